This design comes from an exercise in tuning for small area, a short achievable clock period and few clock cycles on the open sky130 flow, not from production work. Where RTL was checked, it was by simulation tests only, not by an equivalence proof against the original. Order is by start time. A run may have started before the one above it ended, and the first run may already hold edits. Some runs may be left out. An edit can pass the tests and still lose a function that they never use. For run 9, only the layout was checked, not whether the RTL still works.

[flow/design.v]
package bmcd_pkg;
    localparam int VOLT_W = 13;
    localparam int PCT_W = 7;
    localparam int TIME_W = 32;
    localparam int READ_W = 12;
    localparam int CAL_W = 16;
    localparam int RUN_W = 8;
    localparam int TMO_W = 16;
    localparam int ACT_W = 3;
    localparam int CFG_IDX_W = 3;
    localparam int CFG_DATA_W = 32;
    localparam int NUM_W = 21;
    localparam int DEN_W = 14;
    localparam int DIV_CNT_W = 5;
    localparam logic [TIME_W-1:0] TREND_AGE_MS = 32'd90000;
    localparam logic [VOLT_W:0] TREND_RISE_MV = 14'd30;
    localparam logic [VOLT_W:0] TREND_FALL_MV = 14'd90;
    localparam logic [VOLT_W-1:0] TREND_HIGH_MV = 13'd4000;
    localparam logic [VOLT_W-1:0] SPIKE_MV = 13'd500;
    localparam logic [VOLT_W:0] PLUG_MV = 14'd250;
    localparam logic [VOLT_W:0] UNPLUG_MV = 14'd200;
    localparam logic [VOLT_W-1:0] CRITICAL_MV = 13'd3000;
    localparam logic [TMO_W-1:0] MS_PER_MIN = 16'd60000;
    localparam logic [PCT_W-1:0] PCT_FULL = 7'd100;
    localparam logic [7:0] PCT_SCALE = 8'd200;
    localparam logic [RUN_W-1:0] RUN_MAX = 8'd255;
    typedef enum logic [ACT_W-1:0] {
        ACT_UPDATE   = 3'd0,
        ACT_QUERY    = 3'd1,
        ACT_REFRESH  = 3'd2,
        ACT_ACTIVITY = 3'd3,
        ACT_INIT     = 3'd4
    } action_t;
    typedef enum logic [CFG_IDX_W-1:0] {
        CFG_FULL_MV      = 3'd0,
        CFG_EMPTY_MV     = 3'd1,
        CFG_CALIBRATION  = 3'd2,
        CFG_HIST_INTV    = 3'd3,
        CFG_CACHE_DUR    = 3'd4,
        CFG_GRACE        = 3'd5,
        CFG_CRIT_CONFIRM = 3'd6,
        CFG_SLEEP_TMO    = 3'd7
    } cfg_index_t;
    typedef enum logic [3:0] {
        ST_IDLE,
        ST_DECODE,
        ST_PUSH_STALE,
        ST_PUSH,
        ST_TREND,
        ST_CRIT_STALE,
        ST_CRITICAL,
        ST_SLEEP,
        ST_INIT_FILL,
        ST_MEAS_MUL,
        ST_MEAS_APPLY,
        ST_MEAS_PCT,
        ST_MEAS_DIV,
        ST_FINISH
    } state_t;
    typedef enum logic [1:0] {
        PH_PUSH,
        PH_CRIT,
        PH_DONE,
        PH_INIT
    } phase_t;
    typedef struct packed {
        logic capture;
        logic mul;
        logic apply;
        logic pct_init;
        logic div_step;
        logic push;
        logic trend;
        logic crit;
        logic sleep;
        logic activity;
        logic init_fill;
        logic load_out;
    } cmd_t;
    typedef struct packed {
        logic [ACT_W-1:0] action;
        logic push_due;
        logic stale;
        logic div_done;
    } status_t;
endpackage
module bmcd_ctrl (
    input  logic             clk,
    input  logic             rst_n,
    input  logic             in_valid,
    output logic             in_ready,
    output logic             out_valid,
    input  logic             out_ready,
    input  bmcd_pkg::status_t status,
    output bmcd_pkg::cmd_t    cmd
);
    bmcd_pkg::state_t state_reg;
    bmcd_pkg::state_t state_next;
    bmcd_pkg::phase_t phase_reg;
    bmcd_pkg::phase_t phase_next;
    logic out_valid_reg, out_valid_next;
    always_ff @(posedge clk or negedge rst_n)
    begin
        if (!rst_n)
        begin
            state_reg <= bmcd_pkg::ST_IDLE;
            phase_reg <= bmcd_pkg::PH_DONE;
            out_valid_reg <= 1'b0;
        end
        else
        begin
            state_reg <= state_next;
            phase_reg <= phase_next;
            out_valid_reg <= out_valid_next;
        end
    end
    always_comb
    begin
        state_next = state_reg;
        phase_next = phase_reg;
        cmd = '0;
        out_valid_next = out_valid_reg && !out_ready;
        unique case (state_reg)
            bmcd_pkg::ST_IDLE:
            begin
                if (in_valid)
                begin
                    cmd.capture = 1'b1;
                    state_next = bmcd_pkg::ST_DECODE;
                end
            end
            bmcd_pkg::ST_DECODE:
            begin
                if (status.action == bmcd_pkg::ACT_UPDATE)
                begin
                    state_next = status.push_due ? bmcd_pkg::ST_PUSH_STALE : bmcd_pkg::ST_CRIT_STALE;
                end
                else if (status.action == bmcd_pkg::ACT_QUERY)
                begin
                    phase_next = bmcd_pkg::PH_DONE;
                    state_next = status.stale ? bmcd_pkg::ST_MEAS_MUL : bmcd_pkg::ST_FINISH;
                end
                else if (status.action == bmcd_pkg::ACT_REFRESH)
                begin
                    phase_next = bmcd_pkg::PH_DONE;
                    state_next = bmcd_pkg::ST_MEAS_MUL;
                end
                else if (status.action == bmcd_pkg::ACT_ACTIVITY)
                begin
                    cmd.activity = 1'b1;
                    state_next = bmcd_pkg::ST_FINISH;
                end
                else if (status.action == bmcd_pkg::ACT_INIT)
                begin
                    phase_next = bmcd_pkg::PH_INIT;
                    state_next = bmcd_pkg::ST_MEAS_MUL;
                end
                else
                begin
                    state_next = bmcd_pkg::ST_FINISH;
                end
            end
            bmcd_pkg::ST_PUSH_STALE:
            begin
                phase_next = bmcd_pkg::PH_PUSH;
                state_next = status.stale ? bmcd_pkg::ST_MEAS_MUL : bmcd_pkg::ST_PUSH;
            end
            bmcd_pkg::ST_PUSH:
            begin
                cmd.push = 1'b1;
                state_next = bmcd_pkg::ST_TREND;
            end
            bmcd_pkg::ST_TREND:
            begin
                cmd.trend = 1'b1;
                state_next = bmcd_pkg::ST_CRIT_STALE;
            end
            bmcd_pkg::ST_CRIT_STALE:
            begin
                phase_next = bmcd_pkg::PH_CRIT;
                state_next = status.stale ? bmcd_pkg::ST_MEAS_MUL : bmcd_pkg::ST_CRITICAL;
            end
            bmcd_pkg::ST_CRITICAL:
            begin
                cmd.crit = 1'b1;
                state_next = bmcd_pkg::ST_SLEEP;
            end
            bmcd_pkg::ST_SLEEP:
            begin
                cmd.sleep = 1'b1;
                state_next = bmcd_pkg::ST_FINISH;
            end
            bmcd_pkg::ST_INIT_FILL:
            begin
                cmd.init_fill = 1'b1;
                state_next = bmcd_pkg::ST_FINISH;
            end
            bmcd_pkg::ST_MEAS_MUL:
            begin
                cmd.mul = 1'b1;
                state_next = bmcd_pkg::ST_MEAS_APPLY;
            end
            bmcd_pkg::ST_MEAS_APPLY:
            begin
                cmd.apply = 1'b1;
                state_next = bmcd_pkg::ST_MEAS_PCT;
            end
            bmcd_pkg::ST_MEAS_PCT:
            begin
                cmd.pct_init = 1'b1;
                state_next = bmcd_pkg::ST_MEAS_DIV;
            end
            bmcd_pkg::ST_MEAS_DIV:
            begin
                if (!status.div_done)
                begin
                    cmd.div_step = 1'b1;
                end
                else
                begin
                    unique case (phase_reg)
                        bmcd_pkg::PH_PUSH: state_next = bmcd_pkg::ST_PUSH;
                        bmcd_pkg::PH_CRIT: state_next = bmcd_pkg::ST_CRITICAL;
                        bmcd_pkg::PH_INIT: state_next = bmcd_pkg::ST_INIT_FILL;
                        bmcd_pkg::PH_DONE: state_next = bmcd_pkg::ST_FINISH;
                        default: state_next = bmcd_pkg::ST_FINISH;
                    endcase
                end
            end
            bmcd_pkg::ST_FINISH:
            begin
                if (!out_valid_reg || out_ready)
                begin
                    cmd.load_out = 1'b1;
                    out_valid_next = 1'b1;
                    state_next = bmcd_pkg::ST_IDLE;
                end
            end
            default: state_next = bmcd_pkg::ST_IDLE;
        endcase
    end
    assign in_ready = (state_reg == bmcd_pkg::ST_IDLE);
    assign out_valid = out_valid_reg;
endmodule
module bmcd_datapath #(
    parameter int HISTORY_DEPTH = 5
) (
    input  logic                                clk,
    input  logic                                rst_n,
    input  logic                                cfg_wr_en,
    input  logic [bmcd_pkg::CFG_IDX_W-1:0]      cfg_index,
    input  logic [bmcd_pkg::CFG_DATA_W-1:0]     cfg_data,
    input  logic [bmcd_pkg::ACT_W-1:0]          in_action,
    input  logic [bmcd_pkg::TIME_W-1:0]         in_now_ms,
    input  logic [bmcd_pkg::READ_W-1:0]         in_reading_mv,
    input  bmcd_pkg::cmd_t                      cmd,
    output bmcd_pkg::status_t                   status,
    output logic [bmcd_pkg::VOLT_W-1:0]         out_voltage_mv,
    output logic [bmcd_pkg::PCT_W-1:0]          out_percent,
    output logic                                out_charging,
    output logic                                out_shutdown_request,
    output logic                                out_sleep_request
);
    localparam int SLOT_W = $clog2(HISTORY_DEPTH);
    localparam logic [SLOT_W-1:0] SLOT_LAST = SLOT_W'(HISTORY_DEPTH - 1);
    logic [bmcd_pkg::VOLT_W-1:0] full_reg, empty_reg;
    logic [bmcd_pkg::CAL_W-1:0] cal_reg;
    logic [bmcd_pkg::TIME_W-1:0] hist_intv_reg, cache_dur_reg, grace_reg;
    logic [bmcd_pkg::RUN_W-1:0] confirm_reg;
    logic [bmcd_pkg::TMO_W-1:0] sleep_tmo_reg;
    logic [bmcd_pkg::TIME_W-1:0] sleep_limit_reg;
    logic [bmcd_pkg::ACT_W-1:0] action_reg;
    logic [bmcd_pkg::TIME_W-1:0] now_reg;
    logic [bmcd_pkg::READ_W-1:0] reading_reg;
    logic [bmcd_pkg::READ_W+bmcd_pkg::CAL_W-1:0] prod_reg;
    logic [bmcd_pkg::VOLT_W-1:0] cv_reg, cv_next;
    logic [bmcd_pkg::PCT_W-1:0] pct_reg, pct_next;
    logic chg_reg, chg_next;
    logic [bmcd_pkg::VOLT_W-1:0] prior_reg, prior_next;
    logic [bmcd_pkg::VOLT_W-1:0] lg_reg, lg_next;
    logic [bmcd_pkg::TIME_W-1:0] read_time_reg, read_time_next;
    logic [bmcd_pkg::TIME_W-1:0] push_time_reg, push_time_next;
    logic [SLOT_W-1:0] slot_reg, slot_next;
    logic [bmcd_pkg::VOLT_W-1:0] hist_v_reg [HISTORY_DEPTH];
    logic [bmcd_pkg::VOLT_W-1:0] hist_v_next [HISTORY_DEPTH];
    logic [bmcd_pkg::TIME_W-1:0] hist_t_reg [HISTORY_DEPTH];
    logic [bmcd_pkg::TIME_W-1:0] hist_t_next [HISTORY_DEPTH];
    logic [bmcd_pkg::TIME_W-1:0] seen_reg, seen_next;
    logic [bmcd_pkg::RUN_W-1:0] run_reg, run_next;
    logic [bmcd_pkg::TIME_W-1:0] act_time_reg, act_time_next;
    logic shut_reg, shut_next;
    logic sleep_reg, sleep_next;
    logic [bmcd_pkg::NUM_W-1:0] num_reg, num_next;
    logic [bmcd_pkg::DEN_W-1:0] den_reg, den_next;
    logic [bmcd_pkg::DEN_W-1:0] rem_reg, rem_next;
    logic [bmcd_pkg::DIV_CNT_W-1:0] cnt_reg, cnt_next;
    logic [bmcd_pkg::VOLT_W-1:0] out_v_reg;
    logic [bmcd_pkg::PCT_W-1:0] out_pct_reg;
    logic out_chg_reg, out_shut_reg, out_sleep_reg;
    logic [bmcd_pkg::READ_W+bmcd_pkg::CAL_W:0] round_sum;
    logic [bmcd_pkg::READ_W+bmcd_pkg::CAL_W-13:0] raw_v;
    logic [bmcd_pkg::VOLT_W-1:0] clamp_v, meas_v, spike_diff, span;
    logic [bmcd_pkg::DEN_W:0] trial;
    logic [SLOT_W-1:0] slot_eff;
    logic [bmcd_pkg::RUN_W-1:0] run_inc;
    logic [bmcd_pkg::VOLT_W-1:0] old_v;
    logic [bmcd_pkg::TIME_W-1:0] old_t;
    logic meas_chg;
    always_ff @(posedge clk or negedge rst_n)
    begin
        if (!rst_n)
        begin
            full_reg <= 13'd4200;
            empty_reg <= 13'd3300;
            cal_reg <= 16'd16384;
            hist_intv_reg <= 32'd30000;
            cache_dur_reg <= 32'd5000;
            grace_reg <= 32'd60000;
            confirm_reg <= 8'd3;
            sleep_tmo_reg <= '0;
            sleep_limit_reg <= '0;
        end
        else
        begin
            sleep_limit_reg <= sleep_tmo_reg * bmcd_pkg::MS_PER_MIN;
            if (cfg_wr_en)
            begin
                unique case (cfg_index)
                    bmcd_pkg::CFG_FULL_MV:      full_reg <= cfg_data[bmcd_pkg::VOLT_W-1:0];
                    bmcd_pkg::CFG_EMPTY_MV:     empty_reg <= cfg_data[bmcd_pkg::VOLT_W-1:0];
                    bmcd_pkg::CFG_CALIBRATION:  cal_reg <= cfg_data[bmcd_pkg::CAL_W-1:0];
                    bmcd_pkg::CFG_HIST_INTV:    hist_intv_reg <= cfg_data;
                    bmcd_pkg::CFG_CACHE_DUR:    cache_dur_reg <= cfg_data;
                    bmcd_pkg::CFG_GRACE:        grace_reg <= cfg_data;
                    bmcd_pkg::CFG_CRIT_CONFIRM: confirm_reg <= cfg_data[bmcd_pkg::RUN_W-1:0];
                    bmcd_pkg::CFG_SLEEP_TMO:    sleep_tmo_reg <= cfg_data[bmcd_pkg::TMO_W-1:0];
                    default:          full_reg <= full_reg;
                endcase
            end
        end
    end
    always_ff @(posedge clk)
    begin
        if (cmd.capture)
        begin
            action_reg <= in_action;
            now_reg <= in_now_ms;
            reading_reg <= in_reading_mv;
        end
        if (cmd.mul)
        begin
            prod_reg <= reading_reg * cal_reg;
        end
        num_reg <= num_next;
        den_reg <= den_next;
        rem_reg <= rem_next;
        if (cmd.load_out)
        begin
            out_v_reg <= cv_reg;
            out_pct_reg <= pct_reg;
            out_chg_reg <= chg_reg;
            out_shut_reg <= shut_reg;
            out_sleep_reg <= sleep_reg;
        end
    end
    always_ff @(posedge clk or negedge rst_n)
    begin
        if (!rst_n)
        begin
            cv_reg <= '0;
            pct_reg <= '0;
            chg_reg <= 1'b0;
            prior_reg <= '0;
            lg_reg <= '0;
            read_time_reg <= '0;
            push_time_reg <= '0;
            slot_reg <= '0;
            for (int i = 0; i < HISTORY_DEPTH; i++)
            begin
                hist_v_reg[i] <= '0;
                hist_t_reg[i] <= '0;
            end
            seen_reg <= '0;
            run_reg <= '0;
            act_time_reg <= '0;
            shut_reg <= 1'b0;
            sleep_reg <= 1'b0;
            cnt_reg <= '0;
        end
        else
        begin
            cv_reg <= cv_next;
            pct_reg <= pct_next;
            chg_reg <= chg_next;
            prior_reg <= prior_next;
            lg_reg <= lg_next;
            read_time_reg <= read_time_next;
            push_time_reg <= push_time_next;
            slot_reg <= slot_next;
            for (int i = 0; i < HISTORY_DEPTH; i++)
            begin
                hist_v_reg[i] <= hist_v_next[i];
                hist_t_reg[i] <= hist_t_next[i];
            end
            seen_reg <= seen_next;
            run_reg <= run_next;
            act_time_reg <= act_time_next;
            shut_reg <= shut_next;
            sleep_reg <= sleep_next;
            cnt_reg <= cnt_next;
        end
    end
    always_comb
    begin
        round_sum = {1'b0, prod_reg} + (bmcd_pkg::READ_W+bmcd_pkg::CAL_W+1)'(4096);
        raw_v = round_sum[bmcd_pkg::READ_W+bmcd_pkg::CAL_W:13];
        clamp_v = (raw_v > {3'b000, full_reg}) ? full_reg : raw_v[bmcd_pkg::VOLT_W-1:0];
        spike_diff = (clamp_v >= lg_reg) ? clamp_v - lg_reg : lg_reg - clamp_v;
        meas_v = (lg_reg != '0 && spike_diff > bmcd_pkg::SPIKE_MV) ? lg_reg : clamp_v;
        meas_chg = (action_reg == bmcd_pkg::ACT_REFRESH) ? 1'b0 : chg_reg;
        span = full_reg - empty_reg;
        trial = {rem_reg, num_reg[bmcd_pkg::NUM_W-1]};
        slot_eff = (32'(slot_reg) < HISTORY_DEPTH) ? slot_reg : '0;
        run_inc = (run_reg < bmcd_pkg::RUN_MAX) ? run_reg + 8'd1 : run_reg;
        old_v = hist_v_reg[slot_reg];
        old_t = hist_t_reg[slot_reg];
        cv_next = cv_reg;
        pct_next = pct_reg;
        chg_next = chg_reg;
        prior_next = prior_reg;
        lg_next = lg_reg;
        read_time_next = read_time_reg;
        push_time_next = push_time_reg;
        slot_next = slot_reg;
        for (int i = 0; i < HISTORY_DEPTH; i++)
        begin
            hist_v_next[i] = hist_v_reg[i];
            hist_t_next[i] = hist_t_reg[i];
        end
        seen_next = seen_reg;
        run_next = run_reg;
        act_time_next = act_time_reg;
        shut_next = shut_reg;
        sleep_next = sleep_reg;
        num_next = num_reg;
        den_next = den_reg;
        rem_next = rem_reg;
        cnt_next = cnt_reg;
        if (cmd.capture)
        begin
            shut_next = 1'b0;
            sleep_next = 1'b0;
        end
        if (cmd.apply)
        begin
            if (lg_reg == '0 || spike_diff <= bmcd_pkg::SPIKE_MV)
            begin
                lg_next = clamp_v;
            end
            chg_next = meas_chg;
            if (prior_reg != '0 && {1'b0, meas_v} > {1'b0, prior_reg} + bmcd_pkg::PLUG_MV)
            begin
                chg_next = 1'b1;
                seen_next = now_reg;
            end
            else if (prior_reg != '0 && {1'b0, meas_v} + bmcd_pkg::UNPLUG_MV < {1'b0, prior_reg})
            begin
                chg_next = 1'b0;
            end
            prior_next = meas_v;
            cv_next = meas_v;
            read_time_next = now_reg;
        end
        if (cmd.pct_init)
        begin
            rem_next = '0;
            den_next = {span, 1'b0};
            if (cv_reg >= full_reg)
            begin
                pct_next = bmcd_pkg::PCT_FULL;
                cnt_next = '0;
            end
            else if (cv_reg <= empty_reg)
            begin
                pct_next = '0;
                cnt_next = '0;
            end
            else
            begin
                num_next = bmcd_pkg::NUM_W'(cv_reg - empty_reg) * bmcd_pkg::NUM_W'(bmcd_pkg::PCT_SCALE)
                           + bmcd_pkg::NUM_W'(span);
                cnt_next = bmcd_pkg::DIV_CNT_W'(bmcd_pkg::NUM_W);
            end
        end
        if (cmd.div_step)
        begin
            if (trial >= {1'b0, den_reg})
            begin
                rem_next = bmcd_pkg::DEN_W'(trial - {1'b0, den_reg});
                num_next = {num_reg[bmcd_pkg::NUM_W-2:0], 1'b1};
            end
            else
            begin
                rem_next = trial[bmcd_pkg::DEN_W-1:0];
                num_next = {num_reg[bmcd_pkg::NUM_W-2:0], 1'b0};
            end
            cnt_next = cnt_reg - 5'd1;
            if (cnt_reg == 5'd1)
            begin
                pct_next = num_next[bmcd_pkg::PCT_W-1:0];
            end
        end
        if (cmd.push)
        begin
            hist_v_next[slot_eff] = cv_reg;
            hist_t_next[slot_eff] = now_reg;
            slot_next = (slot_eff == SLOT_LAST) ? '0 : slot_eff + 1'b1;
            push_time_next = now_reg;
        end
        if (cmd.trend)
        begin
            if (old_t != '0 && (now_reg - old_t) >= bmcd_pkg::TREND_AGE_MS)
            begin
                if ({1'b0, cv_reg} > {1'b0, old_v} + bmcd_pkg::TREND_RISE_MV)
                begin
                    chg_next = 1'b1;
                    seen_next = now_reg;
                end
                else if (cv_reg < bmcd_pkg::TREND_HIGH_MV
                         && {1'b0, cv_reg} + bmcd_pkg::TREND_FALL_MV < {1'b0, old_v})
                begin
                    chg_next = 1'b0;
                end
            end
        end
        if (cmd.crit)
        begin
            if (seen_reg != '0 && (now_reg - seen_reg) < grace_reg)
            begin
                run_next = '0;
            end
            else if (cv_reg <= bmcd_pkg::CRITICAL_MV && !chg_reg)
            begin
                run_next = run_inc;
                shut_next = (run_inc >= confirm_reg);
            end
            else
            begin
                run_next = '0;
            end
        end
        if (cmd.sleep)
        begin
            sleep_next = !shut_reg && sleep_tmo_reg != '0 && !chg_reg
                         && (now_reg - act_time_reg) >= sleep_limit_reg;
        end
        if (cmd.activity)
        begin
            act_time_next = now_reg;
        end
        if (cmd.init_fill)
        begin
            for (int i = 0; i < HISTORY_DEPTH; i++)
            begin
                hist_v_next[i] = cv_reg;
                hist_t_next[i] = now_reg;
            end
            push_time_next = now_reg;
            act_time_next = now_reg;
        end
    end
    assign status.action = action_reg;
    assign status.push_due = (now_reg - push_time_reg) >= hist_intv_reg;
    assign status.stale = (now_reg - read_time_reg) >= cache_dur_reg;
    assign status.div_done = (cnt_reg == '0);
    assign out_voltage_mv = out_v_reg;
    assign out_percent = out_pct_reg;
    assign out_charging = out_chg_reg;
    assign out_shutdown_request = out_shut_reg;
    assign out_sleep_request = out_sleep_reg;
endmodule
module battery_monitor_charge_detect #(
    parameter int HISTORY_DEPTH = 5
) (
    input  logic                              clk,
    input  logic                              rst_n,
    input  logic                              cfg_wr_en,
    input  logic [bmcd_pkg::CFG_IDX_W-1:0]    cfg_index,
    input  logic [bmcd_pkg::CFG_DATA_W-1:0]   cfg_data,
    input  logic                              in_valid,
    output logic                              in_ready,
    input  logic [2:0]                        in_action,
    input  logic [31:0]                       in_now_ms,
    input  logic [11:0]                       in_reading_mv,
    output logic                              out_valid,
    input  logic                              out_ready,
    output logic [12:0]                       out_voltage_mv,
    output logic [6:0]                        out_percent,
    output logic                              out_charging,
    output logic                              out_shutdown_request,
    output logic                              out_sleep_request
);
    bmcd_pkg::cmd_t cmd;
    bmcd_pkg::status_t status;
    bmcd_ctrl u_ctrl (
        .clk       (clk),
        .rst_n     (rst_n),
        .in_valid  (in_valid),
        .in_ready  (in_ready),
        .out_valid (out_valid),
        .out_ready (out_ready),
        .status    (status),
        .cmd       (cmd)
    );
    bmcd_datapath #(
        .HISTORY_DEPTH (HISTORY_DEPTH)
    ) u_datapath (
        .clk                  (clk),
        .rst_n                (rst_n),
        .cfg_wr_en            (cfg_wr_en),
        .cfg_index            (cfg_index),
        .cfg_data             (cfg_data),
        .in_action            (in_action),
        .in_now_ms            (in_now_ms),
        .in_reading_mv        (in_reading_mv),
        .cmd                  (cmd),
        .status               (status),
        .out_voltage_mv       (out_voltage_mv),
        .out_percent          (out_percent),
        .out_charging         (out_charging),
        .out_shutdown_request (out_shutdown_request),
        .out_sleep_request    (out_sleep_request)
    );
endmodule
[flow/run.sh]
#!/bin/bash
# synth_recipe.tcl (not shown) runs the flow's synth.tcl, then flattens the netlist and writes it again
# the make line also repeats each setting of config.mk as NAME=value (left out here)
make -C /OpenROAD-flow-scripts/flow DESIGN_CONFIG=/design/flow/config.mk WORK_HOME=/design/flow/orfs CLKGATE_MAP_FILE= SYNTH_SCRIPT=/design/flow/synth_recipe.tcl finish
[flow/config.mk]
export PLATFORM = sky130hd
export DESIGN_NAME = battery_monitor_charge_detect
export DESIGN_NICKNAME = battery_monitor_charge_detect
export VERILOG_FILES = /design/flow/design.v
export SDC_FILE = /design/flow/constraint.sdc
export NUM_CORES = 4
export LEC_CHECK = 0
export CAP_MARGIN = 20
export CORE_MARGIN = 2
export CORE_UTILIZATION = 40
export PLACE_DENSITY = 0.6
export SLEW_MARGIN = 20
[flow/constraint.sdc]
create_clock -name core_clock -period 11.0 [get_ports {clk}]
set_input_delay 2.2000 -clock core_clock [delete_from_list [all_inputs] [get_ports {clk}]]
set_output_delay 2.2000 -clock core_clock [all_outputs]
set_load 0.01 [all_outputs]
==> qor.tcl, run 1 <==
set qor(min_period_over_period_pct) 93.3
set qor(report.final.setup_viol) 0
set qor(clock_insertion_delay_worst_skew_ps) 730
set qor(synth-simple-area-share_pct) 11.3
set qor(synth_comb_area_leader) {adder cells}
set qor(post_synth_fa_ha_maj_area_fraction_pct) 22.0
set qor(synth_cell_type_count) 86
set qor(final_hold_viol_count) 0
set qor(place.port_buffers) 111
set qor(clk_path_buf_depth) 3
set qor(routability_congestion_estimate_from_global_placement) 0.882
set qor(num_rows) 137
set qor(min_delay_path_depth) 0
set qor(synth_edf_count) 134
set qor(first_iter_violations) 2701
set qor(skew_ps) 60.1
set qor(worst_slack_at_placement_ps) 861
set qor(number_of_max_capacitance_violations_reported) 0
set qor(top_level_ports) 112
set qor(largest_reg_flops) 160
set qor(cts.reportedPaths.clkPinSlew_ps) 60
set qor(path_max_fanout) 13
set qor(critPathRequiredTime_ps) 11580
set qor(cts_tree) {done}
set qor(routed_antenna_nets) 0
set qor(tritoncts.num_buffers) 89
set qor(synth_area_mm2) 0.0561
set qor(detail_route.wl_per_cell_um) 19.6
set qor(grt_antenna_before_repair) 10
set qor(pin_count_of_the_biggest_net_entering_global_routing) 142
set qor(area_delta_synth_final_pct) 12.1
set qor(vias_per_cell) 5.31
set qor(final_critical_period_ps) 10260
set qor(ctsHtreeMaxLevel) 3
set qor(synth_compound_area_share_pct) 13.0
set qor(synth.mux.area_fraction_pct) 9.74
set qor(globalRoute.totalOverflow) 0
set qor(critical_path_at_ps) 10840
set qor(synth_sequential_area_ratio_pct) 34.1
set qor(unrepaired_setup_endpoints_after_global_routing) {no}
set qor(post_route_cells_drive_above_1_share_pct) 12.6
set qor(reg2regPathDepth) 44
set qor(tightest_slew_ps) 1100
set qor(yosys_register_bits) 735
set qor(path_class) {reg -> reg}
set qor(vias_in_the_first_global_route) 41280
set qor(core_mm2) 0.139
set qor(finalWirelength_um) 151000
set qor(run_status) {finished clean}
set qor(vias) 41112
set qor(numClockSinks) 735
set qor(avg_cell_area_syn_um2) 9.89
set qor(final_net_count) 6724
set qor(timing.critical_path.to_type) {flop}
set qor(grt_use_total_pct) 21.4
set qor(worst_hold_path_type) {reg -> reg}
set qor(dp_hpwl_um) 113000
set qor(final_max_slew_viol_count) 0
set qor(cts.root.buffer_cell) {sky130_fd_sc_hd__clkbuf_16}
set qor(mappedNetlistNets) 6611
set qor(startpoint_type) {flop}
set qor(drt_first_pass_iters) 6
set qor(die_area_mm2) 0.143
set qor(setup_tns_ps) 0
set qor(worst_path_largest_cell_delay_ps) 500
set qor(synthXorXnorAreaFrac_pct) 4.09
set qor(reg2reg_slack_ps) 740
set qor(synth-async-reset-ratio_pct) 81.8
set qor(drc_viols) 0
set qor(setup_slack_ps) 738
set qor(die_width_um) 378
set qor(finish.utilization_pct) 45.1
set qor(postSynthCellCount) 5671
set qor(timing.fmax_mhz) 97.4
set qor(start_util_pct) 40.2
set qor(die_height_um) 378
set qor(fillCellCount) 13219
set qor(ys.warnings.count) 6
set qor(most_used_flip_flop_cell_after_synthesis) {sky130_fd_sc_hd__dfrtp_1}
set qor(cp_slowest_cell) {sky130_fd_sc_hd__ha_1}
set qor(crit_top_cell) {sky130_fd_sc_hd__o21a_1}
set qor(timing.max_slew.rel_slack_pct) 26.5
set qor(grt_pass1_wl_um) 238000
[placed cells by master, fill, tap and decap left out, drive strengths merged, types with 14 or more instances in the layout]
cell	n
inv	688
ha	631
dfrtp	568
nand2	493
mux2	385
o21ai	383
nor2	276
a21oi	276
fa	222
xnor2	185
edfxtp	134
clkbuf	122
a21o	113
clkdlybuf4s50	110
nand3	100
o21a	88
buf	88
nor3	78
xor2	77
and2	74
nor2b	62
nand2b	55
mux2i	46
nand4	44
o21bai	37
and3	36
dfstp	33
a211oi	30
mux4	29
a21boi	28
clkinv	26
a31oi	24
or2	22
nor4	21
or3	21
o211ai	19
o31ai	14
nor3b	14
[Yosys cell counts, types with 28 or more instances]
cell type	n	area (um2)
sky130_fd_sc_hd__a211oi_1	30	225
sky130_fd_sc_hd__a21boi_0	28	210
sky130_fd_sc_hd__a21o_1	113	848
sky130_fd_sc_hd__a21oi_1	276	1380
sky130_fd_sc_hd__and2_1	74	463
sky130_fd_sc_hd__and3_1	36	225
sky130_fd_sc_hd__clkbuf_1	160	601
sky130_fd_sc_hd__dfrtp_1	568	14200
sky130_fd_sc_hd__dfstp_2	33	867
sky130_fd_sc_hd__edfxtp_1	134	4020
sky130_fd_sc_hd__fa_1	222	4440
sky130_fd_sc_hd__ha_1	631	7900
sky130_fd_sc_hd__inv_1	686	2570
sky130_fd_sc_hd__mux2_2	382	4300
sky130_fd_sc_hd__mux2i_1	46	460
sky130_fd_sc_hd__mux4_2	29	653
sky130_fd_sc_hd__nand2_1	493	1850
sky130_fd_sc_hd__nand2b_1	55	344
sky130_fd_sc_hd__nand3_1	99	495
sky130_fd_sc_hd__nand4_1	44	275
sky130_fd_sc_hd__nor2_1	276	1040
sky130_fd_sc_hd__nor2b_1	62	388
sky130_fd_sc_hd__nor3_1	77	385
sky130_fd_sc_hd__o21a_1	88	661
sky130_fd_sc_hd__o21ai_0	383	1920
sky130_fd_sc_hd__o21bai_1	37	278
sky130_fd_sc_hd__xnor2_1	185	1620
sky130_fd_sc_hd__xor2_1	77	674
[layout make-up]
class / instances / area, um2 / area share [%]
timing repair buffer: 198 / 1810 / 2.88
sequential: 735 / 19100 / 30.4
inverter: 686 / 2570 / 4.10
tap: 1876 / 2350 / 3.74
clock inverter: 43 / 639 / 1.02
multi-input combinational: 4074 / 33800 / 53.9
clock buffer: 122 / 2480 / 3.95
antenna: 4 / 10.0 / 0.0159
[path summary, 6_finish.rpt]
check | end | start
max | u_datapath.chg_reg | u_datapath.prod_reg[12]
min | u_datapath.out_pct_reg[6] | u_datapath.pct_reg[6]
max reg2reg | u_datapath.chg_reg | u_datapath.prod_reg[12]
min reg2reg | u_datapath.out_pct_reg[6] | u_datapath.pct_reg[6]
max in group asynchronous | u_datapath.slot_reg[0] | rst_n
min in group asynchronous | u_datapath.read_time_reg[24] | rst_n
[through the flow]
step / instance area (um2) / std cells / hold slack (ps)
3_5_place_dp: 59700 / 7569 / 443
4_1_cts: 62800 / 7734 / 456
2_1_floorplan: 56100 / 5671 / 419
5_1_grt: 62800 / 7734 / 470
3_3_place_gp: 59700 / 7568 / 438
6_report: 62800 / 7738 / 458
[layer usage]
layer	up-vias	global-route usage (%)	share of wire (%)
met1	20321	29.7	47
li1	19876	-	-
met2	758	35.4	47
met3	157	3.31	4.8
met4	0	4.46	1.8
met5	-	0	0
[worst max-delay path, delay by kind of cell (launching register included)]
kind / cells / cell delay [ps]
DFF: 1 / 400
xor gates and xnor gates: 1 / 250
and+or+nand+nor: 11 / 1780
buffers and inverters: 2 / 500
adders and majority gates: 4 / 1370
AOI/OAI and AO/OA: 26 / 5840
[repair_timing]
item	4_1_cts	5_1_grt
setup buffers	0	0
hold buffers	0	0
endpoints found under the hold margin	0	0
endpoints found under the setup margin	0	31
gates resized for setup	0	2
[cell families (layout without fill, tap and decap cells)]
| family | Yosys count | after routing |
|---|---|---|
| AOI/OAI and AO/OA | 1164 | 1164 |
| xor gates and xnor gates | 262 | 262 |
| adders and majority gates | 853 | 853 |
| buffers and inverters | 862 | 1049 |
| DFF | 735 | 735 |
| muxes | 460 | 460 |
| other | 0 | 4 |
| and+or+nand+nor | 1335 | 1335 |
Testbench counts, summed over its fixed seeds: cycles 39,785.
Power of run 1 is not shown: default switching activity piles up to over one toggle a cycle in this logic, so the estimate is an artifact.
==> inputs of run 2 (changes only) <==
==> flow/design.v (replaced) <==
package bmcd_pkg;
    localparam int VOLT_W = 13;
    localparam int PCT_W = 7;
    localparam int TIME_W = 32;
    localparam int READ_W = 12;
    localparam int CAL_W = 16;
    localparam int RUN_W = 8;
    localparam int TMO_W = 16;
    localparam int ACT_W = 3;
    localparam int CFG_IDX_W = 3;
    localparam int CFG_DATA_W = 32;
    localparam int NUM_W = 21;
    localparam int DEN_W = 14;
    localparam logic [TIME_W-1:0] TREND_AGE_MS = 32'd90000;
    localparam logic [VOLT_W:0] TREND_RISE_MV = 14'd30;
    localparam logic [VOLT_W:0] TREND_FALL_MV = 14'd90;
    localparam logic [VOLT_W-1:0] TREND_HIGH_MV = 13'd4000;
    localparam logic [VOLT_W:0] SPIKE_MV = 14'd500;
    localparam logic [VOLT_W:0] PLUG_MV = 14'd250;
    localparam logic [VOLT_W:0] UNPLUG_MV = 14'd200;
    localparam logic [VOLT_W-1:0] CRITICAL_MV = 13'd3000;
    localparam logic [TIME_W-1:0] MS_PER_MIN = 32'd60000;
    localparam logic [PCT_W-1:0] PCT_FULL = 7'd100;
    localparam logic [RUN_W-1:0] RUN_MAX = 8'd255;
endpackage
module battery_monitor_charge_detect #(
    parameter int HISTORY_DEPTH = 5
) (
    input  logic                              clk,
    input  logic                              rst_n,
    input  logic                              cfg_wr_en,
    input  logic [bmcd_pkg::CFG_IDX_W-1:0]    cfg_index,
    input  logic [bmcd_pkg::CFG_DATA_W-1:0]   cfg_data,
    input  logic                              in_valid,
    output logic                              in_ready,
    input  logic [2:0]                        in_action,
    input  logic [31:0]                       in_now_ms,
    input  logic [11:0]                       in_reading_mv,
    output logic                              out_valid,
    input  logic                              out_ready,
    output logic [12:0]                       out_voltage_mv,
    output logic [6:0]                        out_percent,
    output logic                              out_charging,
    output logic                              out_shutdown_request,
    output logic                              out_sleep_request
);
    localparam int HD = HISTORY_DEPTH;
    logic [12:0] full_r, empty_r;
    logic [15:0] cal_r;
    logic [31:0] hi_r, cd_r, grace_r;
    logic [7:0]  confirm_r;
    logic [15:0] tmo_r;
    always_ff @(posedge clk or negedge rst_n)
    begin
        if (!rst_n)
        begin
            full_r <= 13'd4200;
            empty_r <= 13'd3300;
            cal_r <= 16'd16384;
            hi_r <= 32'd30000;
            cd_r <= 32'd5000;
            grace_r <= 32'd60000;
            confirm_r <= 8'd3;
            tmo_r <= '0;
        end
        else if (cfg_wr_en)
        begin
            case (cfg_index)
                3'd0: full_r <= cfg_data[12:0];
                3'd1: empty_r <= cfg_data[12:0];
                3'd2: cal_r <= cfg_data[15:0];
                3'd3: hi_r <= cfg_data;
                3'd4: cd_r <= cfg_data;
                3'd5: grace_r <= cfg_data;
                3'd6: confirm_r <= cfg_data[7:0];
                default: tmo_r <= cfg_data[15:0];
            endcase
        end
    end
    logic [31:0] limit_r;
    logic [12:0] span_r;
    always_ff @(posedge clk)
    begin
        limit_r <= 32'(tmo_r) * bmcd_pkg::MS_PER_MIN;
        span_r <= full_r - empty_r;
    end
    logic s_v, o_v;
    logic adv;
    assign adv = !s_v;
    assign in_ready = adv;
    logic        c_v;
    logic [2:0]  c_act;
    logic [31:0] c_now;
    logic [11:0] c_rd;
    always_ff @(posedge clk or negedge rst_n)
    begin
        if (!rst_n)
            c_v <= 1'b0;
        else if (adv)
            c_v <= in_valid;
    end
    always_ff @(posedge clk)
    begin
        if (adv)
        begin
            c_act <= in_action;
            c_now <= in_now_ms;
            c_rd <= in_reading_mv;
        end
    end
    logic [12:0] cv_r;
    logic        chg_r;
    logic [31:0] rt_r, pt_r, seen_r, at_r;
    logic [HD-1:0] slot_r;
    logic [12:0] hv_r [HD];
    logic [31:0] ht_r [HD];
    logic [7:0]  run_r;
    logic l_meas, l_pt, l_push, l_init, l_seen, l_at;
    logic        m_v, m_upd, m_qry, m_ref, m_act, m_ini;
    logic [31:0] m_now;
    logic [12:0] m_c;
    logic m_stale_a, m_stale_b, m_pd_a, m_pd_b;
    logic m_age_a, m_age_b, m_age_c;
    logic m_g_a, m_g_b, m_g_self;
    logic m_sl_a, m_sl_b;
    logic [27:0] prod;
    logic [28:0] rsum;
    logic [15:0] raw;
    logic [12:0] clamp_v;
    logic [HD-1:0] slot1, slot2;
    logic [31:0] ta, tb;
    logic [31:0] dn, d_rt, d_pt, d_ta, d_tb, d_seen, d_at;
    always_comb
    begin
        prod = c_rd * cal_r;
        rsum = {1'b0, prod} + 29'd4096;
        raw = rsum[28:13];
        clamp_v = (raw > {3'b000, full_r}) ? full_r : raw[12:0];
        slot1 = {slot_r[HD-2:0], slot_r[HD-1]};
        slot2 = {slot1[HD-2:0], slot1[HD-1]};
        ta = '0;
        tb = '0;
        for (int k = 0; k < HD; k++)
        begin
            ta = ta | (ht_r[k] & {32{slot1[k]}});
            tb = tb | (ht_r[k] & {32{slot2[k]}});
        end
        dn = c_now - m_now;
        d_rt = c_now - rt_r;
        d_pt = c_now - pt_r;
        d_ta = c_now - ta;
        d_tb = c_now - tb;
        d_seen = c_now - seen_r;
        d_at = c_now - at_r;
    end
    always_ff @(posedge clk or negedge rst_n)
    begin
        if (!rst_n)
        begin
            m_v <= 1'b0;
            m_upd <= 1'b0;
            m_qry <= 1'b0;
            m_ref <= 1'b0;
            m_act <= 1'b0;
            m_ini <= 1'b0;
        end
        else if (adv)
        begin
            m_v <= c_v;
            m_upd <= c_v && c_act == 3'd0;
            m_qry <= c_v && c_act == 3'd1;
            m_ref <= c_v && c_act == 3'd2;
            m_act <= c_v && c_act == 3'd3;
            m_ini <= c_v && c_act == 3'd4;
        end
    end
    always_ff @(posedge clk)
    begin
        if (adv)
        begin
            m_now <= c_now;
            m_c <= clamp_v;
            m_stale_a <= d_rt >= cd_r;
            m_stale_b <= dn >= cd_r;
            m_pd_a <= d_pt >= hi_r;
            m_pd_b <= dn >= hi_r;
            m_age_a <= (ta != '0) && (d_ta >= bmcd_pkg::TREND_AGE_MS);
            m_age_b <= (tb != '0) && (d_tb >= bmcd_pkg::TREND_AGE_MS);
            m_age_c <= (m_now != '0) && (dn >= bmcd_pkg::TREND_AGE_MS);
            m_g_a <= (seen_r != '0) && (d_seen < grace_r);
            m_g_b <= (m_now != '0) && (dn < grace_r);
            m_g_self <= (c_now != '0) && (grace_r != '0);
            m_sl_a <= (tmo_r != '0) && (d_at >= limit_r);
            m_sl_b <= (tmo_r != '0) && (dn >= limit_r);
        end
    end
    logic stale, pd, age, gr, sl, meas;
    logic cv_nz;
    logic [13:0] c_e, cv_e;
    logic spike, plug, unplug, take;
    logic [12:0] cv_new;
    logic chg1, seen1;
    logic [HD-1:0] oslot;
    logic [12:0] old_v;
    logic [13:0] old_e;
    logic rise, fall, do_trend, chg2, seen_set, grace_ok, low;
    logic [7:0] run_inc, run_n;
    logic inc_ge, shut, sleep, push;
    always_comb
    begin
        stale = l_meas ? m_stale_b : m_stale_a;
        pd = l_pt ? m_pd_b : m_pd_a;
        age = l_push ? m_age_b : (l_init ? m_age_c : m_age_a);
        gr = l_seen ? m_g_b : m_g_a;
        sl = l_at ? m_sl_b : m_sl_a;
        meas = m_ref || m_ini || ((m_upd || m_qry) && stale);
        c_e = {1'b0, m_c};
        cv_e = {1'b0, cv_r};
        cv_nz = (cv_r != '0);
        spike = cv_nz && ((c_e > cv_e + bmcd_pkg::SPIKE_MV) || (cv_e > c_e + bmcd_pkg::SPIKE_MV));
        plug = cv_nz && (c_e > cv_e + bmcd_pkg::PLUG_MV);
        unplug = cv_nz && (c_e + bmcd_pkg::UNPLUG_MV < cv_e);
        take = meas && !spike;
        cv_new = take ? m_c : cv_r;
        if (!meas)
            chg1 = chg_r;
        else if (take && plug)
            chg1 = 1'b1;
        else if (take && unplug)
            chg1 = 1'b0;
        else
            chg1 = m_ref ? 1'b0 : chg_r;
        seen1 = take && plug;
        oslot = {slot_r[HD-2:0], slot_r[HD-1]};
        old_v = '0;
        for (int k = 0; k < HD; k++)
            old_v = old_v | (hv_r[k] & {13{oslot[k]}});
        old_e = {1'b0, old_v};
        if (take)
        begin
            rise = c_e > old_e + bmcd_pkg::TREND_RISE_MV;
            fall = (m_c < bmcd_pkg::TREND_HIGH_MV) && (c_e + bmcd_pkg::TREND_FALL_MV < old_e);
            low = (m_c <= bmcd_pkg::CRITICAL_MV);
        end
        else
        begin
            rise = cv_e > old_e + bmcd_pkg::TREND_RISE_MV;
            fall = (cv_r < bmcd_pkg::TREND_HIGH_MV) && (cv_e + bmcd_pkg::TREND_FALL_MV < old_e);
            low = (cv_r <= bmcd_pkg::CRITICAL_MV);
        end
        push = m_upd && pd;
        do_trend = push && age;
        if (do_trend && rise)
            chg2 = 1'b1;
        else if (do_trend && fall)
            chg2 = 1'b0;
        else
            chg2 = chg1;
        seen_set = seen1 || (do_trend && rise);
        grace_ok = seen_set ? m_g_self : gr;
        run_inc = (run_r != bmcd_pkg::RUN_MAX) ? run_r + 8'd1 : run_r;
        inc_ge = (run_inc >= confirm_r);
        shut = m_upd && !grace_ok && low && !chg2 && inc_ge;
        if (!m_upd)
            run_n = run_r;
        else if (!grace_ok && low && !chg2)
            run_n = run_inc;
        else
            run_n = '0;
        sleep = m_upd && !shut && !chg2 && sl;
    end
    logic r_v, r_shut, r_sleep, r_meas;
    always_ff @(posedge clk or negedge rst_n)
    begin
        if (!rst_n)
        begin
            cv_r <= '0;
            chg_r <= 1'b0;
            rt_r <= '0;
            pt_r <= '0;
            seen_r <= '0;
            at_r <= '0;
            slot_r <= HD'(1);
            for (int k = 0; k < HD; k++)
                ht_r[k] <= '0;
            run_r <= '0;
            l_meas <= 1'b0;
            l_pt <= 1'b0;
            l_push <= 1'b0;
            l_init <= 1'b0;
            l_seen <= 1'b0;
            l_at <= 1'b0;
            r_v <= 1'b0;
        end
        else if (adv)
        begin
            cv_r <= cv_new;
            chg_r <= chg2;
            if (meas)
                rt_r <= m_now;
            if (push || m_ini)
                pt_r <= m_now;
            if (seen_set)
                seen_r <= m_now;
            if (m_act || m_ini)
                at_r <= m_now;
            for (int k = 0; k < HD; k++)
                if (m_ini || (push && slot_r[k]))
                    ht_r[k] <= m_now;
            if (push)
                slot_r <= oslot;
            run_r <= run_n;
            l_meas <= meas;
            l_pt <= push || m_ini;
            l_push <= push;
            l_init <= m_ini;
            l_seen <= seen_set;
            l_at <= m_act || m_ini;
            r_v <= m_v;
        end
    end
    always_ff @(posedge clk)
    begin
        if (adv)
        begin
            for (int k = 0; k < HD; k++)
                if (m_ini || (push && slot_r[k]))
                    hv_r[k] <= cv_new;
            r_shut <= shut;
            r_sleep <= sleep;
            r_meas <= meas;
        end
    end
    logic        d_v, d_chg, d_shut, d_sleep, d_meas, d_full, d_zero;
    logic [12:0] d_cv;
    logic [20:0] d_num;
    logic [12:0] xe;
    assign xe = cv_r - empty_r;
    always_ff @(posedge clk or negedge rst_n)
    begin
        if (!rst_n)
            d_v <= 1'b0;
        else if (adv)
            d_v <= r_v;
    end
    always_ff @(posedge clk)
    begin
        if (adv)
        begin
            d_cv <= cv_r;
            d_chg <= chg_r;
            d_shut <= r_shut;
            d_sleep <= r_sleep;
            d_meas <= r_meas;
            d_full <= (cv_r >= full_r);
            d_zero <= (cv_r <= empty_r);
            d_num <= 21'(xe) * 21'd200 + 21'(span_r);
        end
    end
    logic [20:0] rem;
    logic [20:0] dsh;
    logic [6:0]  q;
    logic [6:0]  pct_calc, pct_res, pct_r;
    always_comb
    begin
        rem = d_num;
        for (int k = 6; k >= 0; k--)
        begin
            dsh = 21'({span_r, 1'b0}) << k;
            if (rem >= dsh)
            begin
                rem = rem - dsh;
                q[k] = 1'b1;
            end
            else
            begin
                q[k] = 1'b0;
            end
        end
        if (d_full)
            pct_calc = bmcd_pkg::PCT_FULL;
        else if (d_zero)
            pct_calc = '0;
        else
            pct_calc = q;
        pct_res = d_meas ? pct_calc : pct_r;
    end
    logic [22:0] res, o_d, s_d;
    assign res = {d_cv, pct_res, d_chg, d_shut, d_sleep};
    always_ff @(posedge clk or negedge rst_n)
    begin
        if (!rst_n)
        begin
            pct_r <= '0;
            o_v <= 1'b0;
            s_v <= 1'b0;
        end
        else
        begin
            if (adv && d_v && d_meas)
                pct_r <= pct_calc;
            if (adv)
            begin
                if (o_v && !out_ready)
                    s_v <= d_v;
                else
                    o_v <= d_v;
            end
            else if (out_ready)
            begin
                s_v <= 1'b0;
            end
        end
    end
    always_ff @(posedge clk)
    begin
        if (adv)
        begin
            if (o_v && !out_ready)
                s_d <= res;
            else
                o_d <= res;
        end
        else if (out_ready)
        begin
            o_d <= s_d;
        end
    end
    assign out_valid = o_v;
    assign {out_voltage_mv, out_percent, out_charging, out_shutdown_request, out_sleep_request} = o_d;
endmodule
==> qor.tcl, run 2 <==
set qor(report.final.setup_viol) 9 ;# +9
set qor(timing.fmax_mhz) 61.7 ;# -37%
set qor(drc_viols) 0 ;# unchanged
set qor(largest_reg_flops) 160 ;# unchanged
set qor(place.port_buffers) 111 ;# unchanged
set qor(ys.warnings.count) 3 ;# -3
set qor(clk_path_buf_depth) 3 ;# unchanged
set qor(grt_use_total_pct) 23.4 ;# +2.0 points
set qor(final_net_count) 8921 ;# +33%
set qor(tritoncts.num_buffers) 93 ;# +4.5%
set qor(check-failures) {negative setup slack}
set qor(vias_in_the_first_global_route) 53740 ;# +30%
set qor(top_level_ports) 112 ;# unchanged
set qor(synth_most_common_cell) {sky130_fd_sc_hd__ha_1}
set qor(grt_antenna_before_repair) 13 ;# +3
set qor(final.hold.worst_slack_ps) 419 ;# -39.0 ps
set qor(num_rows) 149 ;# +8.8%
set qor(avg_cell_area_syn_um2) 9.34 ;# -5.5%
set qor(cts.reportedPaths.clkPinSlew_ps) 60 ;# about the same
set qor(tightest_slew_ps) 1040 ;# -55.7 ps
set qor(netlist_top_cells_count) {sky130_fd_sc_hd__ha_1 (938), sky130_fd_sc_hd__nand2_1 (828), sky130_fd_sc_hd__inv_1 (736)}
set qor(synth_area_leaders) {sky130_fd_sc_hd__ha_1 (18%), sky130_fd_sc_hd__dfrtp_1 (18%), sky130_fd_sc_hd__edfxtp_1 (12%), sky130_fd_sc_hd__fa_1 (6.8%), sky130_fd_sc_hd__nand2_1 (4.7%)}
set qor(post_route_cells_drive_above_1_share_pct) 14.0 ;# +1.4 points
set qor(ctsHtreeMaxLevel) 3 ;# unchanged
set qor(drt_first_pass_iters) 9 ;# +3
set qor(min_period_over_period_pct) 147 ;# +54 points
set qor(final_critical_period_ps) 16200 ;# +5940 ps
set qor(yosys_register_bits) 799 ;# +8.7%
set qor(critPathRequiredTime_ps) 11430 ;# -150 ps
set qor(netlist.top_cell.by_area) {sky130_fd_sc_hd__ha_1}
set qor(synth_top_area_share_pct) 17.6 ;# -7.7 points
set qor(unrepaired_setup_endpoints_after_global_routing) {yes}
set qor(run_status) {complete, but fails checks}
set qor(timing.critical_path.to_type) {flop}
set qor(numClockSinks) 799 ;# +8.7%
set qor(synth-async-reset-ratio_pct) 62.7 ;# -19 points
set qor(first_iter_violations) 3881 ;# +44%
set qor(pin_count_of_the_biggest_net_entering_global_routing) 91 ;# -36%
set qor(cts.root.buffer_cell) {sky130_fd_sc_hd__clkbuf_16}
set qor(path_class) {reg -> reg}
set qor(setup_slack_ps) -5200 ;# -5940 ps
set qor(path_max_fanout) 8 ;# -5
set qor(cts_tree) {done}
set qor(cp_slowest_cell) {sky130_fd_sc_hd__or4_4}
set qor(detail_route.wl_per_cell_um) 20.2 ;# +3.1%
set qor(clock_insertion_delay_worst_skew_ps) 760 ;# +30 ps
set qor(globalRoute.totalOverflow) 0 ;# unchanged
set qor(worst_path_largest_cell_delay_ps) 440 ;# -60 ps
set qor(vias) 54218 ;# +32%
set qor(dp_hpwl_um) 153000 ;# +36%
set qor(startpoint_type) {flop}
set qor(place.detailed.instances) 9663 ;# +28%
set qor(synth_edf_count) 258 ;# +93%
set qor(post_layout_nonfiller_instances) 9946 ;# +29%
set qor(start_util_pct) 40.4 ;# +0.14 points
set qor(area_delta_synth_final_pct) 16.9
set qor(layout.cells.most_common) {sky130_fd_sc_hd__ha_1}
set qor(vias_per_cell) 5.45 ;# +2.6%
set qor(final_max_slew_viol_count) 0 ;# unchanged
set qor(final_hold_viol_count) 0 ;# unchanged
set qor(die_area_mm2) 0.170 ;# +19%
set qor(grt_pass1_wl_um) 312000 ;# +31%
set qor(finalWirelength_um) 201000 ;# +32%
set qor(synth_cell_type_count) 102 ;# +19%
set qor(synth_area_mm2) 0.0667 ;# +19%
set qor(skew_ps) 76.8 ;# +16.7 ps
set qor(most_used_flip_flop_cell_after_synthesis) {sky130_fd_sc_hd__dfrtp_1}
set qor(number_of_max_capacitance_violations_reported) 0 ;# unchanged
set qor(critical_path_at_ps) 16640 ;# +5800 ps
set qor(postSynthCellCount) 7140 ;# +26%
set qor(routed_antenna_nets) 0 ;# unchanged
set qor(final_cell_mix) {sky130_fd_sc_hd__ha_1 (928), sky130_fd_sc_hd__nand2_1 (826), sky130_fd_sc_hd__inv_1 (730), sky130_fd_sc_hd__o21ai_0 (562), sky130_fd_sc_hd__buf_4 (512)}
set qor(routability_congestion_estimate_from_global_placement) 0.909 ;# +3.1%
set qor(core_mm2) 0.165 ;# +19%
set qor(mappedNetlistNets) 8390 ;# +27%
set qor(die_height_um) 412 ;# +9.0%
set qor(setup_tns_ps) -26780 ;# -26780 ps
set qor(die_width_um) 412 ;# +9.0%
set qor(worst_hold_path_type) {reg -> reg}
set qor(crit_top_cell) {sky130_fd_sc_hd__a21o_1}
set qor(timing.max_slew.rel_slack_pct) 29.8 ;# +3.3 points
set qor(synth_sequential_area_ratio_pct) 31.7 ;# -2.4 points
run 2: cell count changes after synthesis, sizes merged, moves of 100 or more:
cell,delta
dfrtp,-100
o21ai,+211
edfxtp,+124
ha,+307
mux2,-192
nand2,+336
run 2: routing by layer:
layer / wire length, um / GRT usage [%]
met5: 27 / 0
met4: 7330 / 8.00
met3: 9080 / 3.03
met2: 96800 / 40.2
met1: 87300 / 30.4
run 2: kinds of logic after synthesis:
group / Yosys count / share of synthesized area [%]
AO/OA/AOI/OAI: 1688 / 16.2
XOR/XNOR: 371 / 4.87
adder cells (fa/ha/maj): 1163 / 24.4
buffers and inverters: 950 / 5.38
flip-flops: 799 / 31.7
multiplexers: 213 / 3.58
AND/OR/NAND/NOR: 1956 / 13.9
run 2: repair_timing:
| item | 4_1_cts | 5_1_grt |
|---|---|---|
| endpoints found under the hold margin | 0 | 0 |
| setup buffers | 71 | 28 |
| pin swaps | 52 | 72 |
| cloned | 1 | 0 |
| gates resized for setup | 68 | 59 |
| hold buffers | 0 | 0 |
| endpoints found under the setup margin | 9 | 9 |
run 2: area by class of cell:
type | instances | area (um2)
fill | 15669 | 87300
multi-input combinational | 5391 | 42600
sequential | 799 | 21100
timing repair buffer | 645 | 5250
inverter | 741 | 2790
tap | 2189 | 2740
clock buffer | 124 | 2580
clock inverter | 52 | 751
antenna | 5 | 12.5
run 2: path summary, 6_finish.rpt:
path,startpoint,endpoint,slack (ps),depth (start not counted)
worst min register to register,r_shut,d_shut,420,0
min in group asynchronous,rst_n,ht_r[1][27],1420,1
max in group asynchronous,rst_n,s_v,7210,3
worst min-delay path,r_shut,d_shut,420,0
worst max-delay path,d_num[12],s_d[3],-5200,88
worst max register to register,d_num[12],s_d[3],-5200,88
run 2: critical path: cells and delay by family (launching register included):
family | cells | cell delay [ps]
AOI/OAI and AO/OA | 46 | 7960
adders and majority gates | 7 | 1850
buffers and inverters | 8 | 1030
DFF | 1 | 430
muxes | 4 | 990
and+or+nand+nor | 23 | 3580
run 2: metrics by stage:
step / instance area [um2] / utilization [%] / setup WS (ps)
after floorplan: 66900 / - / -5570
after global placement: 73200 / 44.3 / -5460
after detailed placement: 73200 / 44.3 / -5690
after CTS: 77400 / 46.9 / -5150
after global routing: 77900 / 47.2 / -6170
final: 77900 / 47.2 / -5200
Testbench counts for the RTL of run 2, summed over its fixed seeds: cycles 2,440.
Power of run 2 is left out for the same reason.
==> inputs of run 3 (changes only) <==
--- a/flow/design.v
+++ b/flow/design.v
@@ -357,19 +357,64 @@
             d_num <= 21'(xe) * 21'd200 + 21'(span_r);
         end
     end
-    logic [20:0] rem;
-    logic [20:0] dsh;
+    logic [13:0] den;
+    assign den = {span_r, 1'b0};
+    logic [20:0] e_rem_c;
+    logic [6:4]  e_q_c;
+    always_comb
+    begin
+        e_rem_c = d_num;
+        for (int k = 6; k >= 4; k--)
+        begin
+            if ((e_rem_c >> k) >= 21'(den))
+            begin
+                e_rem_c = e_rem_c - (21'(den) << k);
+                e_q_c[k] = 1'b1;
+            end
+            else
+            begin
+                e_q_c[k] = 1'b0;
+            end
+        end
+    end
+    logic        e_v, e_chg, e_shut, e_sleep, e_meas, e_full, e_zero;
+    logic [12:0] e_cv;
+    logic [17:0] e_rem;
+    logic [6:4]  e_q;
+    always_ff @(posedge clk or negedge rst_n)
+    begin
+        if (!rst_n)
+            e_v <= 1'b0;
+        else if (adv)
+            e_v <= d_v;
+    end
+    always_ff @(posedge clk)
+    begin
+        if (adv)
+        begin
+            e_cv <= d_cv;
+            e_chg <= d_chg;
+            e_shut <= d_shut;
+            e_sleep <= d_sleep;
+            e_meas <= d_meas;
+            e_full <= d_full;
+            e_zero <= d_zero;
+            e_rem <= e_rem_c[17:0];
+            e_q <= e_q_c;
+        end
+    end
+    logic [17:0] rem;
     logic [6:0]  q;
     logic [6:0]  pct_calc, pct_res, pct_r;
     always_comb
     begin
-        rem = d_num;
-        for (int k = 6; k >= 0; k--)
+        rem = e_rem;
+        q[6:4] = e_q;
+        for (int k = 3; k >= 0; k--)
         begin
-            dsh = 21'({span_r, 1'b0}) << k;
-            if (rem >= dsh)
+            if ((rem >> k) >= 18'(den))
             begin
-                rem = rem - dsh;
+                rem = rem - (18'(den) << k);
                 q[k] = 1'b1;
             end
             else
@@ -377,16 +422,16 @@
                 q[k] = 1'b0;
             end
         end
-        if (d_full)
+        if (e_full)
             pct_calc = bmcd_pkg::PCT_FULL;
-        else if (d_zero)
+        else if (e_zero)
             pct_calc = '0;
         else
             pct_calc = q;
-        pct_res = d_meas ? pct_calc : pct_r;
+        pct_res = e_meas ? pct_calc : pct_r;
     end
     logic [22:0] res, o_d, s_d;
-    assign res = {d_cv, pct_res, d_chg, d_shut, d_sleep};
+    assign res = {e_cv, pct_res, e_chg, e_shut, e_sleep};
     always_ff @(posedge clk or negedge rst_n)
     begin
         if (!rst_n)
@@ -397,14 +442,14 @@
         end
         else
         begin
-            if (adv && d_v && d_meas)
+            if (adv && e_v && e_meas)
                 pct_r <= pct_calc;
             if (adv)
             begin
                 if (o_v && !out_ready)
-                    s_v <= d_v;
+                    s_v <= e_v;
                 else
-                    o_v <= d_v;
+                    o_v <= e_v;
             end
             else if (out_ready)
             begin
==> qor.tcl, run 3 <==
set qor(run_status) {finished clean}
set qor(ctsHtreeMaxLevel) 3 ;# unchanged
set qor(top_level_ports) 112 ;# unchanged
set qor(final_net_count) 8580 ;# -3.8%
set qor(crit_top_cell) {sky130_fd_sc_hd__o21ai_0}
set qor(synth_most_common_cell) {sky130_fd_sc_hd__ha_1}
set qor(vias) 53563 ;# -1.2%
set qor(fillCellCount) 16240 ;# +3.6%
set qor(drt_first_pass_iters) 7 ;# -2
set qor(die_height_um) 417 ;# +1.1%
set qor(avg_cell_area_syn_um2) 9.44 ;# +1.1%
set qor(routed_antenna_nets) 0 ;# unchanged
set qor(tightest_slew_ps) 1100 ;# +56.0 ps
set qor(timing.critical_path.to_type) {flop}
set qor(area_delta_synth_final_pct) 11.1
set qor(path_max_fanout) 19 ;# +11
set qor(number_of_max_capacitance_violations_reported) 0 ;# unchanged
set qor(post_route_cells_drive_above_1_share_pct) 8.04 ;# -5.9 points
set qor(dp_hpwl_um) 154000 ;# +0.80%
set qor(core_mm2) 0.169 ;# +2.5%
set qor(layout.cells.most_common) {sky130_fd_sc_hd__ha_1}
set qor(synth_edf_count) 298 ;# +16%
set qor(setup_tns_ps) 0 ;# +26780 ps
set qor(final_hold_viol_count) 0 ;# unchanged
set qor(setup_slack_ps) 1060 ;# +6270 ps
set qor(timing.max_slew.rel_slack_pct) 26.7 ;# -3.1 points
set qor(worst_hold_path_type) {reg -> reg}
set qor(final.hold.worst_slack_ps) 415 ;# -3.13 ps
set qor(postCtsSetupBuffers) 0 ;# -100%
set qor(grt_use_total_pct) 23.0 ;# -0.50 points
set qor(mappedNetlistNets) 8476 ;# +1.0%
set qor(timing.fmax_mhz) 101 ;# +63%
set qor(place.port_buffers) 111 ;# unchanged
set qor(synth_cell_type_count) 100 ;# -2.0%
set qor(vias_in_the_first_global_route) 52471 ;# -2.4%
set qor(clk_path_buf_depth) 3 ;# unchanged
set qor(grt_antenna_before_repair) 23 ;# +10
set qor(synth_area_mm2) 0.0682 ;# +2.3%
set qor(die_width_um) 417 ;# +1.1%
set qor(start_util_pct) 40.3 ;# -0.078 points
set qor(startpoint_type) {flop}
set qor(cts-resized-gates) 0 ;# -100%
set qor(most_used_flip_flop_cell_after_synthesis) {sky130_fd_sc_hd__dfrtp_1}
set qor(worst_slack_at_placement_ps) 1100 ;# +6790 ps
set qor(drc_viols) 0 ;# unchanged
set qor(synth-async-reset-ratio_pct) 59.8 ;# -2.9 points
set qor(first_iter_violations) 4105 ;# +5.8%
set qor(largest_reg_flops) 160 ;# unchanged
set qor(vias_per_cell) 5.55 ;# +1.9%
set qor(final_max_slew_viol_count) 0 ;# unchanged
set qor(num_rows) 151 ;# +1.3%
set qor(cts.reportedPaths.clkPinSlew_ps) 60 ;# about the same
set qor(synth_top_area_share_pct) 17.2 ;# -0.39 points
set qor(final_cell_mix) {sky130_fd_sc_hd__ha_1 (938), sky130_fd_sc_hd__nand2_1 (858), sky130_fd_sc_hd__inv_1 (744), sky130_fd_sc_hd__o21ai_0 (599), sky130_fd_sc_hd__dfrtp_1 (464)}
set qor(netlist.top_cell.by_area) {sky130_fd_sc_hd__dfrtp_1}
set qor(numClockSinks) 840 ;# +5.1%
set qor(netlist_top_cells_count) {sky130_fd_sc_hd__ha_1 (938), sky130_fd_sc_hd__nand2_1 (858), sky130_fd_sc_hd__inv_1 (744)}
set qor(skew_ps) 47.5 ;# -29.3 ps
set qor(cts.root.buffer_cell) {sky130_fd_sc_hd__clkbuf_16}
set qor(postSynthCellCount) 7226 ;# +1.2%
set qor(finalWirelength_um) 201000 ;# +0.24%
set qor(critical_path_at_ps) 10410 ;# -6230 ps
set qor(detail_route.wl_per_cell_um) 20.8 ;# +3.4%
set qor(unrepaired_setup_endpoints_after_global_routing) {no}
set qor(cts_tree) {done}
set qor(path_class) {reg -> reg}
set qor(min_period_over_period_pct) 90.3 ;# -57 points
set qor(die_area_mm2) 0.174 ;# +2.3%
set qor(report.final.setup_viol) 0 ;# -9
set qor(cp_slowest_cell) {sky130_fd_sc_hd__dfxtp_1}
set qor(clock_insertion_delay_worst_skew_ps) 760 ;# about the same
set qor(yosys_register_bits) 840 ;# +5.1%
set qor(grt_pass1_wl_um) 311000 ;# -0.31%
set qor(worst_path_largest_cell_delay_ps) 550 ;# +110 ps
set qor(finish.instance_area_mm2) 0.0758 ;# -2.7%
set qor(globalRoute.totalOverflow) 0 ;# unchanged
set qor(ys.warnings.count) 3 ;# unchanged
set qor(synth_sequential_area_ratio_pct) 32.8 ;# +1.1 points
set qor(tritoncts.num_buffers) 100 ;# +7.5%
set qor(pin_count_of_the_biggest_net_entering_global_routing) 141 ;# +55%
set qor(synth_area_leaders) {sky130_fd_sc_hd__dfrtp_1 (17%), sky130_fd_sc_hd__ha_1 (17%), sky130_fd_sc_hd__edfxtp_1 (13%), sky130_fd_sc_hd__fa_1 (6.6%), sky130_fd_sc_hd__nand2_1 (4.7%)}
set qor(post_dp_cell_area_mm2) 0.0722 ;# -1.4%
set qor(cts.hold.buffers_added) 0 ;# unchanged
set qor(final_critical_period_ps) 9940 ;# -6270 ps
set qor(routability_congestion_estimate_from_global_placement) 0.921 ;# +1.3%
set qor(critPathRequiredTime_ps) 11470 ;# +40 ps
==> run 3: changes by cell type after synthesis, sizes merged, moves of 14 or more <==
cell	before	now
mux2	193	220
nand4	75	89
nor4	52	66
nand2	829	858
o211ai	20	36
a21oi	338	383
edfxtp	258	298
o21ai	594	611
nor2	326	281
o21a	128	81
or3	32	16
nand2b	94	108
nand3	86	110
nor3	110	82
==> run 3: metal layers <==
| layer | routed length (um) | share of wire [%] | GRT usage [%] | up-vias |
|---|---|---|---|---|
| met5 | 0 | 0 | 0 | - |
| met4 | 7880 | 3.9 | 8.55 | 0 |
| met3 | 9490 | 4.7 | 2.83 | 348 |
| met2 | 94200 | 47 | 38.2 | 1425 |
| met1 | 89500 | 45 | 30.5 | 25952 |
| li1 | - | - | - | 25838 |
==> run 3: critical path: cells and delay by family, from the launching register on <==
kind / cells / cell delay (ps)
multiplexers: 1 / 260
AND/OR/NAND/NOR: 11 / 1500
AO/OA/AOI/OAI: 25 / 5520
buffers and inverters: 2 / 320
adder cells (fa/ha/maj): 5 / 1530
flip-flops: 1 / 550
==> run 3: worst paths after layout <==
path / slack, ps / end / start / cells after the start
max: 1060 / o_d[3] / span_r[0] / 44
min: 420 / d_meas / r_meas / 0
max reg2reg: 1060 / o_d[3] / span_r[0] / 44
min reg2reg: 420 / d_meas / r_meas / 0
max in group asynchronous: 7230 / at_r[1] / rst_n / 3
min in group asynchronous: 1440 / pct_r[0] / rst_n / 1
==> run 3: cells by family (layout without fill, tap and decap cells) <==
group                      count (synthesis)  after routing  share of synthesized area (%)
buffers and inverters                    956           1147                           5.30
muxes                                    240            240                           3.93
DFF                                      840            840                           32.8
and+or+nand+nor                         1940           1940                           13.5
AOI/OAI and AO/OA                       1724           1724                           16.0
other                                      0             10                              0
adders and majority gates               1163           1163                           23.8
xor gates and xnor gates                 363            363                           4.66
==> run 3: final cells by class <==
type / instances / area, um2 / area share, %
tap: 2218 / 2780 / 3.66
clock inverter: 52 / 663 / 0.875
multi-input combinational: 5430 / 42400 / 55.9
sequential: 840 / 22400 / 29.5
clock buffer: 137 / 2890 / 3.81
inverter: 746 / 2810 / 3.70
timing repair buffer: 212 / 1910 / 2.52
antenna: 10 / 25.0 / 0.0330
==> run 3: through the flow <==
| step | cells | utilization (%) |
|---|---|---|
| finish | 9645 | 44.8 |
| global route | 9643 | 44.8 |
| CTS | 9634 | 44.7 |
| detailed placement | 9445 | 42.6 |
| global placement | 9445 | 42.6 |
| floorplan | 7226 | - |
Testbench counts for the RTL of run 3, summed over its fixed seeds: cycles 2,448.
Power of run 3 is left out for the same reason.
==> inputs of run 4 (changes only) <==
--- a/flow/config.mk
+++ b/flow/config.mk
@@ -9,4 +9,5 @@
 export CORE_MARGIN = 2
 export CORE_UTILIZATION = 40
 export PLACE_DENSITY = 0.6
+export SETUP_SLACK_MARGIN = 5
 export SLEW_MARGIN = 20
==> qor.tcl, run 4 <==
set qor(final.hold.worst_slack_ps) 418 ;# +2.92 ps
set qor(critical_path_at_ps) 9020 ;# -1390 ps
set qor(die_area_mm2) 0.174 ;# unchanged
set qor(synth-async-reset-ratio_pct) 59.8 ;# unchanged
set qor(synth_area_mm2) 0.0682 ;# unchanged
set qor(synth_cell_type_count) 100 ;# unchanged
set qor(place.port_buffers) 111 ;# unchanged
set qor(most_used_flip_flop_cell_after_synthesis) {sky130_fd_sc_hd__dfrtp_1}
set qor(clock_insertion_delay_worst_skew_ps) 730 ;# -30 ps
set qor(setup_tns_ps) 0 ;# unchanged
set qor(yosys_register_bits) 840 ;# unchanged
set qor(die_width_um) 417 ;# unchanged
set qor(setup_slack_ps) 2440 ;# +1370 ps
set qor(final_cell_mix) {sky130_fd_sc_hd__ha_1 (904), sky130_fd_sc_hd__nand2_1 (842), sky130_fd_sc_hd__inv_1 (723), sky130_fd_sc_hd__o21ai_0 (567), sky130_fd_sc_hd__dfrtp_1 (452)}
set qor(multi_input_comb_area_mm2) 0.0439 ;# +3.7%
set qor(globalRoute.totalOverflow) 0 ;# unchanged
set qor(drc_viols) 0 ;# unchanged
set qor(cp_slowest_cell) {sky130_fd_sc_hd__edfxtp_1}
set qor(ctsHtreeMaxLevel) 3 ;# unchanged
set qor(drt_first_pass_iters) 10 ;# +3
set qor(worst_slack_at_placement_ps) 1470 ;# +371 ps
set qor(timing.fmax_mhz) 117 ;# +16%
set qor(final_net_count) 8802 ;# +2.6%
set qor(cts.reportedPaths.clkPinSlew_ps) 60 ;# about the same
set qor(worst_setup_path_startpoint) {e_rem[4]}
set qor(cts.root.buffer_cell) {sky130_fd_sc_hd__clkbuf_16}
set qor(grt_use_total_pct) 23.6 ;# +0.62 points
set qor(netlist.top_cell.by_area) {sky130_fd_sc_hd__dfrtp_1}
set qor(crit_top_cell) {sky130_fd_sc_hd__buf_6}
set qor(largest_reg_flops) 160 ;# unchanged
set qor(mappedNetlistNets) 8476 ;# unchanged
set qor(fillCellCount) 15864 ;# -2.3%
set qor(report.final.setup_viol) 0 ;# unchanged
set qor(timing.critical_path.to_type) {flop}
set qor(routability_congestion_estimate_from_global_placement) 0.943 ;# +2.3%
set qor(run_status) {finished clean}
set qor(synth_most_common_cell) {sky130_fd_sc_hd__ha_1}
set qor(timing.max_slew.rel_slack_pct) 28.1 ;# +1.4 points
set qor(dp_hpwl_um) 154000 ;# about the same
set qor(grt_antenna_before_repair) 22 ;# -4.3%
set qor(vias_per_cell) 5.56 ;# about the same
set qor(area_delta_synth_final_pct) 16.0
set qor(critPathRequiredTime_ps) 11460 ;# about the same
set qor(synth_sequential_area_ratio_pct) 32.8 ;# unchanged
set qor(path_class) {reg -> reg}
set qor(post_route_cells_drive_above_1_share_pct) 13.5 ;# +5.5 points
set qor(grt_pass1_wl_um) 320000 ;# +3.0%
set qor(numClockSinks) 840 ;# unchanged
set qor(worst_path_largest_cell_delay_ps) 410 ;# -140 ps
set qor(final_max_slew_viol_count) 0 ;# unchanged
set qor(cts_tree) {done}
set qor(netlist_top_cells_count) {sky130_fd_sc_hd__ha_1 (938), sky130_fd_sc_hd__nand2_1 (858), sky130_fd_sc_hd__inv_1 (744)}
set qor(startpoint_type) {flop}
set qor(vias_in_the_first_global_route) 54296 ;# +3.5%
set qor(tritoncts.num_buffers) 98 ;# -2.0%
set qor(synth_area_leaders) {sky130_fd_sc_hd__dfrtp_1 (17%), sky130_fd_sc_hd__ha_1 (17%), sky130_fd_sc_hd__edfxtp_1 (13%), sky130_fd_sc_hd__fa_1 (6.6%), sky130_fd_sc_hd__nand2_1 (4.7%)}
set qor(hold_path.startpoint) {d_num[1]}
set qor(detail_route.wl_per_cell_um) 21.0 ;# +0.88%
set qor(die_height_um) 417 ;# unchanged
set qor(vias) 54817 ;# +2.3%
set qor(synth_edf_count) 298 ;# unchanged
set qor(r2r-start) {e_rem[4]}
set qor(tightest_slew_ps) 1070 ;# -24.6 ps
set qor(seqCellArea_mm2) 0.0224 ;# +0.12%
set qor(top_level_ports) 112 ;# unchanged
set qor(finalWirelength_um) 207000 ;# +3.2%
set qor(synth_top_area_share_pct) 17.2 ;# unchanged
set qor(number_of_max_capacitance_violations_reported) 0 ;# unchanged
set qor(final_hold_viol_count) 0 ;# unchanged
set qor(core_mm2) 0.169 ;# unchanged
set qor(path_max_fanout) 7 ;# -12
set qor(postSynthCellCount) 7226 ;# unchanged
set qor(layout.cells.most_common) {sky130_fd_sc_hd__ha_1}
set qor(avg_cell_area_syn_um2) 9.44 ;# unchanged
set qor(pin_count_of_the_biggest_net_entering_global_routing) 154 ;# +9.2%
set qor(unrepaired_setup_endpoints_after_global_routing) {yes}
set qor(place.detailed.instances) 9438 ;# -0.074%
set qor(post_layout_nonfiller_instances) 9863 ;# +2.3%
set qor(worst_hold_path_type) {reg -> reg}
set qor(min_period_over_period_pct) 77.8 ;# -12 points
set qor(start_util_pct) 40.3 ;# unchanged
set qor(ys.warnings.count) 3 ;# unchanged
set qor(clk_path_buf_depth) 3 ;# unchanged
set qor(cts.hold.buffers_added) 0 ;# unchanged
set qor(final_critical_period_ps) 8560 ;# -1370 ps
set qor(routed_antenna_nets) 0 ;# unchanged
set qor(first_iter_violations) 4486 ;# +9.3%
set qor(skew_ps) 35.3 ;# -12.2 ps
set qor(num_rows) 151 ;# unchanged
run 4: kinds of logic (layout without fill, tap and decap cells):
group,count (synthesis),after routing,synth area share (%)
simple gates,1940,1942,13.5
compound gates,1724,1725,16.0
fa+ha+maj,1163,1163,23.8
buf+inv,956,1363,5.30
flops,840,840,32.8
xor+xnor,363,363,4.66
mux,240,240,3.93
other cells,0,9,0
run 4: area by class of cell:
type                       count  area share [%]
clock buffer                 138            3.51
inverter                     746            3.59
timing repair buffer         433            4.81
antenna                        9          0.0285
sequential                   840            28.3
multi-input combinational   5433            55.5
tap                         2218            3.51
clock inverter                46           0.729
run 4: final timing paths:
path | endpoint | slack [ps] | cells after the start
max | o_d[3] | 2440 | 52
min | e_rem[1] | 420 | 0
max reg2reg | o_d[3] | 2440 | 52
min reg2reg | e_rem[1] | 420 | 0
max in group asynchronous | slot_r[1] | 7990 | 2
min in group asynchronous | pct_r[3] | 1460 | 1
run 4: metrics by stage:
stage	utilization [%]	area, um2
6_report	46.7	79100
5_1_grt	46.7	79100
4_1_cts	46.1	78000
3_5_place_dp	42.8	72400
3_3_place_gp	42.8	72400
2_1_floorplan	-	68600
run 4: layer usage:
layer  wire length, um  up-vias  track usage [%]
met5                13        -                0
met4              8400        2             9.19
met3             10800      388             3.13
met2             98800     1529             39.7
met1             89400    26585             30.7
li1                  -    26313                -
run 4: critical path: cells and delay by family, from the launching register on:
kind	cells	cell delay (ps)
muxes	1	250
adders and majority gates	4	950
AOI/OAI and AO/OA	18	3250
and+or+nand+nor	9	1140
DFF	1	410
buffers and inverters	20	2270
run 4: timing repair:
| action | in CTS | in global routing |
|---|---|---|
| endpoints found under the setup margin | 40 | 83 |
| cloned | 6 | 0 |
| resized for setup | 188 | 123 |
| pin swaps | 98 | 91 |
| setup buffers | 160 | 65 |
Power of run 4 is left out for the same reason.
==> inputs of run 5 (changes only) <==
--- a/flow/design.v
+++ b/flow/design.v
@@ -84,6 +84,8 @@
         limit_r <= 32'(tmo_r) * bmcd_pkg::MS_PER_MIN;
         span_r <= full_r - empty_r;
     end
+    logic [13:0] den;
+    assign den = {span_r, 1'b0};
     logic s_v, o_v;
     logic adv;
     assign adv = !s_v;
@@ -108,12 +110,49 @@
             c_rd <= in_reading_mv;
         end
     end
+    logic        p_v, p_upd, p_qry, p_ref, p_act, p_ini;
+    logic [31:0] p_now;
+    logic [19:0] p_lo, p_hi;
+    always_ff @(posedge clk or negedge rst_n)
+    begin
+        if (!rst_n)
+        begin
+            p_v <= 1'b0;
+            p_upd <= 1'b0;
+            p_qry <= 1'b0;
+            p_ref <= 1'b0;
+            p_act <= 1'b0;
+            p_ini <= 1'b0;
+        end
+        else if (adv)
+        begin
+            p_v <= c_v;
+            p_upd <= c_v && c_act == 3'd0;
+            p_qry <= c_v && c_act == 3'd1;
+            p_ref <= c_v && c_act == 3'd2;
+            p_act <= c_v && c_act == 3'd3;
+            p_ini <= c_v && c_act == 3'd4;
+        end
+    end
+    always_ff @(posedge clk)
+    begin
+        if (adv)
+        begin
+            p_now <= c_now;
+            p_lo <= c_rd * cal_r[7:0];
+            p_hi <= c_rd * cal_r[15:8];
+        end
+    end
     logic [12:0] cv_r;
     logic        chg_r;
-    logic [31:0] rt_r, pt_r, seen_r, at_r;
+    logic [31:0] rt_r, pt_r, at_r;
+    logic [31:0] seen_r;
+    logic        seen_v;
     logic [HD-1:0] slot_r;
     logic [12:0] hv_r [HD];
     logic [31:0] ht_r [HD];
+    logic [HD-1:0] hvld_r;
+    logic [12:0] ov_r;
     logic [7:0]  run_r;
     logic l_meas, l_pt, l_push, l_init, l_seen, l_at;
     logic        m_v, m_upd, m_qry, m_ref, m_act, m_ini;
@@ -124,17 +163,16 @@
     logic m_g_a, m_g_b, m_g_self;
     logic m_sl_a, m_sl_b;
     logic [27:0] prod;
-    logic [28:0] rsum;
     logic [15:0] raw;
     logic [12:0] clamp_v;
     logic [HD-1:0] slot1, slot2;
     logic [31:0] ta, tb;
+    logic va, vb;
     logic [31:0] dn, d_rt, d_pt, d_ta, d_tb, d_seen, d_at;
     always_comb
     begin
-        prod = c_rd * cal_r;
-        rsum = {1'b0, prod} + 29'd4096;
-        raw = rsum[28:13];
+        prod = 28'(p_lo) + {p_hi, 8'b0};
+        raw = 16'((29'(prod) + 29'd4096) >> 13);
         clamp_v = (raw > {3'b000, full_r}) ? full_r : raw[12:0];
         slot1 = {slot_r[HD-2:0], slot_r[HD-1]};
         slot2 = {slot1[HD-2:0], slot1[HD-1]};
@@ -145,13 +183,15 @@
             ta = ta | (ht_r[k] & {32{slot1[k]}});
             tb = tb | (ht_r[k] & {32{slot2[k]}});
         end
-        dn = c_now - m_now;
-        d_rt = c_now - rt_r;
-        d_pt = c_now - pt_r;
-        d_ta = c_now - ta;
-        d_tb = c_now - tb;
-        d_seen = c_now - seen_r;
-        d_at = c_now - at_r;
+        va = |(hvld_r & slot1);
+        vb = |(hvld_r & slot2);
+        dn = p_now - m_now;
+        d_rt = p_now - rt_r;
+        d_pt = p_now - pt_r;
+        d_ta = p_now - ta;
+        d_tb = p_now - tb;
+        d_seen = p_now - seen_r;
+        d_at = p_now - at_r;
     end
     always_ff @(posedge clk or negedge rst_n)
     begin
@@ -166,43 +206,42 @@
         end
         else if (adv)
         begin
-            m_v <= c_v;
-            m_upd <= c_v && c_act == 3'd0;
-            m_qry <= c_v && c_act == 3'd1;
-            m_ref <= c_v && c_act == 3'd2;
-            m_act <= c_v && c_act == 3'd3;
-            m_ini <= c_v && c_act == 3'd4;
+            m_v <= p_v;
+            m_upd <= p_upd;
+            m_qry <= p_qry;
+            m_ref <= p_ref;
+            m_act <= p_act;
+            m_ini <= p_ini;
         end
     end
     always_ff @(posedge clk)
     begin
         if (adv)
         begin
-            m_now <= c_now;
+            m_now <= p_now;
             m_c <= clamp_v;
             m_stale_a <= d_rt >= cd_r;
             m_stale_b <= dn >= cd_r;
             m_pd_a <= d_pt >= hi_r;
             m_pd_b <= dn >= hi_r;
-            m_age_a <= (ta != '0) && (d_ta >= bmcd_pkg::TREND_AGE_MS);
-            m_age_b <= (tb != '0) && (d_tb >= bmcd_pkg::TREND_AGE_MS);
+            m_age_a <= va && (ta != '0) && (d_ta >= bmcd_pkg::TREND_AGE_MS);
+            m_age_b <= vb && (tb != '0) && (d_tb >= bmcd_pkg::TREND_AGE_MS);
             m_age_c <= (m_now != '0) && (dn >= bmcd_pkg::TREND_AGE_MS);
-            m_g_a <= (seen_r != '0) && (d_seen < grace_r);
+            m_g_a <= seen_v && (seen_r != '0) && (d_seen < grace_r);
             m_g_b <= (m_now != '0) && (dn < grace_r);
-            m_g_self <= (c_now != '0) && (grace_r != '0);
+            m_g_self <= (p_now != '0) && (grace_r != '0);
             m_sl_a <= (tmo_r != '0) && (d_at >= limit_r);
             m_sl_b <= (tmo_r != '0) && (dn >= limit_r);
         end
     end
     logic stale, pd, age, gr, sl, meas;
     logic cv_nz;
-    logic [13:0] c_e, cv_e;
+    logic [13:0] c_e, cv_e, old_e;
     logic spike, plug, unplug, take;
     logic [12:0] cv_new;
     logic chg1, seen1;
-    logic [HD-1:0] oslot;
-    logic [12:0] old_v;
-    logic [13:0] old_e;
+    logic [HD-1:0] oslot, oslot2;
+    logic [12:0] ov_next;
     logic rise, fall, do_trend, chg2, seen_set, grace_ok, low;
     logic [7:0] run_inc, run_n;
     logic inc_ge, shut, sleep, push;
@@ -231,11 +270,7 @@
         else
             chg1 = m_ref ? 1'b0 : chg_r;
         seen1 = take && plug;
-        oslot = {slot_r[HD-2:0], slot_r[HD-1]};
-        old_v = '0;
-        for (int k = 0; k < HD; k++)
-            old_v = old_v | (hv_r[k] & {13{oslot[k]}});
-        old_e = {1'b0, old_v};
+        old_e = {1'b0, ov_r};
         if (take)
         begin
             rise = c_e > old_e + bmcd_pkg::TREND_RISE_MV;
@@ -268,6 +303,11 @@
         else
             run_n = '0;
         sleep = m_upd && !shut && !chg2 && sl;
+        oslot = {slot_r[HD-2:0], slot_r[HD-1]};
+        oslot2 = {oslot[HD-2:0], oslot[HD-1]};
+        ov_next = '0;
+        for (int k = 0; k < HD; k++)
+            ov_next = ov_next | (hv_r[k] & {13{oslot2[k]}});
     end
     logic r_v, r_shut, r_sleep, r_meas;
     always_ff @(posedge clk or negedge rst_n)
@@ -278,11 +318,10 @@
             chg_r <= 1'b0;
             rt_r <= '0;
             pt_r <= '0;
-            seen_r <= '0;
             at_r <= '0;
+            seen_v <= 1'b0;
             slot_r <= HD'(1);
-            for (int k = 0; k < HD; k++)
-                ht_r[k] <= '0;
+            hvld_r <= '0;
             run_r <= '0;
             l_meas <= 1'b0;
             l_pt <= 1'b0;
@@ -300,13 +339,14 @@
                 rt_r <= m_now;
             if (push || m_ini)
                 pt_r <= m_now;
-            if (seen_set)
-                seen_r <= m_now;
             if (m_act || m_ini)
                 at_r <= m_now;
-            for (int k = 0; k < HD; k++)
-                if (m_ini || (push && slot_r[k]))
-                    ht_r[k] <= m_now;
+            if (seen_set)
+                seen_v <= 1'b1;
+            if (m_ini)
+                hvld_r <= '1;
+            else if (push)
+                hvld_r <= hvld_r | slot_r;
             if (push)
                 slot_r <= oslot;
             run_r <= run_n;
@@ -325,7 +365,16 @@
         begin
             for (int k = 0; k < HD; k++)
                 if (m_ini || (push && slot_r[k]))
+                begin
                     hv_r[k] <= cv_new;
+                    ht_r[k] <= m_now;
+                end
+            if (m_ini)
+                ov_r <= cv_new;
+            else if (push)
+                ov_r <= ov_next;
+            if (seen_set)
+                seen_r <= m_now;
             r_shut <= shut;
             r_sleep <= sleep;
             r_meas <= meas;
@@ -357,81 +406,130 @@
             d_num <= 21'(xe) * 21'd200 + 21'(span_r);
         end
     end
-    logic [13:0] den;
-    assign den = {span_r, 1'b0};
-    logic [20:0] e_rem_c;
-    logic [6:4]  e_q_c;
+    logic [20:0] e1_rc;
+    logic [6:5]  e1_qc;
+    logic [18:0] e2_rc_in;
+    logic [18:0] e2_rc;
+    logic [4:3]  e2_qc;
+    logic [16:0] e3_rc;
+    logic [2:1]  e3_qc;
+    logic        e1_v, e1_chg, e1_shut, e1_sleep, e1_meas, e1_full, e1_zero;
+    logic [12:0] e1_cv;
+    logic [18:0] e1_rem;
+    logic [6:5]  e1_q;
+    logic        e2_v, e2_chg, e2_shut, e2_sleep, e2_meas, e2_full, e2_zero;
+    logic [12:0] e2_cv;
+    logic [16:0] e2_rem;
+    logic [6:3]  e2_q;
+    logic        e3_v, e3_chg, e3_shut, e3_sleep, e3_meas, e3_full, e3_zero;
+    logic [12:0] e3_cv;
+    logic [14:0] e3_rem;
+    logic [6:1]  e3_q;
     always_comb
     begin
-        e_rem_c = d_num;
-        for (int k = 6; k >= 4; k--)
+        e1_rc = d_num;
+        for (int k = 6; k >= 5; k--)
         begin
-            if ((e_rem_c >> k) >= 21'(den))
+            if ((e1_rc >> k) >= 21'(den))
             begin
-                e_rem_c = e_rem_c - (21'(den) << k);
-                e_q_c[k] = 1'b1;
+                e1_rc = e1_rc - (21'(den) << k);
+                e1_qc[k] = 1'b1;
             end
             else
             begin
-                e_q_c[k] = 1'b0;
+                e1_qc[k] = 1'b0;
+            end
+        end
+        e2_rc = e1_rem;
+        for (int k = 4; k >= 3; k--)
+        begin
+            if ((e2_rc >> k) >= 19'(den))
+            begin
+                e2_rc = e2_rc - (19'(den) << k);
+                e2_qc[k] = 1'b1;
+            end
+            else
+            begin
+                e2_qc[k] = 1'b0;
+            end
+        end
+        e3_rc = e2_rem;
+        for (int k = 2; k >= 1; k--)
+        begin
+            if ((e3_rc >> k) >= 17'(den))
+            begin
+                e3_rc = e3_rc - (17'(den) << k);
+                e3_qc[k] = 1'b1;
+            end
+            else
+            begin
+                e3_qc[k] = 1'b0;
             end
         end
     end
-    logic        e_v, e_chg, e_shut, e_sleep, e_meas, e_full, e_zero;
-    logic [12:0] e_cv;
-    logic [17:0] e_rem;
-    logic [6:4]  e_q;
     always_ff @(posedge clk or negedge rst_n)
     begin
         if (!rst_n)
-            e_v <= 1'b0;
+        begin
+            e1_v <= 1'b0;
+            e2_v <= 1'b0;
+            e3_v <= 1'b0;
+        end
         else if (adv)
-            e_v <= d_v;
+        begin
+            e1_v <= d_v;
+            e2_v <= e1_v;
+            e3_v <= e2_v;
+        end
     end
     always_ff @(posedge clk)
     begin
         if (adv)
         begin
-            e_cv <= d_cv;
-            e_chg <= d_chg;
-            e_shut <= d_shut;
-            e_sleep <= d_sleep;
-            e_meas <= d_meas;
-            e_full <= d_full;
-            e_zero <= d_zero;
-            e_rem <= e_rem_c[17:0];
-            e_q <= e_q_c;
+            e1_cv <= d_cv;
+            e1_chg <= d_chg;
+            e1_shut <= d_shut;
+            e1_sleep <= d_sleep;
+            e1_meas <= d_meas;
+            e1_full <= d_full;
+            e1_zero <= d_zero;
+            e1_rem <= e1_rc[18:0];
+            e1_q <= e1_qc;
+            e2_cv <= e1_cv;
+            e2_chg <= e1_chg;
+            e2_shut <= e1_shut;
+            e2_sleep <= e1_sleep;
+            e2_meas <= e1_meas;
+            e2_full <= e1_full;
+            e2_zero <= e1_zero;
+            e2_rem <= e2_rc[16:0];
+            e2_q <= {e1_q, e2_qc};
+            e3_cv <= e2_cv;
+            e3_chg <= e2_chg;
+            e3_shut <= e2_shut;
+            e3_sleep <= e2_sleep;
+            e3_meas <= e2_meas;
+            e3_full <= e2_full;
+            e3_zero <= e2_zero;
+            e3_rem <= e3_rc[14:0];
+            e3_q <= {e2_q, e3_qc};
         end
     end
-    logic [17:0] rem;
     logic [6:0]  q;
     logic [6:0]  pct_calc, pct_res, pct_r;
     always_comb
     begin
-        rem = e_rem;
-        q[6:4] = e_q;
-        for (int k = 3; k >= 0; k--)
-        begin
-            if ((rem >> k) >= 18'(den))
-            begin
-                rem = rem - (18'(den) << k);
-                q[k] = 1'b1;
-            end
-            else
-            begin
-                q[k] = 1'b0;
-            end
-        end
-        if (e_full)
+        q = {e3_q, (e3_rem >= 15'(den))};
+        if (e3_full)
             pct_calc = bmcd_pkg::PCT_FULL;
-        else if (e_zero)
+        else if (e3_zero)
             pct_calc = '0;
         else
             pct_calc = q;
-        pct_res = e_meas ? pct_calc : pct_r;
+        pct_res = e3_meas ? pct_calc : pct_r;
     end
     logic [22:0] res, o_d, s_d;
-    assign res = {e_cv, pct_res, e_chg, e_shut, e_sleep};
+    assign res = {e3_cv, pct_res, e3_chg, e3_shut, e3_sleep};
     always_ff @(posedge clk or negedge rst_n)
     begin
         if (!rst_n)
@@ -442,14 +540,14 @@
         end
         else
         begin
-            if (adv && e_v && e_meas)
+            if (adv && e3_v && e3_meas)
                 pct_r <= pct_calc;
             if (adv)
             begin
                 if (o_v && !out_ready)
-                    s_v <= e_v;
+                    s_v <= e3_v;
                 else
-                    o_v <= e_v;
+                    o_v <= e3_v;
             end
             else if (out_ready)
             begin
==> qor.tcl, run 5 <==
set qor(layout.cells.most_common) {sky130_fd_sc_hd__ha_1}
set qor(finish.utilization_pct) 45.1 ;# -1.6 points
set qor(cts.hold.buffers_added) 0 ;# unchanged
set qor(route.met3.wl_um) 9080 ;# -16%
set qor(tritoncts.num_buffers) 116 ;# +18%
set qor(routability_congestion_estimate_from_global_placement) 0.917 ;# -2.7%
set qor(detail_route.wl_per_cell_um) 20.3 ;# -3.2%
set qor(final_net_count) 8491 ;# -3.5%
set qor(mappedNetlistNets) 8309 ;# -2.0%
set qor(synth_sequential_area_ratio_pct) 39.0 ;# +6.2 points
set qor(vias) 53644 ;# -2.1%
set qor(worst_hold_path_type) {reg -> reg}
set qor(worst_path_largest_cell_delay_ps) 680 ;# +270 ps
set qor(yosys_register_bits) 1011 ;# +20%
set qor(numClockSinks) 1011 ;# +20%
set qor(vias_per_cell) 5.51 ;# -0.77%
set qor(core_mm2) 0.181 ;# +6.8%
set qor(drt_first_pass_iters) 6 ;# -4
set qor(area_delta_synth_final_pct) 12.1
set qor(skew_ps) 68.2 ;# +33.0 ps
set qor(clk_path_buf_depth) 3 ;# unchanged
set qor(cp_slowest_cell) {sky130_fd_sc_hd__xor2_1}
set qor(clock_insertion_delay_worst_skew_ps) 810 ;# +80 ps
set qor(final_max_slew_viol_count) 0 ;# unchanged
set qor(wl_met1_um) 87700 ;# -1.9%
set qor(dp_hpwl_um) 149000 ;# -3.4%
set qor(post_dp_cell_area_mm2) 0.0769 ;# +6.2%
set qor(grt_antenna_before_repair) 9 ;# -59%
set qor(die_area_mm2) 0.185 ;# +6.6%
set qor(top_signal_layer_used) {met4}
set qor(post_route_cells_drive_above_1_share_pct) 9.18 ;# -4.4 points
set qor(timing.critical_path.to_type) {flop}
set qor(synth_top_area_share_pct) 26.7 ;# +9.5 points
set qor(grt_use_total_pct) 21.2 ;# -2.4 points
set qor(start_util_pct) 40.2 ;# about the same
set qor(path_class) {reg -> reg}
set qor(finish.instance_area_mm2) 0.0816 ;# +3.1%
set qor(synth_area_mm2) 0.0727 ;# +6.7%
set qor(postSynthCellCount) 7070 ;# -2.2%
set qor(finalWirelength_um) 198000 ;# -4.6%
set qor(grt_pass1_wl_um) 308000 ;# -3.8%
set qor(crit_top_cell) {sky130_fd_sc_hd__o21ai_0}
set qor(first_iter_violations) 4201 ;# -6.4%
set qor(synth-async-reset-ratio_pct) 32.0 ;# -28 points
set qor(place.port_buffers) 111 ;# unchanged
set qor(critPathRequiredTime_ps) 11560 ;# +100 ps
set qor(timing.fmax_mhz) 173 ;# +48%
set qor(path_max_fanout) 7 ;# unchanged
set qor(die_width_um) 430 ;# +3.2%
set qor(final_hold_viol_count) 0 ;# unchanged
set qor(run_status) {finished clean}
set qor(avg_cell_area_syn_um2) 10.3 ;# +9.0%
set qor(unrepaired_setup_endpoints_after_global_routing) {yes}
set qor(startpoint_type) {flop}
set qor(final_cell_mix) {sky130_fd_sc_hd__ha_1 (947), sky130_fd_sc_hd__inv_1 (701), sky130_fd_sc_hd__edfxtp_1 (647), sky130_fd_sc_hd__nand2_1 (631), sky130_fd_sc_hd__o21ai_0 (417)}
set qor(timing.max_slew.rel_slack_pct) 27.9 ;# -0.16 points
set qor(num_rows) 156 ;# +3.3%
set qor(fillCellCount) 17001 ;# +7.2%
set qor(die_height_um) 430 ;# +3.2%
set qor(min_period_over_period_pct) 52.6 ;# -25 points
set qor(number_of_max_capacitance_violations_reported) 0 ;# unchanged
set qor(most_used_flip_flop_cell_after_synthesis) {sky130_fd_sc_hd__edfxtp_1}
set qor(globalRoute.totalOverflow) 0 ;# unchanged
set qor(final_critical_period_ps) 5790 ;# -2770 ps
set qor(synth_most_common_cell) {sky130_fd_sc_hd__ha_1}
set qor(drc_viols) 0 ;# unchanged
set qor(netlist.top_cell.by_area) {sky130_fd_sc_hd__edfxtp_1}
set qor(top_level_ports) 112 ;# unchanged
set qor(netlist_top_cells_count) {sky130_fd_sc_hd__ha_1 (948), sky130_fd_sc_hd__inv_1 (706), sky130_fd_sc_hd__edfxtp_1 (647)}
set qor(synth_area_leaders) {sky130_fd_sc_hd__edfxtp_1 (27%), sky130_fd_sc_hd__ha_1 (16%), sky130_fd_sc_hd__dfrtp_1 (10%), sky130_fd_sc_hd__fa_1 (5.6%), sky130_fd_sc_hd__inv_1 (3.6%)}
set qor(largest_reg_flops) 160 ;# unchanged
set qor(wl_met2_um) 95200 ;# -3.7%
set qor(ctsHtreeMaxLevel) 3 ;# unchanged
set qor(synth_cell_type_count) 88 ;# -12%
set qor(pin_count_of_the_biggest_net_entering_global_routing) 144 ;# -6.5%
set qor(cts_tree) {done}
set qor(synth_edf_count) 647 ;# +120%
set qor(cts.reportedPaths.clkPinSlew_ps) 70 ;# about the same
set qor(routed_antenna_nets) 0 ;# unchanged
set qor(critical_path_at_ps) 6350 ;# -2670 ps
set qor(tightest_slew_ps) 1070 ;# -5.49 ps
set qor(cts.root.buffer_cell) {sky130_fd_sc_hd__clkbuf_16}
set qor(ys.warnings.count) 3 ;# unchanged
set qor(report.final.setup_viol) 0 ;# unchanged
set qor(setup_tns_ps) 0 ;# unchanged
set qor(vias_in_the_first_global_route) 52928 ;# -2.5%
-- run 5: cell types whose count changed after synthesis, sizes merged, moves of 17 or more --
| cell | previous run | this run |
|---|---|---|
| and2 | 76 | 109 |
| and3 | 77 | 102 |
| o21ai | 611 | 438 |
| nand2 | 858 | 632 |
| fa | 225 | 204 |
| nor2 | 281 | 325 |
| inv | 745 | 706 |
| o211ai | 36 | 19 |
| clkbuf | 174 | 142 |
| a21o | 176 | 204 |
| dfrtp | 469 | 291 |
| edfxtp | 298 | 647 |
| nor2b | 84 | 110 |
-- run 5: stage by stage --
| step | std cells | hold slack [ps] | setup WS (ps) |
|---|---|---|---|
| global placement | 9463 | 400 | 4190 |
| detailed placement | 9463 | 405 | 4370 |
| global route | 9726 | 422 | 4870 |
| CTS | 9697 | 415 | 5010 |
| finish | 9727 | 413 | 5210 |
| floorplan | 7070 | 400 | 5000 |
-- run 5: final cells by class --
class	count	area [um2]	area share [%]
antenna	1	2.50	0.00307
clock buffer	149	3200	3.93
clock inverter	73	783	0.960
inverter	711	2680	3.29
multi-input combinational	5178	41400	50.7
sequential	1011	28400	34.8
tap	2370	2970	3.64
timing repair buffer	234	2160	2.65
-- run 5: kinds of logic after synthesis --
group,count (synthesis),synth area share (%)
compound gates,1562,13.8
xor+xnor,386,4.65
fa+ha+maj,1154,21.9
buf+inv,881,4.56
flops,1011,39.0
mux,235,3.61
simple gates,1841,12.4
-- run 5: repair_timing --
| item | 4_1_cts | 5_1_grt |
|---|---|---|
| pin swaps | 4 | 20 |
| cloned | 1 | 1 |
| setup endpoints to repair | 46 | 57 |
| hold endpoints to repair | 0 | 0 |
| resized for setup | 18 | 46 |
| setup buffers | 11 | 27 |
-- run 5: worst max-delay path: cells and delay by family, from the launching register on --
family                   cells  cell delay, ps
AO/OA/AOI/OAI               13            2320
adder cells (fa/ha/maj)      3             800
flip-flops                   1             420
XOR/XNOR                     1             680
AND/OR/NAND/NOR              6            1000
buffers and inverters        2             310
-- run 5: worst paths after layout --
kind                            from         to  cells past startpoint  slack (ps)
max                         p_now[0]      m_g_b                     25        5210
min                        e1_cv[11]  e2_cv[11]                      0         410
max reg2reg                 p_now[0]      m_g_b                     25        5210
min reg2reg                e1_cv[11]  e2_cv[11]                      0         410
max in group asynchronous      rst_n   cal_r[8]                      3        7480
min in group asynchronous      rst_n   pct_r[3]                      1        1410
-- run 5: routing by layer --
layer,up-vias,global-route usage (%)
li1,25778,-
met1,26188,28.3
met2,1354,36.1
met3,324,2.44
met4,0,6.17
met5,-,0
Testbench counts for the RTL of run 5, summed over its fixed seeds: cycles 2,472.
Power of run 5 is left out for the same reason.
==> inputs of run 6 (changes only) <==
--- a/flow/config.mk
+++ b/flow/config.mk
@@ -7,7 +7,7 @@
 export LEC_CHECK = 0
 export CAP_MARGIN = 20
 export CORE_MARGIN = 2
-export CORE_UTILIZATION = 40
-export PLACE_DENSITY = 0.6
+export CORE_UTILIZATION = 65
+export PLACE_DENSITY = 0.75
 export SETUP_SLACK_MARGIN = 5
 export SLEW_MARGIN = 20
==> qor.tcl, run 6 <==
set qor(run_status) {finished clean}
set qor(cts.root.buffer_cell) {sky130_fd_sc_hd__clkbuf_16}
set qor(netlist_top_cells_count) {sky130_fd_sc_hd__ha_1 (948), sky130_fd_sc_hd__inv_1 (706), sky130_fd_sc_hd__edfxtp_1 (647)}
set qor(clock_insertion_delay_worst_skew_ps) 720 ;# -90 ps
set qor(layout.cells.most_common) {sky130_fd_sc_hd__ha_1}
set qor(first_iter_violations) 4835 ;# +15%
set qor(final_net_count) 8472 ;# -0.22%
set qor(area_delta_synth_final_pct) 10.0
set qor(setup_tns_ps) 0 ;# unchanged
set qor(clk_path_buf_depth) 3 ;# unchanged
set qor(globalRoute.totalOverflow) 0 ;# unchanged
set qor(drc_viols) 0 ;# unchanged
set qor(start_util_pct) 65.6 ;# +25 points
set qor(cp.buffers_inverters) 2 ;# unchanged
set qor(synth_top_area_share_pct) 26.7 ;# unchanged
set qor(yosys_register_bits) 1011 ;# unchanged
set qor(grt_use_total_pct) 33.4 ;# +12 points
set qor(synth_area_mm2) 0.0727 ;# unchanged
set qor(pin_count_of_the_biggest_net_entering_global_routing) 152 ;# +5.6%
set qor(cts.reportedPaths.clkPinSlew_ps) 60 ;# about the same
set qor(final_critical_period_ps) 5900 ;# +114 ps
set qor(vias_in_the_first_global_route) 53916 ;# +1.9%
set qor(largest_reg_flops) 160 ;# unchanged
set qor(unrepaired_setup_endpoints_after_global_routing) {yes}
set qor(cts_tree) {done}
set qor(routability_congestion_estimate_from_global_placement) 0.964 ;# +5.1%
set qor(num_rows) 122 ;# -22%
set qor(path_class) {reg -> reg}
set qor(timing.max_slew.rel_slack_pct) 22.2 ;# -5.7 points
set qor(core_mm2) 0.111 ;# -39%
set qor(skew_ps) 33.4 ;# -34.8 ps
set qor(die_height_um) 339 ;# -21%
set qor(tritoncts.num_buffers) 108 ;# -6.9%
set qor(synth_sequential_area_ratio_pct) 39.0 ;# unchanged
set qor(fillCellCount) 8189 ;# -52%
set qor(place.port_buffers) 111 ;# unchanged
set qor(drt_first_pass_iters) 10 ;# +4
set qor(most_used_flip_flop_cell_after_synthesis) {sky130_fd_sc_hd__edfxtp_1}
set qor(die_width_um) 339 ;# -21%
set qor(vias_per_cell) 6.22 ;# +13%
set qor(post_layout_nonfiller_instances) 8825 ;# -9.3%
set qor(worst_hold_path_type) {reg -> reg}
set qor(final_hold_viol_count) 0 ;# unchanged
set qor(vias) 54858 ;# +2.3%
set qor(netlist.top_cell.by_area) {sky130_fd_sc_hd__edfxtp_1}
set qor(path_max_fanout) 7 ;# unchanged
set qor(synth_area_leaders) {sky130_fd_sc_hd__edfxtp_1 (27%), sky130_fd_sc_hd__ha_1 (16%), sky130_fd_sc_hd__dfrtp_1 (10%), sky130_fd_sc_hd__fa_1 (5.6%), sky130_fd_sc_hd__inv_1 (3.6%)}
set qor(place.detailed.instances) 8573 ;# -9.4%
set qor(mappedNetlistNets) 8309 ;# unchanged
set qor(top_level_ports) 112 ;# unchanged
set qor(ctsHtreeMaxLevel) 3 ;# unchanged
set qor(postSynthCellCount) 7070 ;# unchanged
set qor(die_area_mm2) 0.115 ;# -38%
set qor(crit_top_cell) {sky130_fd_sc_hd__a21oi_1}
set qor(synth_most_common_cell) {sky130_fd_sc_hd__ha_1}
set qor(detail_route.wl_per_cell_um) 21.8 ;# +7.1%
set qor(critPathRequiredTime_ps) 11430 ;# -130 ps
set qor(cts.hold.buffers_added) 0 ;# unchanged
set qor(grt_pass1_wl_um) 302000 ;# -2.0%
set qor(numClockSinks) 1011 ;# unchanged
set qor(avg_cell_area_syn_um2) 10.3 ;# unchanged
set qor(critical_path_at_ps) 6340 ;# about the same
set qor(number_of_max_capacitance_violations_reported) 0 ;# unchanged
set qor(synth-async-reset-ratio_pct) 32.0 ;# unchanged
set qor(crit_family) {compound AO/OA/AOI/OAI gates}
set qor(cp_slowest_cell) {sky130_fd_sc_hd__a211oi_1}
set qor(startpoint_type) {flop}
set qor(timing.fmax_mhz) 169 ;# -1.9%
set qor(final_max_slew_viol_count) 0 ;# unchanged
set qor(synth_cell_type_count) 88 ;# unchanged
set qor(seqCellArea_mm2) 0.0284 ;# about the same
set qor(final_cell_mix) {sky130_fd_sc_hd__ha_1 (946), sky130_fd_sc_hd__inv_1 (701), sky130_fd_sc_hd__edfxtp_1 (647), sky130_fd_sc_hd__nand2_1 (631), sky130_fd_sc_hd__o21ai_0 (413)}
set qor(min_period_over_period_pct) 53.7 ;# +1.0 points
set qor(grt_antenna_before_repair) 11 ;# +2
set qor(routed_antenna_nets) 0 ;# unchanged
set qor(report.final.setup_viol) 0 ;# unchanged
set qor(timing.critical_path.to_type) {flop}
set qor(cp_cell_sequence) {clkinvlp_4, ha_1, inv_1, fa_1, a21o_1, a21o_1, a21oi_1, o21ai_0, a21oi_1, o31ai_1, a21oi_1, a21oi_1, a21oi_1, xnor2_1, ha_1, nor2b_1, o21ai_0, nand2b_1, a211oi_1, o31ai_1}
set qor(tightest_slew_ps) 1150 ;# +84.6 ps
set qor(synth_edf_count) 647 ;# unchanged
set qor(worst_path_largest_cell_delay_ps) 760 ;# +80 ps
set qor(multi_input_comb_area_mm2) 0.0414 ;# about the same
set qor(ys.warnings.count) 3 ;# unchanged
set qor(post_route_cells_drive_above_1_share_pct) 8.90 ;# -0.28 points
set qor(dp_hpwl_um) 144000 ;# -3.3%
set qor(finalWirelength_um) 192000 ;# -2.8%
==> run 6: cell counts after synthesis <==
Identical to the previous run, type by type.
==> run 6: layer usage <==
metal | global-route usage (%) | wire [um] | vias up
met1 | 44.9 | 79800 | 26569
met4 | 15.0 | 8750 | 4
met3 | 4.95 | 14100 | 465
li1 | - | - | 25746
met5 | 0 | 28 | -
met2 | 53.8 | 89500 | 2074
==> run 6: metrics by stage <==
step	instance area [um2]	hold slack [ps]	worst slack, ps	utilization (%)
finish	80000	412	5100	72.2
global route	80000	418	4910	72.2
CTS	79600	415	4980	71.8
detailed placement	75800	405	4400	68.4
global placement	75800	400	4230	68.4
floorplan	72800	400	5000	-
==> run 6: what timing repair did <==
item | CTS | global route
setup endpoints to repair | 46 | 71
pin swaps | 4 | 22
setup buffers | 17 | 18
gates cloned | 1 | 1
resized for setup | 15 | 59
==> run 6: cell families (layout without fill, tap and decap cells) <==
group | count (synthesis) | after routing | synth area share, %
and+or+nand+nor | 1841 | 1841 | 12.4
AOI/OAI and AO/OA | 1562 | 1562 | 13.8
adders and majority gates | 1154 | 1154 | 21.9
DFF | 1011 | 1011 | 39.0
buffers and inverters | 881 | 1139 | 4.56
xor gates and xnor gates | 386 | 386 | 4.65
muxes | 235 | 235 | 3.61
other | 0 | 9 | 0
==> run 6: worst register-to-register path: stages (launching register included) <==
cell                         delay (ps)
sky130_fd_sc_hd__edfxtp_1           420
sky130_fd_sc_hd__clkinvlp_4         250
sky130_fd_sc_hd__ha_1               280
sky130_fd_sc_hd__inv_1               70
sky130_fd_sc_hd__fa_1               190
sky130_fd_sc_hd__a21o_1             110
sky130_fd_sc_hd__a21o_1             150
sky130_fd_sc_hd__a21oi_1            100
sky130_fd_sc_hd__o21ai_0            390
sky130_fd_sc_hd__a21oi_1            180
sky130_fd_sc_hd__o31ai_1            490
sky130_fd_sc_hd__a21oi_1            200
sky130_fd_sc_hd__a21oi_1            410
sky130_fd_sc_hd__a21oi_1            180
sky130_fd_sc_hd__xnor2_1            580
sky130_fd_sc_hd__ha_1               370
sky130_fd_sc_hd__nor2b_1            130
sky130_fd_sc_hd__o21ai_0            160
sky130_fd_sc_hd__nand2b_1            90
sky130_fd_sc_hd__a211oi_1           760
sky130_fd_sc_hd__o31ai_1            110
==> run 6: cell type report <==
class                   count  share of cell area [%]
flip-flops and latches   1011                    35.5
clock inverters            65                   0.816
well taps                1488                    2.33
multi-input cells        5178                    51.7
diodes                      9                  0.0281
inverters                 711                    3.35
repair buffers            223                    2.59
clock buffers             140                    3.70
==> run 6: path summary, 6_finish.rpt <==
path | from | end | slack (ps) | depth (start not counted)
max | p_now[0] | m_stale_a | 5100 | 20
min | d_num[0] | e1_rem[0] | 410 | 0
max reg2reg | p_now[0] | m_stale_a | 5100 | 20
min reg2reg | d_num[0] | e1_rem[0] | 410 | 0
max in group asynchronous | rst_n | hi_r[28] | 7630 | 3
min in group asynchronous | rst_n | pct_r[3] | 1460 | 1
Power of run 6 is left out for the same reason.
==> inputs of run 7 (changes only) <==
--- a/flow/design.v
+++ b/flow/design.v
@@ -86,9 +86,9 @@
     end
     logic [13:0] den;
     assign den = {span_r, 1'b0};
-    logic s_v, o_v;
+    logic o_v;
     logic adv;
-    assign adv = !s_v;
+    assign adv = !o_v || out_ready;
     assign in_ready = adv;
     logic        c_v;
     logic [2:0]  c_act;
@@ -236,7 +236,7 @@
     end
     logic stale, pd, age, gr, sl, meas;
     logic cv_nz;
-    logic [13:0] c_e, cv_e, old_e;
+    logic signed [13:0] dc, dco, dvo;
     logic spike, plug, unplug, take;
     logic [12:0] cv_new;
     logic chg1, seen1;
@@ -253,12 +253,13 @@
         gr = l_seen ? m_g_b : m_g_a;
         sl = l_at ? m_sl_b : m_sl_a;
         meas = m_ref || m_ini || ((m_upd || m_qry) && stale);
-        c_e = {1'b0, m_c};
-        cv_e = {1'b0, cv_r};
+        dc = {1'b0, m_c} - {1'b0, cv_r};
+        dco = {1'b0, m_c} - {1'b0, ov_r};
+        dvo = {1'b0, cv_r} - {1'b0, ov_r};
         cv_nz = (cv_r != '0);
-        spike = cv_nz && ((c_e > cv_e + bmcd_pkg::SPIKE_MV) || (cv_e > c_e + bmcd_pkg::SPIKE_MV));
-        plug = cv_nz && (c_e > cv_e + bmcd_pkg::PLUG_MV);
-        unplug = cv_nz && (c_e + bmcd_pkg::UNPLUG_MV < cv_e);
+        spike = cv_nz && ((dc > 14'sd500) || (dc < -14'sd500));
+        plug = cv_nz && (dc > 14'sd250);
+        unplug = cv_nz && (dc < -14'sd200);
         take = meas && !spike;
         cv_new = take ? m_c : cv_r;
         if (!meas)
@@ -270,17 +271,16 @@
         else
             chg1 = m_ref ? 1'b0 : chg_r;
         seen1 = take && plug;
-        old_e = {1'b0, ov_r};
         if (take)
         begin
-            rise = c_e > old_e + bmcd_pkg::TREND_RISE_MV;
-            fall = (m_c < bmcd_pkg::TREND_HIGH_MV) && (c_e + bmcd_pkg::TREND_FALL_MV < old_e);
+            rise = dco > 14'sd30;
+            fall = (m_c < bmcd_pkg::TREND_HIGH_MV) && (dco < -14'sd90);
             low = (m_c <= bmcd_pkg::CRITICAL_MV);
         end
         else
         begin
-            rise = cv_e > old_e + bmcd_pkg::TREND_RISE_MV;
-            fall = (cv_r < bmcd_pkg::TREND_HIGH_MV) && (cv_e + bmcd_pkg::TREND_FALL_MV < old_e);
+            rise = dvo > 14'sd30;
+            fall = (cv_r < bmcd_pkg::TREND_HIGH_MV) && (dvo < -14'sd90);
             low = (cv_r <= bmcd_pkg::CRITICAL_MV);
         end
         push = m_upd && pd;
@@ -380,59 +380,47 @@
             r_meas <= meas;
         end
     end
-    logic        d_v, d_chg, d_shut, d_sleep, d_meas, d_full, d_zero;
-    logic [12:0] d_cv;
-    logic [20:0] d_num;
-    logic [12:0] xe;
-    assign xe = cv_r - empty_r;
-    always_ff @(posedge clk or negedge rst_n)
+    logic [20:0] e200_r, k2_r;
+    always_ff @(posedge clk)
     begin
-        if (!rst_n)
-            d_v <= 1'b0;
-        else if (adv)
-            d_v <= r_v;
+        e200_r <= 21'(empty_r) * 21'd200;
+        k2_r <= 21'(span_r) - e200_r;
     end
-    always_ff @(posedge clk)
+    logic [20:0] num;
+    logic [20:0] d_rc;
+    logic        d_qc;
+    always_comb
     begin
-        if (adv)
-        begin
-            d_cv <= cv_r;
-            d_chg <= chg_r;
-            d_shut <= r_shut;
-            d_sleep <= r_sleep;
-            d_meas <= r_meas;
-            d_full <= (cv_r >= full_r);
-            d_zero <= (cv_r <= empty_r);
-            d_num <= 21'(xe) * 21'd200 + 21'(span_r);
-        end
+        num = {1'b0, cv_r, 7'b0} + {2'b0, cv_r, 6'b0} + {5'b0, cv_r, 3'b0} + k2_r;
+        d_rc = num;
+        d_qc = ((d_rc >> 6) >= 21'(den));
+        if (d_qc)
+            d_rc = d_rc - (21'(den) << 6);
     end
-    logic [20:0] e1_rc;
-    logic [6:5]  e1_qc;
-    logic [18:0] e2_rc_in;
-    logic [18:0] e2_rc;
-    logic [4:3]  e2_qc;
-    logic [16:0] e3_rc;
-    logic [2:1]  e3_qc;
+    logic        d_v, d_chg, d_shut, d_sleep, d_meas, d_full, d_zero;
+    logic [12:0] d_cv;
+    logic [19:0] d_rem;
+    logic        d_q;
+    logic [19:0] e1_rc;
+    logic [5:4]  e1_qc;
+    logic [17:0] e2_rc;
+    logic [3:2]  e2_qc;
     logic        e1_v, e1_chg, e1_shut, e1_sleep, e1_meas, e1_full, e1_zero;
     logic [12:0] e1_cv;
-    logic [18:0] e1_rem;
-    logic [6:5]  e1_q;
+    logic [17:0] e1_rem;
+    logic [6:4]  e1_q;
     logic        e2_v, e2_chg, e2_shut, e2_sleep, e2_meas, e2_full, e2_zero;
     logic [12:0] e2_cv;
-    logic [16:0] e2_rem;
-    logic [6:3]  e2_q;
-    logic        e3_v, e3_chg, e3_shut, e3_sleep, e3_meas, e3_full, e3_zero;
-    logic [12:0] e3_cv;
-    logic [14:0] e3_rem;
-    logic [6:1]  e3_q;
+    logic [15:0] e2_rem;
+    logic [6:2]  e2_q;
     always_comb
     begin
-        e1_rc = d_num;
-        for (int k = 6; k >= 5; k--)
+        e1_rc = d_rem;
+        for (int k = 5; k >= 4; k--)
         begin
-            if ((e1_rc >> k) >= 21'(den))
+            if ((e1_rc >> k) >= 20'(den))
             begin
-                e1_rc = e1_rc - (21'(den) << k);
+                e1_rc = e1_rc - (20'(den) << k);
                 e1_qc[k] = 1'b1;
             end
             else
@@ -441,11 +429,11 @@
             end
         end
         e2_rc = e1_rem;
-        for (int k = 4; k >= 3; k--)
+        for (int k = 3; k >= 2; k--)
         begin
-            if ((e2_rc >> k) >= 19'(den))
+            if ((e2_rc >> k) >= 18'(den))
             begin
-                e2_rc = e2_rc - (19'(den) << k);
+                e2_rc = e2_rc - (18'(den) << k);
                 e2_qc[k] = 1'b1;
             end
             else
@@ -453,39 +441,35 @@
                 e2_qc[k] = 1'b0;
             end
         end
-        e3_rc = e2_rem;
-        for (int k = 2; k >= 1; k--)
-        begin
-            if ((e3_rc >> k) >= 17'(den))
-            begin
-                e3_rc = e3_rc - (17'(den) << k);
-                e3_qc[k] = 1'b1;
-            end
-            else
-            begin
-                e3_qc[k] = 1'b0;
-            end
-        end
     end
     always_ff @(posedge clk or negedge rst_n)
     begin
         if (!rst_n)
         begin
+            d_v <= 1'b0;
             e1_v <= 1'b0;
             e2_v <= 1'b0;
-            e3_v <= 1'b0;
         end
         else if (adv)
         begin
+            d_v <= r_v;
             e1_v <= d_v;
             e2_v <= e1_v;
-            e3_v <= e2_v;
         end
     end
     always_ff @(posedge clk)
     begin
         if (adv)
         begin
+            d_cv <= cv_r;
+            d_chg <= chg_r;
+            d_shut <= r_shut;
+            d_sleep <= r_sleep;
+            d_meas <= r_meas;
+            d_full <= (cv_r >= full_r);
+            d_zero <= (cv_r <= empty_r);
+            d_rem <= d_rc[19:0];
+            d_q <= d_qc;
             e1_cv <= d_cv;
             e1_chg <= d_chg;
             e1_shut <= d_shut;
@@ -493,8 +477,8 @@
             e1_meas <= d_meas;
             e1_full <= d_full;
             e1_zero <= d_zero;
-            e1_rem <= e1_rc[18:0];
-            e1_q <= e1_qc;
+            e1_rem <= e1_rc[17:0];
+            e1_q <= {d_q, e1_qc};
             e2_cv <= e1_cv;
             e2_chg <= e1_chg;
             e2_shut <= e1_shut;
@@ -502,72 +486,57 @@
             e2_meas <= e1_meas;
             e2_full <= e1_full;
             e2_zero <= e1_zero;
-            e2_rem <= e2_rc[16:0];
+            e2_rem <= e2_rc[15:0];
             e2_q <= {e1_q, e2_qc};
-            e3_cv <= e2_cv;
-            e3_chg <= e2_chg;
-            e3_shut <= e2_shut;
-            e3_sleep <= e2_sleep;
-            e3_meas <= e2_meas;
-            e3_full <= e2_full;
-            e3_zero <= e2_zero;
-            e3_rem <= e3_rc[14:0];
-            e3_q <= {e2_q, e3_qc};
         end
     end
+    logic [15:0] o_rc;
+    logic [1:0]  o_qc;
     logic [6:0]  q;
     logic [6:0]  pct_calc, pct_res, pct_r;
     always_comb
     begin
-        q = {e3_q, (e3_rem >= 15'(den))};
-        if (e3_full)
+        o_rc = e2_rem;
+        for (int k = 1; k >= 0; k--)
+        begin
+            if ((o_rc >> k) >= 16'(den))
+            begin
+                o_rc = o_rc - (16'(den) << k);
+                o_qc[k] = 1'b1;
+            end
+            else
+            begin
+                o_qc[k] = 1'b0;
+            end
+        end
+        q = {e2_q, o_qc};
+        if (e2_full)
             pct_calc = bmcd_pkg::PCT_FULL;
-        else if (e3_zero)
+        else if (e2_zero)
             pct_calc = '0;
         else
             pct_calc = q;
-        pct_res = e3_meas ? pct_calc : pct_r;
+        pct_res = e2_meas ? pct_calc : pct_r;
     end
-    logic [22:0] res, o_d, s_d;
-    assign res = {e3_cv, pct_res, e3_chg, e3_shut, e3_sleep};
+    logic [22:0] o_d;
     always_ff @(posedge clk or negedge rst_n)
     begin
         if (!rst_n)
         begin
             pct_r <= '0;
             o_v <= 1'b0;
-            s_v <= 1'b0;
         end
-        else
+        else if (adv)
         begin
-            if (adv && e3_v && e3_meas)
+            if (e2_v && e2_meas)
                 pct_r <= pct_calc;
-            if (adv)
-            begin
-                if (o_v && !out_ready)
-                    s_v <= e3_v;
-                else
-                    o_v <= e3_v;
-            end
-            else if (out_ready)
-            begin
-                s_v <= 1'b0;
-            end
+            o_v <= e2_v;
         end
     end
     always_ff @(posedge clk)
     begin
         if (adv)
-        begin
-            if (o_v && !out_ready)
-                s_d <= res;
-            else
-                o_d <= res;
-        end
-        else if (out_ready)
-        begin
-            o_d <= s_d;
-        end
+            o_d <= {e2_cv, pct_res, e2_chg, e2_shut, e2_sleep};
     end
     assign out_valid = o_v;
     assign {out_voltage_mv, out_percent, out_charging, out_shutdown_request, out_sleep_request} = o_d;
--- a/flow/config.mk
+++ b/flow/config.mk
@@ -7,7 +7,7 @@
 export LEC_CHECK = 0
 export CAP_MARGIN = 20
 export CORE_MARGIN = 2
-export CORE_UTILIZATION = 65
-export PLACE_DENSITY = 0.75
+export CORE_UTILIZATION = 40
+export PLACE_DENSITY = 0.6
 export SETUP_SLACK_MARGIN = 5
 export SLEW_MARGIN = 20
==> qor.tcl, run 7 <==
set qor(final_max_slew_viol_count) 0 ;# unchanged
set qor(routability_congestion_estimate_from_global_placement) 0.919 ;# -4.7%
set qor(largest_reg_flops) 160 ;# unchanged
set qor(final_cell_mix) {sky130_fd_sc_hd__ha_1 (918), sky130_fd_sc_hd__inv_1 (730), sky130_fd_sc_hd__nand2_1 (661), sky130_fd_sc_hd__edfxtp_1 (584), sky130_fd_sc_hd__o21ai_0 (423)}
set qor(startpoint_type) {input pin}
set qor(timing.fmax_mhz) 169 ;# about the same
set qor(unrepaired_setup_endpoints_after_global_routing) {yes}
set qor(cts.hold.buffers_added) 0 ;# unchanged
set qor(core_mm2) 0.179 ;# +61%
set qor(place.port_buffers) 111 ;# unchanged
set qor(synth_most_common_cell) {sky130_fd_sc_hd__ha_1}
set qor(setup_tns_ps) 0 ;# unchanged
set qor(final_critical_period_ps) 5910 ;# +5.00 ps
set qor(cts.reportedPaths.clkPinSlew_ps) 60 ;# about the same
set qor(final_net_count) 8496 ;# +0.28%
set qor(wl_met1_um) 89500 ;# +12%
set qor(cp_slowest_cell) {sky130_fd_sc_hd__clkdlybuf4s50_1}
set qor(timing.max_slew.rel_slack_pct) 31.9 ;# +9.6 points
set qor(detail_route.wl_per_cell_um) 20.8 ;# -4.7%
set qor(vias) 53977 ;# -1.6%
set qor(min_period_over_period_pct) 53.7 ;# about the same
set qor(synth_area_mm2) 0.0721 ;# -0.89%
set qor(netlist_top_cells_count) {sky130_fd_sc_hd__ha_1 (918), sky130_fd_sc_hd__inv_1 (732), sky130_fd_sc_hd__nand2_1 (669)}
set qor(path_max_fanout) 38 ;# +31
set qor(number_of_max_capacitance_violations_reported) 0 ;# unchanged
set qor(crit_top_cell) {sky130_fd_sc_hd__clkdlybuf4s50_1}
set qor(avg_cell_area_syn_um2) 10.1 ;# -1.6%
set qor(critPathRequiredTime_ps) 8800 ;# -2630 ps
set qor(worst_hold_path_type) {reg -> reg}
set qor(tightest_slew_ps) 1020 ;# -136 ps
set qor(dp_hpwl_um) 152000 ;# +6.1%
set qor(clock_insertion_delay_worst_skew_ps) 760 ;# +40 ps
set qor(first_iter_violations) 4173 ;# -14%
set qor(yosys_register_bits) 985 ;# -2.6%
set qor(worst_path_largest_cell_delay_ps) 530 ;# -230 ps
set qor(synth-async-reset-ratio_pct) 32.7 ;# +0.64 points
set qor(top_level_ports) 112 ;# unchanged
set qor(synth_top_area_share_pct) 24.3 ;# -2.4 points
set qor(vias_per_cell) 5.55 ;# -11%
set qor(grt_pass1_wl_um) 311000 ;# +2.9%
set qor(clk_path_buf_depth) 3 ;# unchanged
set qor(drc_viols) 0 ;# unchanged
set qor(die_height_um) 429 ;# +27%
set qor(die_width_um) 429 ;# +27%
set qor(synth_cell_type_count) 113 ;# +28%
set qor(postSynthCellCount) 7118 ;# +0.68%
set qor(most_used_flip_flop_cell_after_synthesis) {sky130_fd_sc_hd__edfxtp_1}
set qor(synth_sequential_area_ratio_pct) 37.8 ;# -1.3 points
set qor(synth_area_leaders) {sky130_fd_sc_hd__edfxtp_1 (24%), sky130_fd_sc_hd__ha_1 (16%), sky130_fd_sc_hd__dfrtp_1 (10%), sky130_fd_sc_hd__fa_1 (6.4%), sky130_fd_sc_hd__inv_1 (3.8%)}
set qor(numClockSinks) 985 ;# -2.6%
set qor(drt_first_pass_iters) 10 ;# unchanged
set qor(path_class) {in -> out}
set qor(layout.cells.most_common) {sky130_fd_sc_hd__ha_1}
set qor(vias_in_the_first_global_route) 52298 ;# -3.0%
set qor(cp_cell_sequence) {clkdlybuf4s50_1, nor2b_4, buf_12, clkinv_16, clkdlybuf4s50_1}
set qor(tritoncts.num_buffers) 113 ;# +4.6%
set qor(cts_tree) {done}
set qor(report.final.setup_viol) 0 ;# unchanged
set qor(final_hold_viol_count) 0 ;# unchanged
set qor(pin_count_of_the_biggest_net_entering_global_routing) 156 ;# +2.6%
set qor(synth_edf_count) 584 ;# -9.7%
set qor(mappedNetlistNets) 8352 ;# +0.52%
set qor(run_status) {finished clean}
set qor(start_util_pct) 40.3 ;# -25 points
set qor(routed_antenna_nets) 0 ;# unchanged
set qor(post_route_cells_drive_above_1_share_pct) 7.69 ;# -1.2 points
set qor(globalRoute.totalOverflow) 0 ;# unchanged
set qor(die_area_mm2) 0.184 ;# +60%
set qor(ys.warnings.count) 3 ;# unchanged
set qor(top_signal_layer_used) {met5}
set qor(finalWirelength_um) 202000 ;# +5.0%
set qor(grt_antenna_before_repair) 25 ;# +14
set qor(route.met3.wl_um) 9880 ;# -30%
set qor(wl_met2_um) 95200 ;# +6.3%
set qor(critical_path_at_ps) 3710 ;# -2630 ps
set qor(timing.critical_path.to_type) {output port}
set qor(ctsHtreeMaxLevel) 3 ;# unchanged
set qor(fillCellCount) 16885 ;# +110%
set qor(cts.root.buffer_cell) {sky130_fd_sc_hd__clkbuf_16}
set qor(num_rows) 155 ;# +27%
set qor(grt_use_total_pct) 21.6 ;# -12 points
set qor(area_delta_synth_final_pct) 11.3
set qor(skew_ps) 33.5 ;# +0.150 ps
set qor(netlist.top_cell.by_area) {sky130_fd_sc_hd__edfxtp_1}
==> run 7: cell types whose count changed after synthesis, sizes merged, moves of 36 or more <==
cell / before / now
a21o: 204 / 168
dfxtp: 40 / 79
edfxtp: 647 / 584
mux2: 219 / 167
nand2: 632 / 669
xnor2: 272 / 235
==> run 7: cell type report <==
cell class / count / area (um2) / share of cell area, %
inverter: 733 / 2790 / 3.47
timing repair buffer: 196 / 1810 / 2.25
tap: 2355 / 2950 / 3.67
timing repair inverter: 1 / 8.76 / 0.0109
antenna: 9 / 22.5 / 0.0281
clock buffer: 148 / 3130 / 3.90
clock inverter: 65 / 641 / 0.798
multi-input combinational: 5232 / 41700 / 51.9
sequential: 985 / 27200 / 33.9
==> run 7: path summary, 6_finish.rpt <==
| check | from | to | slack [ps] | cells after the start |
|---|---|---|---|---|
| min in group asynchronous | rst_n | pct_r[0] | 1380 | 1 |
| setup / recovery | out_ready | in_ready | 5090 | 5 |
| hold reg to reg | span_r[2] | k2_r[2] | 360 | 0 |
| max in group asynchronous | rst_n | cd_r[4] | 7470 | 3 |
| hold / removal | span_r[2] | k2_r[2] | 360 | 0 |
| setup reg to reg | p_now[8] | m_stale_b | 5260 | 21 |
==> run 7: per-layer routing <==
metal  up-vias  track usage (%)
li1      26047                -
met1     26201             28.8
met2      1376             36.0
met3       351             2.57
met4         2             8.24
met5         -                0
==> run 7: through the flow <==
step | instances | hold slack (ps) | worst slack (ps) | util [%] | cell area [um2]
5_1_grt | 9723 | 365 | 4940 | 44.9 | 80300
3_3_place_gp | 9471 | 335 | 3520 | 42.5 | 76000
2_1_floorplan | 7118 | 331 | 5030 | - | 72100
3_5_place_dp | 9472 | 348 | 3490 | 42.5 | 76000
6_report | 9724 | 358 | 5090 | 44.9 | 80300
4_1_cts | 9692 | 359 | 5000 | 44.7 | 79900
==> run 7: kinds of logic (layout without fill, tap and decap cells) <==
logic type / after synthesis / count (layout) / share of synthesized area, %
fa+ha+maj: 1147 / 1147 / 22.3
flops: 985 / 985 / 37.8
simple gates: 1886 / 1886 / 12.9
mux: 197 / 197 / 3.03
other cells: 0 / 9 / 0
compound gates: 1660 / 1660 / 15.2
xor+xnor: 342 / 342 / 4.17
buf+inv: 901 / 1143 / 4.76
==> run 7: repair_timing <==
action | CTS | global route
setup buffers | 6 | 22
gates cloned | 1 | 0
pin swaps | 2 | 7
endpoints found under the setup margin | 45 | 61
resized for setup | 27 | 34
==> run 7: worst max-delay path: cells and delay by family <==
kind	cells	cell delay, ps
AND/OR/NAND/NOR	1	140
buffers and inverters	4	1370
Testbench counts for the RTL of run 7, summed over its fixed seeds: cycles 2,464.
Power of run 7 is left out for the same reason.
==> inputs of run 8 (changes only) <==
--- a/flow/config.mk
+++ b/flow/config.mk
@@ -7,7 +7,7 @@
 export LEC_CHECK = 0
 export CAP_MARGIN = 20
 export CORE_MARGIN = 2
-export CORE_UTILIZATION = 40
-export PLACE_DENSITY = 0.6
+export CORE_UTILIZATION = 65
+export PLACE_DENSITY = 0.75
 export SETUP_SLACK_MARGIN = 5
 export SLEW_MARGIN = 20
==> qor.tcl, run 8 <==
set qor(run_status) {finished clean}
set qor(report.final.setup_viol) 0 ;# unchanged
set qor(netlist.top_cell.by_area) {sky130_fd_sc_hd__edfxtp_1}
set qor(worst_setup_path_startpoint) {out_ready}
set qor(synth-simple-area-share_pct) 12.9 ;# unchanged
set qor(synth_area_mm2) 0.0721 ;# unchanged
set qor(final_max_slew_viol_count) 0 ;# unchanged
set qor(tightest_slew_ps) 1070 ;# +47.6 ps
set qor(drc_viols) 0 ;# unchanged
set qor(synth_sequential_area_ratio_pct) 37.8 ;# unchanged
set qor(postSynthCellCount) 7118 ;# unchanged
set qor(timing.fmax_mhz) 167 ;# -1.1%
set qor(finalWirelength_um) 196000 ;# -3.0%
set qor(vias) 55374 ;# +2.6%
set qor(busiest_layer_in_global_routing) {met2}
set qor(cts.hold.buffers_added) 0 ;# unchanged
set qor(startpoint_type) {input pin}
set qor(critPathRequiredTime_ps) 8800 ;# about the same
set qor(first_iter_violations) 5219 ;# +25%
set qor(cts.reportedPaths.clkPinSlew_ps) 70 ;# about the same
set qor(synth-async-reset-ratio_pct) 32.7 ;# unchanged
set qor(critical_path_at_ps) 3770 ;# +60 ps
set qor(post_route_cells_drive_above_1_share_pct) 7.92 ;# +0.23 points
set qor(ctsHtreeMaxLevel) 3 ;# unchanged
set qor(vias_per_cell) 6.26 ;# +13%
set qor(detail_route.wl_per_cell_um) 22.1 ;# +6.6%
set qor(grt_use_total_pct) 34.3 ;# +13 points
set qor(dp_hpwl_um) 147000 ;# -3.5%
set qor(numClockSinks) 985 ;# unchanged
set qor(netlist_top_cells_count) {sky130_fd_sc_hd__ha_1 (918), sky130_fd_sc_hd__inv_1 (732), sky130_fd_sc_hd__nand2_1 (669)}
set qor(die_area_mm2) 0.114 ;# -38%
set qor(top_level_ports) 112 ;# unchanged
set qor(routability_congestion_estimate_from_global_placement) 0.964 ;# +4.9%
set qor(final_cell_mix) {sky130_fd_sc_hd__ha_1 (918), sky130_fd_sc_hd__inv_1 (730), sky130_fd_sc_hd__nand2_1 (661), sky130_fd_sc_hd__edfxtp_1 (584), sky130_fd_sc_hd__o21ai_0 (425)}
set qor(synth.mux.area_fraction_pct) 3.03 ;# unchanged
set qor(min_period_over_period_pct) 54.3 ;# +0.57 points
set qor(avg_cell_area_syn_um2) 10.1 ;# unchanged
set qor(num_rows) 122 ;# -21%
set qor(routed_antenna_nets) 0 ;# unchanged
set qor(timing.max_slew.rel_slack_pct) 28.9 ;# -3.0 points
set qor(number_of_max_capacitance_violations_reported) 0 ;# unchanged
set qor(clock_insertion_delay_worst_skew_ps) 740 ;# -20 ps
set qor(start_util_pct) 65.3 ;# +25 points
set qor(drt_first_pass_iters) 9 ;# -1
set qor(reg2regPathDepth) 17 ;# -19%
set qor(reg2reg_to) {m_age_b}
set qor(mappedNetlistNets) 8352 ;# unchanged
set qor(r2r-start) {slot_r[0]}
set qor(final_net_count) 8500 ;# +0.047%
set qor(skew_ps) 33.7 ;# +0.159 ps
set qor(largest_reg_flops) 160 ;# unchanged
set qor(reg2reg_slack_ps) 5210 ;# -50 ps
set qor(synthXorXnorAreaFrac_pct) 4.17 ;# unchanged
set qor(worst_hold_path_type) {reg -> reg}
set qor(pin_count_of_the_biggest_net_entering_global_routing) 198 ;# +27%
set qor(setup_tns_ps) 0 ;# unchanged
set qor(path_class) {in -> out}
set qor(post_synth_fa_ha_maj_area_fraction_pct) 22.3 ;# unchanged
set qor(grt_antenna_before_repair) 13 ;# -48%
set qor(synth_compound_area_share_pct) 15.2 ;# unchanged
set qor(most_used_flip_flop_cell_after_synthesis) {sky130_fd_sc_hd__edfxtp_1}
set qor(synth_area_leaders) {sky130_fd_sc_hd__edfxtp_1 (24%), sky130_fd_sc_hd__ha_1 (16%), sky130_fd_sc_hd__dfrtp_1 (10%), sky130_fd_sc_hd__fa_1 (6.4%), sky130_fd_sc_hd__inv_1 (3.8%)}
set qor(vias_in_the_first_global_route) 53671 ;# +2.6%
set qor(place.port_buffers) 111 ;# unchanged
set qor(layout.cells.most_common) {sky130_fd_sc_hd__ha_1}
set qor(cts.root.buffer_cell) {sky130_fd_sc_hd__clkbuf_16}
set qor(path_max_fanout) 32 ;# -16%
set qor(die_height_um) 337 ;# -21%
set qor(synth_top_area_share_pct) 24.3 ;# unchanged
set qor(final_critical_period_ps) 5970 ;# +62.9 ps
set qor(grt_pass1_wl_um) 301000 ;# -3.1%
set qor(timing.critical_path.to_type) {output port}
set qor(clk_path_buf_depth) 3 ;# unchanged
set qor(final_hold_viol_count) 0 ;# unchanged
set qor(groute.layer.met3.usage_pct) 6.09 ;# +3.5 points
set qor(grtUsageMet1_pct) 47.1 ;# +18 points
set qor(cts_tree) {done}
set qor(synth_most_common_cell) {sky130_fd_sc_hd__ha_1}
set qor(unrepaired_setup_endpoints_after_global_routing) {yes}
set qor(worst_setup_path_endpoint) {in_ready}
set qor(core_mm2) 0.110 ;# -38%
set qor(yosys_register_bits) 985 ;# unchanged
set qor(synth_edf_count) 584 ;# unchanged
set qor(synth_comb_area_leader) {adder cells}
set qor(final.hold.worst_slack_ps) 355 ;# -2.58 ps
set qor(synth_cell_type_count) 113 ;# unchanged
set qor(area_delta_synth_final_pct) 9.73
set qor(die_width_um) 337 ;# -21%
set qor(tritoncts.num_buffers) 107 ;# -5.3%
set qor(global_route.usage.met2_pct) 55.0 ;# +19 points
set qor(ys.warnings.count) 3 ;# unchanged
set qor(globalRoute.totalOverflow) 0 ;# unchanged
run 8: cells by family after synthesis:
| logic type | Yosys count |
|---|---|
| adder cells (fa/ha/maj) | 1147 |
| XOR/XNOR | 342 |
| AO/OA/AOI/OAI | 1660 |
| multiplexers | 197 |
| flip-flops | 985 |
| AND/OR/NAND/NOR | 1886 |
| buffers and inverters | 901 |
run 8: layout make-up:
class | count | area [um2]
Antenna cell | 3 | 7.51
Clock buffer | 131 | 2890
Clock inverter | 72 | 766
Fill cell | 8251 | 31300
Inverter | 733 | 2770
Multi-Input combinational cell | 5233 | 41700
Sequential cell | 985 | 27200
Tap cell | 1488 | 1860
Timing Repair Buffer | 206 | 1880
run 8: worst max-delay path, stage by stage:
cell	delay, ps
sky130_fd_sc_hd__clkdlybuf4s50_1	580
sky130_fd_sc_hd__nor2b_4	110
sky130_fd_sc_hd__inv_8	230
sky130_fd_sc_hd__clkdlybuf4s50_1	600
run 8: worst min path at each step:
stage	startpoint	endpoint	slack, ps	depth (start not counted)
3_3_place_gp	span_r[2]	k2_r[2]	340	0
3_5_place_dp	span_r[2]	k2_r[2]	340	0
6_report	span_r[2]	k2_r[2]	360	0
4_1_cts	span_r[2]	k2_r[2]	360	0
5_1_grt	span_r[2]	k2_r[2]	360	0
2_1_floorplan	span_r[2]	k2_r[2]	330	0
run 8: layer usage:
layer  vias to the layer above  wire (um)  share of wire (%)
met2                      2210      88700                 45
met5                         -        183              0.093
met4                        10       6990                3.6
li1                      26026          -                  -
met1                     26715      82800                 42
met3                       413      17300                8.8
run 8: timing repair:
action / 4_1_cts / 5_1_grt
setup buffers: 5 / 31
endpoints found under the setup margin: 43 / 59
resized for setup: 26 / 36
pin swaps: 1 / 9
cloned: 1 / 0
run 8: through the flow:
step	util (%)	setup WS, ps	instance area, um2	instances
3_5_place_dp	67.9	3570	74900	8606
4_1_cts	71.3	4990	78700	8815
2_1_floorplan	-	5030	72100	7118
3_3_place_gp	67.9	3690	74900	8606
6_report	71.7	5030	79100	8851
5_1_grt	71.7	4930	79100	8849
Power of run 8 is left out for the same reason.
==> inputs of run 9 (changes only) <==
--- a/flow/design.v
+++ b/flow/design.v
@@ -380,11 +380,10 @@
             r_meas <= meas;
         end
     end
-    logic [20:0] e200_r, k2_r;
+    logic [20:0] k2_r;
     always_ff @(posedge clk)
     begin
-        e200_r <= 21'(empty_r) * 21'd200;
-        k2_r <= 21'(span_r) - e200_r;
+        k2_r <= 21'(full_r - empty_r) - 21'(empty_r) * 21'd200;
     end
     logic [20:0] num;
     logic [20:0] d_rc;
--- a/flow/config.mk
+++ b/flow/config.mk
@@ -5,9 +5,10 @@
 export SDC_FILE = /design/flow/constraint.sdc
 export NUM_CORES = 4
 export LEC_CHECK = 0
+export ABC_AREA = 1
 export CAP_MARGIN = 20
 export CORE_MARGIN = 2
-export CORE_UTILIZATION = 65
-export PLACE_DENSITY = 0.75
+export CORE_UTILIZATION = 40
+export PLACE_DENSITY = 0.6
 export SETUP_SLACK_MARGIN = 5
 export SLEW_MARGIN = 20
==> qor.tcl, run 9 <==
set qor(run_status) {finished clean}
set qor(place.port_buffers) 111 ;# unchanged
set qor(die_height_um) 434 ;# +29%
set qor(postSynthCellCount) 8602 ;# +21%
set qor(grt_pass1_wl_um) 343000 ;# +14%
set qor(timing.critical_path.to_type) {output port}
set qor(worst_hold_path_type) {reg -> reg}
set qor(cts.root.buffer_cell) {sky130_fd_sc_hd__clkbuf_16}
set qor(startpoint_type) {input pin}
set qor(core_mm2) 0.184 ;# +66%
set qor(final_cell_mix) {sky130_fd_sc_hd__nand2_1 (1738), sky130_fd_sc_hd__inv_1 (1382), sky130_fd_sc_hd__ha_1 (925), sky130_fd_sc_hd__edfxtp_1 (584), sky130_fd_sc_hd__a21oi_1 (583)}
set qor(drc_viols) 0 ;# unchanged
set qor(unrepaired_setup_endpoints_after_global_routing) {no}
set qor(post_dp_cell_area_mm2) 0.0782 ;# +4.4%
set qor(globalRoute.totalOverflow) 0 ;# unchanged
set qor(vias) 60191 ;# +8.7%
set qor(routed_antenna_nets) 0 ;# unchanged
set qor(layout.cells.most_common) {sky130_fd_sc_hd__nand2_1}
set qor(finalWirelength_um) 222000 ;# +13%
set qor(post_route_cells_drive_above_1_share_pct) 5.11 ;# -2.8 points
set qor(ctsHtreeMaxLevel) 3 ;# unchanged
set qor(r2r-start) {cv_r[6]}
set qor(synth_area_leaders) {sky130_fd_sc_hd__edfxtp_1 (24%), sky130_fd_sc_hd__ha_1 (16%), sky130_fd_sc_hd__dfrtp_1 (9.8%), sky130_fd_sc_hd__nand2_1 (8.8%), sky130_fd_sc_hd__inv_1 (7.0%)}
set qor(synth_most_common_cell) {sky130_fd_sc_hd__nand2_1}
set qor(tritoncts.num_buffers) 114 ;# +6.5%
set qor(die_width_um) 434 ;# +29%
set qor(netlist_top_cells_count) {sky130_fd_sc_hd__nand2_1 (1747), sky130_fd_sc_hd__inv_1 (1383), sky130_fd_sc_hd__ha_1 (925)}
set qor(path_max_fanout) 30 ;# -6.3%
set qor(skew_ps) 70.5 ;# +36.8 ps
set qor(final_critical_period_ps) 5930 ;# -44.5 ps
set qor(dp_hpwl_um) 172000 ;# +17%
set qor(drt_first_pass_iters) 8 ;# -1
set qor(grt_use_total_pct) 23.4 ;# -11 points
set qor(setup_tns_ps) 0 ;# unchanged
set qor(first_iter_violations) 4573 ;# -12%
set qor(clock_insertion_delay_worst_skew_ps) 810 ;# +70 ps
set qor(mappedNetlistNets) 9843 ;# +18%
set qor(routability_congestion_estimate_from_global_placement) 0.966 ;# +0.21%
set qor(largest_reg_flops) 160 ;# unchanged
set qor(synth_sequential_area_ratio_pct) 36.2 ;# -1.6 points
set qor(die_area_mm2) 0.189 ;# +66%
set qor(grt_antenna_before_repair) 5 ;# -8
set qor(synth_cell_type_count) 74 ;# -35%
set qor(synth_edf_count) 584 ;# unchanged
set qor(vias_in_the_first_global_route) 58543 ;# +9.1%
set qor(finish.instance_area_mm2) 0.0824 ;# +4.2%
set qor(final_net_count) 9977 ;# +17%
set qor(cts.reportedPaths.clkPinSlew_ps) 60 ;# about the same
set qor(critical_path_at_ps) 3730 ;# -40 ps
set qor(tightest_slew_ps) 1020 ;# -45.1 ps
set qor(start_util_pct) 40.3 ;# -25 points
set qor(worst_setup_path_startpoint) {out_ready}
set qor(netlist.top_cell.by_area) {sky130_fd_sc_hd__edfxtp_1}
set qor(hold_path.startpoint) {c_now[21]}
set qor(synth_top_area_share_pct) 23.7 ;# -0.66 points
set qor(final_max_slew_viol_count) 0 ;# unchanged
set qor(critPathRequiredTime_ps) 8800 ;# about the same
set qor(clk_path_buf_depth) 3 ;# unchanged
set qor(cts_tree) {done}
set qor(pin_count_of_the_biggest_net_entering_global_routing) 164 ;# -17%
set qor(report.final.setup_viol) 0 ;# unchanged
set qor(synth_area_mm2) 0.0741 ;# +2.8%
set qor(synth-async-reset-ratio_pct) 33.4 ;# +0.71 points
set qor(cts.hold.buffers_added) 0 ;# unchanged
set qor(yosys_register_bits) 964 ;# -2.1%
set qor(final_hold_viol_count) 0 ;# unchanged
set qor(min_period_over_period_pct) 53.9 ;# -0.40 points
set qor(vias_per_cell) 5.32 ;# -15%
set qor(ys.warnings.count) 3 ;# unchanged
set qor(timing.fmax_mhz) 169 ;# +0.75%
set qor(number_of_max_capacitance_violations_reported) 0 ;# unchanged
set qor(numClockSinks) 964 ;# -2.1%
set qor(num_rows) 157 ;# +29%
set qor(detail_route.wl_per_cell_um) 19.7 ;# -11%
set qor(timing.max_slew.rel_slack_pct) 31.4 ;# +2.5 points
set qor(top_level_ports) 112 ;# unchanged
set qor(path_class) {in -> out}
set qor(most_used_flip_flop_cell_after_synthesis) {sky130_fd_sc_hd__edfxtp_1}
set qor(avg_cell_area_syn_um2) 8.61 ;# -15%
set qor(area_delta_synth_final_pct) 11.3
[run 9: final cells by class]
type,instances,area (um2)
antenna,2,5.00
clock buffer,137,3030
clock inverter,81,1040
fill,17884,101000
inverter,1399,5280
multi-input combinational,6075,41500
sequential,964,26800
tap,2464,3080
timing repair buffer,181,1720
timing repair inverter,1,11.3
[run 9: critical path, stage by stage]
cell and delay, ps:
sky130_fd_sc_hd__clkdlybuf4s50_1 440, sky130_fd_sc_hd__nor2_4 130, sky130_fd_sc_hd__buf_12 220, sky130_fd_sc_hd__clkinv_16 180, sky130_fd_sc_hd__clkdlybuf4s50_1 520
[run 9: timing repair]
item                                    CTS  global route
setup buffers                             0             1
pin swaps                                 0             1
endpoints found under the setup margin   15            44
gates resized for setup                   3            15
cloned                                    0             2
[run 9: metal layers]
metal | global-route usage, % | routed length [um] | up-vias
met5 | 0 | 13 | -
met4 | 7.77 | 7780 | 2
met3 | 3.09 | 12100 | 362
met2 | 39.1 | 104000 | 1711
met1 | 31.2 | 98300 | 28814
li1 | - | - | 29302
[run 9: cells by family (layout without fill, tap and decap cells)]
| family | after synthesis | count (layout) | synth area share, % |
|---|---|---|---|
| XOR/XNOR | 375 | 375 | 4.46 |
| other | 0 | 2 | 0 |
| buffers and inverters | 1563 | 1799 | 7.99 |
| AND/OR/NAND/NOR | 2855 | 2855 | 16.4 |
| adder cells (fa/ha/maj) | 1154 | 1154 | 21.8 |
| flip-flops | 964 | 964 | 36.2 |
| AO/OA/AOI/OAI | 1691 | 1691 | 13.2 |
[run 9: through the flow]
step	util, %	hold WS [ps]	setup slack (ps)	std cells
6_report	44.9	411	5070	11304
2_1_floorplan	-	400	5290	8602
5_1_grt	44.9	413	5020	11303
3_3_place_gp	42.6	401	4590	11080
3_5_place_dp	42.6	405	4600	11080
4_1_cts	44.8	402	4810	11298
[run 9: final timing paths]
path / slack, ps / cells after the start / to
worst max-delay path: 5070 / 5 / in_ready
worst min-delay path: 410 / 0 / p_now[21]
worst max register to register: 5450 / 23 / d_rem[12]
worst min register to register: 410 / 0 / p_now[21]
max in group asynchronous: 7460 / 3 / grace_r[10]
min in group asynchronous: 1420 / 1 / pt_r[26]
Power of run 9 is left out for the same reason.
==> inputs of run 10 (changes only) <==
--- a/flow/design.v
+++ b/flow/design.v
@@ -23,6 +23,40 @@
     localparam logic [PCT_W-1:0] PCT_FULL = 7'd100;
     localparam logic [RUN_W-1:0] RUN_MAX = 8'd255;
 endpackage
+module bmcd_tcmp #(
+    parameter int W = 32
+) (
+    input  logic [W-1:0] n,
+    input  logic [W-1:0] x,
+    input  logic [W-1:0] k,
+    output logic         ge
+);
+    logic [W-1:0] xb, kb, s, c;
+    logic [W+1:0] t;
+    always_comb
+    begin
+        xb = ~x;
+        kb = ~k;
+        s = n ^ xb ^ kb;
+        c = (n & xb) | (n & kb) | (xb & kb);
+        t = {2'b00, s} + {1'b0, c, 1'b1} + (W+2)'(1);
+        ge = (n >= x) ? t[W+1] : (t[W+1] | t[W]);
+    end
+endmodule
+module bmcd_csa #(
+    parameter int W = 8
+) (
+    input  logic [W-1:0] a,
+    input  logic [W-1:0] b,
+    input  logic [W-1:0] c,
+    output logic [W-1:0] s,
+    output logic [W-1:0] cy
+);
+    logic [W-1:0] m;
+    assign s = a ^ b ^ c;
+    assign m = (a & b) | (a & c) | (b & c);
+    assign cy = {m[W-2:0], 1'b0};
+endmodule
 module battery_monitor_charge_detect #(
     parameter int HISTORY_DEPTH = 5
 ) (
@@ -77,18 +111,29 @@
             endcase
         end
     end
-    logic [31:0] limit_r;
+    logic [22:0] tmo125_r;
+    logic [26:0] tmo1875_r;
+    logic [31:0] limit;
+    logic        tmo_nz_r;
     logic [12:0] span_r;
+    logic [13:0] den;
+    logic [15:0] den3_r;
+    logic [21:0] e200_r, k2_r;
     always_ff @(posedge clk)
     begin
-        limit_r <= 32'(tmo_r) * bmcd_pkg::MS_PER_MIN;
+        tmo125_r <= {tmo_r, 7'b0} - {5'b0, tmo_r, 2'b0} + 23'(tmo_r);
+        tmo1875_r <= {tmo125_r, 4'b0} - 27'(tmo125_r);
+        tmo_nz_r <= (tmo_r != '0);
         span_r <= full_r - empty_r;
+        den3_r <= 16'({span_r, 1'b0}) + 16'({span_r, 2'b0});
+        e200_r <= 22'(empty_r) * 22'd200;
+        k2_r <= 22'(span_r) - e200_r;
     end
-    logic [13:0] den;
+    assign limit = {tmo1875_r, 5'b0};
     assign den = {span_r, 1'b0};
-    logic o_v;
+    logic s_v, o_v;
     logic adv;
-    assign adv = !o_v || out_ready;
+    assign adv = !s_v;
     assign in_ready = adv;
     logic        c_v;
     logic [2:0]  c_act;
@@ -112,7 +157,7 @@
     end
     logic        p_v, p_upd, p_qry, p_ref, p_act, p_ini;
     logic [31:0] p_now;
-    logic [19:0] p_lo, p_hi;
+    logic [19:0] p_m0, p_m1, p_m2;
     always_ff @(posedge clk or negedge rst_n)
     begin
         if (!rst_n)
@@ -139,8 +184,9 @@
         if (adv)
         begin
             p_now <= c_now;
-            p_lo <= c_rd * cal_r[7:0];
-            p_hi <= c_rd * cal_r[15:8];
+            p_m0 <= c_rd[3:0] * cal_r;
+            p_m1 <= c_rd[7:4] * cal_r;
+            p_m2 <= c_rd[11:8] * cal_r;
         end
     end
     logic [12:0] cv_r;
@@ -162,18 +208,33 @@
     logic m_age_a, m_age_b, m_age_c;
     logic m_g_a, m_g_b, m_g_self;
     logic m_sl_a, m_sl_b;
-    logic [27:0] prod;
+    logic [29:0] pa, pb, pc, pnf;
+    logic [29:0] s1, c1, s2, c2;
+    logic [29:0] ptot, rsum;
     logic [15:0] raw;
+    logic        clamp;
     logic [12:0] clamp_v;
+    assign pa = 30'(p_m0);
+    assign pb = {6'b0, p_m1, 4'b0};
+    assign pc = {2'b0, p_m2, 8'b0};
+    assign pnf = {4'b1111, ~full_r, 1'b1, 12'b0};
+    bmcd_csa #(.W(30)) u_csa1 (.a(pa), .b(pb), .c(pc), .s(s1), .cy(c1));
+    bmcd_csa #(.W(30)) u_csa2 (.a(s1), .b(c1), .c(pnf), .s(s2), .cy(c2));
+    always_comb
+    begin
+        ptot = s2 + c2;
+        clamp = !ptot[29];
+        rsum = s1 + c1 + 30'd4096;
+        raw = rsum[28:13];
+        clamp_v = clamp ? full_r : raw[12:0];
+    end
     logic [HD-1:0] slot1, slot2;
     logic [31:0] ta, tb;
     logic va, vb;
-    logic [31:0] dn, d_rt, d_pt, d_ta, d_tb, d_seen, d_at;
+    logic ge_rt, ge_pt, ge_ta, ge_tb, ge_seen, ge_at;
+    logic ge_ncd, ge_nhi, ge_nage, ge_ngr, ge_nlim;
     always_comb
     begin
-        prod = 28'(p_lo) + {p_hi, 8'b0};
-        raw = 16'((29'(prod) + 29'd4096) >> 13);
-        clamp_v = (raw > {3'b000, full_r}) ? full_r : raw[12:0];
         slot1 = {slot_r[HD-2:0], slot_r[HD-1]};
         slot2 = {slot1[HD-2:0], slot1[HD-1]};
         ta = '0;
@@ -185,14 +246,18 @@
         end
         va = |(hvld_r & slot1);
         vb = |(hvld_r & slot2);
-        dn = p_now - m_now;
-        d_rt = p_now - rt_r;
-        d_pt = p_now - pt_r;
-        d_ta = p_now - ta;
-        d_tb = p_now - tb;
-        d_seen = p_now - seen_r;
-        d_at = p_now - at_r;
     end
+    bmcd_tcmp u_t_rt   (.n(p_now), .x(rt_r),   .k(cd_r),    .ge(ge_rt));
+    bmcd_tcmp u_t_ncd  (.n(p_now), .x(m_now),  .k(cd_r),    .ge(ge_ncd));
+    bmcd_tcmp u_t_pt   (.n(p_now), .x(pt_r),   .k(hi_r),    .ge(ge_pt));
+    bmcd_tcmp u_t_nhi  (.n(p_now), .x(m_now),  .k(hi_r),    .ge(ge_nhi));
+    bmcd_tcmp u_t_ta   (.n(p_now), .x(ta),     .k(bmcd_pkg::TREND_AGE_MS), .ge(ge_ta));
+    bmcd_tcmp u_t_tb   (.n(p_now), .x(tb),     .k(bmcd_pkg::TREND_AGE_MS), .ge(ge_tb));
+    bmcd_tcmp u_t_nage (.n(p_now), .x(m_now),  .k(bmcd_pkg::TREND_AGE_MS), .ge(ge_nage));
+    bmcd_tcmp u_t_seen (.n(p_now), .x(seen_r), .k(grace_r), .ge(ge_seen));
+    bmcd_tcmp u_t_ngr  (.n(p_now), .x(m_now),  .k(grace_r), .ge(ge_ngr));
+    bmcd_tcmp u_t_at   (.n(p_now), .x(at_r),   .k(limit),   .ge(ge_at));
+    bmcd_tcmp u_t_nlim (.n(p_now), .x(m_now),  .k(limit),   .ge(ge_nlim));
     always_ff @(posedge clk or negedge rst_n)
     begin
         if (!rst_n)
@@ -220,18 +285,18 @@
         begin
             m_now <= p_now;
             m_c <= clamp_v;
-            m_stale_a <= d_rt >= cd_r;
-            m_stale_b <= dn >= cd_r;
-            m_pd_a <= d_pt >= hi_r;
-            m_pd_b <= dn >= hi_r;
-            m_age_a <= va && (ta != '0) && (d_ta >= bmcd_pkg::TREND_AGE_MS);
-            m_age_b <= vb && (tb != '0) && (d_tb >= bmcd_pkg::TREND_AGE_MS);
-            m_age_c <= (m_now != '0) && (dn >= bmcd_pkg::TREND_AGE_MS);
-            m_g_a <= seen_v && (seen_r != '0) && (d_seen < grace_r);
-            m_g_b <= (m_now != '0) && (dn < grace_r);
+            m_stale_a <= ge_rt;
+            m_stale_b <= ge_ncd;
+            m_pd_a <= ge_pt;
+            m_pd_b <= ge_nhi;
+            m_age_a <= va && (ta != '0) && ge_ta;
+            m_age_b <= vb && (tb != '0) && ge_tb;
+            m_age_c <= (m_now != '0) && ge_nage;
+            m_g_a <= seen_v && (seen_r != '0) && !ge_seen;
+            m_g_b <= (m_now != '0) && !ge_ngr;
             m_g_self <= (p_now != '0) && (grace_r != '0);
-            m_sl_a <= (tmo_r != '0) && (d_at >= limit_r);
-            m_sl_b <= (tmo_r != '0) && (dn >= limit_r);
+            m_sl_a <= tmo_nz_r && ge_at;
+            m_sl_b <= tmo_nz_r && ge_nlim;
         end
     end
     logic stale, pd, age, gr, sl, meas;
@@ -380,30 +445,37 @@
             r_meas <= meas;
         end
     end
-    logic [20:0] k2_r;
-    always_ff @(posedge clk)
-    begin
-        k2_r <= 21'(full_r - empty_r) - 21'(empty_r) * 21'd200;
-    end
-    logic [20:0] num;
-    logic [20:0] d_rc;
+    logic [21:0] na, nb, nc, nden6;
+    logic [21:0] ns1, nc1, ns2, nc2, ns3, nc3;
+    logic [21:0] num, t6;
     logic        d_qc;
+    logic [19:0] d_rc;
+    assign na = {2'b0, cv_r, 7'b0};
+    assign nb = {3'b0, cv_r, 6'b0};
+    assign nc = {6'b0, cv_r, 3'b0};
+    assign nden6 = ~{2'b0, den, 6'b0};
+    bmcd_csa #(.W(22)) u_nsa1 (.a(na), .b(nb), .c(nc), .s(ns1), .cy(nc1));
+    bmcd_csa #(.W(22)) u_nsa2 (.a(ns1), .b(nc1), .c(k2_r), .s(ns2), .cy(nc2));
+    bmcd_csa #(.W(22)) u_nsa3 (.a(ns2), .b(nc2), .c(nden6), .s(ns3), .cy(nc3));
     always_comb
     begin
-        num = {1'b0, cv_r, 7'b0} + {2'b0, cv_r, 6'b0} + {5'b0, cv_r, 3'b0} + k2_r;
-        d_rc = num;
-        d_qc = ((d_rc >> 6) >= 21'(den));
-        if (d_qc)
-            d_rc = d_rc - (21'(den) << 6);
+        num = ns2 + nc2;
+        t6 = ns3 + nc3 + 22'd1;
+        d_qc = !t6[21];
+        d_rc = d_qc ? t6[19:0] : num[19:0];
     end
     logic        d_v, d_chg, d_shut, d_sleep, d_meas, d_full, d_zero;
     logic [12:0] d_cv;
     logic [19:0] d_rem;
     logic        d_q;
-    logic [19:0] e1_rc;
-    logic [5:4]  e1_qc;
-    logic [17:0] e2_rc;
-    logic [3:2]  e2_qc;
+    logic [20:0] e1_r1, e1_r2, e1_r3;
+    logic [17:0] e1_rc;
+    logic [1:0]  e1_qc;
+    logic [18:0] e2_r1, e2_r2, e2_r3;
+    logic [15:0] e2_rc;
+    logic [1:0]  e2_qc;
+    logic [16:0] o_r1, o_r2, o_r3;
+    logic [1:0]  o_qc;
     logic        e1_v, e1_chg, e1_shut, e1_sleep, e1_meas, e1_full, e1_zero;
     logic [12:0] e1_cv;
     logic [17:0] e1_rem;
@@ -414,32 +486,63 @@
     logic [6:2]  e2_q;
     always_comb
     begin
-        e1_rc = d_rem;
-        for (int k = 5; k >= 4; k--)
+        e1_r1 = {1'b0, d_rem} - {3'b0, den, 4'b0};
+        e1_r2 = {1'b0, d_rem} - {2'b0, den, 5'b0};
+        e1_r3 = {1'b0, d_rem} - {1'b0, den3_r, 4'b0};
+        if (!e1_r3[20])
         begin
-            if ((e1_rc >> k) >= 20'(den))
-            begin
-                e1_rc = e1_rc - (20'(den) << k);
-                e1_qc[k] = 1'b1;
-            end
-            else
-            begin
-                e1_qc[k] = 1'b0;
-            end
+            e1_qc = 2'd3;
+            e1_rc = e1_r3[17:0];
         end
-        e2_rc = e1_rem;
-        for (int k = 3; k >= 2; k--)
+        else if (!e1_r2[20])
         begin
-            if ((e2_rc >> k) >= 18'(den))
-            begin
-                e2_rc = e2_rc - (18'(den) << k);
-                e2_qc[k] = 1'b1;
-            end
-            else
-            begin
-                e2_qc[k] = 1'b0;
-            end
+            e1_qc = 2'd2;
+            e1_rc = e1_r2[17:0];
+        end
+        else if (!e1_r1[20])
+        begin
+            e1_qc = 2'd1;
+            e1_rc = e1_r1[17:0];
+        end
+        else
+        begin
+            e1_qc = 2'd0;
+            e1_rc = d_rem[17:0];
         end
+        e2_r1 = {1'b0, e1_rem} - {3'b0, den, 2'b0};
+        e2_r2 = {1'b0, e1_rem} - {2'b0, den, 3'b0};
+        e2_r3 = {1'b0, e1_rem} - {1'b0, den3_r, 2'b0};
+        if (!e2_r3[18])
+        begin
+            e2_qc = 2'd3;
+            e2_rc = e2_r3[15:0];
+        end
+        else if (!e2_r2[18])
+        begin
+            e2_qc = 2'd2;
+            e2_rc = e2_r2[15:0];
+        end
+        else if (!e2_r1[18])
+        begin
+            e2_qc = 2'd1;
+            e2_rc = e2_r1[15:0];
+        end
+        else
+        begin
+            e2_qc = 2'd0;
+            e2_rc = e1_rem[15:0];
+        end
+        o_r1 = {1'b0, e2_rem} - {3'b0, den};
+        o_r2 = {1'b0, e2_rem} - {2'b0, den, 1'b0};
+        o_r3 = {1'b0, e2_rem} - {1'b0, den3_r};
+        if (!o_r3[16])
+            o_qc = 2'd3;
+        else if (!o_r2[16])
+            o_qc = 2'd2;
+        else if (!o_r1[16])
+            o_qc = 2'd1;
+        else
+            o_qc = 2'd0;
     end
     always_ff @(posedge clk or negedge rst_n)
     begin
@@ -467,7 +570,7 @@
             d_meas <= r_meas;
             d_full <= (cv_r >= full_r);
             d_zero <= (cv_r <= empty_r);
-            d_rem <= d_rc[19:0];
+            d_rem <= d_rc;
             d_q <= d_qc;
             e1_cv <= d_cv;
             e1_chg <= d_chg;
@@ -476,7 +579,7 @@
             e1_meas <= d_meas;
             e1_full <= d_full;
             e1_zero <= d_zero;
-            e1_rem <= e1_rc[17:0];
+            e1_rem <= e1_rc;
             e1_q <= {d_q, e1_qc};
             e2_cv <= e1_cv;
             e2_chg <= e1_chg;
@@ -485,57 +588,61 @@
             e2_meas <= e1_meas;
             e2_full <= e1_full;
             e2_zero <= e1_zero;
-            e2_rem <= e2_rc[15:0];
+            e2_rem <= e2_rc;
             e2_q <= {e1_q, e2_qc};
         end
     end
-    logic [15:0] o_rc;
-    logic [1:0]  o_qc;
-    logic [6:0]  q;
     logic [6:0]  pct_calc, pct_res, pct_r;
     always_comb
     begin
-        o_rc = e2_rem;
-        for (int k = 1; k >= 0; k--)
-        begin
-            if ((o_rc >> k) >= 16'(den))
-            begin
-                o_rc = o_rc - (16'(den) << k);
-                o_qc[k] = 1'b1;
-            end
-            else
-            begin
-                o_qc[k] = 1'b0;
-            end
-        end
-        q = {e2_q, o_qc};
         if (e2_full)
             pct_calc = bmcd_pkg::PCT_FULL;
         else if (e2_zero)
             pct_calc = '0;
         else
-            pct_calc = q;
+            pct_calc = {e2_q, o_qc};
         pct_res = e2_meas ? pct_calc : pct_r;
     end
-    logic [22:0] o_d;
+    logic [22:0] res, o_d, s_d;
+    assign res = {e2_cv, pct_res, e2_chg, e2_shut, e2_sleep};
     always_ff @(posedge clk or negedge rst_n)
     begin
         if (!rst_n)
         begin
             pct_r <= '0;
             o_v <= 1'b0;
+            s_v <= 1'b0;
         end
-        else if (adv)
+        else
         begin
-            if (e2_v && e2_meas)
+            if (adv && e2_v && e2_meas)
                 pct_r <= pct_calc;
-            o_v <= e2_v;
+            if (adv)
+            begin
+                if (o_v && !out_ready)
+                    s_v <= e2_v;
+                else
+                    o_v <= e2_v;
+            end
+            else if (out_ready)
+            begin
+                s_v <= 1'b0;
+            end
         end
     end
     always_ff @(posedge clk)
     begin
         if (adv)
-            o_d <= {e2_cv, pct_res, e2_chg, e2_shut, e2_sleep};
+        begin
+            if (o_v && !out_ready)
+                s_d <= res;
+            else
+                o_d <= res;
+        end
+        else if (out_ready)
+        begin
+            o_d <= s_d;
+        end
     end
     assign out_valid = o_v;
     assign {out_voltage_mv, out_percent, out_charging, out_shutdown_request, out_sleep_request} = o_d;
--- a/flow/config.mk
+++ b/flow/config.mk
@@ -5,7 +5,6 @@
 export SDC_FILE = /design/flow/constraint.sdc
 export NUM_CORES = 4
 export LEC_CHECK = 0
-export ABC_AREA = 1
 export CAP_MARGIN = 20
 export CORE_MARGIN = 2
 export CORE_UTILIZATION = 40
==> qor.tcl, run 10 <==
set qor(post_route_cells_drive_above_1_share_pct) 7.66 ;# +2.5 points
set qor(skew_ps) 36.5 ;# -34.0 ps
set qor(most_used_flip_flop_cell_after_synthesis) {sky130_fd_sc_hd__edfxtp_1}
set qor(area_delta_synth_final_pct) 11.7
set qor(synth-async-reset-ratio_pct) 30.2 ;# -3.2 points
set qor(netlist_top_cells_count) {sky130_fd_sc_hd__ha_1 (1132), sky130_fd_sc_hd__inv_1 (973), sky130_fd_sc_hd__edfxtp_1 (628)}
set qor(tritoncts.num_buffers) 133 ;# +17%
set qor(report.final.setup_viol) 0 ;# unchanged
set qor(clk_path_buf_depth) 3 ;# unchanged
set qor(netlist.top_cell.by_area) {sky130_fd_sc_hd__edfxtp_1}
set qor(vias_in_the_first_global_route) 58387 ;# -0.27%
set qor(synth_compound_area_share_pct) 12.8 ;# -0.35 points
set qor(synth_cell_type_count) 95 ;# +28%
set qor(tightest_slew_ps) 1130 ;# +106 ps
set qor(run_status) {finished clean}
set qor(path_class) {reg -> reg}
set qor(cts.hold.buffers_added) 0 ;# unchanged
set qor(worst_slack_at_placement_ps) 5980 ;# +1380 ps
set qor(clock_insertion_delay_worst_skew_ps) 810 ;# about the same
set qor(globalRoute.totalOverflow) 0 ;# unchanged
set qor(cts.root.buffer_cell) {sky130_fd_sc_hd__clkbuf_16}
set qor(dp_hpwl_um) 169000 ;# -1.8%
set qor(place.detailed.instances) 10083 ;# -9.0%
set qor(timing.critical_path.to_type) {flop}
set qor(num_rows) 163 ;# +3.8%
set qor(synth_edf_count) 628 ;# +7.5%
set qor(drc_viols) 0 ;# unchanged
set qor(drt_first_pass_iters) 9 ;# +1
set qor(routability_congestion_estimate_from_global_placement) 0.918 ;# -5.0%
set qor(mappedNetlistNets) 9053 ;# -8.0%
set qor(post_layout_nonfiller_instances) 10335 ;# -8.6%
set qor(unrepaired_setup_endpoints_after_global_routing) {no}
set qor(first_iter_violations) 4197 ;# -8.2%
set qor(grt_antenna_before_repair) 8 ;# +3
set qor(grt_pass1_wl_um) 343000 ;# about the same
set qor(vias_per_cell) 5.48 ;# +2.9%
set qor(final_critical_period_ps) 5030 ;# -900 ps
set qor(timing.max_slew.rel_slack_pct) 24.2 ;# -7.3 points
set qor(synthXorXnorAreaFrac_pct) 2.50 ;# -2.0 points
set qor(cp_cell_sequence) {and2_1, fa_1, inv_1, fa_1, inv_1, ha_1, a21o_1, a21oi_1, nor2b_1, o21a_1, o41ai_1, o21ai_0, o21ai_0, o21ai_1, o41ai_1, xnor2_1}
set qor(yosys_register_bits) 1069 ;# +11%
set qor(die_width_um) 449 ;# +3.4%
set qor(pin_count_of_the_biggest_net_entering_global_routing) 79 ;# -52%
set qor(worst_path_largest_cell_delay_ps) 600 ;# +80 ps
set qor(final_max_slew_viol_count) 0 ;# unchanged
set qor(die_area_mm2) 0.202 ;# +6.8%
set qor(final_hold_viol_count) 0 ;# unchanged
set qor(final_net_count) 9227 ;# -7.5%
set qor(synth_comb_area_leader) {adder cells}
set qor(detail_route.wl_per_cell_um) 21.4 ;# +8.7%
set qor(die_height_um) 449 ;# +3.4%
set qor(final_cell_mix) {sky130_fd_sc_hd__ha_1 (1132), sky130_fd_sc_hd__inv_1 (973), sky130_fd_sc_hd__edfxtp_1 (628), sky130_fd_sc_hd__nand2_1 (553), sky130_fd_sc_hd__fa_1 (429)}
set qor(grt_use_total_pct) 21.9 ;# -1.5 points
set qor(largest_reg_flops) 160 ;# unchanged
set qor(number_of_max_capacitance_violations_reported) 0 ;# unchanged
set qor(layout.cells.most_common) {sky130_fd_sc_hd__ha_1}
set qor(synth.mux.area_fraction_pct) 3.55 ;# +3.5 points
set qor(routed_antenna_nets) 0 ;# unchanged
set qor(min_period_over_period_pct) 45.7 ;# -8.2 points
set qor(post_synth_fa_ha_maj_area_fraction_pct) 28.8 ;# +7.0 points
set qor(finish.utilization_pct) 44.9 ;# about the same
set qor(ctsHtreeMaxLevel) 4 ;# +1
set qor(place.port_buffers) 111 ;# unchanged
set qor(top_level_ports) 112 ;# unchanged
set qor(postCtsSetupBuffers) 0 ;# unchanged
set qor(core_mm2) 0.197 ;# +7.3%
set qor(avg_cell_area_syn_um2) 10.7 ;# +24%
set qor(synth_area_leaders) {sky130_fd_sc_hd__edfxtp_1 (24%), sky130_fd_sc_hd__ha_1 (18%), sky130_fd_sc_hd__fa_1 (11%), sky130_fd_sc_hd__dfrtp_1 (9.2%), sky130_fd_sc_hd__inv_1 (4.6%)}
set qor(synth-simple-area-share_pct) 9.86 ;# -6.5 points
set qor(postSynthCellCount) 7405 ;# -14%
set qor(setup_tns_ps) 0 ;# unchanged
set qor(synth_sequential_area_ratio_pct) 37.0 ;# +0.89 points
set qor(cts-resized-gates) 0 ;# -3
set qor(setup_slack_ps) 5970 ;# +900 ps
set qor(finalWirelength_um) 221000 ;# -0.59%
set qor(startpoint_type) {flop}
set qor(path_max_fanout) 16 ;# -47%
set qor(timing.fmax_mhz) 199 ;# +18%
set qor(synth_area_mm2) 0.0792 ;# +6.9%
set qor(ys.warnings.count) 4 ;# +1
set qor(start_util_pct) 40.2 ;# -0.14 points
set qor(cp_slowest_cell) {sky130_fd_sc_hd__edfxtp_1}
set qor(critPathRequiredTime_ps) 11530 ;# +2730 ps
set qor(critical_path_at_ps) 5560 ;# +1830 ps
set qor(vias) 56602 ;# -6.0%
set qor(numClockSinks) 1069 ;# +11%
set qor(cts_tree) {done}
set qor(worst_hold_path_type) {reg -> reg}
set qor(cts.reportedPaths.clkPinSlew_ps) 60 ;# about the same
set qor(synth_most_common_cell) {sky130_fd_sc_hd__ha_1}
set qor(synth_top_area_share_pct) 23.8 ;# +0.14 points
[run 10: cell count changes after synthesis, sizes merged, moves of 200 or more]
cell / before / now
ha: 925 / 1132
a21oi: 592 / 321
fa: 229 / 429
o21ai: 645 / 405
nand3: 290 / 87
nand2: 1790 / 553
inv: 1396 / 974
[run 10: routing by layer]
metal / GRT usage [%] / up-vias / wire length [um]
met3: 3.05 / 326 / 11500
met5: 0 / - / 0
met4: 6.58 / 0 / 6220
li1: - / 26655 / -
met2: 35.5 / 1464 / 101000
met1: 30.3 / 28157 / 102000
[run 10: final cells by class]
cell class              instances  area, um2
fillers                     18323     109000
clock buffers                 173       3610
multi-input cells            5202      45700
repair buffers                198       1800
diodes                          3       7.51
flip-flops and latches       1069      29400
inverters                     975       3670
well taps                    2640       3300
clock inverters                75       1050
[run 10: cell families after synthesis]
family	after synthesis
AOI/OAI and AO/OA	1536
xor gates and xnor gates	226
adders and majority gates	1568
buffers and inverters	1134
DFF	1069
muxes	256
and+or+nand+nor	1616
[run 10: path summary, 6_finish.rpt]
kind,startpoint,slack [ps],depth (start not counted),endpoint
min,e1_chg,410,0,e2_chg
max reg2reg,c_rd[7],5970,16,p_m1[19]
max,c_rd[7],5970,16,p_m1[19]
max in group asynchronous,rst_n,7990,2,rt_r[2]
min reg2reg,e1_chg,410,0,e2_chg
min in group asynchronous,rst_n,1390,1,hvld_r[2]
[run 10: worst max-delay path, delay by kind of cell (launching register included)]
| family | cells | cell delay [ps] |
|---|---|---|
| and+or+nand+nor | 2 | 350 |
| xor gates and xnor gates | 1 | 110 |
| DFF | 1 | 600 |
| AOI/OAI and AO/OA | 8 | 2230 |
| adders and majority gates | 3 | 1350 |
| buffers and inverters | 2 | 120 |
[run 10: stage by stage]
| stage | area (um2) | hold slack, ps |
|---|---|---|
| floorplan | 79200 | 371 |
| global placement | 83800 | 402 |
| detailed placement | 83800 | 405 |
| CTS | 88500 | 405 |
| global route | 88500 | 415 |
| finish | 88500 | 407 |
Testbench counts for the RTL of run 10, summed over its fixed seeds: cycles 2,464.
Power of run 10 is not shown: the default activity estimate is doubtful for this run.
==> inputs of run 11 (changes only) <==
--- a/flow/design.v
+++ b/flow/design.v
@@ -118,7 +118,7 @@
     logic [12:0] span_r;
     logic [13:0] den;
     logic [15:0] den3_r;
-    logic [21:0] e200_r, k2_r;
+    logic [21:0] e200_r, k2_r, k2m_r;
     always_ff @(posedge clk)
     begin
         tmo125_r <= {tmo_r, 7'b0} - {5'b0, tmo_r, 2'b0} + 23'(tmo_r);
@@ -128,13 +128,15 @@
         den3_r <= 16'({span_r, 1'b0}) + 16'({span_r, 2'b0});
         e200_r <= 22'(empty_r) * 22'd200;
         k2_r <= 22'(span_r) - e200_r;
+        k2m_r <= k2_r - {2'b0, den, 6'b0};
     end
     assign limit = {tmo1875_r, 5'b0};
     assign den = {span_r, 1'b0};
     logic s_v, o_v;
+    logic rdy_r;
     logic adv;
     assign adv = !s_v;
-    assign in_ready = adv;
+    assign in_ready = rdy_r;
     logic        c_v;
     logic [2:0]  c_act;
     logic [31:0] c_now;
@@ -157,7 +159,29 @@
     end
     logic        p_v, p_upd, p_qry, p_ref, p_act, p_ini;
     logic [31:0] p_now;
-    logic [19:0] p_m0, p_m1, p_m2;
+    logic [31:0] p_dn;
+    logic [27:0] p_s, p_c;
+    logic [27:0] pp [12];
+    logic [27:0] wa [8];
+    logic [27:0] wb [4];
+    logic [27:0] wc [4];
+    logic [27:0] wd [2];
+    logic [27:0] we_s, we_c;
+    always_comb
+    begin
+        for (int i = 0; i < 12; i++)
+            pp[i] = c_rd[i] ? (28'(cal_r) << i) : '0;
+    end
+    bmcd_csa #(.W(28)) u_wa0 (.a(pp[0]), .b(pp[1]), .c(pp[2]), .s(wa[0]), .cy(wa[1]));
+    bmcd_csa #(.W(28)) u_wa1 (.a(pp[3]), .b(pp[4]), .c(pp[5]), .s(wa[2]), .cy(wa[3]));
+    bmcd_csa #(.W(28)) u_wa2 (.a(pp[6]), .b(pp[7]), .c(pp[8]), .s(wa[4]), .cy(wa[5]));
+    bmcd_csa #(.W(28)) u_wa3 (.a(pp[9]), .b(pp[10]), .c(pp[11]), .s(wa[6]), .cy(wa[7]));
+    bmcd_csa #(.W(28)) u_wb0 (.a(wa[0]), .b(wa[1]), .c(wa[2]), .s(wb[0]), .cy(wb[1]));
+    bmcd_csa #(.W(28)) u_wb1 (.a(wa[3]), .b(wa[4]), .c(wa[5]), .s(wb[2]), .cy(wb[3]));
+    bmcd_csa #(.W(28)) u_wc0 (.a(wb[0]), .b(wb[1]), .c(wb[2]), .s(wc[0]), .cy(wc[1]));
+    bmcd_csa #(.W(28)) u_wc1 (.a(wb[3]), .b(wa[6]), .c(wa[7]), .s(wc[2]), .cy(wc[3]));
+    bmcd_csa #(.W(28)) u_wd0 (.a(wc[0]), .b(wc[1]), .c(wc[2]), .s(wd[0]), .cy(wd[1]));
+    bmcd_csa #(.W(28)) u_we0 (.a(wd[0]), .b(wd[1]), .c(wc[3]), .s(we_s), .cy(we_c));
     always_ff @(posedge clk or negedge rst_n)
     begin
         if (!rst_n)
@@ -184,9 +208,9 @@
         if (adv)
         begin
             p_now <= c_now;
-            p_m0 <= c_rd[3:0] * cal_r;
-            p_m1 <= c_rd[7:4] * cal_r;
-            p_m2 <= c_rd[11:8] * cal_r;
+            p_dn <= c_now - p_now;
+            p_s <= we_s;
+            p_c <= we_c;
         end
     end
     logic [12:0] cv_r;
@@ -208,23 +232,21 @@
     logic m_age_a, m_age_b, m_age_c;
     logic m_g_a, m_g_b, m_g_self;
     logic m_sl_a, m_sl_b;
-    logic [29:0] pa, pb, pc, pnf;
-    logic [29:0] s1, c1, s2, c2;
+    logic [29:0] pa, pb, pnf;
+    logic [29:0] s2, c2;
     logic [29:0] ptot, rsum;
     logic [15:0] raw;
     logic        clamp;
     logic [12:0] clamp_v;
-    assign pa = 30'(p_m0);
-    assign pb = {6'b0, p_m1, 4'b0};
-    assign pc = {2'b0, p_m2, 8'b0};
+    assign pa = 30'(p_s);
+    assign pb = 30'(p_c);
     assign pnf = {4'b1111, ~full_r, 1'b1, 12'b0};
-    bmcd_csa #(.W(30)) u_csa1 (.a(pa), .b(pb), .c(pc), .s(s1), .cy(c1));
-    bmcd_csa #(.W(30)) u_csa2 (.a(s1), .b(c1), .c(pnf), .s(s2), .cy(c2));
+    bmcd_csa #(.W(30)) u_csa2 (.a(pa), .b(pb), .c(pnf), .s(s2), .cy(c2));
     always_comb
     begin
         ptot = s2 + c2;
         clamp = !ptot[29];
-        rsum = s1 + c1 + 30'd4096;
+        rsum = pa + pb + 30'd4096;
         raw = rsum[28:13];
         clamp_v = clamp ? full_r : raw[12:0];
     end
@@ -232,7 +254,6 @@
     logic [31:0] ta, tb;
     logic va, vb;
     logic ge_rt, ge_pt, ge_ta, ge_tb, ge_seen, ge_at;
-    logic ge_ncd, ge_nhi, ge_nage, ge_ngr, ge_nlim;
     always_comb
     begin
         slot1 = {slot_r[HD-2:0], slot_r[HD-1]};
@@ -248,16 +269,11 @@
         vb = |(hvld_r & slot2);
     end
     bmcd_tcmp u_t_rt   (.n(p_now), .x(rt_r),   .k(cd_r),    .ge(ge_rt));
-    bmcd_tcmp u_t_ncd  (.n(p_now), .x(m_now),  .k(cd_r),    .ge(ge_ncd));
     bmcd_tcmp u_t_pt   (.n(p_now), .x(pt_r),   .k(hi_r),    .ge(ge_pt));
-    bmcd_tcmp u_t_nhi  (.n(p_now), .x(m_now),  .k(hi_r),    .ge(ge_nhi));
     bmcd_tcmp u_t_ta   (.n(p_now), .x(ta),     .k(bmcd_pkg::TREND_AGE_MS), .ge(ge_ta));
     bmcd_tcmp u_t_tb   (.n(p_now), .x(tb),     .k(bmcd_pkg::TREND_AGE_MS), .ge(ge_tb));
-    bmcd_tcmp u_t_nage (.n(p_now), .x(m_now),  .k(bmcd_pkg::TREND_AGE_MS), .ge(ge_nage));
     bmcd_tcmp u_t_seen (.n(p_now), .x(seen_r), .k(grace_r), .ge(ge_seen));
-    bmcd_tcmp u_t_ngr  (.n(p_now), .x(m_now),  .k(grace_r), .ge(ge_ngr));
     bmcd_tcmp u_t_at   (.n(p_now), .x(at_r),   .k(limit),   .ge(ge_at));
-    bmcd_tcmp u_t_nlim (.n(p_now), .x(m_now),  .k(limit),   .ge(ge_nlim));
     always_ff @(posedge clk or negedge rst_n)
     begin
         if (!rst_n)
@@ -286,17 +302,17 @@
             m_now <= p_now;
             m_c <= clamp_v;
             m_stale_a <= ge_rt;
-            m_stale_b <= ge_ncd;
+            m_stale_b <= p_dn >= cd_r;
             m_pd_a <= ge_pt;
-            m_pd_b <= ge_nhi;
+            m_pd_b <= p_dn >= hi_r;
             m_age_a <= va && (ta != '0) && ge_ta;
             m_age_b <= vb && (tb != '0) && ge_tb;
-            m_age_c <= (m_now != '0) && ge_nage;
+            m_age_c <= (m_now != '0) && (p_dn >= bmcd_pkg::TREND_AGE_MS);
             m_g_a <= seen_v && (seen_r != '0) && !ge_seen;
-            m_g_b <= (m_now != '0) && !ge_ngr;
+            m_g_b <= (m_now != '0) && (p_dn < grace_r);
             m_g_self <= (p_now != '0) && (grace_r != '0);
             m_sl_a <= tmo_nz_r && ge_at;
-            m_sl_b <= tmo_nz_r && ge_nlim;
+            m_sl_b <= tmo_nz_r && (p_dn >= limit);
         end
     end
     logic stale, pd, age, gr, sl, meas;
@@ -445,7 +461,7 @@
             r_meas <= meas;
         end
     end
-    logic [21:0] na, nb, nc, nden6;
+    logic [21:0] na, nb, nc;
     logic [21:0] ns1, nc1, ns2, nc2, ns3, nc3;
     logic [21:0] num, t6;
     logic        d_qc;
@@ -453,14 +469,13 @@
     assign na = {2'b0, cv_r, 7'b0};
     assign nb = {3'b0, cv_r, 6'b0};
     assign nc = {6'b0, cv_r, 3'b0};
-    assign nden6 = ~{2'b0, den, 6'b0};
     bmcd_csa #(.W(22)) u_nsa1 (.a(na), .b(nb), .c(nc), .s(ns1), .cy(nc1));
     bmcd_csa #(.W(22)) u_nsa2 (.a(ns1), .b(nc1), .c(k2_r), .s(ns2), .cy(nc2));
-    bmcd_csa #(.W(22)) u_nsa3 (.a(ns2), .b(nc2), .c(nden6), .s(ns3), .cy(nc3));
+    bmcd_csa #(.W(22)) u_nsa3 (.a(ns1), .b(nc1), .c(k2m_r), .s(ns3), .cy(nc3));
     always_comb
     begin
         num = ns2 + nc2;
-        t6 = ns3 + nc3 + 22'd1;
+        t6 = ns3 + nc3;
         d_qc = !t6[21];
         d_rc = d_qc ? t6[19:0] : num[19:0];
     end
@@ -612,6 +627,7 @@
             pct_r <= '0;
             o_v <= 1'b0;
             s_v <= 1'b0;
+            rdy_r <= 1'b1;
         end
         else
         begin
@@ -620,13 +636,19 @@
             if (adv)
             begin
                 if (o_v && !out_ready)
+                begin
                     s_v <= e2_v;
+                    rdy_r <= !e2_v;
+                end
                 else
+                begin
                     o_v <= e2_v;
+                end
             end
             else if (out_ready)
             begin
                 s_v <= 1'b0;
+                rdy_r <= 1'b1;
             end
         end
     end
==> qor.tcl, run 11 <==
set qor(run_status) {finished clean}
set qor(worst_path_largest_cell_delay_ps) 730 ;# +130 ps
set qor(unrepaired_setup_endpoints_after_global_routing) {no}
set qor(min_period_over_period_pct) 43.8 ;# -1.9 points
set qor(grt_pass1_wl_um) 331000 ;# -3.5%
set qor(synth_area_mm2) 0.0767 ;# -3.1%
set qor(startpoint_type) {flop}
set qor(number_of_max_capacitance_violations_reported) 0 ;# unchanged
set qor(fillCellCount) 17641 ;# -3.7%
set qor(dp_hpwl_um) 163000 ;# -3.6%
set qor(path_max_fanout) 34 ;# +18
set qor(synth-async-reset-ratio_pct) 29.2 ;# -1.1 points
set qor(cts_tree) {done}
set qor(synth_top_area_share_pct) 25.4 ;# +1.5 points
set qor(vias_per_cell) 5.46 ;# -0.24%
set qor(cts-resized-gates) 0 ;# unchanged
set qor(largest_reg_flops) 160 ;# unchanged
set qor(final_critical_period_ps) 4820 ;# -204 ps
set qor(critical_path_at_ps) 5240 ;# -320 ps
set qor(tightest_slew_ps) 1140 ;# +14.6 ps
set qor(timing.critical_path.to_type) {flop}
set qor(ctsHtreeMaxLevel) 4 ;# unchanged
set qor(routability_congestion_estimate_from_global_placement) 0.928 ;# +1.2%
set qor(globalRoute.totalOverflow) 0 ;# unchanged
set qor(critPathRequiredTime_ps) 11410 ;# -120 ps
set qor(min_delay_path_depth) 0 ;# unchanged
set qor(ys.warnings.count) 12 ;# +8
set qor(synth_area_leaders) {sky130_fd_sc_hd__edfxtp_1 (25%), sky130_fd_sc_hd__ha_1 (17%), sky130_fd_sc_hd__dfrtp_1 (9.5%), sky130_fd_sc_hd__fa_1 (9.2%), sky130_fd_sc_hd__inv_1 (4.6%)}
set qor(routed_antenna_nets) 0 ;# unchanged
set qor(timing.max_slew.rel_slack_pct) 22.9 ;# -1.3 points
set qor(r2r-start) {cv_r[4]}
set qor(cts.reportedPaths.clkPinSlew_ps) 60 ;# about the same
set qor(postCtsSetupBuffers) 0 ;# unchanged
set qor(cts.hold.buffers_added) 0 ;# unchanged
set qor(top_level_ports) 112 ;# unchanged
set qor(layout.cells.most_common) {sky130_fd_sc_hd__ha_1}
set qor(final.hold.worst_slack_ps) 379 ;# -28.3 ps
set qor(die_area_mm2) 0.195 ;# -3.1%
set qor(skew_ps) 36.2 ;# -0.278 ps
set qor(reg2reg_to) {seen_r[31]}
set qor(postSynthCellCount) 7075 ;# -4.5%
set qor(vias) 53821 ;# -4.9%
set qor(tritoncts.num_buffers) 133 ;# unchanged
set qor(place.port_buffers) 111 ;# unchanged
set qor(grt_antenna_before_repair) 6 ;# -2
set qor(cp.buffers_inverters) 1 ;# -1
set qor(clock_insertion_delay_worst_skew_ps) 800 ;# about the same
set qor(worst_hold_path_type) {reg -> reg}
set qor(mappedNetlistNets) 8560 ;# -5.4%
set qor(crit_family) {compound AO/OA/AOI/OAI gates}
set qor(setup_tns_ps) 0 ;# unchanged
set qor(cp_cell_sequence) {inv_1, ha_1, a21o_1, or3_4, o31a_1, xnor2_2, a2111oi_1, o32ai_2, and2_4, a31o_4, nor2_4}
set qor(start_util_pct) 40.3 ;# +0.11 points
set qor(holdPathEnd) {k2m_r[1]}
set qor(post_route_cells_drive_above_1_share_pct) 7.92 ;# +0.26 points
set qor(pin_count_of_the_biggest_net_entering_global_routing) 146 ;# +85%
set qor(area_delta_synth_final_pct) 11.5
set qor(synth_sequential_area_ratio_pct) 39.6 ;# +2.6 points
set qor(cp_slowest_cell) {sky130_fd_sc_hd__nor2_4}
set qor(num_rows) 160 ;# -1.8%
set qor(reg2regPathDepth) 11 ;# -5
set qor(detail_route.wl_per_cell_um) 21.9 ;# +2.5%
set qor(drc_viols) 0 ;# unchanged
set qor(report.final.setup_viol) 0 ;# unchanged
set qor(reg2reg_slack_ps) 6180 ;# +200 ps
set qor(first_iter_violations) 4012 ;# -4.4%
set qor(final_net_count) 8714 ;# -5.6%
set qor(die_width_um) 442 ;# -1.6%
set qor(synth_cell_type_count) 104 ;# +9.5%
set qor(timing.fmax_mhz) 207 ;# +4.2%
set qor(netlist_top_cells_count) {sky130_fd_sc_hd__ha_1 (1045), sky130_fd_sc_hd__inv_1 (947), sky130_fd_sc_hd__edfxtp_1 (648)}
set qor(final_cell_mix) {sky130_fd_sc_hd__ha_1 (1045), sky130_fd_sc_hd__inv_1 (947), sky130_fd_sc_hd__edfxtp_1 (648), sky130_fd_sc_hd__nand2_1 (454), sky130_fd_sc_hd__o21ai_0 (375)}
set qor(clk_path_buf_depth) 3 ;# unchanged
set qor(most_used_flip_flop_cell_after_synthesis) {sky130_fd_sc_hd__edfxtp_1}
set qor(numClockSinks) 1111 ;# +3.9%
set qor(cts.root.buffer_cell) {sky130_fd_sc_hd__clkbuf_16}
set qor(hold_path.startpoint) {k2_r[1]}
set qor(finalWirelength_um) 216000 ;# -2.3%
set qor(synth_most_common_cell) {sky130_fd_sc_hd__ha_1}
set qor(path_class) {reg -> reg}
set qor(netlist.top_cell.by_area) {sky130_fd_sc_hd__edfxtp_1}
set qor(vias_in_the_first_global_route) 54243 ;# -7.1%
set qor(final_hold_viol_count) 0 ;# unchanged
set qor(die_height_um) 442 ;# -1.6%
set qor(final_max_slew_viol_count) 0 ;# unchanged
set qor(avg_cell_area_syn_um2) 10.8 ;# +1.4%
set qor(core_mm2) 0.190 ;# -3.4%
set qor(drt_first_pass_iters) 8 ;# -1
set qor(grt_use_total_pct) 22.0 ;# +0.15 points
set qor(yosys_register_bits) 1111 ;# +3.9%
set qor(synth_edf_count) 648 ;# +3.2%
run 11: stage by stage:
step | std cells | area [um2] | setup WS [ps] | util, %
after CTS | 9848 | 85500 | 6170 | 44.9
after detailed placement | 9605 | 81000 | 6190 | 42.5
after global placement | 9605 | 81000 | 6250 | 42.5
final | 9851 | 85500 | 6180 | 44.9
after global routing | 9850 | 85500 | 5850 | 44.9
after floorplan | 7075 | 76700 | 5320 | -
run 11: cell families (layout without fill, tap and decap cells):
logic type | Yosys count | after routing | share of synthesized area (%)
AOI/OAI and AO/OA | 1534 | 1534 | 13.3
and+or+nand+nor | 1495 | 1495 | 9.74
adders and majority gates | 1400 | 1400 | 26.3
DFF | 1111 | 1111 | 39.6
buffers and inverters | 1098 | 1360 | 5.39
xor gates and xnor gates | 221 | 221 | 2.53
muxes | 216 | 216 | 3.15
other | 0 | 3 | 0
run 11: area by class of cell:
type	count	area (um2)	area share (%)
sequential	1111	30400	35.5
inverter	949	3570	4.17
clock inverter	72	786	0.919
antenna	3	7.51	0.00878
multi-input combinational	4866	42300	49.5
timing repair buffer	168	1560	1.82
tap	2511	3140	3.67
clock buffer	171	3750	4.38
run 11: layer usage:
| layer | vias to the layer above | track usage, % | wire length [um] |
|---|---|---|---|
| met2 | 1484 | 37.5 | 104000 |
| met5 | - | 0 | 0 |
| met1 | 26559 | 28.7 | 93600 |
| met4 | 0 | 7.91 | 7810 |
| li1 | 25411 | - | - |
| met3 | 367 | 2.83 | 10500 |
run 11: worst max path at each step:
stage | startpoint | to | slack (ps) | cells after the start
floorplan | s_v | rdy_r | 5320 | 4
global placement | cv_r[4] | seen_r[20] | 6250 | 11
detailed placement | cv_r[4] | seen_r[19] | 6190 | 11
CTS | cv_r[4] | seen_r[31] | 6170 | 11
global route | cv_r[4] | seen_r[31] | 5850 | 11
finish | cv_r[4] | seen_r[31] | 6180 | 11
run 11: worst reg2reg max path, delay by kind of cell (launching register included):
family	cells	cell delay (ps)
AOI/OAI and AO/OA	5	1580
xor gates and xnor gates	1	160
DFF	1	700
and+or+nand+nor	3	1390
adders and majority gates	1	400
buffers and inverters	1	190
Testbench counts for the RTL of run 11, summed over its fixed seeds: cycles 2,464.
Power of run 11 is not shown: the default activity estimate is doubtful for this run.
==> inputs of run 12 (changes only) <==
--- a/flow/config.mk
+++ b/flow/config.mk
@@ -8,6 +8,7 @@
 export CAP_MARGIN = 20
 export CORE_MARGIN = 2
 export CORE_UTILIZATION = 40
+export GPL_TIMING_DRIVEN = 1
 export PLACE_DENSITY = 0.6
 export SETUP_SLACK_MARGIN = 5
 export SLEW_MARGIN = 20
==> qor.tcl, run 12 <==
set qor(cp_cell_sequence) {inv_1, ha_1, a21o_1, or3_4, o31a_1, xnor2_2, a2111oi_1, o32ai_2, and2_4, a31o_4, nor2_4}
set qor(crit_family) {compound AO/OA/AOI/OAI gates}
set qor(vias_per_cell) 5.46 ;# unchanged
set qor(worst_path_largest_cell_delay_ps) 730 ;# about the same
set qor(worst_setup_path_startpoint) {cv_r[4]}
set qor(postCtsSetupBuffers) 0 ;# unchanged
set qor(synthXorXnorAreaFrac_pct) 2.53 ;# unchanged
set qor(finalWirelength_um) 216000 ;# unchanged
set qor(vias_in_the_first_global_route) 54243 ;# unchanged
set qor(report.final.setup_viol) 0 ;# unchanged
set qor(tritoncts.num_buffers) 133 ;# unchanged
set qor(setup_tns_ps) 0 ;# unchanged
set qor(synth_cell_type_count) 104 ;# unchanged
set qor(post_route_cells_drive_above_1_share_pct) 7.92 ;# unchanged
set qor(unrepaired_setup_endpoints_after_global_routing) {no}
set qor(final_critical_period_ps) 4820 ;# unchanged
set qor(routed_antenna_nets) 0 ;# unchanged
set qor(core_mm2) 0.190 ;# unchanged
set qor(first_iter_violations) 4012 ;# unchanged
set qor(die_area_mm2) 0.195 ;# unchanged
set qor(synth_top_area_share_pct) 25.4 ;# unchanged
set qor(routability_congestion_estimate_from_global_placement) 0.928 ;# unchanged
set qor(grt_use_total_pct) 22.0 ;# unchanged
set qor(die_height_um) 442 ;# unchanged
set qor(largest_reg_flops) 160 ;# unchanged
set qor(finish.utilization_pct) 44.9 ;# unchanged
set qor(globalRoute.totalOverflow) 0 ;# unchanged
set qor(final_cell_mix) {sky130_fd_sc_hd__ha_1 (1045), sky130_fd_sc_hd__inv_1 (947), sky130_fd_sc_hd__edfxtp_1 (648), sky130_fd_sc_hd__nand2_1 (454), sky130_fd_sc_hd__o21ai_0 (375)}
set qor(path_class) {reg -> reg}
set qor(synth-simple-area-share_pct) 9.74 ;# unchanged
set qor(area_delta_synth_final_pct) 11.5 ;# unchanged
set qor(number_of_max_capacitance_violations_reported) 0 ;# unchanged
set qor(num_rows) 160 ;# unchanged
set qor(run_status) {finished clean}
set qor(synth_edf_count) 648 ;# unchanged
set qor(cts.hold.buffers_added) 0 ;# unchanged
set qor(clk_path_buf_depth) 3 ;# unchanged
set qor(drc_viols) 0 ;# unchanged
set qor(ctsHtreeMaxLevel) 4 ;# unchanged
set qor(place.port_buffers) 111 ;# unchanged
set qor(grt_pass1_wl_um) 331000 ;# unchanged
set qor(cts.reportedPaths.clkPinSlew_ps) 60 ;# about the same
set qor(most_used_flip_flop_cell_after_synthesis) {sky130_fd_sc_hd__edfxtp_1}
set qor(layout.cells.most_common) {sky130_fd_sc_hd__ha_1}
set qor(vias) 53821 ;# unchanged
set qor(cts_tree) {done}
set qor(detail_route.wl_per_cell_um) 21.9 ;# unchanged
set qor(grt_antenna_before_repair) 6 ;# unchanged
set qor(hold_path.startpoint) {k2_r[1]}
set qor(cts.root.buffer_cell) {sky130_fd_sc_hd__clkbuf_16}
set qor(worst_hold_path_type) {reg -> reg}
set qor(yosys_register_bits) 1111 ;# unchanged
set qor(final_hold_viol_count) 0 ;# unchanged
set qor(r2r-start) {cv_r[4]}
set qor(start_util_pct) 40.3 ;# unchanged
set qor(path_max_fanout) 34 ;# unchanged
set qor(timing.max_slew.rel_slack_pct) 22.9 ;# unchanged
set qor(timing.critical_path.to_type) {flop}
set qor(synth_most_common_cell) {sky130_fd_sc_hd__ha_1}
set qor(post_synth_fa_ha_maj_area_fraction_pct) 26.3 ;# unchanged
set qor(final_max_slew_viol_count) 0 ;# unchanged
set qor(dp_hpwl_um) 163000 ;# unchanged
set qor(synth_sequential_area_ratio_pct) 39.6 ;# unchanged
set qor(top_level_ports) 112 ;# unchanged
set qor(critPathRequiredTime_ps) 11410 ;# about the same
set qor(synth_comb_area_leader) {adder cells}
set qor(drt_first_pass_iters) 8 ;# unchanged
set qor(postSynthCellCount) 7075 ;# unchanged
set qor(synth_area_mm2) 0.0767 ;# unchanged
set qor(critical_path_at_ps) 5240 ;# about the same
set qor(cts-resized-gates) 0 ;# unchanged
set qor(avg_cell_area_syn_um2) 10.8 ;# unchanged
set qor(timing.fmax_mhz) 207 ;# unchanged
set qor(cp.buffers_inverters) 1 ;# unchanged
set qor(clock_insertion_delay_worst_skew_ps) 800 ;# about the same
set qor(tightest_slew_ps) 1140 ;# unchanged
set qor(startpoint_type) {flop}
set qor(mappedNetlistNets) 8560 ;# unchanged
set qor(synth.mux.area_fraction_pct) 3.15 ;# unchanged
set qor(skew_ps) 36.2 ;# unchanged
set qor(numClockSinks) 1111 ;# unchanged
set qor(netlist.top_cell.by_area) {sky130_fd_sc_hd__edfxtp_1}
set qor(min_period_over_period_pct) 43.8 ;# unchanged
set qor(synth_area_leaders) {sky130_fd_sc_hd__edfxtp_1 (25%), sky130_fd_sc_hd__ha_1 (17%), sky130_fd_sc_hd__dfrtp_1 (9.5%), sky130_fd_sc_hd__fa_1 (9.2%), sky130_fd_sc_hd__inv_1 (4.6%)}
set qor(ys.warnings.count) 12 ;# unchanged
set qor(die_width_um) 442 ;# unchanged
set qor(pin_count_of_the_biggest_net_entering_global_routing) 146 ;# unchanged
set qor(netlist_top_cells_count) {sky130_fd_sc_hd__ha_1 (1045), sky130_fd_sc_hd__inv_1 (947), sky130_fd_sc_hd__edfxtp_1 (648)}
set qor(final_net_count) 8714 ;# unchanged
set qor(synth-async-reset-ratio_pct) 29.2 ;# unchanged
set qor(cp_slowest_cell) {sky130_fd_sc_hd__nor2_4}
set qor(synth_compound_area_share_pct) 13.3 ;# unchanged
[run 12: cell counts in the layout (fill, tap and decap cells not counted)]
No cell type changed its count.
[run 12: path summary, 6_finish.rpt]
kind / endpoint / slack [ps] / cells past startpoint
hold / removal: k2m_r[1] / 380 / 0
setup reg to reg: seen_r[31] / 6180 / 11
setup / recovery: seen_r[31] / 6180 / 11
hold reg to reg: k2m_r[1] / 380 / 0
min in group asynchronous: hi_r[31] / 1370 / 1
max in group asynchronous: slot_r[1] / 7250 / 3
[run 12: worst reg2reg max path, stage by stage, from the launching register on]
cell and delay [ps]:
sky130_fd_sc_hd__dfrtp_1 700, sky130_fd_sc_hd__inv_1 190, sky130_fd_sc_hd__ha_1 400, sky130_fd_sc_hd__a21o_1 240
sky130_fd_sc_hd__or3_4 360, sky130_fd_sc_hd__o31a_1 320, sky130_fd_sc_hd__xnor2_2 160, sky130_fd_sc_hd__a2111oi_1 540
sky130_fd_sc_hd__o32ai_2 190, sky130_fd_sc_hd__and2_4 290, sky130_fd_sc_hd__a31o_4 290, sky130_fd_sc_hd__nor2_4 740
[run 12: final cells by class]
type / instances / area (um2)
flip-flops and latches: 1111 / 30400
diodes: 3 / 7.51
multi-input cells: 4866 / 42300
clock buffers: 171 / 3750
fillers: 17641 / 105000
repair buffers: 168 / 1560
well taps: 2511 / 3140
clock inverters: 72 / 786
inverters: 949 / 3570
[run 12: logic make-up (layout without fill, tap and decap cells)]
kind of cell,count (synthesis),in the layout
AND/OR/NAND/NOR,1495,1495
buffers and inverters,1098,1360
adder cells (fa/ha/maj),1400,1400
flip-flops,1111,1111
multiplexers,216,216
AO/OA/AOI/OAI,1534,1534
other,0,3
XOR/XNOR,221,221
[run 12: metrics by stage]
step / area, um2 / setup slack [ps] / std cells / hold WS [ps]
after global placement: 81000 / 6250 / 9605 / 373
after detailed placement: 81000 / 6190 / 9605 / 369
after CTS: 85500 / 6170 / 9848 / 380
final: 85500 / 6180 / 9851 / 379
after global routing: 85500 / 5850 / 9850 / 378
after floorplan: 76700 / 5320 / 7075 / 326
[run 12: routing by layer]
| layer | share of wire [%] | vias up | global-route usage (%) |
|---|---|---|---|
| met4 | 3.6 | 0 | 7.91 |
| li1 | - | 25411 | - |
| met5 | 0 | - | 0 |
| met3 | 4.8 | 367 | 2.83 |
| met1 | 43 | 26559 | 28.7 |
| met2 | 48 | 1484 | 37.5 |
Power of run 12 is not shown: the default activity estimate is doubtful for this run.
==> inputs of run 13 (changes only) <==
--- a/flow/config.mk
+++ b/flow/config.mk
@@ -7,8 +7,7 @@
 export LEC_CHECK = 0
 export CAP_MARGIN = 20
 export CORE_MARGIN = 2
-export CORE_UTILIZATION = 40
-export GPL_TIMING_DRIVEN = 1
-export PLACE_DENSITY = 0.6
+export CORE_UTILIZATION = 60
+export PLACE_DENSITY = 0.75
 export SETUP_SLACK_MARGIN = 5
 export SLEW_MARGIN = 20
==> qor.tcl, run 13 <==
set qor(run_status) {finished clean}
set qor(drc_viols) 0 ;# unchanged
set qor(detail_route.wl_per_cell_um) 23.3 ;# +6.4%
set qor(route.met3.wl_um) 18600 ;# +78%
set qor(synth_area_leaders) {sky130_fd_sc_hd__edfxtp_1 (25%), sky130_fd_sc_hd__ha_1 (17%), sky130_fd_sc_hd__dfrtp_1 (9.5%), sky130_fd_sc_hd__fa_1 (9.2%), sky130_fd_sc_hd__inv_1 (4.6%)}
set qor(routed_antenna_nets) 0 ;# unchanged
set qor(critPathRequiredTime_ps) 11510 ;# +100 ps
set qor(cp_cell_sequence) {buf_4, a222oi_1, nand2_1, ha_1, inv_1, ha_1, a21boi_0, o21a_1, o21a_1, o21a_1, o21a_1, o21a_1, o2111ai_1, a21oi_1, o311a_1, o31ai_1, a221oi_1}
set qor(final_cell_mix) {sky130_fd_sc_hd__ha_1 (1045), sky130_fd_sc_hd__inv_1 (947), sky130_fd_sc_hd__edfxtp_1 (648), sky130_fd_sc_hd__nand2_1 (454), sky130_fd_sc_hd__o21ai_0 (375)}
set qor(path_max_fanout) 53 ;# +56%
set qor(num_rows) 131 ;# -18%
set qor(clk_path_buf_depth) 3 ;# unchanged
set qor(die_height_um) 362 ;# -18%
set qor(min_delay_path_depth) 0 ;# unchanged
set qor(cp_slowest_cell) {sky130_fd_sc_hd__dfrtp_2}
set qor(post_route_cells_drive_above_1_share_pct) 7.74 ;# -0.17 points
set qor(yosys_register_bits) 1111 ;# unchanged
set qor(synth_most_common_cell) {sky130_fd_sc_hd__ha_1}
set qor(grt_use_total_pct) 32.1 ;# +10 points
set qor(worst_hold_path_type) {reg -> reg}
set qor(synth_cell_type_count) 104 ;# unchanged
set qor(pin_count_of_the_biggest_net_entering_global_routing) 159 ;# +8.9%
set qor(wl_met1_um) 89300 ;# -4.6%
set qor(dp_hpwl_um) 159000 ;# -2.6%
set qor(timing.critical_path.to_type) {flop}
set qor(postSynthCellCount) 7075 ;# unchanged
set qor(vias_per_cell) 6.17 ;# +13%
set qor(cts.hold.buffers_added) 0 ;# unchanged
set qor(vias_in_the_first_global_route) 55466 ;# +2.3%
set qor(cp.buffers_inverters) 2 ;# +1
set qor(wl_met2_um) 94700 ;# -9.1%
set qor(setup_tns_ps) 0 ;# unchanged
set qor(globalRoute.totalOverflow) 0 ;# unchanged
set qor(holdPathEnd) {k2m_r[2]}
set qor(first_iter_violations) 5273 ;# +31%
set qor(timing.fmax_mhz) 210 ;# +1.1%
set qor(min_period_over_period_pct) 43.4 ;# -0.46 points
set qor(drt_first_pass_iters) 7 ;# -1
set qor(grt_pass1_wl_um) 322000 ;# -2.6%
set qor(synth_sequential_area_ratio_pct) 39.6 ;# unchanged
set qor(synth_top_area_share_pct) 25.4 ;# unchanged
set qor(synth_edf_count) 648 ;# unchanged
set qor(cts.reportedPaths.clkPinSlew_ps) 70 ;# about the same
set qor(r2r-start) {slot_r[4]}
set qor(tightest_slew_ps) 1140 ;# -5.67 ps
set qor(reg2regPathDepth) 17 ;# +6
set qor(final_critical_period_ps) 4770 ;# -50.5 ps
set qor(place.port_buffers) 111 ;# unchanged
set qor(unrepaired_setup_endpoints_after_global_routing) {no}
set qor(largest_reg_flops) 160 ;# unchanged
set qor(vias) 55397 ;# +2.9%
set qor(hold_path.startpoint) {k2_r[2]}
set qor(skew_ps) 48.3 ;# +12.1 ps
set qor(timing.max_slew.rel_slack_pct) 23.6 ;# +0.72 points
set qor(netlist.top_cell.by_area) {sky130_fd_sc_hd__edfxtp_1}
set qor(routability_congestion_estimate_from_global_placement) 0.961 ;# +3.6%
set qor(crit_top_cell) {sky130_fd_sc_hd__o21a_1}
set qor(reg2reg_slack_ps) 6230 ;# +50 ps
set qor(worst_setup_path_startpoint) {slot_r[4]}
set qor(reg2reg_to) {m_age_a}
set qor(final_net_count) 8701 ;# -0.15%
set qor(cts.root.buffer_cell) {sky130_fd_sc_hd__clkbuf_16}
set qor(crit_family) {compound AO/OA/AOI/OAI gates}
set qor(grt_antenna_before_repair) 6 ;# unchanged
set qor(fillCellCount) 9689 ;# -45%
set qor(startpoint_type) {flop}
set qor(start_util_pct) 60.3 ;# +20 points
set qor(critical_path_at_ps) 5280 ;# +40 ps
set qor(final_max_slew_viol_count) 0 ;# unchanged
set qor(synth-async-reset-ratio_pct) 29.2 ;# unchanged
set qor(postCtsSetupBuffers) 0 ;# unchanged
set qor(cts-resized-gates) 0 ;# unchanged
set qor(mappedNetlistNets) 8560 ;# unchanged
set qor(worst_path_largest_cell_delay_ps) 760 ;# +30 ps
set qor(core_mm2) 0.127 ;# -33%
set qor(die_width_um) 362 ;# -18%
set qor(layout.cells.most_common) {sky130_fd_sc_hd__ha_1}
set qor(cts_tree) {done}
set qor(number_of_max_capacitance_violations_reported) 0 ;# unchanged
set qor(finalWirelength_um) 210000 ;# -2.9%
set qor(report.final.setup_viol) 0 ;# unchanged
set qor(ys.warnings.count) 12 ;# unchanged
set qor(area_delta_synth_final_pct) 9.54
set qor(ctsHtreeMaxLevel) 3 ;# -1
set qor(top_level_ports) 112 ;# unchanged
set qor(final_hold_viol_count) 0 ;# unchanged
set qor(path_class) {reg -> reg}
set qor(clock_insertion_delay_worst_skew_ps) 780 ;# -20 ps
set qor(synth_area_mm2) 0.0767 ;# unchanged
set qor(netlist_top_cells_count) {sky130_fd_sc_hd__ha_1 (1045), sky130_fd_sc_hd__inv_1 (947), sky130_fd_sc_hd__edfxtp_1 (648)}
set qor(avg_cell_area_syn_um2) 10.8 ;# unchanged
set qor(top_signal_layer_used) {met5}
set qor(die_area_mm2) 0.131 ;# -33%
set qor(numClockSinks) 1111 ;# unchanged
set qor(tritoncts.num_buffers) 119 ;# -11%
set qor(most_used_flip_flop_cell_after_synthesis) {sky130_fd_sc_hd__edfxtp_1}
[run 13: logic make-up (layout without fill, tap and decap cells)]
kind of cell,after synthesis,after routing,synth area share [%]
AOI/OAI and AO/OA,1534,1534,13.3
xor gates and xnor gates,221,221,2.53
adders and majority gates,1400,1400,26.3
buffers and inverters,1098,1345,5.39
DFF,1111,1111,39.6
muxes,216,216,3.15
other,0,1,0
and+or+nand+nor,1495,1495,9.74
[run 13: stage by stage]
step | worst slack, ps | cell area (um2) | hold slack [ps] | cells | util [%]
final | 6230 | 84100 | 356 | 8985 | 66.1
after global routing | 5970 | 84100 | 373 | 8985 | 66.1
after CTS | 6260 | 84100 | 358 | 8984 | 66.1
after detailed placement | 6310 | 79900 | 348 | 8757 | 62.8
after global placement | 6370 | 79900 | 352 | 8756 | 62.8
after floorplan | 5320 | 76700 | 326 | 7075 | -
[run 13: metal layers]
metal | track usage, % | vias to the layer above
li1 | - | 25401
met1 | 44.9 | 27267
met2 | 50.9 | 2312
met3 | 6.10 | 415
met4 | 9.89 | 2
met5 | 0 | -
[run 13: cell type report]
class	count	area (um2)	share of cell area, %
tap	1662	2080	2.47
clock inverter	60	738	0.878
inverter	949	3570	4.25
sequential	1111	30400	36.2
multi-input combinational	4866	42300	50.3
timing repair buffer	169	1570	1.86
antenna	1	2.50	0.00298
clock buffer	167	3410	4.06
[run 13: how the worst max path moves through the flow]
stage / end / slack (ps) / depth (start not counted)
6_report: m_age_a / 6230 / 17
5_1_grt: e2_rem[3] / 5970 / 13
4_1_cts: seen_r[21] / 6260 / 11
3_5_place_dp: seen_r[21] / 6310 / 11
3_3_place_gp: seen_r[16] / 6370 / 11
2_1_floorplan: rdy_r / 5320 / 4
Power of run 13 is not shown: the default activity estimate is doubtful for this run.
==> inputs of run 14 (changes only) <==
--- a/flow/design.v
+++ b/flow/design.v
@@ -57,6 +57,22 @@
     assign m = (a & b) | (a & c) | (b & c);
     assign cy = {m[W-2:0], 1'b0};
 endmodule
+module bmcd_gek #(
+    parameter int W = 13,
+    parameter int K = 1
+) (
+    input  logic [W-1:0] a,
+    input  logic [W-1:0] b,
+    output logic         ge
+);
+    localparam logic [W+1:0] NK = (W+2)'(-K);
+    logic [W+1:0] xa, xb, s, cy, t;
+    assign xa = {2'b00, a};
+    assign xb = ~{2'b00, b};
+    bmcd_csa #(.W(W+2)) u_csa (.a(xa), .b(xb), .c(NK), .s(s), .cy(cy));
+    assign t = s + cy + (W+2)'(1);
+    assign ge = !t[W+1];
+endmodule
 module battery_monitor_charge_detect #(
     parameter int HISTORY_DEPTH = 5
 ) (
@@ -159,7 +175,7 @@
     end
     logic        p_v, p_upd, p_qry, p_ref, p_act, p_ini;
     logic [31:0] p_now;
-    logic [31:0] p_dn;
+    logic [16:0] p_dnlo;
     logic [27:0] p_s, p_c;
     logic [27:0] pp [12];
     logic [27:0] wa [8];
@@ -208,12 +224,13 @@
         if (adv)
         begin
             p_now <= c_now;
-            p_dn <= c_now - p_now;
+            p_dnlo <= {1'b0, c_now[15:0]} - {1'b0, p_now[15:0]};
             p_s <= we_s;
             p_c <= we_c;
         end
     end
     logic [12:0] cv_r;
+    logic [20:0] cv200_r;    
     logic        chg_r;
     logic [31:0] rt_r, pt_r, at_r;
     logic [31:0] seen_r;
@@ -223,6 +240,8 @@
     logic [31:0] ht_r [HD];
     logic [HD-1:0] hvld_r;
     logic [12:0] ov_r;
+    logic [31:0] ot1_r, ot2_r;
+    logic        ov1_r, ov2_r;
     logic [7:0]  run_r;
     logic l_meas, l_pt, l_push, l_init, l_seen, l_at;
     logic        m_v, m_upd, m_qry, m_ref, m_act, m_ini;
@@ -250,23 +269,17 @@
         raw = rsum[28:13];
         clamp_v = clamp ? full_r : raw[12:0];
     end
-    logic [HD-1:0] slot1, slot2;
     logic [31:0] ta, tb;
     logic va, vb;
+    logic [31:0] dn;
     logic ge_rt, ge_pt, ge_ta, ge_tb, ge_seen, ge_at;
     always_comb
     begin
-        slot1 = {slot_r[HD-2:0], slot_r[HD-1]};
-        slot2 = {slot1[HD-2:0], slot1[HD-1]};
-        ta = '0;
-        tb = '0;
-        for (int k = 0; k < HD; k++)
-        begin
-            ta = ta | (ht_r[k] & {32{slot1[k]}});
-            tb = tb | (ht_r[k] & {32{slot2[k]}});
-        end
-        va = |(hvld_r & slot1);
-        vb = |(hvld_r & slot2);
+        ta = ot1_r;
+        tb = ot2_r;
+        va = ov1_r;
+        vb = ov2_r;
+        dn = {p_now[31:16] - m_now[31:16] - 16'(p_dnlo[16]), p_dnlo[15:0]};
     end
     bmcd_tcmp u_t_rt   (.n(p_now), .x(rt_r),   .k(cd_r),    .ge(ge_rt));
     bmcd_tcmp u_t_pt   (.n(p_now), .x(pt_r),   .k(hi_r),    .ge(ge_pt));
@@ -302,27 +315,40 @@
             m_now <= p_now;
             m_c <= clamp_v;
             m_stale_a <= ge_rt;
-            m_stale_b <= p_dn >= cd_r;
+            m_stale_b <= dn >= cd_r;
             m_pd_a <= ge_pt;
-            m_pd_b <= p_dn >= hi_r;
+            m_pd_b <= dn >= hi_r;
             m_age_a <= va && (ta != '0) && ge_ta;
             m_age_b <= vb && (tb != '0) && ge_tb;
-            m_age_c <= (m_now != '0) && (p_dn >= bmcd_pkg::TREND_AGE_MS);
+            m_age_c <= (m_now != '0) && (dn >= bmcd_pkg::TREND_AGE_MS);
             m_g_a <= seen_v && (seen_r != '0) && !ge_seen;
-            m_g_b <= (m_now != '0) && (p_dn < grace_r);
+            m_g_b <= (m_now != '0) && (dn < grace_r);
             m_g_self <= (p_now != '0) && (grace_r != '0);
             m_sl_a <= tmo_nz_r && ge_at;
-            m_sl_b <= tmo_nz_r && (p_dn >= limit);
+            m_sl_b <= tmo_nz_r && (dn >= limit);
         end
     end
     logic stale, pd, age, gr, sl, meas;
     logic cv_nz;
-    logic signed [13:0] dc, dco, dvo;
+    logic g_c_cv_501, g_cv_c_501, g_c_cv_251, g_cv_c_201;
+    logic g_c_ov_31, g_ov_c_91, g_cv_ov_31, g_ov_cv_91;
+    bmcd_gek #(.W(13), .K(501)) u_g0 (.a(m_c), .b(cv_r), .ge(g_c_cv_501));
+    bmcd_gek #(.W(13), .K(501)) u_g1 (.a(cv_r), .b(m_c), .ge(g_cv_c_501));
+    bmcd_gek #(.W(13), .K(251)) u_g2 (.a(m_c), .b(cv_r), .ge(g_c_cv_251));
+    bmcd_gek #(.W(13), .K(201)) u_g3 (.a(cv_r), .b(m_c), .ge(g_cv_c_201));
+    bmcd_gek #(.W(13), .K(31))  u_g4 (.a(m_c), .b(ov_r), .ge(g_c_ov_31));
+    bmcd_gek #(.W(13), .K(91))  u_g5 (.a(ov_r), .b(m_c), .ge(g_ov_c_91));
+    bmcd_gek #(.W(13), .K(31))  u_g6 (.a(cv_r), .b(ov_r), .ge(g_cv_ov_31));
+    bmcd_gek #(.W(13), .K(91))  u_g7 (.a(ov_r), .b(cv_r), .ge(g_ov_cv_91));
     logic spike, plug, unplug, take;
     logic [12:0] cv_new;
+    logic [20:0] c200, cv200_new;
     logic chg1, seen1;
     logic [HD-1:0] oslot, oslot2;
     logic [12:0] ov_next;
+    logic [HD-1:0] oslot3;
+    logic [31:0] ot1_next, ot2_next;
+    logic ov1_next, ov2_next;
     logic rise, fall, do_trend, chg2, seen_set, grace_ok, low;
     logic [7:0] run_inc, run_n;
     logic inc_ge, shut, sleep, push;
@@ -334,15 +360,14 @@
         gr = l_seen ? m_g_b : m_g_a;
         sl = l_at ? m_sl_b : m_sl_a;
         meas = m_ref || m_ini || ((m_upd || m_qry) && stale);
-        dc = {1'b0, m_c} - {1'b0, cv_r};
-        dco = {1'b0, m_c} - {1'b0, ov_r};
-        dvo = {1'b0, cv_r} - {1'b0, ov_r};
         cv_nz = (cv_r != '0);
-        spike = cv_nz && ((dc > 14'sd500) || (dc < -14'sd500));
-        plug = cv_nz && (dc > 14'sd250);
-        unplug = cv_nz && (dc < -14'sd200);
+        spike = cv_nz && (g_c_cv_501 || g_cv_c_501);
+        plug = cv_nz && g_c_cv_251;
+        unplug = cv_nz && g_cv_c_201;
         take = meas && !spike;
         cv_new = take ? m_c : cv_r;
+        c200 = {1'b0, m_c, 7'b0} + {2'b0, m_c, 6'b0} + {5'b0, m_c, 3'b0};
+        cv200_new = take ? c200 : cv200_r;
         if (!meas)
             chg1 = chg_r;
         else if (take && plug)
@@ -354,14 +379,14 @@
         seen1 = take && plug;
         if (take)
         begin
-            rise = dco > 14'sd30;
-            fall = (m_c < bmcd_pkg::TREND_HIGH_MV) && (dco < -14'sd90);
+            rise = g_c_ov_31;
+            fall = (m_c < bmcd_pkg::TREND_HIGH_MV) && g_ov_c_91;
             low = (m_c <= bmcd_pkg::CRITICAL_MV);
         end
         else
         begin
-            rise = dvo > 14'sd30;
-            fall = (cv_r < bmcd_pkg::TREND_HIGH_MV) && (dvo < -14'sd90);
+            rise = g_cv_ov_31;
+            fall = (cv_r < bmcd_pkg::TREND_HIGH_MV) && g_ov_cv_91;
             low = (cv_r <= bmcd_pkg::CRITICAL_MV);
         end
         push = m_upd && pd;
@@ -386,9 +411,18 @@
         sleep = m_upd && !shut && !chg2 && sl;
         oslot = {slot_r[HD-2:0], slot_r[HD-1]};
         oslot2 = {oslot[HD-2:0], oslot[HD-1]};
+        oslot3 = {oslot2[HD-2:0], oslot2[HD-1]};
         ov_next = '0;
+        ot1_next = '0;
+        ot2_next = '0;
         for (int k = 0; k < HD; k++)
+        begin
             ov_next = ov_next | (hv_r[k] & {13{oslot2[k]}});
+            ot1_next = ot1_next | (ht_r[k] & {32{oslot2[k]}});
+            ot2_next = ot2_next | (ht_r[k] & {32{oslot3[k]}});
+        end
+        ov1_next = |(hvld_r & oslot2);
+        ov2_next = |(hvld_r & oslot3);
     end
     logic r_v, r_shut, r_sleep, r_meas;
     always_ff @(posedge clk or negedge rst_n)
@@ -396,6 +430,7 @@
         if (!rst_n)
         begin
             cv_r <= '0;
+            cv200_r <= '0;
             chg_r <= 1'b0;
             rt_r <= '0;
             pt_r <= '0;
@@ -403,6 +438,8 @@
             seen_v <= 1'b0;
             slot_r <= HD'(1);
             hvld_r <= '0;
+            ov1_r <= 1'b0;
+            ov2_r <= 1'b0;
             run_r <= '0;
             l_meas <= 1'b0;
             l_pt <= 1'b0;
@@ -415,6 +452,7 @@
         else if (adv)
         begin
             cv_r <= cv_new;
+            cv200_r <= cv200_new;
             chg_r <= chg2;
             if (meas)
                 rt_r <= m_now;
@@ -425,9 +463,17 @@
             if (seen_set)
                 seen_v <= 1'b1;
             if (m_ini)
+            begin
                 hvld_r <= '1;
+                ov1_r <= 1'b1;
+                ov2_r <= 1'b1;
+            end
             else if (push)
+            begin
                 hvld_r <= hvld_r | slot_r;
+                ov1_r <= ov1_next;
+                ov2_r <= ov2_next;
+            end
             if (push)
                 slot_r <= oslot;
             run_r <= run_n;
@@ -451,9 +497,17 @@
                     ht_r[k] <= m_now;
                 end
             if (m_ini)
+            begin
                 ov_r <= cv_new;
+                ot1_r <= m_now;
+                ot2_r <= m_now;
+            end
             else if (push)
+            begin
                 ov_r <= ov_next;
+                ot1_r <= ot1_next;
+                ot2_r <= ot2_next;
+            end
             if (seen_set)
                 seen_r <= m_now;
             r_shut <= shut;
@@ -461,21 +515,13 @@
             r_meas <= meas;
         end
     end
-    logic [21:0] na, nb, nc;
-    logic [21:0] ns1, nc1, ns2, nc2, ns3, nc3;
     logic [21:0] num, t6;
     logic        d_qc;
     logic [19:0] d_rc;
-    assign na = {2'b0, cv_r, 7'b0};
-    assign nb = {3'b0, cv_r, 6'b0};
-    assign nc = {6'b0, cv_r, 3'b0};
-    bmcd_csa #(.W(22)) u_nsa1 (.a(na), .b(nb), .c(nc), .s(ns1), .cy(nc1));
-    bmcd_csa #(.W(22)) u_nsa2 (.a(ns1), .b(nc1), .c(k2_r), .s(ns2), .cy(nc2));
-    bmcd_csa #(.W(22)) u_nsa3 (.a(ns1), .b(nc1), .c(k2m_r), .s(ns3), .cy(nc3));
     always_comb
     begin
-        num = ns2 + nc2;
-        t6 = ns3 + nc3;
+        num = 22'(cv200_r) + k2_r;
+        t6 = 22'(cv200_r) + k2m_r;
         d_qc = !t6[21];
         d_rc = d_qc ? t6[19:0] : num[19:0];
     end
==> qor.tcl, run 14 <==
set qor(run_status) {finished clean}
set qor(postSynthCellCount) 7581 ;# +7.2%
set qor(post_route_cells_drive_above_1_share_pct) 7.69 ;# -0.057 points
set qor(routability_congestion_estimate_from_global_placement) 0.967 ;# +0.60%
set qor(cts.hold.buffers_added) 0 ;# unchanged
set qor(number_of_max_capacitance_violations_reported) 0 ;# unchanged
set qor(crit_top_cell) {sky130_fd_sc_hd__a21o_1}
set qor(timing.fmax_mhz) 201 ;# -4.1%
set qor(vias_per_cell) 6.14 ;# -0.34%
set qor(num_rows) 135 ;# +3.1%
set qor(vias_in_the_first_global_route) 59319 ;# +6.9%
set qor(worst_path_largest_cell_delay_ps) 770 ;# about the same
set qor(die_area_mm2) 0.139 ;# +6.4%
set qor(grt_pass1_wl_um) 345000 ;# +7.2%
set qor(postCtsSetupBuffers) 0 ;# unchanged
set qor(timing.critical_path.to_type) {flop}
set qor(drt_first_pass_iters) 6 ;# -1
set qor(cts-resized-gates) 0 ;# unchanged
set qor(final_cell_mix) {sky130_fd_sc_hd__ha_1 (1180), sky130_fd_sc_hd__inv_1 (1064), sky130_fd_sc_hd__edfxtp_1 (697), sky130_fd_sc_hd__nand2_1 (394), sky130_fd_sc_hd__o21ai_0 (389)}
set qor(ys.warnings.count) 12 ;# unchanged
set qor(setup_tns_ps) 0 ;# unchanged
set qor(synth_most_common_cell) {sky130_fd_sc_hd__ha_1}
set qor(yosys_register_bits) 1180 ;# +6.2%
set qor(core_mm2) 0.135 ;# +6.4%
set qor(unrepaired_setup_endpoints_after_global_routing) {no}
set qor(area_delta_synth_final_pct) 9.64 ;# about the same
set qor(synth-async-reset-ratio_pct) 29.2 ;# about the same
set qor(min_period_over_period_pct) 45.3 ;# +1.9 points
set qor(tritoncts.num_buffers) 135 ;# +13%
set qor(place.detailed.instances) 9369 ;# +7.0%
set qor(clk_path_buf_depth) 3 ;# unchanged
set qor(vias) 59130 ;# +6.7%
set qor(final_critical_period_ps) 4980 ;# +206 ps
set qor(synth_area_mm2) 0.0817 ;# +6.4%
set qor(tightest_slew_ps) 1200 ;# +61.0 ps
set qor(mappedNetlistNets) 9177 ;# +7.2%
set qor(globalRoute.totalOverflow) 0 ;# unchanged
set qor(finalWirelength_um) 225000 ;# +7.3%
set qor(worst_hold_path_type) {reg -> reg}
set qor(synth_top_area_share_pct) 25.6 ;# +0.27 points
set qor(critical_path_at_ps) 5470 ;# +190 ps
set qor(report.final.setup_viol) 0 ;# unchanged
set qor(synth_cell_type_count) 92 ;# -12%
set qor(final_max_slew_viol_count) 0 ;# unchanged
set qor(place.port_buffers) 111 ;# unchanged
set qor(layout.cells.most_common) {sky130_fd_sc_hd__ha_1}
set qor(cts.reportedPaths.clkPinSlew_ps) 60 ;# about the same
set qor(final_hold_viol_count) 0 ;# unchanged
set qor(cp_cell_sequence) {inv_1, ha_1, inv_1, ha_1, a21boi_0, o21a_1, o21a_1, o31a_1, a31oi_1, ha_1, a21o_1, a21o_1, a21o_1, a21o_1, a21oi_1, nor2b_1, o21ai_0, o311a_1, o41ai_1}
set qor(grt_antenna_before_repair) 27 ;# +21
set qor(pin_count_of_the_biggest_net_entering_global_routing) 151 ;# -5.0%
set qor(synth_edf_count) 697 ;# +7.6%
set qor(startpoint_type) {flop}
set qor(avg_cell_area_syn_um2) 10.8 ;# -0.67%
set qor(top_level_ports) 112 ;# unchanged
set qor(skew_ps) 29.4 ;# -19.0 ps
set qor(setup_slack_ps) 6020 ;# -206 ps
set qor(numClockSinks) 1180 ;# +6.2%
set qor(die_width_um) 373 ;# +3.1%
set qor(grt_use_total_pct) 32.3 ;# +0.17 points
set qor(path_max_fanout) 13 ;# -75%
set qor(cts_tree) {done}
set qor(critPathRequiredTime_ps) 11490 ;# -20 ps
set qor(cp_slowest_cell) {sky130_fd_sc_hd__edfxtp_1}
set qor(worst_slack_at_placement_ps) 6100 ;# -211 ps
set qor(clock_insertion_delay_worst_skew_ps) 780 ;# about the same
set qor(final_net_count) 9321 ;# +7.1%
set qor(drc_viols) 0 ;# unchanged
set qor(detail_route.wl_per_cell_um) 23.4 ;# +0.22%
set qor(post_layout_nonfiller_instances) 9623 ;# +7.1%
set qor(routed_antenna_nets) 0 ;# unchanged
set qor(synth_area_leaders) {sky130_fd_sc_hd__edfxtp_1 (26%), sky130_fd_sc_hd__ha_1 (18%), sky130_fd_sc_hd__dfrtp_1 (9.5%), sky130_fd_sc_hd__fa_1 (8.1%), sky130_fd_sc_hd__inv_1 (4.9%)}
set qor(start_util_pct) 60.4 ;# about the same
set qor(netlist_top_cells_count) {sky130_fd_sc_hd__ha_1 (1180), sky130_fd_sc_hd__inv_1 (1065), sky130_fd_sc_hd__edfxtp_1 (697)}
set qor(largest_reg_flops) 160 ;# unchanged
set qor(first_iter_violations) 4803 ;# -8.9%
set qor(cts.root.buffer_cell) {sky130_fd_sc_hd__clkbuf_16}
set qor(synth_sequential_area_ratio_pct) 39.6 ;# about the same
set qor(timing.max_slew.rel_slack_pct) 19.5 ;# -4.1 points
set qor(die_height_um) 373 ;# +3.1%
set qor(dp_hpwl_um) 171000 ;# +7.8%
set qor(most_used_flip_flop_cell_after_synthesis) {sky130_fd_sc_hd__edfxtp_1}
set qor(netlist.top_cell.by_area) {sky130_fd_sc_hd__edfxtp_1}
set qor(path_class) {reg -> reg}
set qor(final.hold.worst_slack_ps) 351 ;# -4.85 ps
set qor(ctsHtreeMaxLevel) 4 ;# +1
set qor(fillCellCount) 10316 ;# +6.5%
==> run 14: cell types whose count changed after synthesis, moves of 23 or more <==
cell and change:
sky130_fd_sc_hd__inv_1 +118, sky130_fd_sc_hd__mux2i_1 +47, sky130_fd_sc_hd__a22oi_1 +77, sky130_fd_sc_hd__a222oi_1 -66
sky130_fd_sc_hd__edfxtp_1 +49, sky130_fd_sc_hd__ha_1 +135, sky130_fd_sc_hd__clkbuf_1 +28, sky130_fd_sc_hd__nand3_1 +26
sky130_fd_sc_hd__a21oi_1 +35, sky130_fd_sc_hd__xor2_1 -23, sky130_fd_sc_hd__a31oi_1 +74, sky130_fd_sc_hd__nand2_1 -60
sky130_fd_sc_hd__a21o_1 -47, sky130_fd_sc_hd__fa_1 -24
==> run 14: worst max-delay path, delay by kind of cell (launching register included) <==
| kind | cells | cell delay (ps) |
|---|---|---|
| compound gates | 13 | 2600 |
| fa+ha+maj | 3 | 1020 |
| flops | 1 | 770 |
| buf+inv | 2 | 230 |
| simple gates | 1 | 60 |
==> run 14: final timing paths <==
kind | to | from | slack (ps) | depth (start not counted)
setup / recovery | m_pd_b | p_now[19] | 6020 | 19
hold / removal | k2m_r[1] | k2_r[1] | 350 | 0
setup reg to reg | m_pd_b | p_now[19] | 6020 | 19
hold reg to reg | k2m_r[1] | k2_r[1] | 350 | 0
max in group asynchronous | s_v | rst_n | 7320 | 3
min in group asynchronous | at_r[4] | rst_n | 1400 | 1
==> run 14: logic make-up (layout without fill, tap and decap cells) <==
logic type | Yosys count | in the layout | share of synthesized area [%]
XOR/XNOR | 202 | 202 | 2.17
multiplexers | 275 | 275 | 3.71
flip-flops | 1180 | 1180 | 39.6
adder cells (fa/ha/maj) | 1513 | 1513 | 26.2
AND/OR/NAND/NOR | 1522 | 1522 | 9.45
buffers and inverters | 1239 | 1490 | 5.71
other | 0 | 10 | 0
AO/OA/AOI/OAI | 1650 | 1650 | 13.1
==> run 14: area by class of cell <==
class / count / area, um2 / area share, %
Inverter: 1066 / 4010 / 4.48
Clock buffer: 182 / 3840 / 4.29
Multi-Input combinational cell: 5162 / 44800 / 50.0
Antenna cell: 10 / 25.0 / 0.0279
Clock inverter: 62 / 669 / 0.747
Timing Repair Buffer: 180 / 1650 / 1.84
Tap cell: 1781 / 2230 / 2.49
Sequential cell: 1180 / 32400 / 36.1
==> run 14: routing by layer <==
metal / GRT usage [%] / vias up / share of wire (%)
li1: - / 27229 / -
met1: 43.0 / 29220 / 41
met2: 53.0 / 2191 / 47
met3: 4.69 / 480 / 7.3
met4: 13.2 / 10 / 4.4
met5: 0 / - / 0.029
==> run 14: per-stage QoR <==
stage / utilization [%] / instance area, um2
5_1_grt: 66.2 / 89500
2_1_floorplan: - / 81700
3_3_place_gp: 62.8 / 85000
6_report: 66.2 / 89600
4_1_cts: 66.2 / 89500
3_5_place_dp: 62.8 / 85000
Testbench counts for the RTL of run 14, summed over its fixed seeds: cycles 2,464.
Power of run 14 is not shown: the default activity estimate is doubtful for this run.
==> inputs of run 15 (changes only) <==
==> flow/design.v: back to that of run 11 <==
--- a/flow/config.mk
+++ b/flow/config.mk
@@ -7,7 +7,7 @@
 export LEC_CHECK = 0
 export CAP_MARGIN = 20
 export CORE_MARGIN = 2
-export CORE_UTILIZATION = 60
-export PLACE_DENSITY = 0.75
+export CORE_UTILIZATION = 70
+export PLACE_DENSITY = 0.85
 export SETUP_SLACK_MARGIN = 5
 export SLEW_MARGIN = 20
==> qor.tcl, run 15 <==
set qor(path_max_fanout) 47 ;# +34
set qor(mappedNetlistNets) 8560 ;# -6.7%
set qor(post_route_cells_drive_above_1_share_pct) 7.54 ;# -0.15 points
set qor(dp_hpwl_um) 158000 ;# -7.9%
set qor(cts.root.buffer_cell) {sky130_fd_sc_hd__clkbuf_16}
set qor(ys.warnings.count) 12 ;# unchanged
set qor(synthXorXnorAreaFrac_pct) 2.53 ;# +0.37 points
set qor(finalWirelength_um) 211000 ;# -6.1%
set qor(synth_edf_count) 648 ;# -7.0%
set qor(yosys_register_bits) 1111 ;# -5.8%
set qor(netlist.top_cell.by_area) {sky130_fd_sc_hd__edfxtp_1}
set qor(startpoint_type) {flop}
set qor(routed_antenna_nets) 0 ;# unchanged
set qor(top_level_ports) 112 ;# unchanged
set qor(clock_insertion_delay_worst_skew_ps) 770 ;# about the same
set qor(synth_area_leaders) {sky130_fd_sc_hd__edfxtp_1 (25%), sky130_fd_sc_hd__ha_1 (17%), sky130_fd_sc_hd__dfrtp_1 (9.5%), sky130_fd_sc_hd__fa_1 (9.2%), sky130_fd_sc_hd__inv_1 (4.6%)}
set qor(run_status) {finished clean}
set qor(cts_tree) {done}
set qor(worst_hold_path_type) {reg -> reg}
set qor(netlist_top_cells_count) {sky130_fd_sc_hd__ha_1 (1045), sky130_fd_sc_hd__inv_1 (947), sky130_fd_sc_hd__edfxtp_1 (648)}
set qor(die_area_mm2) 0.112 ;# -19%
set qor(tritoncts.num_buffers) 114 ;# -16%
set qor(largest_reg_flops) 160 ;# unchanged
set qor(routability_congestion_estimate_from_global_placement) 1.00 ;# +3.5%
set qor(grt_pass1_wl_um) 326000 ;# -5.7%
set qor(min_period_over_period_pct) 45.3 ;# +0.054 points
set qor(vias_per_cell) 6.47 ;# +5.4%
set qor(area_delta_synth_final_pct) 8.80
set qor(place.port_buffers) 111 ;# unchanged
set qor(avg_cell_area_syn_um2) 10.8 ;# +0.68%
set qor(postSynthCellCount) 7075 ;# -6.7%
set qor(die_height_um) 335 ;# -10%
set qor(tightest_slew_ps) 1150 ;# -44.7 ps
set qor(vias_in_the_first_global_route) 57356 ;# -3.3%
set qor(final_hold_viol_count) 0 ;# unchanged
set qor(synth_area_mm2) 0.0767 ;# -6.0%
set qor(drt_first_pass_iters) 10 ;# +4
set qor(pin_count_of_the_biggest_net_entering_global_routing) 155 ;# +2.6%
set qor(synth.mux.area_fraction_pct) 3.15 ;# -0.56 points
set qor(die_width_um) 335 ;# -10%
set qor(grt_use_total_pct) 37.9 ;# +5.6 points
set qor(post_layout_nonfiller_instances) 8722 ;# -9.4%
set qor(final_critical_period_ps) 4980 ;# +5.90 ps
set qor(timing.fmax_mhz) 201 ;# -0.12%
set qor(synth_top_area_share_pct) 25.4 ;# -0.27 points
set qor(synth_compound_area_share_pct) 13.3 ;# +0.17 points
set qor(num_rows) 121 ;# -10%
set qor(skew_ps) 56.9 ;# +27.6 ps
set qor(synth-async-reset-ratio_pct) 29.2 ;# about the same
set qor(path_class) {reg -> reg}
set qor(timing.max_slew.rel_slack_pct) 23.2 ;# +3.7 points
set qor(reg2reg_slack_ps) 6020 ;# about the same
set qor(setup_tns_ps) 0 ;# unchanged
set qor(synth-simple-area-share_pct) 9.74 ;# +0.29 points
set qor(synth_most_common_cell) {sky130_fd_sc_hd__ha_1}
set qor(post_dp_cell_area_mm2) 0.0796 ;# -6.4%
set qor(cts-resized-gates) 0 ;# unchanged
set qor(core_mm2) 0.109 ;# -20%
set qor(critPathRequiredTime_ps) 11510 ;# +20 ps
set qor(layout.cells.most_common) {sky130_fd_sc_hd__ha_1}
set qor(synth_sequential_area_ratio_pct) 39.6 ;# about the same
set qor(globalRoute.totalOverflow) 0 ;# unchanged
set qor(postCtsSetupBuffers) 0 ;# unchanged
set qor(final_net_count) 8691 ;# -6.8%
set qor(synth_cell_type_count) 104 ;# +13%
set qor(number_of_max_capacitance_violations_reported) 0 ;# unchanged
set qor(cts.hold.buffers_added) 0 ;# unchanged
set qor(report.final.setup_viol) 0 ;# unchanged
set qor(final_cell_mix) {sky130_fd_sc_hd__ha_1 (1045), sky130_fd_sc_hd__inv_1 (947), sky130_fd_sc_hd__edfxtp_1 (648), sky130_fd_sc_hd__nand2_1 (454), sky130_fd_sc_hd__o21ai_0 (375)}
set qor(first_iter_violations) 6325 ;# +32%
set qor(post_synth_fa_ha_maj_area_fraction_pct) 26.3 ;# +0.083 points
set qor(grt_antenna_before_repair) 10 ;# -63%
set qor(numClockSinks) 1111 ;# -5.8%
set qor(clk_path_buf_depth) 3 ;# unchanged
set qor(start_util_pct) 70.5 ;# +10 points
set qor(most_used_flip_flop_cell_after_synthesis) {sky130_fd_sc_hd__edfxtp_1}
set qor(ctsHtreeMaxLevel) 3 ;# -1
set qor(unrepaired_setup_endpoints_after_global_routing) {no}
set qor(drc_viols) 0 ;# unchanged
set qor(finish.instance_area_mm2) 0.0835 ;# -6.8%
set qor(synth_comb_area_leader) {adder cells}
set qor(critical_path_at_ps) 5490 ;# +20 ps
set qor(cts.reportedPaths.clkPinSlew_ps) 70 ;# about the same
set qor(final_max_slew_viol_count) 0 ;# unchanged
set qor(detail_route.wl_per_cell_um) 24.2 ;# +3.7%
set qor(vias) 56461 ;# -4.5%
set qor(place.detailed.instances) 8503 ;# -9.2%
set qor(timing.critical_path.to_type) {flop}
==> run 15: critical path, cell delays in order (launching register included) <==
cell                        delay, ps
sky130_fd_sc_hd__dfstp_2          980
sky130_fd_sc_hd__buf_4            620
sky130_fd_sc_hd__a222oi_1         200
sky130_fd_sc_hd__nand2_1          170
sky130_fd_sc_hd__ha_1             250
sky130_fd_sc_hd__inv_1             90
sky130_fd_sc_hd__ha_1             230
sky130_fd_sc_hd__a21boi_0         130
sky130_fd_sc_hd__o21a_1           180
sky130_fd_sc_hd__o21a_1           160
sky130_fd_sc_hd__o21a_1           170
sky130_fd_sc_hd__o21a_1           160
sky130_fd_sc_hd__o21a_1           170
sky130_fd_sc_hd__o2111ai_1        300
sky130_fd_sc_hd__a21oi_1          120
sky130_fd_sc_hd__o311a_1          360
sky130_fd_sc_hd__o31ai_1          240
sky130_fd_sc_hd__a221oi_1         120
==> run 15: per-stage QoR <==
step                utilization (%)  setup WS (ps)  hold slack (ps)
global placement               73.1           6300              340
finish                         76.7           6020              363
CTS                            76.7           6130              364
floorplan                         -           5320              326
global route                   76.7           5850              370
detailed placement             73.1           6190              356
==> run 15: cell type report <==
class                   count  area [um2]
well taps                1414        1770
diodes                      1        2.50
multi-input cells        4866       42300
clock inverters            55         594
clock buffers             162        3330
inverters                 949        3570
repair buffers            164        1530
fillers                  6888       25400
flip-flops and latches   1111       30400
==> run 15: final timing paths <==
path,startpoint,cells past startpoint,endpoint
worst min register to register,k2_r[2],0,k2m_r[2]
worst min-delay path,k2_r[2],0,k2m_r[2]
max in group asynchronous,rst_n,3,rt_r[25]
min in group asynchronous,rst_n,1,pct_r[0]
worst max-delay path,slot_r[0],17,m_age_a
worst max register to register,slot_r[0],17,m_age_a
==> run 15: kinds of logic after synthesis <==
kind of cell | after synthesis
AO/OA/AOI/OAI | 1534
XOR/XNOR | 221
adder cells (fa/ha/maj) | 1400
buffers and inverters | 1098
flip-flops | 1111
multiplexers | 216
AND/OR/NAND/NOR | 1495
==> run 15: metal layers <==
metal  track usage [%]  up-vias  part of all wire (%)
met3              8.96      651                    11
met1              51.1    27480                    39
li1                  -    25330                     -
met2              59.2     2996                    45
met5                 0        -                 0.023
met4              16.0        4                   4.8
Testbench counts for the RTL of run 15, summed over its fixed seeds: cycles 2,464.
Power of run 15 is not shown: the default activity estimate is doubtful for this run.
==> inputs of run 16 (changes only) <==
--- a/flow/config.mk
+++ b/flow/config.mk
@@ -6,8 +6,10 @@
 export NUM_CORES = 4
 export LEC_CHECK = 0
 export CAP_MARGIN = 20
+export CELL_PAD_IN_SITES_DETAIL_PLACEMENT = 0
+export CELL_PAD_IN_SITES_GLOBAL_PLACEMENT = 0
 export CORE_MARGIN = 2
-export CORE_UTILIZATION = 70
-export PLACE_DENSITY = 0.85
+export CORE_UTILIZATION = 60
+export PLACE_DENSITY = 0.75
 export SETUP_SLACK_MARGIN = 5
 export SLEW_MARGIN = 20
==> qor.tcl, run 16 <==
set qor(vias_in_the_first_global_route) 55466 ;# -3.3%
set qor(netlist_top_cells_count) {sky130_fd_sc_hd__ha_1 (1045), sky130_fd_sc_hd__inv_1 (947), sky130_fd_sc_hd__edfxtp_1 (648)}
set qor(grt_antenna_before_repair) 6 ;# -4
set qor(synth-async-reset-ratio_pct) 29.2 ;# unchanged
set qor(timing.critical_path.to_type) {flop}
set qor(final_critical_period_ps) 4770 ;# -212 ps
set qor(clock_insertion_delay_worst_skew_ps) 780 ;# about the same
set qor(number_of_max_capacitance_violations_reported) 0 ;# unchanged
set qor(startpoint_type) {flop}
set qor(timing.max_slew.rel_slack_pct) 23.6 ;# +0.39 points
set qor(most_used_flip_flop_cell_after_synthesis) {sky130_fd_sc_hd__edfxtp_1}
set qor(globalRoute.totalOverflow) 0 ;# unchanged
set qor(path_class) {reg -> reg}
set qor(post_route_cells_drive_above_1_share_pct) 7.74 ;# +0.20 points
set qor(report.final.setup_viol) 0 ;# unchanged
set qor(final_net_count) 8701 ;# +0.12%
set qor(area_delta_synth_final_pct) 9.54
set qor(tritoncts.num_buffers) 119 ;# +4.4%
set qor(die_height_um) 362 ;# +7.9%
set qor(grt_use_total_pct) 32.1 ;# -5.8 points
set qor(final_max_slew_viol_count) 0 ;# unchanged
set qor(vias) 55397 ;# -1.9%
set qor(routed_antenna_nets) 0 ;# unchanged
set qor(yosys_register_bits) 1111 ;# unchanged
set qor(pin_count_of_the_biggest_net_entering_global_routing) 159 ;# +2.6%
set qor(ys.warnings.count) 12 ;# unchanged
set qor(place.port_buffers) 111 ;# unchanged
set qor(synth_most_common_cell) {sky130_fd_sc_hd__ha_1}
set qor(numClockSinks) 1111 ;# unchanged
set qor(path_max_fanout) 53 ;# +13%
set qor(core_mm2) 0.127 ;# +17%
set qor(synth_cell_type_count) 104 ;# unchanged
set qor(cts.reportedPaths.clkPinSlew_ps) 70 ;# about the same
set qor(mappedNetlistNets) 8560 ;# unchanged
set qor(timing.fmax_mhz) 210 ;# +4.4%
set qor(final_cell_mix) {sky130_fd_sc_hd__ha_1 (1045), sky130_fd_sc_hd__inv_1 (947), sky130_fd_sc_hd__edfxtp_1 (648), sky130_fd_sc_hd__nand2_1 (454), sky130_fd_sc_hd__o21ai_0 (375)}
set qor(fillCellCount) 9689 ;# +41%
set qor(num_rows) 131 ;# +8.3%
set qor(synth_top_area_share_pct) 25.4 ;# unchanged
set qor(first_iter_violations) 5273 ;# -17%
set qor(cts.root.buffer_cell) {sky130_fd_sc_hd__clkbuf_16}
set qor(die_area_mm2) 0.131 ;# +16%
set qor(largest_reg_flops) 160 ;# unchanged
set qor(cts_tree) {done}
set qor(cts.hold.buffers_added) 0 ;# unchanged
set qor(unrepaired_setup_endpoints_after_global_routing) {no}
set qor(min_period_over_period_pct) 43.4 ;# -1.9 points
set qor(finalWirelength_um) 210000 ;# -0.83%
set qor(run_status) {finished clean}
set qor(start_util_pct) 60.3 ;# -10 points
set qor(drc_viols) 0 ;# unchanged
set qor(top_level_ports) 112 ;# unchanged
set qor(postSynthCellCount) 7075 ;# unchanged
set qor(setup_tns_ps) 0 ;# unchanged
set qor(skew_ps) 48.3 ;# -8.59 ps
set qor(cts-resized-gates) 0 ;# unchanged
set qor(synth_edf_count) 648 ;# unchanged
set qor(routability_congestion_estimate_from_global_placement) 0.961 ;# -4.0%
set qor(synth_area_leaders) {sky130_fd_sc_hd__edfxtp_1 (25%), sky130_fd_sc_hd__ha_1 (17%), sky130_fd_sc_hd__dfrtp_1 (9.5%), sky130_fd_sc_hd__fa_1 (9.2%), sky130_fd_sc_hd__inv_1 (4.6%)}
set qor(detail_route.wl_per_cell_um) 23.3 ;# -3.7%
set qor(netlist.top_cell.by_area) {sky130_fd_sc_hd__edfxtp_1}
set qor(postCtsSetupBuffers) 0 ;# unchanged
set qor(dp_hpwl_um) 159000 ;# +0.69%
set qor(critPathRequiredTime_ps) 11510 ;# about the same
set qor(tightest_slew_ps) 1140 ;# -16.3 ps
set qor(avg_cell_area_syn_um2) 10.8 ;# unchanged
set qor(critical_path_at_ps) 5280 ;# -210 ps
set qor(grt_pass1_wl_um) 322000 ;# -1.0%
set qor(final_hold_viol_count) 0 ;# unchanged
set qor(drt_first_pass_iters) 7 ;# -3
set qor(vias_per_cell) 6.17 ;# -4.8%
set qor(seqCellArea_mm2) 0.0304 ;# unchanged
set qor(layout.cells.most_common) {sky130_fd_sc_hd__ha_1}
set qor(synth_sequential_area_ratio_pct) 39.6 ;# unchanged
set qor(clk_path_buf_depth) 3 ;# unchanged
set qor(worst_hold_path_type) {reg -> reg}
set qor(multi_input_comb_area_mm2) 0.0423 ;# about the same
set qor(synth_area_mm2) 0.0767 ;# unchanged
set qor(die_width_um) 362 ;# +7.9%
set qor(ctsHtreeMaxLevel) 3 ;# unchanged
==> run 16: path summary, 6_finish.rpt <==
path                                 from  endpoint  slack [ps]  cells past startpoint
worst max-delay path            slot_r[4]   m_age_a        6230                     17
worst min-delay path              k2_r[2]  k2m_r[2]         360                      0
worst max register to register  slot_r[4]   m_age_a        6230                     17
worst min register to register    k2_r[2]  k2m_r[2]         360                      0
max in group asynchronous           rst_n       s_v        7920                      2
min in group asynchronous           rst_n  hi_r[20]        1500                      1
==> run 16: per-layer routing <==
layer	share of wire, %	GRT usage [%]
met1	43	44.9
met2	45	50.9
met3	8.9	6.10
met4	3.4	9.89
met5	0.0062	0
==> run 16: worst max-delay path: stages, from the launching register on <==
cell and delay [ps]:
sky130_fd_sc_hd__dfrtp_2 760, sky130_fd_sc_hd__buf_4 660, sky130_fd_sc_hd__a222oi_1 220, sky130_fd_sc_hd__nand2_1 170
sky130_fd_sc_hd__ha_1 240, sky130_fd_sc_hd__inv_1 90, sky130_fd_sc_hd__ha_1 240, sky130_fd_sc_hd__a21boi_0 140
sky130_fd_sc_hd__o21a_1 180, sky130_fd_sc_hd__o21a_1 170, sky130_fd_sc_hd__o21a_1 170, sky130_fd_sc_hd__o21a_1 160
sky130_fd_sc_hd__o21a_1 180, sky130_fd_sc_hd__o2111ai_1 260, sky130_fd_sc_hd__a21oi_1 130, sky130_fd_sc_hd__o311a_1 370
sky130_fd_sc_hd__o31ai_1 250, sky130_fd_sc_hd__a221oi_1 110
==> run 16: cells by family (layout without fill, tap and decap cells) <==
family | count (synthesis) | in the layout | share of synthesized area (%)
xor gates and xnor gates | 221 | 221 | 2.53
muxes | 216 | 216 | 3.15
buffers and inverters | 1098 | 1345 | 5.39
other | 0 | 1 | 0
and+or+nand+nor | 1495 | 1495 | 9.74
DFF | 1111 | 1111 | 39.6
AOI/OAI and AO/OA | 1534 | 1534 | 13.3
adders and majority gates | 1400 | 1400 | 26.3
==> run 16: final cells by class <==
type                    instances  share of cell area (%)
diodes                          1                 0.00298
clock buffers                 167                    4.06
clock inverters                60                   0.878
inverters                     949                    4.25
multi-input cells            4866                    50.3
flip-flops and latches       1111                    36.2
well taps                    1662                    2.47
repair buffers                169                    1.86
==> run 16: metrics by stage <==
stage          area (um2)  setup slack [ps]  util [%]  std cells  hold slack (ps)
5_1_grt             84100              5970      66.1       8985              373
3_3_place_gp        79900              6370      62.8       8756              352
6_report            84100              6230      66.1       8985              356
3_5_place_dp        79900              6310      62.8       8757              348
4_1_cts             84100              6260      66.1       8984              358
2_1_floorplan       76700              5320         -       7075              326
Power of run 16 is not shown: the default activity estimate is doubtful for this run.
==> inputs of run 17 (changes only) <==
--- a/flow/design.v
+++ b/flow/design.v
@@ -118,7 +118,7 @@
     logic [12:0] span_r;
     logic [13:0] den;
     logic [15:0] den3_r;
-    logic [21:0] e200_r, k2_r, k2m_r;
+    logic [21:0] k2_r, k2m_r;
     always_ff @(posedge clk)
     begin
         tmo125_r <= {tmo_r, 7'b0} - {5'b0, tmo_r, 2'b0} + 23'(tmo_r);
@@ -126,9 +126,10 @@
         tmo_nz_r <= (tmo_r != '0);
         span_r <= full_r - empty_r;
         den3_r <= 16'({span_r, 1'b0}) + 16'({span_r, 2'b0});
-        e200_r <= 22'(empty_r) * 22'd200;
-        k2_r <= 22'(span_r) - e200_r;
-        k2m_r <= k2_r - {2'b0, den, 6'b0};
+        k2_r <= 22'(full_r) - {2'b0, empty_r, 7'b0} - {3'b0, empty_r, 6'b0}
+                - {6'b0, empty_r, 3'b0} - 22'(empty_r);
+        k2m_r <= 22'(full_r) - {2'b0, full_r, 7'b0} - {3'b0, empty_r, 6'b0}
+                 - {6'b0, empty_r, 3'b0} - 22'(empty_r);
     end
     assign limit = {tmo1875_r, 5'b0};
     assign den = {span_r, 1'b0};
--- a/flow/config.mk
+++ b/flow/config.mk
@@ -6,8 +6,6 @@
 export NUM_CORES = 4
 export LEC_CHECK = 0
 export CAP_MARGIN = 20
-export CELL_PAD_IN_SITES_DETAIL_PLACEMENT = 0
-export CELL_PAD_IN_SITES_GLOBAL_PLACEMENT = 0
 export CORE_MARGIN = 2
 export CORE_UTILIZATION = 60
 export PLACE_DENSITY = 0.75
==> qor.tcl, run 17 <==
set qor(run_status) {finished clean}
set qor(cts.reportedPaths.clkPinSlew_ps) 70 ;# about the same
set qor(report.final.setup_viol) 0 ;# unchanged
set qor(cts.hold.buffers_added) 0 ;# unchanged
set qor(synth_area_mm2) 0.0771 ;# +0.43%
set qor(number_of_max_capacitance_violations_reported) 0 ;# unchanged
set qor(detail_route.wl_per_cell_um) 23.0 ;# -1.7%
set qor(tritoncts.num_buffers) 115 ;# -3.4%
set qor(place.port_buffers) 111 ;# unchanged
set qor(cts.root.buffer_cell) {sky130_fd_sc_hd__clkbuf_16}
set qor(min_delay_path_depth) 0 ;# unchanged
set qor(setup_tns_ps) 0 ;# unchanged
set qor(cts-resized-gates) 0 ;# unchanged
set qor(timing.critical_path.to_type) {flop}
set qor(routability_congestion_estimate_from_global_placement) 0.985 ;# +2.5%
set qor(numClockSinks) 1091 ;# -1.8%
set qor(worst_slack_at_placement_ps) 5980 ;# -327 ps
set qor(synth_cell_type_count) 100 ;# -3.8%
set qor(path_max_fanout) 13 ;# -75%
set qor(layout.cells.most_common) {sky130_fd_sc_hd__ha_1}
set qor(routed_antenna_nets) 0 ;# unchanged
set qor(tightest_slew_ps) 1110 ;# -21.1 ps
set qor(avg_cell_area_syn_um2) 10.9 ;# +0.90%
set qor(final_cell_mix) {sky130_fd_sc_hd__ha_1 (1047), sky130_fd_sc_hd__inv_1 (936), sky130_fd_sc_hd__edfxtp_1 (648), sky130_fd_sc_hd__nand2_1 (406), sky130_fd_sc_hd__fa_1 (390)}
set qor(grt_pass1_wl_um) 319000 ;# -1.0%
set qor(start_util_pct) 60.4 ;# +0.11 points
set qor(skew_ps) 38.9 ;# -9.45 ps
set qor(die_area_mm2) 0.131 ;# +0.43%
set qor(finish.instance_area_mm2) 0.0842 ;# +0.22%
set qor(postSynthCellCount) 7042 ;# -0.47%
set qor(drc_viols) 0 ;# unchanged
set qor(synth_top_area_share_pct) 25.2 ;# -0.11 points
set qor(setup_slack_ps) 5780 ;# -452 ps
set qor(final_hold_viol_count) 0 ;# unchanged
set qor(post_dp_cell_area_mm2) 0.0803 ;# +0.54%
set qor(grt_antenna_before_repair) 12 ;# +6
set qor(grt_use_total_pct) 31.7 ;# -0.44 points
set qor(dp_hpwl_um) 157000 ;# -0.90%
set qor(synth_most_common_cell) {sky130_fd_sc_hd__ha_1}
set qor(synth_sequential_area_ratio_pct) 38.9 ;# -0.69 points
set qor(critical_path_at_ps) 5720 ;# +440 ps
set qor(cts_tree) {done}
set qor(final_critical_period_ps) 5220 ;# +452 ps
set qor(area_delta_synth_final_pct) 9.31
set qor(post_synth_fa_ha_maj_area_fraction_pct) 27.2 ;# +0.92 points
set qor(final.hold.worst_slack_ps) 411 ;# +54.5 ps
set qor(worst_hold_path_type) {reg -> reg}
set qor(synth_comb_area_leader) {adder cells}
set qor(most_used_flip_flop_cell_after_synthesis) {sky130_fd_sc_hd__edfxtp_1}
set qor(pin_count_of_the_biggest_net_entering_global_routing) 86 ;# -46%
set qor(postCtsSetupBuffers) 0 ;# unchanged
set qor(vias) 54836 ;# -1.0%
set qor(final_net_count) 8718 ;# +0.20%
set qor(reg2regPathDepth) 14 ;# -3
set qor(die_width_um) 362 ;# +0.21%
set qor(clk_path_buf_depth) 3 ;# unchanged
set qor(netlist_top_cells_count) {sky130_fd_sc_hd__ha_1 (1047), sky130_fd_sc_hd__inv_1 (936), sky130_fd_sc_hd__edfxtp_1 (648)}
set qor(clock_insertion_delay_worst_skew_ps) 760 ;# -20 ps
set qor(largest_reg_flops) 160 ;# unchanged
set qor(final_max_slew_viol_count) 0 ;# unchanged
set qor(die_height_um) 362 ;# +0.21%
set qor(synth.mux.area_fraction_pct) 3.94 ;# +0.79 points
set qor(globalRoute.totalOverflow) 0 ;# unchanged
set qor(core_mm2) 0.128 ;# +0.26%
set qor(yosys_register_bits) 1091 ;# -1.8%
set qor(timing.max_slew.rel_slack_pct) 23.8 ;# +0.19 points
set qor(timing.fmax_mhz) 191 ;# -8.6%
set qor(ys.warnings.count) 12 ;# unchanged
set qor(path_class) {reg -> reg}
set qor(vias_in_the_first_global_route) 55481 ;# +0.027%
set qor(synthXorXnorAreaFrac_pct) 2.86 ;# +0.33 points
set qor(synth-simple-area-share_pct) 9.85 ;# +0.11 points
set qor(num_rows) 131 ;# unchanged
set qor(post_route_cells_drive_above_1_share_pct) 8.07 ;# +0.33 points
set qor(ctsHtreeMaxLevel) 3 ;# unchanged
set qor(netlist.top_cell.by_area) {sky130_fd_sc_hd__edfxtp_1}
set qor(finalWirelength_um) 206000 ;# -1.9%
set qor(critPathRequiredTime_ps) 11500 ;# about the same
set qor(drt_first_pass_iters) 9 ;# +2
set qor(synth_compound_area_share_pct) 12.0 ;# -1.4 points
set qor(synth-async-reset-ratio_pct) 29.7 ;# +0.53 points
set qor(unrepaired_setup_endpoints_after_global_routing) {no}
set qor(first_iter_violations) 5389 ;# +2.2%
set qor(vias_per_cell) 6.12 ;# -0.76%
set qor(startpoint_type) {flop}
set qor(min_period_over_period_pct) 47.5 ;# +4.1 points
set qor(synth_area_leaders) {sky130_fd_sc_hd__edfxtp_1 (25%), sky130_fd_sc_hd__ha_1 (17%), sky130_fd_sc_hd__fa_1 (10%), sky130_fd_sc_hd__dfrtp_1 (9.4%), sky130_fd_sc_hd__inv_1 (4.6%)}
set qor(mappedNetlistNets) 8566 ;# +0.070%
set qor(top_level_ports) 112 ;# unchanged
set qor(synth_edf_count) 648 ;# unchanged
## run 17: final timing paths
kind	startpoint	to	slack (ps)
setup / recovery	p_now[1]	p_dn[31]	5780
hold / removal	e1_zero	e2_zero	410
setup reg to reg	p_now[1]	p_dn[31]	5780
hold reg to reg	e1_zero	e2_zero	410
max in group asynchronous	rst_n	s_v	8090
min in group asynchronous	rst_n	at_r[1]	1420
## run 17: critical path: stages (launching register included)
cell and delay [ps]:
sky130_fd_sc_hd__edfxtp_1 1000, sky130_fd_sc_hd__inv_1 370, sky130_fd_sc_hd__ha_1 370, sky130_fd_sc_hd__nor2b_1 140, sky130_fd_sc_hd__o2111ai_1 290, sky130_fd_sc_hd__a311o_1 280
sky130_fd_sc_hd__a21boi_0 100, sky130_fd_sc_hd__o21ai_0 220, sky130_fd_sc_hd__a21boi_0 200, sky130_fd_sc_hd__o41ai_1 890, sky130_fd_sc_hd__o31ai_1 290, sky130_fd_sc_hd__a21oi_1 370
sky130_fd_sc_hd__o2111ai_1 180, sky130_fd_sc_hd__a21oi_1 190, sky130_fd_sc_hd__xnor2_1 80
## run 17: final cells by class
type	instances	area, um2
Tap cell	1662	2080
Fill cell	9703	43300
Timing Repair Buffer	180	1640
Multi-Input combinational cell	4868	43100
Clock buffer	147	3140
Clock inverter	72	756
Inverter	938	3530
Sequential cell	1091	30000
Antenna cell	4	10.0
## run 17: kinds of logic after synthesis
| logic type | after synthesis |
|---|---|
| adder cells (fa/ha/maj) | 1442 |
| AND/OR/NAND/NOR | 1496 |
| AO/OA/AOI/OAI | 1403 |
| multiplexers | 275 |
| flip-flops | 1091 |
| XOR/XNOR | 252 |
| buffers and inverters | 1083 |
## run 17: metrics by stage
| step | utilization (%) | cells |
|---|---|---|
| floorplan | - | 7042 |
| global placement | 63.0 | 8738 |
| detailed placement | 63.0 | 8738 |
| CTS | 66.1 | 8957 |
| global route | 66.1 | 8959 |
| finish | 66.1 | 8962 |
## run 17: layer usage
layer	share of wire [%]	vias to the layer above	track usage (%)
li1	-	25271	-
met1	42	27059	42.8
met2	46	2066	51.6
met3	7.8	440	4.98
met4	4.2	0	11.9
met5	0	-	0
Testbench counts for the RTL of run 17, summed over its fixed seeds: cycles 2,464.
Power of run 17 is not shown: the default activity estimate is doubtful for this run.
==> inputs of run 18 (changes only) <==
--- a/flow/design.v
+++ b/flow/design.v
@@ -118,7 +118,7 @@
     logic [12:0] span_r;
     logic [13:0] den;
     logic [15:0] den3_r;
-    logic [21:0] k2_r, k2m_r;
+    logic [21:0] e200_r, k2_r, k2m_r;
     always_ff @(posedge clk)
     begin
         tmo125_r <= {tmo_r, 7'b0} - {5'b0, tmo_r, 2'b0} + 23'(tmo_r);
@@ -126,10 +126,9 @@
         tmo_nz_r <= (tmo_r != '0);
         span_r <= full_r - empty_r;
         den3_r <= 16'({span_r, 1'b0}) + 16'({span_r, 2'b0});
-        k2_r <= 22'(full_r) - {2'b0, empty_r, 7'b0} - {3'b0, empty_r, 6'b0}
-                - {6'b0, empty_r, 3'b0} - 22'(empty_r);
-        k2m_r <= 22'(full_r) - {2'b0, full_r, 7'b0} - {3'b0, empty_r, 6'b0}
-                 - {6'b0, empty_r, 3'b0} - 22'(empty_r);
+        e200_r <= 22'(empty_r) * 22'd200;
+        k2_r <= 22'(span_r) - e200_r;
+        k2m_r <= k2_r - {2'b0, den, 6'b0};
     end
     assign limit = {tmo1875_r, 5'b0};
     assign den = {span_r, 1'b0};
==> flow/flow/run.sh (new file) <==
#!/bin/bash
set -euo pipefail
cd "$(dirname "$0")/.."
bash standard.sh SETUP_SLACK_MARGIN=7 finish > standard.log 2>&1
==> flow/standard.sh (new file) <==
#!/bin/bash
# synth_recipe.tcl (not shown) runs the flow's synth.tcl, then flattens the netlist and writes it again
# the make line also repeats each setting of config.mk as NAME=value (left out here)
make -C /OpenROAD-flow-scripts/flow DESIGN_CONFIG=/design/flow/config.mk WORK_HOME=/design/flow/orfs CLKGATE_MAP_FILE= SYNTH_SCRIPT=/design/flow/synth_recipe.tcl "${@:-finish}"
--- a/flow/config.mk
+++ b/flow/config.mk
@@ -9,5 +9,4 @@
 export CORE_MARGIN = 2
 export CORE_UTILIZATION = 60
 export PLACE_DENSITY = 0.75
-export SETUP_SLACK_MARGIN = 5
 export SLEW_MARGIN = 20
removed: flow/run.sh
==> qor.tcl, run 18 <==
set qor(run_status) {finished clean}
set qor(die_area_mm2) 0.131 ;# -0.43%
set qor(tritoncts.num_buffers) 121 ;# +5.2%
set qor(reg2reg_to) {d_rem[11]}
set qor(vias) 56072 ;# +2.3%
set qor(r2r-start) {cv_r[0]}
set qor(globalRoute.totalOverflow) 0 ;# unchanged
set qor(grt_use_total_pct) 32.7 ;# +1.1 points
set qor(reg2regPathDepth) 16 ;# +2
set qor(worst_hold_path_type) {reg -> reg}
set qor(first_iter_violations) 5714 ;# +6.0%
set qor(detail_route.wl_per_cell_um) 23.6 ;# +2.8%
set qor(clk_path_buf_depth) 3 ;# unchanged
set qor(drt_first_pass_iters) 9 ;# unchanged
set qor(netlist.top_cell.by_area) {sky130_fd_sc_hd__edfxtp_1}
set qor(die_width_um) 362 ;# -0.21%
set qor(timing.fmax_mhz) 240 ;# +25%
set qor(die_height_um) 362 ;# -0.21%
set qor(pin_count_of_the_biggest_net_entering_global_routing) 86 ;# unchanged
set qor(finalWirelength_um) 215000 ;# +4.4%
set qor(timing.critical_path.to_type) {flop}
set qor(synth_most_common_cell) {sky130_fd_sc_hd__ha_1}
set qor(ctsHtreeMaxLevel) 3 ;# unchanged
set qor(largest_reg_flops) 160 ;# unchanged
set qor(min_period_over_period_pct) 37.8 ;# -9.6 points
set qor(report.final.setup_viol) 0 ;# unchanged
set qor(layout.cells.most_common) {sky130_fd_sc_hd__ha_1}
set qor(setup_tns_ps) 0 ;# unchanged
set qor(vias_in_the_first_global_route) 55770 ;# +0.52%
set qor(grt_antenna_before_repair) 4 ;# -8
set qor(num_rows) 131 ;# unchanged
set qor(synth_area_mm2) 0.0767 ;# -0.43%
set qor(fillCellCount) 9456 ;# -2.5%
set qor(critPathRequiredTime_ps) 11480 ;# -20 ps
set qor(cts.reportedPaths.clkPinSlew_ps) 60 ;# about the same
set qor(postSynthCellCount) 7075 ;# +0.47%
set qor(skew_ps) 73.8 ;# +34.9 ps
set qor(final_max_slew_viol_count) 0 ;# unchanged
set qor(synth_top_area_share_pct) 25.4 ;# +0.11 points
set qor(synth_edf_count) 648 ;# unchanged
set qor(number_of_max_capacitance_violations_reported) 0 ;# unchanged
set qor(netlist_top_cells_count) {sky130_fd_sc_hd__ha_1 (1045), sky130_fd_sc_hd__inv_1 (947), sky130_fd_sc_hd__edfxtp_1 (648)}
set qor(avg_cell_area_syn_um2) 10.8 ;# -0.90%
set qor(tightest_slew_ps) 1120 ;# +3.13 ps
set qor(dp_hpwl_um) 158000 ;# +0.42%
set qor(most_used_flip_flop_cell_after_synthesis) {sky130_fd_sc_hd__edfxtp_1}
set qor(finish.utilization_pct) 67.7 ;# +1.6 points
set qor(numClockSinks) 1111 ;# +1.8%
set qor(synth-async-reset-ratio_pct) 29.2 ;# -0.53 points
set qor(core_mm2) 0.127 ;# -0.26%
set qor(final_critical_period_ps) 4160 ;# -1060 ps
set qor(drc_viols) 0 ;# unchanged
set qor(clock_insertion_delay_worst_skew_ps) 790 ;# +30 ps
set qor(top_level_ports) 112 ;# unchanged
set qor(area_delta_synth_final_pct) 12.2
set qor(timing.max_slew.rel_slack_pct) 25.5 ;# +1.7 points
set qor(final_net_count) 8814 ;# +1.1%
set qor(final_cell_mix) {sky130_fd_sc_hd__ha_1 (1037), sky130_fd_sc_hd__inv_1 (938), sky130_fd_sc_hd__edfxtp_1 (648), sky130_fd_sc_hd__nand2_1 (449), sky130_fd_sc_hd__o21ai_0 (356)}
set qor(reg2reg_slack_ps) 6840 ;# +1060 ps
set qor(path_max_fanout) 6 ;# -7
set qor(synth_area_leaders) {sky130_fd_sc_hd__edfxtp_1 (25%), sky130_fd_sc_hd__ha_1 (17%), sky130_fd_sc_hd__dfrtp_1 (9.5%), sky130_fd_sc_hd__fa_1 (9.2%), sky130_fd_sc_hd__inv_1 (4.6%)}
set qor(cts_tree) {done}
set qor(routability_congestion_estimate_from_global_placement) 0.955 ;# -3.0%
set qor(final_hold_viol_count) 0 ;# unchanged
set qor(synth_sequential_area_ratio_pct) 39.6 ;# +0.69 points
set qor(place.port_buffers) 111 ;# unchanged
set qor(grt_pass1_wl_um) 328000 ;# +2.8%
set qor(critical_path_at_ps) 4640 ;# -1080 ps
set qor(worst_slack_at_placement_ps) 6370 ;# +389 ps
set qor(hold_path.startpoint) {k2_r[2]}
set qor(min_delay_path_depth) 0 ;# unchanged
set qor(holdPathEnd) {k2m_r[2]}
set qor(cts.root.buffer_cell) {sky130_fd_sc_hd__clkbuf_16}
set qor(startpoint_type) {flop}
set qor(routed_antenna_nets) 0 ;# unchanged
set qor(ys.warnings.count) 12 ;# unchanged
set qor(setup_slack_ps) 6840 ;# +1060 ps
set qor(path_class) {reg -> reg}
set qor(yosys_register_bits) 1111 ;# +1.8%
set qor(post_route_cells_drive_above_1_share_pct) 10.7 ;# +2.6 points
set qor(start_util_pct) 60.3 ;# -0.11 points
set qor(mappedNetlistNets) 8560 ;# -0.070%
set qor(synth_cell_type_count) 104 ;# +4.0%
set qor(vias_per_cell) 6.16 ;# +0.68%
set qor(unrepaired_setup_endpoints_after_global_routing) {yes}
==> run 18: cell types whose count changed after synthesis, moves of 18 or more <==
cell	before	now
sky130_fd_sc_hd__a21o_1	197	240
sky130_fd_sc_hd__nor2_1	268	290
sky130_fd_sc_hd__o21ai_0	343	376
sky130_fd_sc_hd__dfxtp_1	119	139
sky130_fd_sc_hd__fa_1	390	353
sky130_fd_sc_hd__xor2_1	65	83
sky130_fd_sc_hd__xnor2_1	187	137
sky130_fd_sc_hd__nand2b_1	90	60
sky130_fd_sc_hd__nand3_1	80	62
sky130_fd_sc_hd__a21oi_1	347	317
sky130_fd_sc_hd__a21boi_0	25	55
sky130_fd_sc_hd__mux2_2	228	193
sky130_fd_sc_hd__mux2i_1	47	22
sky130_fd_sc_hd__nand2_1	406	454
==> run 18: per-layer routing <==
metal / global-route usage (%) / share of wire (%) / vias up
met5: 0 / 0.016 / -
met2: 51.7 / 45 / 2366
met3: 5.84 / 8.9 / 416
met4: 11.3 / 3.4 / 4
met1: 45.6 / 42 / 27643
li1: - / - / 25643
==> run 18: cell type report <==
class / count / area [um2] / area share, %
diodes: 3 / 7.51 / 0.00872
clock buffers: 160 / 3420 / 3.97
clock inverters: 71 / 976 / 1.13
inverters: 949 / 3590 / 4.17
multi-input cells: 4871 / 42900 / 49.9
flip-flops and latches: 1111 / 30400 / 35.3
well taps: 1662 / 2080 / 2.41
repair buffers: 275 / 2680 / 3.12
==> run 18: logic make-up after synthesis <==
| family | Yosys count | share of synthesized area, % |
|---|---|---|
| mux | 216 | 3.15 |
| fa+ha+maj | 1400 | 26.3 |
| xor+xnor | 221 | 2.53 |
| simple gates | 1495 | 9.74 |
| flops | 1111 | 39.6 |
| buf+inv | 1098 | 5.39 |
| compound gates | 1534 | 13.3 |
==> run 18: repair_timing <==
item	4_1_cts	5_1_grt
hold buffers	0	0
setup buffers	51	47
pin swaps	30	43
cloned	9	3
resized for setup	92	113
setup endpoints to repair	196	170
==> run 18: worst max-delay path by stage <==
stage,start,to,slack (ps),cells after the start
floorplan,cfg_index[0],cal_r[10],7020,5
global placement,cv_r[4],d_rem[5],6440,14
detailed placement,cv_r[4],d_rem[2],6370,14
CTS,cv_r[4],d_rem[4],6940,14
global route,cv_r[0],d_rem[4],6730,14
finish,cv_r[0],d_rem[11],6840,16
==> run 18: worst max-delay path: stages (launching register included) <==
cell and delay (ps):
sky130_fd_sc_hd__dfrtp_2 460, sky130_fd_sc_hd__fa_1 560, sky130_fd_sc_hd__inv_2 50, sky130_fd_sc_hd__fa_1 510, sky130_fd_sc_hd__inv_2 50, sky130_fd_sc_hd__ha_4 280, sky130_fd_sc_hd__inv_4 40, sky130_fd_sc_hd__o21bai_4 160
sky130_fd_sc_hd__a2111oi_4 90, sky130_fd_sc_hd__o31a_1 370, sky130_fd_sc_hd__a211o_1 330, sky130_fd_sc_hd__a31oi_4 210, sky130_fd_sc_hd__xor2_4 260, sky130_fd_sc_hd__buf_4 170, sky130_fd_sc_hd__buf_6 100, sky130_fd_sc_hd__buf_6 120
sky130_fd_sc_hd__o21ai_0 110
==> run 18: through the flow <==
step,cell area (um2),hold WS (ps),cells
2_1_floorplan,76800,326,7075
4_1_cts,85200,364,9049
5_1_grt,86100,381,9099
3_3_place_gp,79900,345,8757
3_5_place_dp,79900,343,8758
6_report,86100,363,9102
Testbench counts for the RTL of run 18, summed over its fixed seeds: cycles 2,464.
Power of run 18 is not shown: the default activity estimate is doubtful for this run.
==> inputs of run 19 (changes only) <==
--- a/flow/design.v
+++ b/flow/design.v
@@ -214,6 +214,7 @@
         end
     end
     logic [12:0] cv_r;
+    logic [20:0] cv200_r;    
     logic        chg_r;
     logic [31:0] rt_r, pt_r, at_r;
     logic [31:0] seen_r;
@@ -223,6 +224,8 @@
     logic [31:0] ht_r [HD];
     logic [HD-1:0] hvld_r;
     logic [12:0] ov_r;
+    logic [31:0] ot1_r, ot2_r;
+    logic        ov1_r, ov2_r;
     logic [7:0]  run_r;
     logic l_meas, l_pt, l_push, l_init, l_seen, l_at;
     logic        m_v, m_upd, m_qry, m_ref, m_act, m_ini;
@@ -250,23 +253,15 @@
         raw = rsum[28:13];
         clamp_v = clamp ? full_r : raw[12:0];
     end
-    logic [HD-1:0] slot1, slot2;
     logic [31:0] ta, tb;
     logic va, vb;
     logic ge_rt, ge_pt, ge_ta, ge_tb, ge_seen, ge_at;
     always_comb
     begin
-        slot1 = {slot_r[HD-2:0], slot_r[HD-1]};
-        slot2 = {slot1[HD-2:0], slot1[HD-1]};
-        ta = '0;
-        tb = '0;
-        for (int k = 0; k < HD; k++)
-        begin
-            ta = ta | (ht_r[k] & {32{slot1[k]}});
-            tb = tb | (ht_r[k] & {32{slot2[k]}});
-        end
-        va = |(hvld_r & slot1);
-        vb = |(hvld_r & slot2);
+        ta = ot1_r;
+        tb = ot2_r;
+        va = ov1_r;
+        vb = ov2_r;
     end
     bmcd_tcmp u_t_rt   (.n(p_now), .x(rt_r),   .k(cd_r),    .ge(ge_rt));
     bmcd_tcmp u_t_pt   (.n(p_now), .x(pt_r),   .k(hi_r),    .ge(ge_pt));
@@ -320,9 +315,13 @@
     logic signed [13:0] dc, dco, dvo;
     logic spike, plug, unplug, take;
     logic [12:0] cv_new;
+    logic [20:0] c200, cv200_new;
     logic chg1, seen1;
     logic [HD-1:0] oslot, oslot2;
     logic [12:0] ov_next;
+    logic [HD-1:0] oslot3;
+    logic [31:0] ot1_next, ot2_next;
+    logic ov1_next, ov2_next;
     logic rise, fall, do_trend, chg2, seen_set, grace_ok, low;
     logic [7:0] run_inc, run_n;
     logic inc_ge, shut, sleep, push;
@@ -343,6 +342,8 @@
         unplug = cv_nz && (dc < -14'sd200);
         take = meas && !spike;
         cv_new = take ? m_c : cv_r;
+        c200 = {1'b0, m_c, 7'b0} + {2'b0, m_c, 6'b0} + {5'b0, m_c, 3'b0};
+        cv200_new = take ? c200 : cv200_r;
         if (!meas)
             chg1 = chg_r;
         else if (take && plug)
@@ -386,9 +387,18 @@
         sleep = m_upd && !shut && !chg2 && sl;
         oslot = {slot_r[HD-2:0], slot_r[HD-1]};
         oslot2 = {oslot[HD-2:0], oslot[HD-1]};
+        oslot3 = {oslot2[HD-2:0], oslot2[HD-1]};
         ov_next = '0;
+        ot1_next = '0;
+        ot2_next = '0;
         for (int k = 0; k < HD; k++)
+        begin
             ov_next = ov_next | (hv_r[k] & {13{oslot2[k]}});
+            ot1_next = ot1_next | (ht_r[k] & {32{oslot2[k]}});
+            ot2_next = ot2_next | (ht_r[k] & {32{oslot3[k]}});
+        end
+        ov1_next = |(hvld_r & oslot2);
+        ov2_next = |(hvld_r & oslot3);
     end
     logic r_v, r_shut, r_sleep, r_meas;
     always_ff @(posedge clk or negedge rst_n)
@@ -396,6 +406,7 @@
         if (!rst_n)
         begin
             cv_r <= '0;
+            cv200_r <= '0;
             chg_r <= 1'b0;
             rt_r <= '0;
             pt_r <= '0;
@@ -403,6 +414,8 @@
             seen_v <= 1'b0;
             slot_r <= HD'(1);
             hvld_r <= '0;
+            ov1_r <= 1'b0;
+            ov2_r <= 1'b0;
             run_r <= '0;
             l_meas <= 1'b0;
             l_pt <= 1'b0;
@@ -415,6 +428,7 @@
         else if (adv)
         begin
             cv_r <= cv_new;
+            cv200_r <= cv200_new;
             chg_r <= chg2;
             if (meas)
                 rt_r <= m_now;
@@ -425,9 +439,17 @@
             if (seen_set)
                 seen_v <= 1'b1;
             if (m_ini)
+            begin
                 hvld_r <= '1;
+                ov1_r <= 1'b1;
+                ov2_r <= 1'b1;
+            end
             else if (push)
+            begin
                 hvld_r <= hvld_r | slot_r;
+                ov1_r <= ov1_next;
+                ov2_r <= ov2_next;
+            end
             if (push)
                 slot_r <= oslot;
             run_r <= run_n;
@@ -451,9 +473,17 @@
                     ht_r[k] <= m_now;
                 end
             if (m_ini)
+            begin
                 ov_r <= cv_new;
+                ot1_r <= m_now;
+                ot2_r <= m_now;
+            end
             else if (push)
+            begin
                 ov_r <= ov_next;
+                ot1_r <= ot1_next;
+                ot2_r <= ot2_next;
+            end
             if (seen_set)
                 seen_r <= m_now;
             r_shut <= shut;
@@ -461,21 +491,13 @@
             r_meas <= meas;
         end
     end
-    logic [21:0] na, nb, nc;
-    logic [21:0] ns1, nc1, ns2, nc2, ns3, nc3;
     logic [21:0] num, t6;
     logic        d_qc;
     logic [19:0] d_rc;
-    assign na = {2'b0, cv_r, 7'b0};
-    assign nb = {3'b0, cv_r, 6'b0};
-    assign nc = {6'b0, cv_r, 3'b0};
-    bmcd_csa #(.W(22)) u_nsa1 (.a(na), .b(nb), .c(nc), .s(ns1), .cy(nc1));
-    bmcd_csa #(.W(22)) u_nsa2 (.a(ns1), .b(nc1), .c(k2_r), .s(ns2), .cy(nc2));
-    bmcd_csa #(.W(22)) u_nsa3 (.a(ns1), .b(nc1), .c(k2m_r), .s(ns3), .cy(nc3));
     always_comb
     begin
-        num = ns2 + nc2;
-        t6 = ns3 + nc3;
+        num = 22'(cv200_r) + k2_r;
+        t6 = 22'(cv200_r) + k2m_r;
         d_qc = !t6[21];
         d_rc = d_qc ? t6[19:0] : num[19:0];
     end
==> qor.tcl, run 19 <==
set qor(fillCellCount) 9871 ;# +4.4%
set qor(setup_tns_ps) 0 ;# unchanged
set qor(cts.hold.buffers_added) 0 ;# unchanged
set qor(place.port_buffers) 111 ;# unchanged
set qor(wl_met1_um) 96100 ;# +5.8%
set qor(core_mm2) 0.132 ;# +3.6%
set qor(number_of_max_capacitance_violations_reported) 0 ;# unchanged
set qor(critical_path_at_ps) 4640 ;# about the same
set qor(tightest_slew_ps) 1110 ;# -10.9 ps
set qor(wl_met2_um) 100000 ;# +2.9%
set qor(seqCellArea_mm2) 0.0328 ;# +7.9%
set qor(die_width_um) 369 ;# +2.0%
set qor(worst_path_largest_cell_delay_ps) 500 ;# -60 ps
set qor(timing.max_slew.rel_slack_pct) 26.2 ;# +0.73 points
set qor(clk_path_buf_depth) 3 ;# unchanged
set qor(finalWirelength_um) 226000 ;# +5.3%
set qor(synth_cell_type_count) 97 ;# -6.7%
set qor(cp_slowest_cell) {sky130_fd_sc_hd__or4b_4}
set qor(grt_use_total_pct) 33.4 ;# +0.67 points
set qor(synth_sequential_area_ratio_pct) 41.1 ;# +1.5 points
set qor(numClockSinks) 1195 ;# +7.6%
set qor(synth_area_mm2) 0.0799 ;# +4.1%
set qor(final_cell_mix) {sky130_fd_sc_hd__ha_1 (1041), sky130_fd_sc_hd__inv_1 (950), sky130_fd_sc_hd__edfxtp_1 (712), sky130_fd_sc_hd__o21ai_0 (396), sky130_fd_sc_hd__nand2_1 (358)}
set qor(unrepaired_setup_endpoints_after_global_routing) {yes}
set qor(grt_antenna_before_repair) 13 ;# +9
set qor(min_period_over_period_pct) 37.6 ;# -0.27 points
set qor(timing.critical_path.to_type) {flop}
set qor(run_status) {finished clean}
set qor(synth_area_leaders) {sky130_fd_sc_hd__edfxtp_1 (27%), sky130_fd_sc_hd__ha_1 (16%), sky130_fd_sc_hd__dfrtp_1 (9.7%), sky130_fd_sc_hd__fa_1 (8.3%), sky130_fd_sc_hd__inv_1 (4.5%)}
set qor(routability_congestion_estimate_from_global_placement) 0.988 ;# +3.4%
set qor(netlist.top_cell.by_area) {sky130_fd_sc_hd__edfxtp_1}
set qor(postSynthCellCount) 7297 ;# +3.1%
set qor(pin_count_of_the_biggest_net_entering_global_routing) 104 ;# +21%
set qor(final_net_count) 9007 ;# +2.2%
set qor(yosys_register_bits) 1195 ;# +7.6%
set qor(die_area_mm2) 0.136 ;# +4.1%
set qor(detail_route.wl_per_cell_um) 24.0 ;# +1.8%
set qor(cts.reportedPaths.clkPinSlew_ps) 60 ;# about the same
set qor(vias) 57928 ;# +3.3%
set qor(final_max_slew_viol_count) 0 ;# unchanged
set qor(path_max_fanout) 8 ;# +2
set qor(worst_hold_path_type) {reg -> reg}
set qor(report.final.setup_viol) 0 ;# unchanged
set qor(critPathRequiredTime_ps) 11510 ;# +30 ps
set qor(skew_ps) 32.0 ;# -41.8 ps
set qor(synth_top_area_share_pct) 26.8 ;# +1.4 points
set qor(num_rows) 133 ;# +1.5%
set qor(cts_tree) {done}
set qor(ys.warnings.count) 12 ;# unchanged
set qor(most_used_flip_flop_cell_after_synthesis) {sky130_fd_sc_hd__edfxtp_1}
set qor(globalRoute.totalOverflow) 0 ;# unchanged
set qor(vias_in_the_first_global_route) 58045 ;# +4.1%
set qor(cp.buffers_inverters) 2 ;# -4
set qor(synth_edf_count) 712 ;# +9.9%
set qor(startpoint_type) {flop}
set qor(grt_pass1_wl_um) 345000 ;# +5.1%
set qor(cts.root.buffer_cell) {sky130_fd_sc_hd__clkbuf_16}
set qor(tritoncts.num_buffers) 134 ;# +11%
set qor(top_level_ports) 112 ;# unchanged
set qor(vias_per_cell) 6.15 ;# -0.16%
set qor(path_class) {reg -> reg}
set qor(ctsHtreeMaxLevel) 4 ;# +1
set qor(drc_viols) 0 ;# unchanged
set qor(post_route_cells_drive_above_1_share_pct) 10.4 ;# -0.27 points
set qor(dp_hpwl_um) 166000 ;# +5.0%
set qor(die_height_um) 369 ;# +2.0%
set qor(route.met3.wl_um) 22100 ;# +16%
set qor(mappedNetlistNets) 8760 ;# +2.3%
set qor(final_hold_viol_count) 0 ;# unchanged
set qor(routed_antenna_nets) 0 ;# unchanged
set qor(start_util_pct) 60.6 ;# +0.28 points
set qor(crit_family) {compound AO/OA/AOI/OAI gates}
set qor(drt_first_pass_iters) 6 ;# -3
set qor(area_delta_synth_final_pct) 11.6
set qor(top_signal_layer_used) {met5}
set qor(synth_most_common_cell) {sky130_fd_sc_hd__ha_1}
set qor(layout.cells.most_common) {sky130_fd_sc_hd__ha_1}
set qor(largest_reg_flops) 160 ;# unchanged
set qor(timing.fmax_mhz) 242 ;# +0.73%
set qor(final_critical_period_ps) 4130 ;# -30.2 ps
set qor(synth-async-reset-ratio_pct) 28.8 ;# -0.38 points
set qor(clock_insertion_delay_worst_skew_ps) 810 ;# +20 ps
set qor(multi_input_comb_area_mm2) 0.0435 ;# +1.3%
set qor(avg_cell_area_syn_um2) 10.9 ;# +0.93%
set qor(netlist_top_cells_count) {sky130_fd_sc_hd__ha_1 (1046), sky130_fd_sc_hd__inv_1 (955), sky130_fd_sc_hd__edfxtp_1 (712)}
set qor(cp_cell_sequence) {inv_4, ha_4, fa_2, nand2b_4, a21oi_4, nor4_4, a2111oi_4, nor4_2, a21oi_1, or4b_4, a31o_4, mux2i_4, o21ba_4, nor2_4, buf_12}
set qor(first_iter_violations) 5259 ;# -8.0%
run 19: routing by layer:
metal / vias up / track usage, %
met2: 2538 / 51.2
met5: - / 0
met4: 2 / 11.0
li1: 26468 / -
met1: 28488 / 47.3
met3: 432 / 7.13
run 19: path summary, 6_finish.rpt:
check | start | to | cells past startpoint | slack [ps]
min in group asynchronous | rst_n | pct_r[2] | 1 | 1400
hold reg to reg | k2_r[5] | k2m_r[5] | 0 | 360
max in group asynchronous | rst_n | at_r[7] | 3 | 7580
setup / recovery | m_c[0] | seen_r[5] | 15 | 6870
hold / removal | k2_r[5] | k2m_r[5] | 0 | 360
setup reg to reg | m_c[0] | seen_r[5] | 15 | 6870
run 19: cell type report:
cell class	count	area share, %
antenna	6	0.0168
multi-input combinational	4981	48.8
tap	1755	2.46
timing repair buffer	274	2.80
clock inverter	69	0.842
inverter	958	4.06
sequential	1195	36.8
clock buffer	180	4.23
run 19: kinds of logic (layout without fill, tap and decap cells):
family | Yosys count | after routing | share of synthesized area [%]
buf+inv | 1124 | 1481 | 5.31
fa+ha+maj | 1380 | 1380 | 24.7
simple gates | 1464 | 1466 | 9.32
mux | 277 | 277 | 3.82
xor+xnor | 232 | 232 | 2.54
other cells | 0 | 6 | 0
compound gates | 1625 | 1626 | 13.2
flops | 1195 | 1195 | 41.1
run 19: timing repair:
item                       in CTS  in global routing
setup endpoints to repair     268                324
gates cloned                    2                  1
pin swaps                      17                 14
setup buffers                  46                 56
gates resized for setup        63                 67
run 19: stage by stage:
step	setup slack, ps	utilization, %	hold slack, ps	instances	cell area (um2)
2_1_floorplan	6870	-	326	7297	79900
3_3_place_gp	5670	63.1	335	9057	83200
3_5_place_dp	5560	63.1	347	9057	83200
4_1_cts	6940	67.0	354	9354	88400
5_1_grt	6750	67.7	360	9417	89200
6_report	6870	67.7	356	9418	89200
Testbench counts for the RTL of run 19, summed over its fixed seeds: cycles 2,464.
Power of run 19 is not shown: the default activity estimate is doubtful for this run.

## what the ideal ports hide
Ports are ideal in the flow. The routed layouts listed here were re-timed in OpenROAD. Step 1: set_driving_cell puts a clkbuf_16 on clk and a buf_2 on each other input, an assumption about the parent block. Step 2 times the ports against the registers' clock, not the clock port: input delays grow and output delays shrink by t, the midpoint of the rising clock arrivals with the driver on. a / b / c = no drivers / after step 1 / after step 2; a / b = the first two.
run	t, ns	slack for setup (ns)	pins driven straight from the clock port
run 1	0.774	0.738 / 0.738 / 0.738	1
run 2	0.797	-5.203 / -5.203 / -5.203	1
run 3	0.827	1.064 / 1.064 / 1.064	1
run 4	0.802	2.437 / 2.437 / 2.437	1
run 5	0.861	5.211 / 5.211 / 5.211	1
run 6	0.778	5.097 / 5.097 / 5.097	1
run 7	0.838	5.092 / 5.067 / 5.067	1
run 8	0.797	5.029 / 4.999 / 4.999	1
run 9	0.865	5.073 / 5.044 / 5.044	1
run 10	0.883	5.974 / 5.974 / 5.974	1
run 11	0.878	6.178 / 6.178 / 6.178	1
run 12	0.878	6.178 / 6.178 / 6.178	1
run 13	0.835	6.229 / 6.229 / 6.229	1
run 14	0.846	6.022 / 6.022 / 6.022	1
run 15	0.827	6.016 / 6.016 / 6.016	1
run 16	0.835	6.229 / 6.229 / 6.229	1
run 17	0.817	5.777 / 5.777 / 5.777	1
run 18	0.839	6.837 / 6.837 / 6.508	1
run 19	0.864	6.867 / 6.867 / 6.636	1
For run 18, which loses most, drivers alone change the setup slack by 0.000 ns; drivers and shift together by -0.329 ns. Setup slack includes reset recovery checks.
